Background: an optimization exercise with open tools, aiming at small area. Do not read the settings as production practice.
At most, simulation tests tie the RTL to the original design; equivalence was not proved.
Runs are listed by start time; runs that overlapped did not see each other's results, and the first one shown may already differ from the original design.
The series may have gaps, and a smaller design here may also do less where the tests do not look.
For runs 1, 6, 17 and 22, only the layout was checked, not whether the RTL still works. The flow treats the clock pin as an ideal source, which a real chip does not have.

==> design/flow/design.v <==
package tpu_pkg;
  localparam int TPU_N      = 8;
  localparam int TPU_DATA_W = 16;
  typedef enum logic {COLLECT, FULL} gather_state_t;
endpackage
module gather_lane
#(
  parameter int N      = tpu_pkg::TPU_N,
  parameter int DATA_W = tpu_pkg::TPU_DATA_W,
  parameter int CW     = $clog2(N + 1)
) (
  input  logic                     clk,
  input  logic                     reset,
  input  logic                     clear,
  input  logic                     hs,
  input  logic                     beat,
  input  logic                     in_ready,
  input  logic [DATA_W-1:0]        data,
  output logic                     lane_full,
  output logic                     overrun,
  output logic [N-1:0][DATA_W-1:0] elems
);
  logic [CW-1:0]     cnt;
  logic              take;
  logic              acc;
  logic [DATA_W-1:0] store;
  assign take    = beat && in_ready && !clear;
  assign acc     = take && (cnt < CW'(N));
  assign overrun = take && (cnt == CW'(N));
  assign lane_full = (cnt == CW'(N)) || (acc && (cnt == CW'(N - 1)));
  assign store = data;
  always_ff @(posedge clk or posedge reset) begin
    if (reset)           cnt <= '0;
    else if (clear || hs) cnt <= '0;
    else if (acc)        cnt <= cnt + CW'(1);
  end
  always_ff @(posedge clk or posedge reset) begin
    if (reset) begin
      elems <= '0;
    end else begin
      for (int r = 0; r < N; r++)
        if (acc && (cnt == CW'(r))) elems[r] <= store;
    end
  end
endmodule
module output_gather
#(
  parameter int N      = tpu_pkg::TPU_N,
  parameter int DATA_W = tpu_pkg::TPU_DATA_W
) (
  input  logic                  clk,
  input  logic                  reset,
  input  logic                  clear,
  input  logic [N-1:0]          lane_valid,
  input  logic [N*DATA_W-1:0]   lane_data,
  output logic                  in_ready,
  output logic                  mat_valid,
  input  logic                  mat_ready,
  output logic [N*N*DATA_W-1:0] c_mat,
  output logic                  err
);
  tpu_pkg::gather_state_t           state, state_nxt;
  logic                             in_rdy;
  logic                             hs;
  logic [N-1:0]                     lane_full;
  logic [N-1:0]                     overrun;
  logic [N-1:0][N-1:0][DATA_W-1:0]  lane_elems;
  assign in_rdy        = (state == tpu_pkg::COLLECT);
  assign hs            = (state == tpu_pkg::FULL) && mat_ready;
  assign in_ready  = in_rdy;
  assign mat_valid = (state == tpu_pkg::FULL);
  gather_lane #(.N(N), .DATA_W(DATA_W)) u_lane [N-1:0] (
    .clk       (clk),
    .reset     (reset),
    .clear     (clear),
    .hs        (hs),
    .beat      (lane_valid),
    .in_ready  (in_rdy),
    .data      (lane_data),
    .lane_full (lane_full),
    .overrun   (overrun),
    .elems     (lane_elems)
  );
  for (genvar c = 0; c < N; c++) begin : g_col
    for (genvar r = 0; r < N; r++) begin : g_row
      assign c_mat[(r*N+c)*DATA_W +: DATA_W] = lane_elems[c][r];
    end
  end
  always_ff @(posedge clk or posedge reset) begin
    if (reset) state <= tpu_pkg::COLLECT;
    else       state <= state_nxt;
  end
  always_comb begin
    state_nxt = state;
    if (clear) begin
      state_nxt = tpu_pkg::COLLECT;
    end else begin
      case (state)
        tpu_pkg::COLLECT: if (&lane_full)    state_nxt = tpu_pkg::FULL;
        tpu_pkg::FULL:    if (mat_ready) state_nxt = tpu_pkg::COLLECT;
        default:                    state_nxt = tpu_pkg::COLLECT;
      endcase
    end
  end
  always_ff @(posedge clk or posedge reset) begin
    if (reset) err <= 1'b0;
    else if (!clear && ((|overrun) || ((|lane_valid) && !in_rdy)))
      err <= 1'b1;
  end
endmodule
==> design/flow/run.sh <==
#!/bin/bash
# synth_recipe.tcl (not shown) runs the flow's synth.tcl, then flattens the netlist and writes it again
# the make line also repeats each setting of config.mk as NAME=value (left out here)
make -C /OpenROAD-flow-scripts/flow DESIGN_CONFIG=/design/flow/config.mk WORK_HOME=/design/flow/orfs CLKGATE_MAP_FILE= SYNTH_SCRIPT=/design/flow/synth_recipe.tcl finish
==> design/flow/config.mk <==
export PLATFORM = sky130hd
export DESIGN_NAME = output_gather
export DESIGN_NICKNAME = output_gather
export VERILOG_FILES = /design/flow/design.v
export SDC_FILE = /design/flow/constraint.sdc
export NUM_CORES = 4
export LEC_CHECK = 0
export CAP_MARGIN = 20
export CORE_AREA = 10 10 410 410
export DIE_AREA = 0 0 420 420
export SLEW_MARGIN = 20
==> design/flow/constraint.sdc <==
create_clock -name core_clock -period 5.0 [get_ports {clk}]
set_input_delay 1.0000 -clock core_clock [delete_from_list [all_inputs] [get_ports {clk}]]
set_output_delay 1.0000 -clock core_clock [all_outputs]
set_load 0.01 [all_outputs]
==> results of run 1 <==
[cell usage after synthesis (2+ instances only)]
cell type	number
sky130_fd_sc_hd__mux2_2	1010
sky130_fd_sc_hd__nor4b_2	6
sky130_fd_sc_hd__a21oi_1	17
sky130_fd_sc_hd__dfrtp_1	1058
sky130_fd_sc_hd__and3b_1	4
sky130_fd_sc_hd__clkbuf_1	67
sky130_fd_sc_hd__ha_1	32
sky130_fd_sc_hd__and3_1	13
sky130_fd_sc_hd__nand2_1	73
sky130_fd_sc_hd__a31oi_1	9
sky130_fd_sc_hd__and2_0	4
sky130_fd_sc_hd__inv_1	19
sky130_fd_sc_hd__buf_2	14
sky130_fd_sc_hd__and2_1	3
sky130_fd_sc_hd__o22ai_1	4
sky130_fd_sc_hd__nand3_1	8
sky130_fd_sc_hd__xnor2_1	8
sky130_fd_sc_hd__nor2_1	37
sky130_fd_sc_hd__nor4_1	2
sky130_fd_sc_hd__buf_1	5
sky130_fd_sc_hd__mux2_1	14
sky130_fd_sc_hd__nor2b_1	7
[logic make-up after synthesis]
kind of cell             Yosys count  synth area share
XOR/XNOR                           8           0.00175
adder cells (fa/ha/maj)           32            0.0100
AO/OA/AOI/OAI                     36           0.00536
buffers and inverters            105            0.0103
flip-flops                      1058             0.663
multiplexers                    1024             0.289
AND/OR/NAND/NOR                  163            0.0207
[layer usage]
metal / share of wire / up-vias / GRT usage
met1: 0.37 / 13700 / 0.193
met5: 0.00083 / - / 0
met3: 0.068 / 270 / 0.0511
li1: - / 11200 / -
met2: 0.52 / 774 / 0.315
met4: 0.040 / 22 / 0.0722
[metrics by stage]
| step | hold slack, ns | area (µm²) | setup slack (ns) | utilization |
|---|---|---|---|---|
| floorplan | 0.497 | 39900 | -10.59 | - |
| global placement | 0.475 | 54400 | 0.579 | 0.343 |
| detailed placement | 0.481 | 54400 | 0.511 | 0.343 |
| CTS | 0.494 | 58500 | 1.32 | 0.369 |
| global route | 0.508 | 58500 | 1.25 | 0.369 |
| finish | 0.493 | 58500 | 1.51 | 0.369 |
[sequential cells by signal, indices dropped and copies added (netlist names)]
register	flops
u_lane.cnt	32
state	1
u_lane.elems	1024
err	1
[cell type report]
type	instances	area, µm²	share of cell area
antenna	3	7.51	0.000128
clock buffer	177	3510	0.0600
clock inverter	44	582	0.00994
inverter	19	75.1	0.00128
multi-input combinational	1263	13000	0.223
sequential	1058	26500	0.452
tap	2072	2590	0.0443
timing repair buffer	1229	12200	0.209
[worst paths after layout]
path | start | end | depth (start not counted)
worst max-delay path | clear | u_lane[6].elems[23] | 6
worst min-delay path | u_lane[7].elems[56] | u_lane[7].elems[56] | 1
worst max register to register | state | u_lane[0].elems[40] | 4
worst min register to register | u_lane[7].elems[56] | u_lane[7].elems[56] | 1
max in group asynchronous | reset | u_lane[6].elems[70] | 4
min in group asynchronous | reset | u_lane[4].elems[55] | 2
==> impl_table.tex, run 1 <==
\begin{tabular}{lr}
\hline
Metric & Value \\
\hline
\multicolumn{2}{l}{\textbf{Run status}} \\
\quad Status & finished clean \\
\multicolumn{2}{l}{\textbf{Worst setup path}} \\
\quad Highest net fanout along the worst path & 16 \\
\quad Critical path data arrival time & between 4 and 5 ns \\
\quad Type of element launching the critical path & input port \\
\quad Cell family with the largest share of critical-path delay & simple AND/OR/NAND/NOR gates \\
\quad Count of buffering cells on the critical path with inverters included & 2 \\
\quad Slowest cell on the critical path & sky130\_fd\_sc\_hd\_\_clkdlybuf4s50\_1 \\
\quad Sort of element at the end of the critical path & flop \\
\quad Kind of critical path & in -> reg \\
\quad Stage delay of the slowest cell on the critical path & between 0.7 and 0.8 ns \\
\quad WP data required & between 5 and 6 ns \\
\quad Register-to-register setup slack & 1.95 ns \\
\quad Worst path cell trace & clkdlybuf4s50\_1, buf\_4, nor4b\_4, nor2b\_1, nand2\_1, mux2\_2 \\
\multicolumn{2}{l}{\textbf{Timing}} \\
\quad Relative slew margins & 0.258 \\
\quad Final critical delay including setup and external delays & about 3.5 ns \\
\quad Unrepaired setup endpoints after global routing & false \\
\quad Final Hold Viols & 0 \\
\quad Fin Setup TNS & 0 ns \\
\quad Period utilization & 0.698 \\
\quad Peak clock frequency supported by timing & around 0.29 GHz \\
\quad Final setup violating endpoints & 0 \\
\quad Pins Over Slew Limit & 0 \\
\quad Final clock skew & between 0.06 and 0.07 ns \\
\quad Worst slew pin tran & 1.11 ns \\
\multicolumn{2}{l}{\textbf{Yosys}} \\
\quad Ranking of synthesized cells by area & sky130\_fd\_sc\_hd\_\_dfrtp\_1 (66\%), sky130\_fd\_sc\_hd\_\_mux2\_2 (28\%), sky130\_fd\_sc\_hd\_\_ha\_1 (1.0\%) \\
\quad Sequential element share of the synthesized area & 0.663 \\
\quad Total number of yosys warnings & 2 \\
\quad Top cell type's share of synthesized area & 0.663 \\
\quad Share of flip-flops with an asynchronous set or reset after synthesis & 1.00 \\
\quad Average footprint of a synthesized cell & 16.5 µm² \\
\quad Most instantiated flip-flop cell in the synthesis netlist & sky130\_fd\_sc\_hd\_\_dfrtp\_1 \\
\quad Synthesized netlist cell count & roughly 2400 \\
\quad Cell taking the most area after synthesis & sky130\_fd\_sc\_hd\_\_dfrtp\_1 \\
\quad Post-synth EDFFs & 0 \\
\quad Number of storage elements in the synthesis netlist & $\sim$1100 \\
\quad Synth unique cells & 34 \\
\quad Synthesized netlist net count & 2598 \\
\quad Cell area after synthesis & around 40000 µm² \\
\multicolumn{2}{l}{\textbf{Floorplanning}} \\
\quad Number of rows in the core area & 146 \\
\quad Total die area & around 180000 µm² \\
\quad Core ar. & approximately 160000 µm² \\
\quad Number of top-level pins & $\sim$1200 \\
\quad Initial cell density of the core & 0.252 \\
\quad Die width & around 420 µm \\
\quad Height of the chip & between 400 and 500 µm \\
\multicolumn{2}{l}{\textbf{Cells and area}} \\
\quad Layout cell share with drive strength beyond 1 & 0.338 \\
\quad Total of fill cells in the finished design & between 15000 and 20000 \\
\quad Commonest cells after routing, fill and taps aside & sky130\_fd\_sc\_hd\_\_clkdlybuf4s50\_1 (1166), sky130\_fd\_sc\_hd\_\_dfrtp\_1 (1058), sky130\_fd\_sc\_hd\_\_mux2\_2 (1010) \\
\quad Non-filler cells in the finished layout & 5865 \\
\quad Area Growth Syn to Fin & 46.6\% \\
\quad Commonest non-fill, non-tap cell in the layout & sky130\_fd\_sc\_hd\_\_clkdlybuf4s50\_1 \\
\quad Net count of the finished layout & 3861 \\
\multicolumn{2}{l}{\textbf{Clock tree}} \\
\quad Total number of H-tree levels & 3 \\
\quad Maximum count of clock buffers along a single path & 3 \\
\quad CTS tree & built \\
\quad \# hold bufs at CTS & 0 \\
\quad Clock insertion delay at the later pin of the skew report & slightly below 0.8 ns \\
\quad Root buf cell & sky130\_fd\_sc\_hd\_\_clkbuf\_16 \\
\quad Post-CTS Setup Inserts & 0 \\
\quad Resized cells post-CTS & 0 \\
\quad Clk sink count & roughly 1100 \\
\quad CTS clock-pin slew for the worst setup and hold paths & about 0.06 ns \\
\quad CTS Buf Count & 118 \\
\multicolumn{2}{l}{\textbf{GRT}} \\
\quad Largest net degree at the start of global routing & 150 \\
\quad GRT Resource Usage Total & 0.176 \\
\quad Wire length of the first global-routing pass & approximately 220000 µm \\
\quad Overflow after GRT & 0 \\
\quad Antenna violations before repair & 28 \\
\quad Vias in the first global route & approximately 27000 \\
\multicolumn{2}{l}{\textbf{Flow run}} \\
\quad \# Max-Cap Violations & 0 \\
\multicolumn{2}{l}{\textbf{Detailed routing}} \\
\quad Remaining routing DRC violations & 0 \\
\quad First DRT Iteration DRCs & around 1300 \\
\quad Length of the first detailed-routing pass in iterations & 7 \\
\quad Routed len/inst & 27.7 µm \\
\quad Vias post-DR & roughly 26000 \\
\quad ANT nets after route & 0 \\
\quad Routed wire length & 163000 µm \\
\quad Mean number of vias per cell & around 4.4 \\
\multicolumn{2}{l}{\textbf{Min path}} \\
\quad Path type of the worst min-delay path & reg -> reg \\
\multicolumn{2}{l}{\textbf{Placed design}} \\
\quad Placed cell count & around 5600 \\
\quad Post-DP HPWL & $\sim$120000 µm \\
\quad Routability Congestion & slightly above 0.8 \\
\quad Port bufs & roughly 1200 \\
\hline
\end{tabular}
Power of run 1 is not shown: the default activity estimate is doubtful for this run.
==> run 2: changes to the inputs <==
==> design/flow/design.v (replaced) <==
package tpu_pkg;
  localparam int TPU_N      = 8;
  localparam int TPU_DATA_W = 16;
  typedef enum logic {COLLECT, FULL} gather_state_t;
endpackage
module gather_lane
#(
  parameter int N      = tpu_pkg::TPU_N,
  parameter int DATA_W = tpu_pkg::TPU_DATA_W,
  parameter int CW     = $clog2(N + 1)
) (
  input  logic                     clk,
  input  logic                     reset,
  input  logic                     zero,       
  input  logic                     take,       
  input  logic [DATA_W-1:0]        data,
  output logic                     lane_full,
  output logic                     overrun,
  output logic [N-1:0][DATA_W-1:0] elems
);
  logic [CW-1:0] cnt;
  logic          acc;
  assign acc       = take && !cnt[CW-1];
  assign overrun   = take && cnt[CW-1];
  assign lane_full = cnt[CW-1] || (acc && (cnt == CW'(N - 1)));
  always_ff @(posedge clk or posedge reset) begin
    if (reset)     cnt <= '0;
    else if (zero) cnt <= '0;
    else if (acc)  cnt <= cnt + CW'(1);
  end
  always_ff @(posedge clk) begin
    if (acc) elems <= {data, elems[N-1:1]};
  end
endmodule
module output_gather
#(
  parameter int N      = tpu_pkg::TPU_N,
  parameter int DATA_W = tpu_pkg::TPU_DATA_W
) (
  input  logic                  clk,
  input  logic                  reset,
  input  logic                  clear,
  input  logic [N-1:0]          lane_valid,
  input  logic [N*DATA_W-1:0]   lane_data,
  output logic                  in_ready,
  output logic                  mat_valid,
  input  logic                  mat_ready,
  output logic [N*N*DATA_W-1:0] c_mat,
  output logic                  err
);
  logic                             full;    
  logic                             zero;
  logic [N-1:0]                     take;
  logic [N-1:0]                     lane_full;
  logic [N-1:0]                     overrun;
  logic [N-1:0][N-1:0][DATA_W-1:0]  lane_elems;
  assign in_ready  = !full;
  assign mat_valid = full;
  assign zero      = clear || (full && mat_ready);
  assign take      = lane_valid & {N{!full && !clear}};
  gather_lane #(.N(N), .DATA_W(DATA_W)) u_lane [N-1:0] (
    .clk       (clk),
    .reset     (reset),
    .zero      (zero),
    .take      (take),
    .data      (lane_data),
    .lane_full (lane_full),
    .overrun   (overrun),
    .elems     (lane_elems)
  );
  for (genvar c = 0; c < N; c++) begin : g_col
    for (genvar r = 0; r < N; r++) begin : g_row
      assign c_mat[(r*N+c)*DATA_W +: DATA_W] = lane_elems[c][r];
    end
  end
  always_ff @(posedge clk or posedge reset) begin
    if (reset)     full <= 1'b0;
    else if (zero) full <= 1'b0;
    else if (!full && (&lane_full)) full <= 1'b1;
  end
  always_ff @(posedge clk or posedge reset) begin
    if (reset) err <= 1'b0;
    else if (!clear && ((|overrun) || ((|lane_valid) && full)))
      err <= 1'b1;
  end
endmodule
==> impl_table.tex, run 2 <==
\begin{tabular}{lr}
\hline
Metric & Value \\
\hline
\multicolumn{2}{l}{\textbf{Worst setup path}} \\
\quad Stage delay of the slowest cell on the critical path & 0.98 ns (+0.26 ns) \\
\quad Highest net fanout along the worst path & 8 (-8) \\
\quad Slowest cell on the critical path & sky130\_fd\_sc\_hd\_\_clkdlybuf4s50\_1 \\
\quad Register-to-register setup slack & 2.35 ns (+0.40 ns) \\
\quad Kind of critical path & reg -> out \\
\quad WP data required & 4.00 ns (-1.63 ns) \\
\quad Worst path cell trace & inv\_1, clkdlybuf4s50\_1 \\
\quad Type of element launching the critical path & flop \\
\quad Cell family with the largest share of critical-path delay & buffers and inverters \\
\quad Critical Path End & in\_ready \\
\quad Reg2Reg Depth & 3 (-1) \\
\quad R2R Path End & u\_lane[7].elems[61] \\
\quad Setup crit start & full \\
\quad Sort of element at the end of the critical path & output port \\
\quad Count of buffering cells on the critical path with inverters included & 2 (unchanged) \\
\quad FF-to-FF Start & full \\
\quad Critical path data arrival time & 2.24 ns (-1.88 ns) \\
\quad Number of cells on the critical path & 2 (-4) \\
\multicolumn{2}{l}{\textbf{Yosys}} \\
\quad Number of storage elements in the synthesis netlist & 1058 (unchanged) \\
\quad Top cell type's share of synthesized area & 0.945 (+0.281) \\
\quad Average footprint of a synthesized cell & 27.5 µm² (+67\%) \\
\quad Post-synth EDFFs & 1024 (+1024) \\
\quad Sequential element share of the synthesized area & 0.971 (+0.308) \\
\quad Most instantiated flip-flop cell in the synthesis netlist & sky130\_fd\_sc\_hd\_\_edfxtp\_1 \\
\quad Synth unique cells & 25 (-26\%) \\
\quad Cell taking the most area after synthesis & sky130\_fd\_sc\_hd\_\_edfxtp\_1 \\
\quad Share of flip-flops with an asynchronous set or reset after synthesis & 0.0321 (-0.968) \\
\quad Synthesized netlist net count & 1334 (-49\%) \\
\quad Synthesized netlist cell count & 1186 (-51\%) \\
\quad Cell area after synthesis & 32600 µm² (-18\%) \\
\quad Post-synth top cells & sky130\_fd\_sc\_hd\_\_edfxtp\_1 (1024), sky130\_fd\_sc\_hd\_\_nor2\_1 (36), sky130\_fd\_sc\_hd\_\_dfrtp\_1 (34) \\
\quad Total number of yosys warnings & 2 (unchanged) \\
\quad Most used standard cell by instance count after synthesis & sky130\_fd\_sc\_hd\_\_edfxtp\_1 \\
\quad Ranking of synthesized cells by area & sky130\_fd\_sc\_hd\_\_edfxtp\_1 (94\%), sky130\_fd\_sc\_hd\_\_dfrtp\_1 (2.6\%), sky130\_fd\_sc\_hd\_\_nor3b\_4 (0.46\%) \\
\multicolumn{2}{l}{\textbf{Detailed routing}} \\
\quad First DRT Iteration DRCs & 1947 (+52\%) \\
\quad ANT nets after route & 0 (unchanged) \\
\quad Remaining routing DRC violations & 0 (unchanged) \\
\quad Routed len/inst & 27.1 µm (-2.4\%) \\
\quad Routed wire length & 126000 µm (-23\%) \\
\quad Mean number of vias per cell & 3.76 (-15\%) \\
\quad Vias post-DR & 17500 (-32\%) \\
\quad Length of the first detailed-routing pass in iterations & 5 (-2) \\
\multicolumn{2}{l}{\textbf{Clock tree}} \\
\quad CTS tree & built \\
\quad Maximum count of clock buffers along a single path & 3 (unchanged) \\
\quad Clock insertion delay at the later pin of the skew report & 0.71 ns (-0.06 ns) \\
\quad \# hold bufs at CTS & 0 (unchanged) \\
\quad Root buf cell & sky130\_fd\_sc\_hd\_\_clkbuf\_16 \\
\quad Resized cells post-CTS & 0 (unchanged) \\
\quad Post-CTS Setup Inserts & 0 (unchanged) \\
\quad Total number of H-tree levels & 3 (unchanged) \\
\quad CTS clock-pin slew for the worst setup and hold paths & 0.08 ns (+0.02 ns) \\
\quad CTS Buf Count & 110 (-6.8\%) \\
\quad Clk sink count & 1058 (unchanged) \\
\multicolumn{2}{l}{\textbf{Timing}} \\
\quad Period utilization & 0.649 (-0.0497) \\
\quad Final clock skew & 0.0441 ns (-0.0163 ns) \\
\quad Unrepaired setup endpoints after global routing & false \\
\quad Final setup violating endpoints & 0 (unchanged) \\
\quad Setup ws final & 1.76 ns (+0.248 ns) \\
\quad Peak clock frequency supported by timing & 0.308 GHz (+7.7\%) \\
\quad Relative slew margins & 0.313 (+0.0545) \\
\quad Final critical delay including setup and external delays & 3.24 ns (-0.248 ns) \\
\quad Pins Over Slew Limit & 0 (unchanged) \\
\quad Worst slew pin tran & 1.03 ns (-0.0802 ns) \\
\quad Final Hold Viols & 0 (unchanged) \\
\multicolumn{2}{l}{\textbf{GRT}} \\
\quad Antenna violations before repair & 22 (-21\%) \\
\quad GRT Resource Usage Total & 0.133 (-0.0432) \\
\quad Wire length of the first global-routing pass & 161000 µm (-27\%) \\
\quad Largest net degree at the start of global routing & 132 (-12\%) \\
\quad Overflow after GRT & 0 (unchanged) \\
\quad Vias in the first global route & 17400 (-35\%) \\
\multicolumn{2}{l}{\textbf{Cells and area}} \\
\quad Commonest non-fill, non-tap cell in the layout & sky130\_fd\_sc\_hd\_\_clkdlybuf4s50\_1 \\
\quad Commonest cells after routing, fill and taps aside & sky130\_fd\_sc\_hd\_\_clkdlybuf4s50\_1 (1166), sky130\_fd\_sc\_hd\_\_edfxtp\_1 (1024), sky130\_fd\_sc\_hd\_\_clkbuf\_16 (110) \\
\quad Number of flip-flops under the largest register name & 1024 (unchanged) \\
\quad Top reg by flops & u\_lane.elems \\
\quad Regs by FF count & u\_lane.elems (1024), u\_lane.cnt (32) \\
\quad Area Growth Syn to Fin & 55.7\% \\
\quad Layout cell share with drive strength beyond 1 & 0.0776 (-0.260) \\
\quad Net count of the finished layout & 2632 (-32\%) \\
\multicolumn{2}{l}{\textbf{Flow run}} \\
\quad \# Max-Cap Violations & 0 (unchanged) \\
\multicolumn{2}{l}{\textbf{Placed design}} \\
\quad Post-DP HPWL & 100000 µm (-19\%) \\
\quad Routability Congestion & 0.894 (+10\%) \\
\quad Setup slack after placement & 1.24 ns (+0.726 ns) \\
\quad Port bufs & 1166 (unchanged) \\
\multicolumn{2}{l}{\textbf{Floorplanning}} \\
\quad Die width & 420 µm (unchanged) \\
\quad Number of rows in the core area & 146 (unchanged) \\
\quad Core ar. & 159000 µm² (unchanged) \\
\quad Total die area & 176000 µm² (unchanged) \\
\quad Height of the chip & 420 µm (unchanged) \\
\quad Initial cell density of the core & 0.205 (-0.0464) \\
\quad Number of top-level pins & 1167 (unchanged) \\
\multicolumn{2}{l}{\textbf{Run status}} \\
\quad Status & finished clean \\
\multicolumn{2}{l}{\textbf{Min path}} \\
\quad Path type of the worst min-delay path & reg -> reg \\
\hline
\end{tabular}
[run 2: worst min path at each step]
stage,slack (ns),endpoint,depth (start not counted),startpoint
2_1_floorplan,0.49,err,1,err
3_3_place_gp,0.43,u_lane[7].elems[83],0,u_lane[7].elems[99]
3_5_place_dp,0.43,u_lane[1].elems[68],0,u_lane[1].elems[84]
4_1_cts,0.41,u_lane[5].elems[11],0,u_lane[5].elems[27]
5_1_grt,0.43,u_lane[2].elems[73],0,u_lane[2].elems[89]
6_report,0.43,u_lane[2].elems[73],0,u_lane[2].elems[89]
[run 2: area by class of cell]
type,instances,area [µm²]
fill,15200,108000
sequential,1058,31600
timing repair buffer,1191,12000
clock buffer,132,2840
tap,2072,2590
multi-input combinational,121,918
clock inverter,73,721
inverter,2,7.51
antenna,2,5.00
[run 2: per-layer routing]
| metal | GRT usage | share of wire |
|---|---|---|
| met3 | 0.0521 | 0.098 |
| met2 | 0.227 | 0.50 |
| met5 | 0 | 0.00068 |
| met4 | 0.0264 | 0.018 |
| met1 | 0.157 | 0.38 |
[run 2: cells by family (layout without fill, tap and decap cells)]
family	count (synthesis)	count (layout)	synth area share
multiplexers	8	8	0.00246
AND/OR/NAND/NOR	65	65	0.0128
adder cells (fa/ha/maj)	8	8	0.00307
flip-flops	1058	1058	0.971
AO/OA/AOI/OAI	24	24	0.00561
other	0	2	0
buffers and inverters	7	1398	0.00115
XOR/XNOR	16	16	0.00430
[run 2: worst reg2reg max path: stages (launching register included)]
cell and delay, ns:
sky130_fd_sc_hd__dfrtp_1 0.46, sky130_fd_sc_hd__or2_1 0.54, sky130_fd_sc_hd__nor3b_4 0.94, sky130_fd_sc_hd__buf_12 0.36
[run 2: metrics by stage]
stage               hold slack, ns  TNS, ns  area [µm²]  utilization  cells
finish                       0.425        0       50700        0.319   4651
global route                 0.432        0       50700        0.319   4649
global placement             0.428        0       47100        0.297   4444
floorplan                    0.493  -176.47       32600            -   1186
CTS                          0.412        0       50700        0.319   4649
detailed placement           0.430        0       47100        0.297   4444
Power of run 2 is not shown: the default activity estimate is doubtful for this run.
==> run 3: changes to the inputs <==
==> design/flow/flow/run.sh (new file) <==
#!/bin/bash
# Standard ORFS layout, with the smallest buffer on the ports and no CTS dummy loads.
set -euo pipefail
export BUFFER_PORTS_ARGS="-buffer_cell sky130_fd_sc_hd__buf_1"
export CTS_ARGS="-sink_clustering_enable -repair_clock_nets -dont_use_dummy_load"
bash standard.sh > standard.log 2>&1
==> design/flow/standard.sh (new file) <==
#!/bin/bash
# synth_recipe.tcl (not shown) runs the flow's synth.tcl, then flattens the netlist and writes it again
# the make line also repeats each setting of config.mk as NAME=value (left out here)
make -C /OpenROAD-flow-scripts/flow DESIGN_CONFIG=/design/flow/config.mk WORK_HOME=/design/flow/orfs CLKGATE_MAP_FILE= SYNTH_SCRIPT=/design/flow/synth_recipe.tcl "${@:-finish}"
removed: design/flow/run.sh
==> impl_table.tex, run 3 <==
\begin{tabular}{lr}
\hline
Metric & Value \\
\hline
\multicolumn{2}{l}{\textbf{Run status}} \\
\quad Status & finished clean \\
\multicolumn{2}{l}{\textbf{Worst setup path}} \\
\quad Register-to-register setup slack & 2.38 ns (+0.03 ns) \\
\quad WP data required & 4.00 ns (about the same) \\
\quad Kind of critical path & reg -> out \\
\quad Setup crit start & full \\
\quad FF-to-FF Start & full \\
\quad Sort of element at the end of the critical path & output port \\
\quad Highest net fanout along the worst path & 8 (unchanged) \\
\quad Type of element launching the critical path & flop \\
\quad Critical Path End & in\_ready \\
\quad Reg2Reg Depth & 3 (unchanged) \\
\quad Critical path data arrival time & 1.96 ns (-0.28 ns) \\
\quad R2R Path End & u\_lane[4].elems[40] \\
\multicolumn{2}{l}{\textbf{Yosys}} \\
\quad Top cell type's share of synthesized area & 0.945 (unchanged) \\
\quad Number of storage elements in the synthesis netlist & 1058 (unchanged) \\
\quad Post-synth EDFFs & 1024 (unchanged) \\
\quad Average footprint of a synthesized cell & 27.5 µm² (unchanged) \\
\quad Most used standard cell by instance count after synthesis & sky130\_fd\_sc\_hd\_\_edfxtp\_1 \\
\quad Share of flip-flops with an asynchronous set or reset after synthesis & 0.0321 (unchanged) \\
\quad Most instantiated flip-flop cell in the synthesis netlist & sky130\_fd\_sc\_hd\_\_edfxtp\_1 \\
\quad Total number of yosys warnings & 2 (unchanged) \\
\quad Synth unique cells & 25 (unchanged) \\
\quad Synthesized netlist net count & 1334 (unchanged) \\
\quad Post-synth top cells & sky130\_fd\_sc\_hd\_\_edfxtp\_1 (1024), sky130\_fd\_sc\_hd\_\_nor2\_1 (36), sky130\_fd\_sc\_hd\_\_dfrtp\_1 (34) \\
\quad Cell area after synthesis & 32600 µm² (unchanged) \\
\quad Cell taking the most area after synthesis & sky130\_fd\_sc\_hd\_\_edfxtp\_1 \\
\quad Sequential element share of the synthesized area & 0.971 (unchanged) \\
\quad Synthesized netlist cell count & 1186 (unchanged) \\
\quad Ranking of synthesized cells by area & sky130\_fd\_sc\_hd\_\_edfxtp\_1 (94\%), sky130\_fd\_sc\_hd\_\_dfrtp\_1 (2.6\%), sky130\_fd\_sc\_hd\_\_nor3b\_4 (0.46\%) \\
\multicolumn{2}{l}{\textbf{Timing}} \\
\quad Final Hold Viols & 0 (unchanged) \\
\quad Final clock skew & 0.0788 ns (+0.0347 ns) \\
\quad Pins Over Slew Limit & 0 (unchanged) \\
\quad Final setup violating endpoints & 0 (unchanged) \\
\quad Period utilization & 0.592 (-0.0567) \\
\quad Worst slew pin tran & 1.13 ns (+0.0981 ns) \\
\quad Unrepaired setup endpoints after global routing & false \\
\quad Peak clock frequency supported by timing & 0.338 GHz (+9.6\%) \\
\quad Relative slew margins & 0.248 (-0.0647) \\
\quad Final critical delay including setup and external delays & 2.96 ns (-0.284 ns) \\
\quad Worst hold margin & 0.399 ns (-0.0263 ns) \\
\multicolumn{2}{l}{\textbf{Clock tree}} \\
\quad \# hold bufs at CTS & 0 (unchanged) \\
\quad CTS Buf Count & 110 (unchanged) \\
\quad Total number of H-tree levels & 3 (unchanged) \\
\quad CTS tree & built \\
\quad Clock insertion delay at the later pin of the skew report & 0.74 ns (+0.03 ns) \\
\quad Root buf cell & sky130\_fd\_sc\_hd\_\_clkbuf\_16 \\
\quad Post-CTS Setup Inserts & 0 (unchanged) \\
\quad CTS clock-pin slew for the worst setup and hold paths & 0.06 ns (-0.02 ns) \\
\quad Clk sink count & 1058 (unchanged) \\
\quad Maximum count of clock buffers along a single path & 3 (unchanged) \\
\quad Resized cells post-CTS & 0 (unchanged) \\
\multicolumn{2}{l}{\textbf{Min path}} \\
\quad Path type of the worst min-delay path & reg -> reg \\
\multicolumn{2}{l}{\textbf{GRT}} \\
\quad Antenna violations before repair & 21 (-4.5\%) \\
\quad Vias in the first global route & 17300 (-0.71\%) \\
\quad Largest net degree at the start of global routing & 132 (unchanged) \\
\quad Overflow after GRT & 0 (unchanged) \\
\quad GRT Resource Usage Total & 0.127 (-0.00572) \\
\quad Wire length of the first global-routing pass & 154000 µm (-4.2\%) \\
\multicolumn{2}{l}{\textbf{Cells and area}} \\
\quad Regs by FF count & u\_lane.elems (1024), u\_lane.cnt (32) \\
\quad Net count of the finished layout & 2626 (-0.23\%) \\
\quad Layout cell share with drive strength beyond 1 & 0.0590 (-0.0186) \\
\quad Commonest cells after routing, fill and taps aside & sky130\_fd\_sc\_hd\_\_buf\_1 (1166), sky130\_fd\_sc\_hd\_\_edfxtp\_1 (1024), sky130\_fd\_sc\_hd\_\_clkbuf\_16 (110) \\
\quad Total of fill cells in the finished design & 16000 (+5.2\%) \\
\quad Number of flip-flops under the largest register name & 1024 (unchanged) \\
\quad Area of all placed cells without fillers & 42500 µm² (-16\%) \\
\quad Commonest non-fill, non-tap cell in the layout & sky130\_fd\_sc\_hd\_\_buf\_1 \\
\quad Top reg by flops & u\_lane.elems \\
\quad Area Growth Syn to Fin & 30.6\% \\
\multicolumn{2}{l}{\textbf{Flow run}} \\
\quad \# Max-Cap Violations & 0 (unchanged) \\
\multicolumn{2}{l}{\textbf{Detailed routing}} \\
\quad ANT nets after route & 0 (unchanged) \\
\quad Vias post-DR & 17500 (-0.040\%) \\
\quad Routed wire length & 121000 µm (-4.1\%) \\
\quad Remaining routing DRC violations & 0 (unchanged) \\
\quad First DRT Iteration DRCs & 2030 (+4.3\%) \\
\quad Routed len/inst & 26.5 µm (-2.0\%) \\
\quad Mean number of vias per cell & 3.84 (+2.1\%) \\
\quad Length of the first detailed-routing pass in iterations & 5 (unchanged) \\
\multicolumn{2}{l}{\textbf{Floorplanning}} \\
\quad Core ar. & 159000 µm² (unchanged) \\
\quad Number of top-level pins & 1167 (unchanged) \\
\quad Height of the chip & 420 µm (unchanged) \\
\quad Initial cell density of the core & 0.205 (unchanged) \\
\quad Die width & 420 µm (unchanged) \\
\quad Total die area & 176000 µm² (unchanged) \\
\quad Number of rows in the core area & 146 (unchanged) \\
\multicolumn{2}{l}{\textbf{Placed design}} \\
\quad Port bufs & 1166 (unchanged) \\
\quad Routability Congestion & 0.955 (+6.8\%) \\
\quad Post-DP HPWL & 95900 µm (-4.2\%) \\
\quad Post-DP Area & 39800 µm² (-16\%) \\
\hline
\end{tabular}
## run 3: area by class of cell
type | instances | area [µm²] | area share
diodes | 4 | 10.0 | 0.000235
clock buffers | 110 | 2750 | 0.0647
inverters | 2 | 7.51 | 0.000177
multi-input cells | 121 | 918 | 0.0216
flip-flops and latches | 1058 | 31600 | 0.743
well taps | 2072 | 2590 | 0.0610
repair buffers | 1185 | 4630 | 0.109
## run 3: how the worst min path moves through the flow
| stage | start | to | cells past startpoint |
|---|---|---|---|
| floorplan | err | err | 1 |
| global placement | u_lane[5].elems[90] | u_lane[5].elems[74] | 0 |
| detailed placement | u_lane[5].elems[74] | u_lane[5].elems[58] | 0 |
| CTS | lane_data[71] | u_lane[4].elems[119] | 1 |
| global route | lane_data[107] | u_lane[6].elems[123] | 1 |
| finish | u_lane[4].elems[111] | u_lane[4].elems[95] | 0 |
## run 3: worst max-delay path: stages, from the launching register on
cell                      delay [ns]
sky130_fd_sc_hd__dfrtp_1        0.46
sky130_fd_sc_hd__inv_1          0.09
sky130_fd_sc_hd__buf_1          0.72
## run 3: routing by layer
metal	up-vias	GRT usage	routed length, µm
li1	7316	-	-
met1	9038	0.151	44900
met2	967	0.213	60100
met3	163	0.0531	13400
met4	12	0.0292	2140
met5	-	0	75
## run 3: logic make-up (layout without fill, tap and decap cells)
group	count (synthesis)	in the layout	share of synthesized area
compound gates	24	24	0.00561
xor+xnor	16	16	0.00430
fa+ha+maj	8	8	0.00307
buf+inv	7	1297	0.00115
flops	1058	1058	0.971
mux	8	8	0.00246
other cells	0	4	0
simple gates	65	65	0.0128
## run 3: per-stage QoR
step / utilization / std cells / worst slack (ns) / setup TNS, ns
after floorplan: - / 1186 / -0.225 / -176.47
after global placement: 0.250 / 4438 / 1.72 / 0
after detailed placement: 0.250 / 4438 / 1.69 / 0
after CTS: 0.268 / 4548 / 1.86 / 0
after global routing: 0.268 / 4550 / 1.78 / 0
final: 0.268 / 4552 / 2.04 / 0
Power of run 3 is not shown: the default activity estimate is doubtful for this run.
==> run 4: changes to the inputs <==
==> design/flow/flow/run.sh (replaced) <==
#!/bin/bash
# Standard ORFS layout, with the smallest buffer on the ports and no CTS dummy loads.
set -euo pipefail
export BUFFER_PORTS_ARGS="-buffer_cell sky130_fd_sc_hd__buf_1"
export CTS_ARGS="-sink_clustering_enable -repair_clock_nets -dont_use_dummy_load -buf_list sky130_fd_sc_hd__clkbuf_8 -sink_clustering_size 16 -sink_clustering_max_diameter 40"
bash standard.sh > standard.log 2>&1
==> impl_table.tex, run 4 <==
\begin{tabular}{lr}
\hline
Metric & Value \\
\hline
\multicolumn{2}{l}{\textbf{Run status}} \\
\quad Status & finished clean \\
\multicolumn{2}{l}{\textbf{Cells and area}} \\
\quad Area of all placed cells without fillers & 41800 µm² (-1.7\%) \\
\quad Commonest cells after routing, fill and taps aside & sky130\_fd\_sc\_hd\_\_buf\_1 (1166), sky130\_fd\_sc\_hd\_\_edfxtp\_1 (1024), sky130\_fd\_sc\_hd\_\_clkbuf\_8 (147) \\
\quad Area Growth Syn to Fin & 28.4\% \\
\quad Top reg by flops & u\_lane.elems \\
\quad Non-filler cells in the finished layout & 4594 (+0.92\%) \\
\quad Net count of the finished layout & 2663 (+1.4\%) \\
\quad Commonest non-fill, non-tap cell in the layout & sky130\_fd\_sc\_hd\_\_buf\_1 \\
\quad Number of flip-flops under the largest register name & 1024 (unchanged) \\
\quad Layout cell share with drive strength beyond 1 & 0.0728 (+0.0139) \\
\quad Regs by FF count & u\_lane.elems (1024), u\_lane.cnt (32) \\
\multicolumn{2}{l}{\textbf{Clock tree}} \\
\quad Total number of H-tree levels & 4 (+1) \\
\quad CTS tree & built \\
\quad Clk sink count & 1058 (unchanged) \\
\quad Maximum count of clock buffers along a single path & 3 (unchanged) \\
\quad CTS clock-pin slew for the worst setup and hold paths & 0.09 ns (+0.03 ns) \\
\quad \# hold bufs at CTS & 0 (unchanged) \\
\quad Root buf cell & sky130\_fd\_sc\_hd\_\_clkbuf\_8 \\
\quad Post-CTS Setup Inserts & 0 (unchanged) \\
\quad CTS Buf Count & 147 (+34\%) \\
\quad Resized cells post-CTS & 0 (unchanged) \\
\quad Clock insertion delay at the later pin of the skew report & 0.89 ns (+0.15 ns) \\
\multicolumn{2}{l}{\textbf{Worst setup path}} \\
\quad Type of element launching the critical path & flop \\
\quad Count of buffering cells on the critical path with inverters included & 2 (unchanged) \\
\quad Stage delay of the slowest cell on the critical path & 0.74 ns (+0.02 ns) \\
\quad Critical path data arrival time & 2.11 ns (+0.15 ns) \\
\quad Kind of critical path & reg -> out \\
\quad Slowest cell on the critical path & sky130\_fd\_sc\_hd\_\_buf\_1 \\
\quad Worst path cell trace & inv\_1, buf\_1 \\
\quad Cell family with the largest share of critical-path delay & buffers and inverters \\
\quad Highest net fanout along the worst path & 8 (unchanged) \\
\quad WP data required & 4.00 ns (about the same) \\
\quad Sort of element at the end of the critical path & output port \\
\multicolumn{2}{l}{\textbf{Timing}} \\
\quad Final critical delay including setup and external delays & 3.11 ns (+0.153 ns) \\
\quad Unrepaired setup endpoints after global routing & false \\
\quad Peak clock frequency supported by timing & 0.321 GHz (-4.9\%) \\
\quad Period utilization & 0.623 (+0.0306) \\
\quad Pins Over Slew Limit & 0 (unchanged) \\
\quad Final clock skew & 0.0888 ns (+0.00997 ns) \\
\quad Final setup violating endpoints & 0 (unchanged) \\
\quad Final Hold Viols & 0 (unchanged) \\
\quad Relative slew margins & 0.279 (+0.0308) \\
\quad Worst hold margin & 0.228 ns (-0.172 ns) \\
\quad Worst slew pin tran & 1.08 ns (-0.0463 ns) \\
\multicolumn{2}{l}{\textbf{Placed design}} \\
\quad Post-DP Area & 39800 µm² (unchanged) \\
\quad Post-DP HPWL & 95900 µm (unchanged) \\
\quad Placed cell count & 4438 (unchanged) \\
\quad Port bufs & 1166 (unchanged) \\
\quad Routability Congestion & 0.955 (unchanged) \\
\multicolumn{2}{l}{\textbf{GRT}} \\
\quad Antenna violations before repair & 21 (unchanged) \\
\quad Overflow after GRT & 0 (unchanged) \\
\quad Largest net degree at the start of global routing & 132 (unchanged) \\
\quad Vias in the first global route & 17600 (+1.9\%) \\
\quad GRT Resource Usage Total & 0.128 (+0.000677) \\
\quad Wire length of the first global-routing pass & 154000 µm (+0.16\%) \\
\multicolumn{2}{l}{\textbf{Detailed routing}} \\
\quad Routed wire length & 121000 µm (+0.10\%) \\
\quad Length of the first detailed-routing pass in iterations & 6 (+1) \\
\quad Routed len/inst & 26.3 µm (-0.81\%) \\
\quad ANT nets after route & 0 (unchanged) \\
\quad Vias post-DR & 17600 (+0.76\%) \\
\quad Mean number of vias per cell & 3.84 (-0.16\%) \\
\quad First DRT Iteration DRCs & 1983 (-2.3\%) \\
\quad Remaining routing DRC violations & 0 (unchanged) \\
\multicolumn{2}{l}{\textbf{Yosys}} \\
\quad Most instantiated flip-flop cell in the synthesis netlist & sky130\_fd\_sc\_hd\_\_edfxtp\_1 \\
\quad Synth unique cells & 25 (unchanged) \\
\quad Post-synth top cells & sky130\_fd\_sc\_hd\_\_edfxtp\_1 (1024), sky130\_fd\_sc\_hd\_\_nor2\_1 (36), sky130\_fd\_sc\_hd\_\_dfrtp\_1 (34) \\
\quad Cell taking the most area after synthesis & sky130\_fd\_sc\_hd\_\_edfxtp\_1 \\
\quad Synthesized netlist net count & 1334 (unchanged) \\
\quad Total number of yosys warnings & 2 (unchanged) \\
\quad Number of storage elements in the synthesis netlist & 1058 (unchanged) \\
\quad Share of flip-flops with an asynchronous set or reset after synthesis & 0.0321 (unchanged) \\
\quad Cell area after synthesis & 32600 µm² (unchanged) \\
\quad Ranking of synthesized cells by area & sky130\_fd\_sc\_hd\_\_edfxtp\_1 (94\%), sky130\_fd\_sc\_hd\_\_dfrtp\_1 (2.6\%), sky130\_fd\_sc\_hd\_\_nor3b\_4 (0.46\%) \\
\quad Synthesized netlist cell count & 1186 (unchanged) \\
\quad Post-synth EDFFs & 1024 (unchanged) \\
\quad Most used standard cell by instance count after synthesis & sky130\_fd\_sc\_hd\_\_edfxtp\_1 \\
\quad Average footprint of a synthesized cell & 27.5 µm² (unchanged) \\
\quad Top cell type's share of synthesized area & 0.945 (unchanged) \\
\quad Sequential element share of the synthesized area & 0.971 (unchanged) \\
\multicolumn{2}{l}{\textbf{Floorplanning}} \\
\quad Core ar. & 159000 µm² (unchanged) \\
\quad Height of the chip & 420 µm (unchanged) \\
\quad Number of rows in the core area & 146 (unchanged) \\
\quad Number of top-level pins & 1167 (unchanged) \\
\quad Initial cell density of the core & 0.205 (unchanged) \\
\quad Die width & 420 µm (unchanged) \\
\quad Total die area & 176000 µm² (unchanged) \\
\multicolumn{2}{l}{\textbf{Min path}} \\
\quad Path type of the worst min-delay path & in -> async \\
\multicolumn{2}{l}{\textbf{Flow run}} \\
\quad \# Max-Cap Violations & 0 (unchanged) \\
\hline
\end{tabular}
-- run 4: worst reg2reg max path: stages (launching register included) --
cell and delay, ns:
sky130_fd_sc_hd__dfrtp_1 0.46, sky130_fd_sc_hd__or2_1 0.55, sky130_fd_sc_hd__nor3b_4 0.75, sky130_fd_sc_hd__buf_12 0.42
-- run 4: cell families (layout without fill, tap and decap cells) --
logic type,Yosys count,count (layout),synth area share
xor gates and xnor gates,16,16,0.00430
DFF,1058,1058,0.971
other,0,9,0
buffers and inverters,7,1334,0.00115
AOI/OAI and AO/OA,24,24,0.00561
and+or+nand+nor,65,65,0.0128
muxes,8,8,0.00246
adders and majority gates,8,8,0.00307
-- run 4: per-stage QoR --
stage	util	TNS (ns)	setup WS [ns]
5_1_grt	0.263	0	1.60
6_report	0.263	0	1.89
3_3_place_gp	0.250	0	1.72
4_1_cts	0.263	0	1.67
3_5_place_dp	0.250	0	1.69
2_1_floorplan	-	-176.47	-0.225
-- run 4: layout make-up --
class | instances | area (µm²)
sequential | 1058 | 31600
inverter | 2 | 7.51
antenna | 9 | 22.5
tap | 2072 | 2590
timing repair buffer | 1185 | 4630
clock buffer | 147 | 2020
multi-input combinational | 121 | 918
fill | 16200 | 117000
-- run 4: final timing paths --
kind,end,startpoint,slack [ns],depth (start not counted)
worst max-delay path,in_ready,full,1.89,2
worst min-delay path,u_lane[5].cnt[0],reset,0.23,3
worst max register to register,u_lane[0].elems[118],full,2.38,3
worst min register to register,u_lane[2].elems[105],u_lane[2].elems[121],0.37,0
max in group asynchronous,u_lane[1].cnt[0],reset,4.39,3
min in group core_clock,u_lane[2].elems[114],lane_data[34],0.28,1
-- run 4: metal layers --
| metal | vias up | GRT usage | share of wire |
|---|---|---|---|
| met5 | - | 0 | 0.00075 |
| li1 | 7371 | - | - |
| met4 | 14 | 0.0350 | 0.021 |
| met2 | 1043 | 0.212 | 0.50 |
| met3 | 186 | 0.0562 | 0.12 |
| met1 | 9015 | 0.149 | 0.37 |
Power of run 4 is not shown: the default activity estimate is doubtful for this run.
==> run 5: changes to the inputs <==
==> design/flow/flow/run.sh (replaced) <==
#!/bin/bash
# Standard ORFS layout, with the smallest buffer on the ports and no CTS dummy loads.
set -euo pipefail
export BUFFER_PORTS_ARGS="-buffer_cell sky130_fd_sc_hd__buf_1"
export CTS_ARGS="-sink_clustering_enable -repair_clock_nets -dont_use_dummy_load -buf_list sky130_fd_sc_hd__clkbuf_16 -sink_clustering_size 30 -sink_clustering_max_diameter 60"
bash standard.sh > standard.log 2>&1
==> impl_table.tex, run 5 <==
\begin{tabular}{lr}
\hline
Metric & Value \\
\hline
\multicolumn{2}{l}{\textbf{GRT}} \\
\quad Wire length of the first global-routing pass & 152000 µm (-1.2\%) \\
\quad GRT met2 Usage & 0.212 (+0.000498) \\
\quad Antenna violations before repair & 22 (+4.8\%) \\
\quad GRT Resource Usage Total & 0.125 (-0.00212) \\
\quad Met3 Usage GRT & 0.0513 (-0.00499) \\
\quad Layer carrying the most global-route usage & met2 \\
\quad Largest net degree at the start of global routing & 132 (unchanged) \\
\quad Grt met1 use & 0.149 (+0.000201) \\
\quad Vias in the first global route & 17000 (-3.8\%) \\
\quad Overflow after GRT & 0 (unchanged) \\
\multicolumn{2}{l}{\textbf{Cells and area}} \\
\quad Top reg by flops & u\_lane.elems \\
\quad Area of all placed cells without fillers & 41700 µm² (-0.15\%) \\
\quad Regs by FF count & u\_lane.elems (1024), u\_lane.cnt (32) \\
\quad Number of flip-flops under the largest register name & 1024 (unchanged) \\
\quad Area Growth Syn to Fin & 28.2\% \\
\quad Commonest cells after routing, fill and taps aside & sky130\_fd\_sc\_hd\_\_buf\_1 (1166), sky130\_fd\_sc\_hd\_\_edfxtp\_1 (1024), sky130\_fd\_sc\_hd\_\_clkbuf\_16 (79) \\
\quad Commonest non-fill, non-tap cell in the layout & sky130\_fd\_sc\_hd\_\_buf\_1 \\
\quad Layout cell share with drive strength beyond 1 & 0.0470 (-0.0258) \\
\quad Total of fill cells in the finished design & 16100 (-0.32\%) \\
\quad Net count of the finished layout & 2595 (-2.6\%) \\
\multicolumn{2}{l}{\textbf{Yosys}} \\
\quad Share of flip-flops with an asynchronous set or reset after synthesis & 0.0321 (unchanged) \\
\quad Synthesized netlist cell count & 1186 (unchanged) \\
\quad Sequential element share of the synthesized area & 0.971 (unchanged) \\
\quad Post-synth EDFFs & 1024 (unchanged) \\
\quad Synthesized netlist net count & 1334 (unchanged) \\
\quad Most used standard cell by instance count after synthesis & sky130\_fd\_sc\_hd\_\_edfxtp\_1 \\
\quad Most instantiated flip-flop cell in the synthesis netlist & sky130\_fd\_sc\_hd\_\_edfxtp\_1 \\
\quad Ranking of synthesized cells by area & sky130\_fd\_sc\_hd\_\_edfxtp\_1 (94\%), sky130\_fd\_sc\_hd\_\_dfrtp\_1 (2.6\%), sky130\_fd\_sc\_hd\_\_nor3b\_4 (0.46\%) \\
\quad Top cell type's share of synthesized area & 0.945 (unchanged) \\
\quad Total number of yosys warnings & 2 (unchanged) \\
\quad Cell area after synthesis & 32600 µm² (unchanged) \\
\quad Cell taking the most area after synthesis & sky130\_fd\_sc\_hd\_\_edfxtp\_1 \\
\quad Synth unique cells & 25 (unchanged) \\
\quad Number of storage elements in the synthesis netlist & 1058 (unchanged) \\
\quad Average footprint of a synthesized cell & 27.5 µm² (unchanged) \\
\quad Post-synth top cells & sky130\_fd\_sc\_hd\_\_edfxtp\_1 (1024), sky130\_fd\_sc\_hd\_\_nor2\_1 (36), sky130\_fd\_sc\_hd\_\_dfrtp\_1 (34) \\
\multicolumn{2}{l}{\textbf{Detailed routing}} \\
\quad Remaining routing DRC violations & 0 (unchanged) \\
\quad Routed wire length & 120000 µm (-0.97\%) \\
\quad Routed len/inst & 26.5 µm (+0.67\%) \\
\quad Length of the first detailed-routing pass in iterations & 5 (-1) \\
\quad Mean number of vias per cell & 3.83 (-0.16\%) \\
\quad ANT nets after route & 0 (unchanged) \\
\quad First DRT Iteration DRCs & 1882 (-5.1\%) \\
\quad Vias post-DR & 17300 (-1.8\%) \\
\multicolumn{2}{l}{\textbf{Clock tree}} \\
\quad Clock insertion delay at the later pin of the skew report & 0.68 ns (-0.21 ns) \\
\quad Maximum count of clock buffers along a single path & 3 (unchanged) \\
\quad Resized cells post-CTS & 0 (unchanged) \\
\quad Root buf cell & sky130\_fd\_sc\_hd\_\_clkbuf\_16 \\
\quad \# hold bufs at CTS & 0 (unchanged) \\
\quad CTS tree & built \\
\quad CTS Buf Count & 79 (-46\%) \\
\quad Total number of H-tree levels & 3 (-1) \\
\quad Post-CTS Setup Inserts & 0 (unchanged) \\
\quad CTS clock-pin slew for the worst setup and hold paths & 0.08 ns (about the same) \\
\quad Clk sink count & 1058 (unchanged) \\
\multicolumn{2}{l}{\textbf{Floorplanning}} \\
\quad Height of the chip & 420 µm (unchanged) \\
\quad Number of top-level pins & 1167 (unchanged) \\
\quad Core ar. & 159000 µm² (unchanged) \\
\quad Number of rows in the core area & 146 (unchanged) \\
\quad Die width & 420 µm (unchanged) \\
\quad Initial cell density of the core & 0.205 (unchanged) \\
\quad Total die area & 176000 µm² (unchanged) \\
\multicolumn{2}{l}{\textbf{Timing}} \\
\quad Fin Setup TNS & 0 ns (unchanged) \\
\quad Period utilization & 0.588 (-0.0342) \\
\quad Unrepaired setup endpoints after global routing & false \\
\quad Pins Over Slew Limit & 0 (unchanged) \\
\quad Final setup violating endpoints & 0 (unchanged) \\
\quad Final clock skew & 0.0751 ns (-0.0137 ns) \\
\quad Final Hold Viols & 0 (unchanged) \\
\quad Relative slew margins & 0.268 (-0.0114) \\
\quad Worst slew pin tran & 1.10 ns (+0.0171 ns) \\
\quad Final critical delay including setup and external delays & 2.94 ns (-0.171 ns) \\
\quad Peak clock frequency supported by timing & 0.340 GHz (+5.8\%) \\
\multicolumn{2}{l}{\textbf{Placed design}} \\
\quad Post-DP HPWL & 95900 µm (unchanged) \\
\quad Port bufs & 1166 (unchanged) \\
\quad Routability Congestion & 0.955 (unchanged) \\
\quad Post-DP Area & 39800 µm² (unchanged) \\
\multicolumn{2}{l}{\textbf{Worst setup path}} \\
\quad Highest net fanout along the worst path & 8 (unchanged) \\
\quad Type of element launching the critical path & flop \\
\quad R2R Path End & u\_lane[0].elems[115] \\
\quad Sort of element at the end of the critical path & output port \\
\quad Critical path data arrival time & 1.94 ns (-0.17 ns) \\
\quad WP data required & 4.00 ns (about the same) \\
\quad Reg2Reg Depth & 3 (unchanged) \\
\quad FF-to-FF Start & full \\
\quad Kind of critical path & reg -> out \\
\quad Register-to-register setup slack & 2.37 ns (about the same) \\
\multicolumn{2}{l}{\textbf{Flow run}} \\
\quad \# Max-Cap Violations & 0 (unchanged) \\
\multicolumn{2}{l}{\textbf{Run status}} \\
\quad Status & finished clean \\
\multicolumn{2}{l}{\textbf{Min path}} \\
\quad Path type of the worst min-delay path & in -> async \\
\hline
\end{tabular}
-- run 5: cell counts after synthesis --
Identical to the previous run, type by type.
-- run 5: stage by stage --
stage | hold WS [ns] | utilization | cells | setup WS (ns)
after global routing | 0.342 | 0.263 | 4518 | 1.81
after floorplan | 0.493 | - | 1186 | -0.225
after CTS | 0.293 | 0.263 | 4517 | 1.89
final | 0.367 | 0.263 | 4519 | 2.06
after global placement | 0.426 | 0.250 | 4438 | 1.72
after detailed placement | 0.430 | 0.250 | 4438 | 1.69
-- run 5: how the worst max path moves through the flow --
stage / start / end / cells past startpoint / slack (ns)
2_1_floorplan: clear / u_lane[2].cnt[1] / 5 / -0.23
4_1_cts: full / in_ready / 2 / 1.89
3_5_place_dp: clear / u_lane[4].elems[10] / 4 / 1.69
3_3_place_gp: clear / u_lane[0].elems[45] / 4 / 1.72
6_report: full / in_ready / 2 / 2.06
5_1_grt: full / in_ready / 2 / 1.81
-- run 5: kinds of logic after synthesis --
family	after synthesis	share of synthesized area
DFF	1058	0.971
buffers and inverters	7	0.00115
AOI/OAI and AO/OA	24	0.00561
adders and majority gates	8	0.00307
muxes	8	0.00246
xor gates and xnor gates	16	0.00430
and+or+nand+nor	65	0.0128
-- run 5: cell type report --
cell class	instances	area [µm²]	area share
timing repair buffer	1185	4630	0.111
multi-input combinational	121	918	0.0220
tap	2072	2590	0.0621
sequential	1058	31600	0.757
clock buffer	79	1980	0.0474
antenna	2	5.00	0.000120
inverter	2	7.51	0.000180
-- run 5: critical path, cell delays in order, from the launching register on --
cell	delay, ns
sky130_fd_sc_hd__dfrtp_1	0.46
sky130_fd_sc_hd__inv_1	0.08
sky130_fd_sc_hd__buf_1	0.74
-- run 5: metal layers --
| layer | vias up | share of wire |
|---|---|---|
| met4 | 14 | 0.017 |
| met3 | 150 | 0.11 |
| met2 | 930 | 0.50 |
| li1 | 7256 | - |
| met1 | 8964 | 0.38 |
| met5 | - | 0.00070 |
Power of run 5 is not shown: the default activity estimate is doubtful for this run.
==> run 6: changes to the inputs <==
--- a/design/flow/design.v
+++ b/design/flow/design.v
@@ -20,6 +20,7 @@
 );
   logic [CW-1:0] cnt;
   logic          acc;
+  logic          keep;
   assign acc       = take && !cnt[CW-1];
   assign overrun   = take && cnt[CW-1];
   assign lane_full = cnt[CW-1] || (acc && (cnt == CW'(N - 1)));
@@ -28,8 +29,9 @@
     else if (zero) cnt <= '0;
     else if (acc)  cnt <= cnt + CW'(1);
   end
+  assign keep = !acc && !zero;
   always_ff @(posedge clk) begin
-    if (acc) elems <= {data, elems[N-1:1]};
+    elems <= ({data, elems[N-1:1]} & {N*DATA_W{acc}}) | (elems & {N*DATA_W{keep}});
   end
 endmodule
 module output_gather
==> impl_table.tex, run 6 <==
\begin{tabular}{lr}
\hline
Metric & Value \\
\hline
\multicolumn{2}{l}{\textbf{Run status}} \\
\quad Status & finished clean \\
\multicolumn{2}{l}{\textbf{Worst setup path}} \\
\quad Highest net fanout along the worst path & 14 (+6) \\
\quad Number of cells on the critical path & 2 (unchanged) \\
\quad Critical path data arrival time & 2.33 ns (+0.39 ns) \\
\quad WP data required & 4.00 ns (about the same) \\
\quad Count of buffering cells on the critical path with inverters included & 2 (unchanged) \\
\quad Cell family with the largest share of critical-path delay & flip-flops \\
\quad Worst path cell trace & inv\_1, buf\_1 \\
\quad Reg2Reg Depth & 4 (+1) \\
\quad Slowest cell on the critical path & sky130\_fd\_sc\_hd\_\_dfrtp\_1 \\
\quad Stage delay of the slowest cell on the critical path & 1.03 ns (+0.29 ns) \\
\quad Sort of element at the end of the critical path & output port \\
\quad Type of element launching the critical path & flop \\
\quad Kind of critical path & reg -> out \\
\multicolumn{2}{l}{\textbf{Yosys}} \\
\quad Post-synth EDFFs & 0 (-100\%) \\
\quad Synth unique cells & 33 (+32\%) \\
\quad Most used standard cell by instance count after synthesis & sky130\_fd\_sc\_hd\_\_nand2\_1 \\
\quad Synthesized netlist cell count & 3512 (+200\%) \\
\quad Cell area after synthesis & 34500 µm² (+6.1\%) \\
\quad Post-synth top cells & sky130\_fd\_sc\_hd\_\_nand2\_1 (1032), sky130\_fd\_sc\_hd\_\_dfxtp\_1 (1024), sky130\_fd\_sc\_hd\_\_a22o\_1 (513) \\
\quad Share of flip-flops with an asynchronous set or reset after synthesis & 0.0321 (unchanged) \\
\quad Sequential element share of the synthesized area & 0.618 (-0.352) \\
\quad Top cell type's share of synthesized area & 0.594 (-0.351) \\
\quad Cell taking the most area after synthesis & sky130\_fd\_sc\_hd\_\_dfxtp\_1 \\
\quad Number of storage elements in the synthesis netlist & 1058 (unchanged) \\
\quad Ranking of synthesized cells by area & sky130\_fd\_sc\_hd\_\_dfxtp\_1 (59\%), sky130\_fd\_sc\_hd\_\_a22o\_1 (13\%), sky130\_fd\_sc\_hd\_\_nand2\_1 (11\%) \\
\quad Synthesized netlist net count & 3660 (+170\%) \\
\quad Most instantiated flip-flop cell in the synthesis netlist & sky130\_fd\_sc\_hd\_\_dfxtp\_1 \\
\quad Total number of yosys warnings & 2 (unchanged) \\
\quad Average footprint of a synthesized cell & 9.83 µm² (-64\%) \\
\multicolumn{2}{l}{\textbf{Cells and area}} \\
\quad Commonest non-fill, non-tap cell in the layout & sky130\_fd\_sc\_hd\_\_buf\_1 \\
\quad Regs by FF count & u\_lane.elems (1024), u\_lane.cnt (32) \\
\quad Area Growth Syn to Fin & 24.1\% \\
\quad Commonest cells after routing, fill and taps aside & sky130\_fd\_sc\_hd\_\_buf\_1 (1166), sky130\_fd\_sc\_hd\_\_nand2\_1 (1032), sky130\_fd\_sc\_hd\_\_dfxtp\_1 (1024) \\
\quad Total of fill cells in the finished design & 17100 (+6.4\%) \\
\quad Area of all placed cells without fillers & 42800 µm² (+2.7\%) \\
\quad Fin util & 0.270 (+0.00704) \\
\quad Layout cell share with drive strength beyond 1 & 0.0299 (-0.0171) \\
\quad Top reg by flops & u\_lane.elems \\
\quad Number of flip-flops under the largest register name & 1024 (unchanged) \\
\quad Non-filler cells in the finished layout & 6596 (+46\%) \\
\quad Net count of the finished layout & 4663 (+80\%) \\
\multicolumn{2}{l}{\textbf{Detailed routing}} \\
\quad ANT nets after route & 0 (unchanged) \\
\quad Remaining routing DRC violations & 0 (unchanged) \\
\quad Length of the first detailed-routing pass in iterations & 5 (unchanged) \\
\quad Vias post-DR & 29400 (+70\%) \\
\quad Mean number of vias per cell & 4.46 (+16\%) \\
\quad Routed len/inst & 22.2 µm (-16\%) \\
\quad Routed wire length & 146000 µm (+22\%) \\
\quad First DRT Iteration DRCs & 2940 (+56\%) \\
\multicolumn{2}{l}{\textbf{Placed design}} \\
\quad Routability Congestion & 0.915 (-4.1\%) \\
\quad Port bufs & 1166 (unchanged) \\
\quad Post-DP HPWL & 113000 µm (+18\%) \\
\quad Placed cell count & 6495 (+46\%) \\
\quad Post-DP Area & 40600 µm² (+2.1\%) \\
\multicolumn{2}{l}{\textbf{Flow run}} \\
\quad \# Max-Cap Violations & 0 (unchanged) \\
\multicolumn{2}{l}{\textbf{Timing}} \\
\quad Pins Over Slew Limit & 0 (unchanged) \\
\quad Fin Setup TNS & 0 ns (unchanged) \\
\quad Period utilization & 0.667 (+0.0784) \\
\quad Relative slew margins & 0.306 (+0.0384) \\
\quad Peak clock frequency supported by timing & 0.300 GHz (-12\%) \\
\quad Final Hold Viols & 0 (unchanged) \\
\quad Final setup violating endpoints & 0 (unchanged) \\
\quad Unrepaired setup endpoints after global routing & false \\
\quad Final clock skew & 0.0636 ns (-0.0115 ns) \\
\quad Worst slew pin tran & 1.04 ns (-0.0576 ns) \\
\quad Final critical delay including setup and external delays & 3.33 ns (+0.392 ns) \\
\multicolumn{2}{l}{\textbf{Clock tree}} \\
\quad CTS clock-pin slew for the worst setup and hold paths & 0.09 ns (about the same) \\
\quad Maximum count of clock buffers along a single path & 3 (unchanged) \\
\quad \# hold bufs at CTS & 0 (unchanged) \\
\quad Clock insertion delay at the later pin of the skew report & 0.67 ns (about the same) \\
\quad Clk sink count & 1058 (unchanged) \\
\quad CTS Buf Count & 90 (+14\%) \\
\quad Root buf cell & sky130\_fd\_sc\_hd\_\_clkbuf\_16 \\
\quad Total number of H-tree levels & 3 (unchanged) \\
\quad Post-CTS Setup Inserts & 0 (unchanged) \\
\quad CTS tree & built \\
\quad Resized cells post-CTS & 0 (unchanged) \\
\multicolumn{2}{l}{\textbf{Floorplanning}} \\
\quad Height of the chip & 420 µm (unchanged) \\
\quad Total die area & 176000 µm² (unchanged) \\
\quad Die width & 420 µm (unchanged) \\
\quad Number of rows in the core area & 146 (unchanged) \\
\quad Initial cell density of the core & 0.218 (+0.0125) \\
\quad Number of top-level pins & 1167 (unchanged) \\
\quad Core ar. & 159000 µm² (unchanged) \\
\multicolumn{2}{l}{\textbf{GRT}} \\
\quad Largest net degree at the start of global routing & 257 (+95\%) \\
\quad Antenna violations before repair & 34 (+55\%) \\
\quad Vias in the first global route & 26400 (+56\%) \\
\quad Wire length of the first global-routing pass & 200000 µm (+32\%) \\
\quad Overflow after GRT & 0 (unchanged) \\
\quad GRT Resource Usage Total & 0.153 (+0.0277) \\
\multicolumn{2}{l}{\textbf{Min path}} \\
\quad Number of instances on the worst hold path & 2 \\
\quad Path type of the worst min-delay path & reg -> reg \\
\hline
\end{tabular}
## run 6: cell types whose count changed after synthesis, moves of 11 or more
cell,before,now
sky130_fd_sc_hd__o21ai_0,0,504
sky130_fd_sc_hd__dfxtp_1,0,1024
sky130_fd_sc_hd__a22o_1,1,513
sky130_fd_sc_hd__nand2_1,0,1032
sky130_fd_sc_hd__buf_6,1,14
sky130_fd_sc_hd__edfxtp_1,1024,0
sky130_fd_sc_hd__buf_2,0,131
sky130_fd_sc_hd__clkbuf_1,3,124
sky130_fd_sc_hd__buf_4,1,12
## run 6: cell type report
type	count	area, µm²	area share
sequential	1058	21400	0.498
inverter	2	7.51	0.000175
timing repair buffer	1197	4760	0.111
multi-input combinational	2166	11900	0.277
clock buffer	90	2250	0.0526
antenna	11	27.5	0.000642
tap	2072	2590	0.0605
## run 6: final timing paths
kind,start,endpoint,slack (ns)
max in group asynchronous,reset,u_lane[7].cnt[0],4.17
worst max-delay path,full,in_ready,1.67
worst max register to register,full,u_lane[7].elems[69],1.86
min in group asynchronous,reset,u_lane[6].cnt[3],0.46
worst min register to register,u_lane[0].elems[21],u_lane[0].elems[5],0.43
worst min-delay path,u_lane[0].elems[21],u_lane[0].elems[5],0.43
## run 6: tightest hold or removal path: cells and delay by family, from the launching register on
kind / cells / cell delay, ns
flops: 1 / 0.31
compound gates: 1 / 0.06
simple gates: 1 / 0.05
## run 6: through the flow
stage	setup WS, ns	hold slack [ns]
after floorplan	2.71	0.480
after global placement	1.13	0.443
after detailed placement	1.11	0.447
after CTS	1.56	0.405
after global routing	1.56	0.436
final	1.67	0.431
## run 6: kinds of logic after synthesis
kind of cell    count (synthesis)  share of synthesized area
buf+inv                       288                     0.0404
flops                        1058                      0.618
mux                             8                    0.00232
compound gates               1049                      0.210
xor+xnor                       16                    0.00406
simple gates                 1085                      0.122
fa+ha+maj                       8                    0.00290
## run 6: routing by layer
layer / part of all wire / vias up / global-route usage / wire [µm]
met5: 0.0014 / - / 0 / 204
met4: 0.028 / 30 / 0.0426 / 4090
met3: 0.094 / 236 / 0.0519 / 13700
met2: 0.47 / 1157 / 0.248 / 68900
met1: 0.41 / 13900 / 0.193 / 59500
li1: - / 14100 / - / -
Power of run 6 is not shown: the default activity estimate is doubtful for this run.
==> run 7: changes to the inputs <==
--- a/design/flow/design.v
+++ b/design/flow/design.v
@@ -20,7 +20,6 @@
 );
   logic [CW-1:0] cnt;
   logic          acc;
-  logic          keep;
   assign acc       = take && !cnt[CW-1];
   assign overrun   = take && cnt[CW-1];
   assign lane_full = cnt[CW-1] || (acc && (cnt == CW'(N - 1)));
@@ -29,9 +28,8 @@
     else if (zero) cnt <= '0;
     else if (acc)  cnt <= cnt + CW'(1);
   end
-  assign keep = !acc && !zero;
   always_ff @(posedge clk) begin
-    elems <= ({data, elems[N-1:1]} & {N*DATA_W{acc}}) | (elems & {N*DATA_W{keep}});
+    if (acc) elems <= {data, elems[N-1:1]};
   end
 endmodule
 module output_gather
--- a/design/flow/config.mk
+++ b/design/flow/config.mk
@@ -6,6 +6,7 @@
 export NUM_CORES = 4
 export LEC_CHECK = 0
 export CAP_MARGIN = 20
-export CORE_AREA = 10 10 410 410
-export DIE_AREA = 0 0 420 420
+export CORE_AREA = 10 10 270 270
+export DIE_AREA = 0 0 280 280
+export PLACE_DENSITY = 0.7
 export SLEW_MARGIN = 20
==> impl_table.tex, run 7 <==
\begin{tabular}{lr}
\hline
Metric & Value \\
\hline
\multicolumn{2}{l}{\textbf{Floorplanning}} \\
\quad Die width & 280 µm (-33\%) \\
\quad Height of the chip & 280 µm (-33\%) \\
\quad Initial cell density of the core & 0.486 (+0.268) \\
\quad Number of rows in the core area & 95 (-35\%) \\
\multicolumn{2}{l}{\textbf{Yosys}} \\
\quad Cell taking the most area after synthesis & sky130\_fd\_sc\_hd\_\_edfxtp\_1 \\
\quad Share of flip-flops with an asynchronous set or reset after synthesis & 0.0321 (unchanged) \\
\quad Post-synth top cells & sky130\_fd\_sc\_hd\_\_edfxtp\_1 (1024), sky130\_fd\_sc\_hd\_\_nor2\_1 (36), sky130\_fd\_sc\_hd\_\_dfrtp\_1 (34) \\
\quad Most used standard cell by instance count after synthesis & sky130\_fd\_sc\_hd\_\_edfxtp\_1 \\
\quad Ranking of synthesized cells by area & sky130\_fd\_sc\_hd\_\_edfxtp\_1 (94\%), sky130\_fd\_sc\_hd\_\_dfrtp\_1 (2.6\%), sky130\_fd\_sc\_hd\_\_nor3b\_4 (0.46\%) \\
\quad Post-synth EDFFs & 1024 (+1024) \\
\quad Sequential element share of the synthesized area & 0.971 (+0.352) \\
\quad Average footprint of a synthesized cell & 27.5 µm² (+180\%) \\
\quad Most instantiated flip-flop cell in the synthesis netlist & sky130\_fd\_sc\_hd\_\_edfxtp\_1 \\
\quad Number of storage elements in the synthesis netlist & 1058 (unchanged) \\
\quad Top cell type's share of synthesized area & 0.945 (+0.351) \\
\quad Synthesized netlist net count & 1334 (-64\%) \\
\quad Cell area after synthesis & 32600 µm² (-5.7\%) \\
\quad Synthesized netlist cell count & 1186 (-66\%) \\
\quad Total number of yosys warnings & 2 (unchanged) \\
\quad Synth unique cells & 25 (-24\%) \\
\multicolumn{2}{l}{\textbf{Run status}} \\
\quad Log Error & [ERROR PPL-0024] Number of IO pins (1167) exceeds maximum number of available positions (1010). Increase the die perimeter from 1120.00um to 1587.12um. \\
\quad Status & did not finish \\
\quad Last stage & I/O pin placement \\
\hline
\end{tabular}
-- run 7: cell count changes after synthesis, moves of 131 or more --
cell                       before   now
sky130_fd_sc_hd__nand2_1     1032     0
sky130_fd_sc_hd__dfxtp_1     1024     0
sky130_fd_sc_hd__edfxtp_1       0  1024
sky130_fd_sc_hd__a22o_1       513     1
sky130_fd_sc_hd__o21ai_0      504     0
sky130_fd_sc_hd__buf_2        131     0
-- run 7: cell families after synthesis --
group / share of synthesized area
adder cells (fa/ha/maj): 0.00307
flip-flops: 0.971
AO/OA/AOI/OAI: 0.00561
XOR/XNOR: 0.00430
multiplexers: 0.00246
AND/OR/NAND/NOR: 0.0128
buffers and inverters: 0.00115
==> run 8: changes to the inputs <==
==> design/flow/flow/run.sh (replaced) <==
#!/bin/bash
# Standard ORFS layout, with the smallest buffer on the ports and no CTS dummy loads.
set -euo pipefail
export BUFFER_PORTS_ARGS="-buffer_cell sky130_fd_sc_hd__buf_1"
export PLACE_PINS_ARGS="-min_distance 1 -min_distance_in_tracks"
export CTS_ARGS="-sink_clustering_enable -repair_clock_nets -dont_use_dummy_load -buf_list sky130_fd_sc_hd__clkbuf_16 -sink_clustering_size 30 -sink_clustering_max_diameter 60"
bash standard.sh > standard.log 2>&1
--- a/design/flow/config.mk
+++ b/design/flow/config.mk
@@ -6,7 +6,6 @@
 export NUM_CORES = 4
 export LEC_CHECK = 0
 export CAP_MARGIN = 20
-export CORE_AREA = 10 10 270 270
-export DIE_AREA = 0 0 280 280
-export PLACE_DENSITY = 0.7
+export CORE_AREA = 10 10 310 310
+export DIE_AREA = 0 0 320 320
 export SLEW_MARGIN = 20
==> impl_table.tex, run 8 <==
\begin{tabular}{lr}
\hline
Metric & Value \\
\hline
\multicolumn{2}{l}{\textbf{Cells and area}} \\
\quad Commonest non-fill, non-tap cell in the layout & sky130\_fd\_sc\_hd\_\_buf\_1 \\
\quad Net count of the finished layout & 2594 \\
\quad Combined flip-flop and latch cell area & around 32000 µm² \\
\quad Commonest cells after routing, fill and taps aside & sky130\_fd\_sc\_hd\_\_buf\_1 (1166), sky130\_fd\_sc\_hd\_\_edfxtp\_1 (1024), sky130\_fd\_sc\_hd\_\_clkbuf\_16 (78) \\
\quad Layout cell share with drive strength beyond 1 & 0.0466 \\
\quad Area Growth Syn to Fin & 24.7\% \\
\quad Top reg by flops & u\_lane.elems \\
\quad Area of the multi-input gates & 918 µm² \\
\quad Regs by FF count & u\_lane.elems (1024), u\_lane.cnt (32) \\
\quad Number of flip-flops under the largest register name & about 1000 \\
\quad Total of fill cells in the finished design & roughly 7600 \\
\quad Area of all placed cells without fillers & between 40000 and 50000 µm² \\
\multicolumn{2}{l}{\textbf{GRT}} \\
\quad GRT Resource Usage Total & 0.187 \\
\quad Overflow after GRT & 0 \\
\quad Layer carrying the most global-route usage & met2 \\
\quad Grt met1 use & 0.189 \\
\quad Met3 Usage GRT & 0.0974 \\
\quad Antenna violations before repair & 17 \\
\quad Largest net degree at the start of global routing & between 100 and 150 \\
\quad GRT met2 Usage & 0.272 \\
\quad Wire length of the first global-routing pass & 138000 µm \\
\quad Vias in the first global route & about 18000 \\
\multicolumn{2}{l}{\textbf{Clock tree}} \\
\quad Root buf cell & sky130\_fd\_sc\_hd\_\_clkbuf\_16 \\
\quad CTS tree & built \\
\quad Post-CTS Setup Inserts & 0 \\
\quad CTS Buf Count & roughly 80 \\
\quad Clk sink count & 1058 \\
\quad Clock insertion delay at the later pin of the skew report & between 0.6 and 0.7 ns \\
\quad \# hold bufs at CTS & 0 \\
\quad Total number of H-tree levels & 3 \\
\quad CTS clock-pin slew for the worst setup and hold paths & around 0.090 ns \\
\quad Resized cells post-CTS & 0 \\
\quad Maximum count of clock buffers along a single path & 3 \\
\multicolumn{2}{l}{\textbf{Timing}} \\
\quad Peak clock frequency supported by timing & 0.369 GHz \\
\quad Final setup violating endpoints & 0 \\
\quad Worst slew pin tran & just over 1 ns \\
\quad Pins Over Slew Limit & 0 \\
\quad Unrepaired setup endpoints after global routing & false \\
\quad Final critical delay including setup and external delays & 2.71 ns \\
\quad Relative slew margins & 0.316 \\
\quad Setup ws final & approximately 2.3 ns \\
\quad Fin Setup TNS & 0 ns \\
\quad Period utilization & 0.543 \\
\quad Final Hold Viols & 0 \\
\quad Final clock skew & 0.0778 ns \\
\multicolumn{2}{l}{\textbf{Min path}} \\
\quad Path type of the worst min-delay path & reg -> reg \\
\quad Number of instances on the worst hold path & 0 \\
\multicolumn{2}{l}{\textbf{Yosys}} \\
\quad Cell area after synthesis & 32600 µm² (unchanged) \\
\quad Synthesized netlist cell count & 1186 (unchanged) \\
\quad Average footprint of a synthesized cell & 27.5 µm² (unchanged) \\
\quad Synth unique cells & 25 (unchanged) \\
\quad Share of flip-flops with an asynchronous set or reset after synthesis & 0.0321 (unchanged) \\
\quad Cell taking the most area after synthesis & sky130\_fd\_sc\_hd\_\_edfxtp\_1 \\
\quad Ranking of synthesized cells by area & sky130\_fd\_sc\_hd\_\_edfxtp\_1 (94\%), sky130\_fd\_sc\_hd\_\_dfrtp\_1 (2.6\%), sky130\_fd\_sc\_hd\_\_nor3b\_4 (0.46\%) \\
\quad Synthesized netlist net count & 1334 (unchanged) \\
\quad Top cell type's share of synthesized area & 0.945 (unchanged) \\
\quad Most instantiated flip-flop cell in the synthesis netlist & sky130\_fd\_sc\_hd\_\_edfxtp\_1 \\
\quad Sequential element share of the synthesized area & 0.971 (unchanged) \\
\quad Post-synth top cells & sky130\_fd\_sc\_hd\_\_edfxtp\_1 (1024), sky130\_fd\_sc\_hd\_\_nor2\_1 (36), sky130\_fd\_sc\_hd\_\_dfrtp\_1 (34) \\
\quad Post-synth EDFFs & 1024 (unchanged) \\
\quad Number of storage elements in the synthesis netlist & 1058 (unchanged) \\
\quad Total number of yosys warnings & 2 (unchanged) \\
\quad Most used standard cell by instance count after synthesis & sky130\_fd\_sc\_hd\_\_edfxtp\_1 \\
\multicolumn{2}{l}{\textbf{Placed design}} \\
\quad Post-DP Area & roughly 39000 µm² \\
\quad Port bufs & 1166 \\
\quad Setup slack after placement & around 1.6 ns \\
\quad Routability Congestion & 0.958 \\
\quad Post-DP HPWL & 77400 µm \\
\multicolumn{2}{l}{\textbf{Floorplanning}} \\
\quad Die width & 320 µm (+14\%) \\
\quad Core ar. & 88800 µm² \\
\quad Initial cell density of the core & 0.367 (-0.119) \\
\quad Number of rows in the core area & 109 (+15\%) \\
\quad Number of top-level pins & between 1000 and 1500 \\
\quad Height of the chip & 320 µm (+14\%) \\
\quad Total die area & just over 100000 µm² \\
\multicolumn{2}{l}{\textbf{Worst setup path}} \\
\quad Type of element launching the critical path & input port \\
\quad Highest net fanout along the worst path & 69 \\
\quad WP data required & between 5 and 6 ns \\
\quad Critical path data arrival time & $\sim$3 ns \\
\quad Sort of element at the end of the critical path & flop \\
\quad Reg2Reg Depth & 3 \\
\quad Kind of critical path & in -> reg \\
\multicolumn{2}{l}{\textbf{Detailed routing}} \\
\quad Vias post-DR & 17700 \\
\quad Remaining routing DRC violations & 0 \\
\quad Routed wire length & around 100000 µm \\
\quad Routed len/inst & around 28 µm \\
\quad Mean number of vias per cell & a little under 5 \\
\quad First DRT Iteration DRCs & 1813 \\
\quad ANT nets after route & 0 \\
\quad Length of the first detailed-routing pass in iterations & 5 \\
\multicolumn{2}{l}{\textbf{Run status}} \\
\quad Status & finished clean \\
\multicolumn{2}{l}{\textbf{Flow run}} \\
\quad \# Max-Cap Violations & 0 \\
\hline
\end{tabular}
[run 8: cell counts after synthesis]
Identical to the previous run, type by type.
[run 8: kinds of logic after synthesis]
| family | synth area share |
|---|---|
| buf+inv | 0.00115 |
| compound gates | 0.00561 |
| flops | 0.971 |
| xor+xnor | 0.00430 |
| fa+ha+maj | 0.00307 |
| mux | 0.00246 |
| simple gates | 0.0128 |
[run 8: layout make-up]
type / instances / share of cell area
inverter: 2 / 0.000185
antenna: 15 / 0.000924
timing repair buffer: 1185 / 0.114
clock buffer: 78 / 0.0481
sequential: 1058 / 0.778
multi-input combinational: 121 / 0.0226
tap: 1165 / 0.0359
[run 8: per-stage QoR]
step,util,hold slack [ns],instances
2_1_floorplan,-,0.493,1186
3_3_place_gp,0.435,0.427,3531
3_5_place_dp,0.435,0.430,3531
4_1_cts,0.457,0.415,3609
5_1_grt,0.457,0.425,3623
6_report,0.457,0.405,3624
[run 8: metal layers]
| metal | vias to the layer above | part of all wire |
|---|---|---|
| li1 | 7258 | - |
| met1 | 8672 | 0.32 |
| met2 | 1365 | 0.45 |
| met3 | 416 | 0.13 |
| met4 | 4 | 0.10 |
| met5 | - | 0.00049 |
[run 8: path summary, 6_finish.rpt]
| check | end | from | slack, ns |
|---|---|---|---|
| worst max register to register | u_lane[2].elems[23] | full | 2.30 |
| worst min-delay path | u_lane[4].elems[15] | u_lane[4].elems[31] | 0.40 |
| max in group asynchronous | u_lane[3].cnt[0] | reset | 4.13 |
| worst max-delay path | u_lane[2].elems[23] | clear | 2.29 |
| worst min register to register | u_lane[4].elems[15] | u_lane[4].elems[31] | 0.40 |
| min in group asynchronous | u_lane[4].cnt[2] | reset | 0.47 |
[run 8: worst max-delay path: stages]
cell and delay [ns]:
sky130_fd_sc_hd__buf_1 0.11, sky130_fd_sc_hd__or2_1 0.50, sky130_fd_sc_hd__nor3b_4 0.94, sky130_fd_sc_hd__buf_12 0.41
Power of run 8 is not shown: the default activity estimate is doubtful for this run.
==> run 9: changes to the inputs <==
==> design/flow/flow/run.sh (replaced) <==
#!/bin/bash
# Standard ORFS layout, with the smallest buffer on the ports and no CTS dummy loads.
set -euo pipefail
export BUFFER_PORTS_ARGS="-buffer_cell sky130_fd_sc_hd__buf_1"
export PLACE_PINS_ARGS="-min_distance 1 -min_distance_in_tracks"
export CTS_ARGS="-sink_clustering_enable -repair_clock_nets -dont_use_dummy_load -buf_list sky130_fd_sc_hd__clkbuf_16 -sink_clustering_size 36 -sink_clustering_max_diameter 60"
bash standard.sh > standard.log 2>&1
==> impl_table.tex, run 9 <==
\begin{tabular}{lr}
\hline
Metric & Value \\
\hline
\multicolumn{2}{l}{\textbf{Run status}} \\
\quad Status & finished clean \\
\multicolumn{2}{l}{\textbf{Yosys}} \\
\quad Share of flip-flops with an asynchronous set or reset after synthesis & 0.0321 (unchanged) \\
\quad Post-synth EDFFs & 1024 (unchanged) \\
\quad Synthesized netlist cell count & 1186 (unchanged) \\
\quad Sequential element share of the synthesized area & 0.971 (unchanged) \\
\quad Cell taking the most area after synthesis & sky130\_fd\_sc\_hd\_\_edfxtp\_1 \\
\quad Ranking of synthesized cells by area & sky130\_fd\_sc\_hd\_\_edfxtp\_1 (94\%), sky130\_fd\_sc\_hd\_\_dfrtp\_1 (2.6\%), sky130\_fd\_sc\_hd\_\_nor3b\_4 (0.46\%) \\
\quad Most instantiated flip-flop cell in the synthesis netlist & sky130\_fd\_sc\_hd\_\_edfxtp\_1 \\
\quad Synthesized netlist net count & 1334 (unchanged) \\
\quad Cell area after synthesis & 32600 µm² (unchanged) \\
\quad Synth unique cells & 25 (unchanged) \\
\quad Average footprint of a synthesized cell & 27.5 µm² (unchanged) \\
\quad Post-synth top cells & sky130\_fd\_sc\_hd\_\_edfxtp\_1 (1024), sky130\_fd\_sc\_hd\_\_nor2\_1 (36), sky130\_fd\_sc\_hd\_\_dfrtp\_1 (34) \\
\quad Most used standard cell by instance count after synthesis & sky130\_fd\_sc\_hd\_\_edfxtp\_1 \\
\quad Number of storage elements in the synthesis netlist & 1058 (unchanged) \\
\quad Total number of yosys warnings & 2 (unchanged) \\
\quad Top cell type's share of synthesized area & 0.945 (unchanged) \\
\multicolumn{2}{l}{\textbf{Worst setup path}} \\
\quad Kind of critical path & in -> reg \\
\quad Sort of element at the end of the critical path & flop \\
\quad Highest net fanout along the worst path & 69 (unchanged) \\
\quad Reg2Reg Depth & 3 (unchanged) \\
\quad Critical path data arrival time & 3.01 ns (about the same) \\
\quad R2R Path End & u\_lane[2].elems[23] \\
\quad Type of element launching the critical path & input port \\
\quad FF-to-FF Start & full \\
\quad WP data required & 5.30 ns (about the same) \\
\quad Register-to-register setup slack & 2.30 ns (about the same) \\
\multicolumn{2}{l}{\textbf{GRT}} \\
\quad Antenna violations before repair & 17 (unchanged) \\
\quad Overflow after GRT & 0 (unchanged) \\
\quad GRT Resource Usage Total & 0.187 (unchanged) \\
\quad Wire length of the first global-routing pass & 138000 µm (unchanged) \\
\quad Vias in the first global route & 18200 (unchanged) \\
\quad Largest net degree at the start of global routing & 132 (unchanged) \\
\multicolumn{2}{l}{\textbf{Floorplanning}} \\
\quad Number of top-level pins & 1167 (unchanged) \\
\quad Total die area & 102000 µm² (unchanged) \\
\quad Core ar. & 88800 µm² (unchanged) \\
\quad Die width & 320 µm (unchanged) \\
\quad Number of rows in the core area & 109 (unchanged) \\
\quad Initial cell density of the core & 0.367 (unchanged) \\
\quad Height of the chip & 320 µm (unchanged) \\
\multicolumn{2}{l}{\textbf{Placed design}} \\
\quad Port bufs & 1166 (unchanged) \\
\quad Placed cell count & 3531 (unchanged) \\
\quad Routability Congestion & 0.958 (unchanged) \\
\quad Post-DP HPWL & 77400 µm (unchanged) \\
\multicolumn{2}{l}{\textbf{Clock tree}} \\
\quad Maximum count of clock buffers along a single path & 3 (unchanged) \\
\quad CTS Buf Count & 78 (unchanged) \\
\quad Root buf cell & sky130\_fd\_sc\_hd\_\_clkbuf\_16 \\
\quad CTS clock-pin slew for the worst setup and hold paths & 0.09 ns (about the same) \\
\quad Resized cells post-CTS & 0 (unchanged) \\
\quad Clk sink count & 1058 (unchanged) \\
\quad Clock insertion delay at the later pin of the skew report & 0.67 ns (about the same) \\
\quad CTS tree & built \\
\quad Post-CTS Setup Inserts & 0 (unchanged) \\
\quad \# hold bufs at CTS & 0 (unchanged) \\
\quad Total number of H-tree levels & 3 (unchanged) \\
\multicolumn{2}{l}{\textbf{Detailed routing}} \\
\quad Remaining routing DRC violations & 0 (unchanged) \\
\quad ANT nets after route & 0 (unchanged) \\
\quad Mean number of vias per cell & 4.89 (unchanged) \\
\quad Uppermost metal layer occupied by signal nets & met5 \\
\quad First DRT Iteration DRCs & 1813 (unchanged) \\
\quad Routed wire length & 101000 µm (unchanged) \\
\quad Vias post-DR & 17700 (unchanged) \\
\quad Detailed route wirelength on metal2 & 45000 µm (unchanged) \\
\quad Wire length on met1 & 32500 µm (unchanged) \\
\quad Length of the first detailed-routing pass in iterations & 5 (unchanged) \\
\quad Routed len/inst & 27.8 µm (unchanged) \\
\quad Routed met3 length & 12900 µm (unchanged) \\
\multicolumn{2}{l}{\textbf{Timing}} \\
\quad Final critical delay including setup and external delays & 2.71 ns (unchanged) \\
\quad Peak clock frequency supported by timing & 0.369 GHz (unchanged) \\
\quad Worst slew pin tran & 1.02 ns (unchanged) \\
\quad Final Hold Viols & 0 (unchanged) \\
\quad Final clock skew & 0.0778 ns (unchanged) \\
\quad Unrepaired setup endpoints after global routing & false \\
\quad Period utilization & 0.543 (unchanged) \\
\quad Relative slew margins & 0.316 (unchanged) \\
\quad Pins Over Slew Limit & 0 (unchanged) \\
\quad Final setup violating endpoints & 0 (unchanged) \\
\multicolumn{2}{l}{\textbf{Flow run}} \\
\quad \# Max-Cap Violations & 0 (unchanged) \\
\multicolumn{2}{l}{\textbf{Cells and area}} \\
\quad Non-filler cells in the finished layout & 3624 (unchanged) \\
\quad Commonest non-fill, non-tap cell in the layout & sky130\_fd\_sc\_hd\_\_buf\_1 \\
\quad Net count of the finished layout & 2594 (unchanged) \\
\quad Number of flip-flops under the largest register name & 1024 (unchanged) \\
\quad Layout cell share with drive strength beyond 1 & 0.0466 (unchanged) \\
\quad Commonest cells after routing, fill and taps aside & sky130\_fd\_sc\_hd\_\_buf\_1 (1166), sky130\_fd\_sc\_hd\_\_edfxtp\_1 (1024), sky130\_fd\_sc\_hd\_\_clkbuf\_16 (78) \\
\quad Area Growth Syn to Fin & 24.7\% (unchanged) \\
\quad Regs by FF count & u\_lane.elems (1024), u\_lane.cnt (32) \\
\quad Top reg by flops & u\_lane.elems \\
\multicolumn{2}{l}{\textbf{Min path}} \\
\quad WHS Endpoint & u\_lane[4].elems[15] \\
\quad Worst min-delay path startpoint & u\_lane[4].elems[31] \\
\quad Number of instances on the worst hold path & 0 (unchanged) \\
\quad Path type of the worst min-delay path & reg -> reg \\
\hline
\end{tabular}
run 9: cell counts after synthesis:
No cell type changed its count.
run 9: kinds of logic (layout without fill, tap and decap cells):
group,after synthesis,in the layout,synth area share
muxes,8,8,0.00246
DFF,1058,1058,0.971
buffers and inverters,7,1265,0.00115
adders and majority gates,8,8,0.00307
AOI/OAI and AO/OA,24,24,0.00561
and+or+nand+nor,65,65,0.0128
xor gates and xnor gates,16,16,0.00430
other,0,15,0
run 9: metrics by stage:
step	setup slack (ns)	setup TNS (ns)	cell area, µm²	hold slack, ns	util
2_1_floorplan	-0.225	-176.47	32600	0.493	-
3_3_place_gp	1.64	0	38600	0.427	0.435
3_5_place_dp	1.60	0	38600	0.430	0.435
4_1_cts	2.21	0	40600	0.415	0.457
5_1_grt	2.13	0	40600	0.425	0.457
6_report	2.29	0	40600	0.405	0.457
run 9: how the worst max path moves through the flow:
| stage | from | to | cells after the start | slack, ns |
|---|---|---|---|---|
| floorplan | clear | u_lane[2].cnt[1] | 5 | -0.23 |
| global placement | clear | u_lane[7].elems[82] | 4 | 1.64 |
| detailed placement | clear | u_lane[2].elems[103] | 4 | 1.60 |
| CTS | full | u_lane[7].elems[105] | 3 | 2.21 |
| global route | full | u_lane[2].elems[18] | 3 | 2.13 |
| finish | clear | u_lane[2].elems[23] | 4 | 2.29 |
run 9: layer usage:
layer  global-route usage  vias to the layer above
met3               0.0974                      416
met1                0.189                     8672
met2                0.272                     1365
li1                     -                     7258
met4                0.183                        4
met5              0.00236                        -
run 9: critical path, stage by stage:
cell                      delay [ns]
sky130_fd_sc_hd__buf_1          0.11
sky130_fd_sc_hd__or2_1          0.50
sky130_fd_sc_hd__nor3b_4        0.94
sky130_fd_sc_hd__buf_12         0.41
run 9: layout make-up:
class,instances,area (µm²)
Multi-Input combinational cell,121,918
Sequential cell,1058,31600
Antenna cell,15,37.5
Timing Repair Buffer,1185,4630
Fill cell,7560,48200
Tap cell,1165,1460
Inverter,2,7.51
Clock buffer,78,1950
Power of run 9 is not shown: the default activity estimate is doubtful for this run.
==> run 10: changes to the inputs <==
==> design/flow/flow/run.sh (replaced) <==
#!/bin/bash
# Standard ORFS layout, with the smallest buffer on the ports and no CTS dummy loads.
set -euo pipefail
export BUFFER_PORTS_ARGS="-buffer_cell sky130_fd_sc_hd__buf_1"
export PLACE_PINS_ARGS="-min_distance 1 -min_distance_in_tracks"
export CTS_ARGS="-sink_clustering_enable -repair_clock_nets -dont_use_dummy_load -buf_list sky130_fd_sc_hd__clkbuf_16 -sink_clustering_size 32 -sink_clustering_max_diameter 80"
bash standard.sh > standard.log 2>&1
==> impl_table.tex, run 10 <==
\begin{tabular}{lr}
\hline
Metric & Value \\
\hline
\multicolumn{2}{l}{\textbf{Run status}} \\
\quad Status & finished clean \\
\multicolumn{2}{l}{\textbf{Yosys}} \\
\quad Average footprint of a synthesized cell & 27.5 µm² (unchanged) \\
\quad Number of storage elements in the synthesis netlist & 1058 (unchanged) \\
\quad Adder-cell area share of the yosys netlist & 0.00307 (unchanged) \\
\quad Most used standard cell by instance count after synthesis & sky130\_fd\_sc\_hd\_\_edfxtp\_1 \\
\quad Post-synth EDFFs & 1024 (unchanged) \\
\quad Sequential element share of the synthesized area & 0.971 (unchanged) \\
\quad Post-synth top cells & sky130\_fd\_sc\_hd\_\_edfxtp\_1 (1024), sky130\_fd\_sc\_hd\_\_nor2\_1 (36), sky130\_fd\_sc\_hd\_\_dfrtp\_1 (34) \\
\quad Synthesized netlist net count & 1334 (unchanged) \\
\quad Synth unique cells & 25 (unchanged) \\
\quad Largest family of logic cells by synthesized area & simple AND/OR/NAND/NOR gates \\
\quad Fraction of synthesized area in multiplexers & 0.00246 (unchanged) \\
\quad Share of flip-flops with an asynchronous set or reset after synthesis & 0.0321 (unchanged) \\
\quad Synthesized netlist cell count & 1186 (unchanged) \\
\quad Most instantiated flip-flop cell in the synthesis netlist & sky130\_fd\_sc\_hd\_\_edfxtp\_1 \\
\quad Cell area after synthesis & 32600 µm² (unchanged) \\
\quad XOR/XNOR Fraction of Synth Area & 0.00430 (unchanged) \\
\quad Compound-gate portion of the synthesized area & 0.00561 (unchanged) \\
\quad Total number of yosys warnings & 2 (unchanged) \\
\quad Post-synthesis simple-gate area fraction & 0.0128 (unchanged) \\
\quad Ranking of synthesized cells by area & sky130\_fd\_sc\_hd\_\_edfxtp\_1 (94\%), sky130\_fd\_sc\_hd\_\_dfrtp\_1 (2.6\%), sky130\_fd\_sc\_hd\_\_nor3b\_4 (0.46\%) \\
\quad Top cell type's share of synthesized area & 0.945 (unchanged) \\
\quad Cell taking the most area after synthesis & sky130\_fd\_sc\_hd\_\_edfxtp\_1 \\
\multicolumn{2}{l}{\textbf{Cells and area}} \\
\quad Area Growth Syn to Fin & 22.2\% \\
\quad Net count of the finished layout & 2561 (-1.3\%) \\
\quad Layout cell share with drive strength beyond 1 & 0.0336 (-0.0130) \\
\quad Fin util & 0.448 (-0.00933) \\
\quad Number of flip-flops under the largest register name & 1024 (unchanged) \\
\quad Commonest non-fill, non-tap cell in the layout & sky130\_fd\_sc\_hd\_\_buf\_1 \\
\quad Regs by FF count & u\_lane.elems (1024), u\_lane.cnt (32) \\
\quad Commonest cells after routing, fill and taps aside & sky130\_fd\_sc\_hd\_\_buf\_1 (1166), sky130\_fd\_sc\_hd\_\_edfxtp\_1 (1024), sky130\_fd\_sc\_hd\_\_clkbuf\_16 (45) \\
\quad Top reg by flops & u\_lane.elems \\
\quad Non-filler cells in the finished layout & 3590 (-0.94\%) \\
\multicolumn{2}{l}{\textbf{Clock tree}} \\
\quad Clk sink count & 1058 (unchanged) \\
\quad Clock insertion delay at the later pin of the skew report & 0.61 ns (-0.06 ns) \\
\quad CTS tree & built \\
\quad CTS clock-pin slew for the worst setup and hold paths & 0.11 ns (+0.02 ns) \\
\quad \# hold bufs at CTS & 0 (unchanged) \\
\quad Total number of H-tree levels & 2 (-1) \\
\quad Root buf cell & sky130\_fd\_sc\_hd\_\_clkbuf\_16 \\
\quad CTS Buf Count & 45 (-42\%) \\
\quad Resized cells post-CTS & 0 (unchanged) \\
\quad Maximum count of clock buffers along a single path & 3 (unchanged) \\
\quad Post-CTS Setup Inserts & 0 (unchanged) \\
\multicolumn{2}{l}{\textbf{Worst setup path}} \\
\quad Type of element launching the critical path & input port \\
\quad WP data required & 5.23 ns (-0.07 ns) \\
\quad Slowest cell on the critical path & sky130\_fd\_sc\_hd\_\_nor3b\_4 \\
\quad Cell family with the largest share of critical-path delay & simple AND/OR/NAND/NOR gates \\
\quad Count of buffering cells on the critical path with inverters included & 2 (unchanged) \\
\quad Worst path cell trace & buf\_1, or2\_1, nor3b\_4, buf\_12 \\
\quad Stage delay of the slowest cell on the critical path & 0.95 ns (about the same) \\
\quad Critical path data arrival time & 3.01 ns (about the same) \\
\quad Register-to-register setup slack & 2.24 ns (-0.06 ns) \\
\quad Highest net fanout along the worst path & 69 (unchanged) \\
\quad Sort of element at the end of the critical path & flop \\
\quad Reg2Reg Depth & 3 (unchanged) \\
\quad Kind of critical path & in -> reg \\
\quad Number of cells on the critical path & 4 (unchanged) \\
\multicolumn{2}{l}{\textbf{Timing}} \\
\quad Worst slew pin tran & 1.03 ns (+0.00928 ns) \\
\quad Final critical delay including setup and external delays & 2.79 ns (+0.0725 ns) \\
\quad Relative slew margins & 0.310 (-0.00619) \\
\quad Final Hold Viols & 0 (unchanged) \\
\quad Period utilization & 0.557 (+0.0145) \\
\quad Peak clock frequency supported by timing & 0.359 GHz (-2.6\%) \\
\quad Pins Over Slew Limit & 0 (unchanged) \\
\quad Final clock skew & 0.0480 ns (-0.0298 ns) \\
\quad Final setup violating endpoints & 0 (unchanged) \\
\quad Fin Setup TNS & 0 ns (unchanged) \\
\quad Unrepaired setup endpoints after global routing & false \\
\multicolumn{2}{l}{\textbf{Floorplanning}} \\
\quad Total die area & 102000 µm² (unchanged) \\
\quad Initial cell density of the core & 0.367 (unchanged) \\
\quad Die width & 320 µm (unchanged) \\
\quad Number of rows in the core area & 109 (unchanged) \\
\quad Height of the chip & 320 µm (unchanged) \\
\quad Number of top-level pins & 1167 (unchanged) \\
\quad Core ar. & 88800 µm² (unchanged) \\
\multicolumn{2}{l}{\textbf{Min path}} \\
\quad Number of instances on the worst hold path & 0 (unchanged) \\
\quad Path type of the worst min-delay path & reg -> reg \\
\multicolumn{2}{l}{\textbf{Detailed routing}} \\
\quad Length of the first detailed-routing pass in iterations & 5 (unchanged) \\
\quad Routed len/inst & 27.8 µm (-0.15\%) \\
\quad ANT nets after route & 0 (unchanged) \\
\quad Remaining routing DRC violations & 0 (unchanged) \\
\quad Vias post-DR & 17500 (-1.3\%) \\
\quad Routed wire length & 99700 µm (-1.1\%) \\
\quad First DRT Iteration DRCs & 1861 (+2.6\%) \\
\quad Mean number of vias per cell & 4.87 (-0.41\%) \\
\multicolumn{2}{l}{\textbf{Flow run}} \\
\quad \# Max-Cap Violations & 0 (unchanged) \\
\multicolumn{2}{l}{\textbf{Placed design}} \\
\quad Port bufs & 1166 (unchanged) \\
\quad Routability Congestion & 0.958 (unchanged) \\
\quad Placed cell count & 3531 (unchanged) \\
\quad Post-DP HPWL & 77400 µm (unchanged) \\
\multicolumn{2}{l}{\textbf{GRT}} \\
\quad GRT Resource Usage Total & 0.183 (-0.00366) \\
\quad Overflow after GRT & 0 (unchanged) \\
\quad Vias in the first global route & 18000 (-1.5\%) \\
\quad Wire length of the first global-routing pass & 136000 µm (-1.3\%) \\
\quad Antenna violations before repair & 17 (unchanged) \\
\quad Largest net degree at the start of global routing & 132 (unchanged) \\
\hline
\end{tabular}
## run 10: cell count changes in the layout (fill, tap and decap cells not counted)
cell,delta
sky130_fd_sc_hd__clkbuf_16,-33
sky130_fd_sc_hd__diode_2,-1
## run 10: cells by family after synthesis
| logic type | after synthesis |
|---|---|
| buffers and inverters | 7 |
| xor gates and xnor gates | 16 |
| adders and majority gates | 8 |
| and+or+nand+nor | 65 |
| DFF | 1058 |
| AOI/OAI and AO/OA | 24 |
| muxes | 8 |
## run 10: final cells by class
cell class / instances / area [µm²]
inverter: 2 / 7.51
clock buffer: 45 / 1130
antenna: 14 / 35.0
tap: 1165 / 1460
multi-input combinational: 121 / 918
timing repair buffer: 1185 / 4630
sequential: 1058 / 31600
fill: 7652 / 49000
## run 10: metrics by stage
stage / worst slack, ns / instance area [µm²] / hold WS (ns)
6_report: 2.21 / 39800 / 0.411
5_1_grt: 2.05 / 39800 / 0.417
4_1_cts: 2.18 / 39700 / 0.416
3_5_place_dp: 1.60 / 38600 / 0.430
3_3_place_gp: 1.64 / 38600 / 0.427
2_1_floorplan: -0.225 / 32600 / 0.493
## run 10: final timing paths
path | startpoint | to
setup / recovery | clear | u_lane[2].elems[7]
hold / removal | u_lane[4].elems[67] | u_lane[4].elems[51]
setup reg to reg | full | u_lane[2].elems[7]
hold reg to reg | u_lane[4].elems[67] | u_lane[4].elems[51]
max in group asynchronous | reset | u_lane[6].cnt[1]
min in group asynchronous | reset | u_lane[4].cnt[2]
## run 10: metal layers
layer / vias to the layer above / wire length, µm / global-route usage
met5: - / 27 / 0
met1: 8561 / 32200 / 0.187
met3: 386 / 12600 / 0.0909
met2: 1348 / 45100 / 0.274
li1: 7177 / - / -
met4: 4 / 9660 / 0.165
Power of run 10 is not shown: the default activity estimate is doubtful for this run.
==> run 11: changes to the inputs <==
--- a/design/flow/design.v
+++ b/design/flow/design.v
@@ -23,10 +23,9 @@
   assign acc       = take && !cnt[CW-1];
   assign overrun   = take && cnt[CW-1];
   assign lane_full = cnt[CW-1] || (acc && (cnt == CW'(N - 1)));
-  always_ff @(posedge clk or posedge reset) begin
-    if (reset)     cnt <= '0;
-    else if (zero) cnt <= '0;
-    else if (acc)  cnt <= cnt + CW'(1);
+  always_ff @(posedge clk) begin
+    if (reset || zero) cnt <= '0;
+    else if (acc)      cnt <= cnt + CW'(1);
   end
   always_ff @(posedge clk) begin
     if (acc) elems <= {data, elems[N-1:1]};
@@ -73,12 +72,11 @@
       assign c_mat[(r*N+c)*DATA_W +: DATA_W] = lane_elems[c][r];
     end
   end
-  always_ff @(posedge clk or posedge reset) begin
-    if (reset)     full <= 1'b0;
-    else if (zero) full <= 1'b0;
+  always_ff @(posedge clk) begin
+    if (reset || zero) full <= 1'b0;
     else if (!full && (&lane_full)) full <= 1'b1;
   end
-  always_ff @(posedge clk or posedge reset) begin
+  always_ff @(posedge clk) begin
     if (reset) err <= 1'b0;
     else if (!clear && ((|overrun) || ((|lane_valid) && full)))
       err <= 1'b1;
==> design/flow/flow/run.sh (replaced) <==
#!/bin/bash
# Standard ORFS layout, with the smallest buffer on the ports and no CTS dummy loads.
set -euo pipefail
export BUFFER_PORTS_ARGS="-buffer_cell sky130_fd_sc_hd__buf_1"
export CTS_ARGS="-sink_clustering_enable -repair_clock_nets -dont_use_dummy_load -buf_list sky130_fd_sc_hd__clkbuf_16 -sink_clustering_size 32 -sink_clustering_max_diameter 80"
bash standard.sh > standard.log 2>&1
--- a/design/flow/config.mk
+++ b/design/flow/config.mk
@@ -6,6 +6,6 @@
 export NUM_CORES = 4
 export LEC_CHECK = 0
 export CAP_MARGIN = 20
-export CORE_AREA = 10 10 310 310
-export DIE_AREA = 0 0 320 320
+export CORE_AREA = 10 10 410 410
+export DIE_AREA = 0 0 420 420
 export SLEW_MARGIN = 20
==> impl_table.tex, run 11 <==
\begin{tabular}{lr}
\hline
Metric & Value \\
\hline
\multicolumn{2}{l}{\textbf{Placed design}} \\
\quad Routability Congestion & 0.936 (-2.3\%) \\
\quad Port bufs & 1166 (unchanged) \\
\quad Post-DP Area & 39600 µm² (+2.6\%) \\
\quad Placed cell count & 4434 (+26\%) \\
\quad Post-DP HPWL & 92100 µm (+19\%) \\
\multicolumn{2}{l}{\textbf{Yosys}} \\
\quad Sequential element share of the synthesized area & 0.972 (+0.00101) \\
\quad Fraction of synthesized area in multiplexers & 0.00248 (+0.0000159) \\
\quad Number of storage elements in the synthesis netlist & 1058 (unchanged) \\
\quad Synth unique cells & 21 (-16\%) \\
\quad Post-synth top cells & sky130\_fd\_sc\_hd\_\_edfxtp\_1 (1024), sky130\_fd\_sc\_hd\_\_nor2\_1 (37), sky130\_fd\_sc\_hd\_\_dfxtp\_1 (34) \\
\quad Most instantiated flip-flop cell in the synthesis netlist & sky130\_fd\_sc\_hd\_\_edfxtp\_1 \\
\quad Post-synth EDFFs & 1024 (unchanged) \\
\quad Average footprint of a synthesized cell & 27.5 µm² (+0.12\%) \\
\quad Most used standard cell by instance count after synthesis & sky130\_fd\_sc\_hd\_\_edfxtp\_1 \\
\quad Cell area after synthesis & 32300 µm² (-0.64\%) \\
\quad Adder-cell area share of the yosys netlist & 0.00309 (+0.0000199) \\
\quad Synthesized netlist net count & 1325 (-0.67\%) \\
\quad Share of flip-flops with an asynchronous set or reset after synthesis & 0 (-0.0321) \\
\quad Compound-gate portion of the synthesized area & 0.00623 (+0.000616) \\
\quad Synthesized netlist cell count & 1177 (-0.76\%) \\
\quad Ranking of synthesized cells by area & sky130\_fd\_sc\_hd\_\_edfxtp\_1 (95\%), sky130\_fd\_sc\_hd\_\_dfxtp\_1 (2.1\%), sky130\_fd\_sc\_hd\_\_nor3b\_4 (0.46\%) \\
\quad Post-synthesis simple-gate area fraction & 0.0114 (-0.00135) \\
\quad Cell taking the most area after synthesis & sky130\_fd\_sc\_hd\_\_edfxtp\_1 \\
\quad Largest family of logic cells by synthesized area & simple AND/OR/NAND/NOR gates \\
\quad Top cell type's share of synthesized area & 0.951 (+0.00610) \\
\quad Total number of yosys warnings & 2 (unchanged) \\
\quad XOR/XNOR Fraction of Synth Area & 0.00433 (+0.0000278) \\
\multicolumn{2}{l}{\textbf{Cells and area}} \\
\quad Regs by FF count & u\_lane.elems (1024), u\_lane.cnt (32) \\
\quad Top reg by flops & u\_lane.elems \\
\quad Non-filler cells in the finished layout & 4500 (+25\%) \\
\quad Number of flip-flops under the largest register name & 1024 (unchanged) \\
\quad Area of all placed cells without fillers & 41100 µm² (+3.3\%) \\
\quad Commonest cells after routing, fill and taps aside & sky130\_fd\_sc\_hd\_\_buf\_1 (1166), sky130\_fd\_sc\_hd\_\_edfxtp\_1 (1024), sky130\_fd\_sc\_hd\_\_clkbuf\_16 (58) \\
\quad Combined flip-flop and latch cell area & 31400 µm² (-0.54\%) \\
\quad Net count of the finished layout & 2570 (+0.35\%) \\
\quad Layout cell share with drive strength beyond 1 & 0.0405 (+0.00690) \\
\quad Total of fill cells in the finished design & 16100 (+110\%) \\
\quad Area Growth Syn to Fin & 27.0\% \\
\quad Commonest non-fill, non-tap cell in the layout & sky130\_fd\_sc\_hd\_\_buf\_1 \\
\quad Area of the multi-input gates & 891 µm² (-3.0\%) \\
\multicolumn{2}{l}{\textbf{Detailed routing}} \\
\quad Length of the first detailed-routing pass in iterations & 5 (unchanged) \\
\quad Routed wire length & 114000 µm (+14\%) \\
\quad Remaining routing DRC violations & 0 (unchanged) \\
\quad First DRT Iteration DRCs & 1726 (-7.3\%) \\
\quad Mean number of vias per cell & 3.76 (-23\%) \\
\quad ANT nets after route & 0 (unchanged) \\
\quad Vias post-DR & 16900 (-3.2\%) \\
\quad Routed len/inst & 25.3 µm (-8.7\%) \\
\multicolumn{2}{l}{\textbf{GRT}} \\
\quad Antenna violations before repair & 26 (+9) \\
\quad Wire length of the first global-routing pass & 146000 µm (+7.1\%) \\
\quad Vias in the first global route & 16900 (-6.0\%) \\
\quad GRT Resource Usage Total & 0.118 (-0.0647) \\
\quad Largest net degree at the start of global routing & 133 (+0.76\%) \\
\quad Overflow after GRT & 0 (unchanged) \\
\multicolumn{2}{l}{\textbf{Timing}} \\
\quad Peak clock frequency supported by timing & 0.386 GHz (+7.6\%) \\
\quad Final critical delay including setup and external delays & 2.59 ns (-0.197 ns) \\
\quad Pins Over Slew Limit & 0 (unchanged) \\
\quad Final clock skew & 0.0927 ns (+0.0446 ns) \\
\quad Unrepaired setup endpoints after global routing & false \\
\quad Period utilization & 0.518 (-0.0395) \\
\quad Final setup violating endpoints & 0 (unchanged) \\
\quad Worst hold margin & 0.392 ns (-0.0198 ns) \\
\quad Relative slew margins & 0.223 (-0.0877) \\
\quad Final Hold Viols & 0 (unchanged) \\
\quad Worst slew pin tran & 1.17 ns (+0.133 ns) \\
\multicolumn{2}{l}{\textbf{Clock tree}} \\
\quad CTS clock-pin slew for the worst setup and hold paths & 0.11 ns (about the same) \\
\quad \# hold bufs at CTS & 0 (unchanged) \\
\quad Resized cells post-CTS & 0 (unchanged) \\
\quad CTS Buf Count & 58 (+29\%) \\
\quad Root buf cell & sky130\_fd\_sc\_hd\_\_clkbuf\_16 \\
\quad Clk sink count & 1058 (unchanged) \\
\quad Post-CTS Setup Inserts & 0 (unchanged) \\
\quad Clock insertion delay at the later pin of the skew report & 0.68 ns (+0.07 ns) \\
\quad Total number of H-tree levels & 2 (unchanged) \\
\quad Maximum count of clock buffers along a single path & 3 (unchanged) \\
\quad CTS tree & built \\
\multicolumn{2}{l}{\textbf{Min path}} \\
\quad Path type of the worst min-delay path & reg -> reg \\
\multicolumn{2}{l}{\textbf{Worst setup path}} \\
\quad Critical path data arrival time & 2.93 ns (-0.08 ns) \\
\quad Cell family with the largest share of critical-path delay & simple AND/OR/NAND/NOR gates \\
\quad Highest net fanout along the worst path & 22 (-68\%) \\
\quad Type of element launching the critical path & input port \\
\quad Worst path cell trace & buf\_1, or2\_1, nor3b\_4, buf\_4 \\
\quad Count of buffering cells on the critical path with inverters included & 2 (unchanged) \\
\quad Sort of element at the end of the critical path & flop \\
\quad Stage delay of the slowest cell on the critical path & 0.87 ns (-0.08 ns) \\
\quad Slowest cell on the critical path & sky130\_fd\_sc\_hd\_\_nor3b\_4 \\
\quad Kind of critical path & in -> reg \\
\quad WP data required & 5.34 ns (+0.11 ns) \\
\multicolumn{2}{l}{\textbf{Floorplanning}} \\
\quad Die width & 420 µm (+31\%) \\
\quad Height of the chip & 420 µm (+31\%) \\
\quad Core ar. & 159000 µm² (+79\%) \\
\quad Total die area & 176000 µm² (+72\%) \\
\quad Initial cell density of the core & 0.204 (-0.163) \\
\quad Number of top-level pins & 1167 (unchanged) \\
\quad Number of rows in the core area & 146 (+34\%) \\
\multicolumn{2}{l}{\textbf{Run status}} \\
\quad Status & finished clean \\
\multicolumn{2}{l}{\textbf{Flow run}} \\
\quad \# Max-Cap Violations & 0 (unchanged) \\
\hline
\end{tabular}
run 11: cell count changes after synthesis, moves of 8 or more:
cell                      before  now
sky130_fd_sc_hd__and3_1        8    0
sky130_fd_sc_hd__dfrtp_1      34    0
sky130_fd_sc_hd__a41oi_1       9   17
sky130_fd_sc_hd__dfxtp_1       0   34
sky130_fd_sc_hd__a31oi_1       8    0
run 11: path summary, 6_finish.rpt:
path                                          start             endpoint  slack [ns]  cells past startpoint
worst max register to register                 full   u_lane[7].elems[5]        2.45                      3
worst min-delay path            u_lane[0].elems[65]  u_lane[0].elems[49]        0.39                      0
worst min register to register  u_lane[0].elems[65]  u_lane[0].elems[49]        0.39                      0
worst max-delay path                          clear   u_lane[7].elems[5]        2.41                      4
run 11: per-stage QoR:
stage               setup TNS, ns  worst slack [ns]  utilization
floorplan                 -197.34            -0.237            -
global placement                0              1.57        0.249
detailed placement              0              1.55        0.249
CTS                             0              2.21        0.259
global route                    0              2.24        0.259
finish                          0              2.41        0.259
run 11: area by class of cell:
| class | instances | share of cell area |
|---|---|---|
| Sequential cell | 1058 | 0.765 |
| Timing Repair Buffer | 1189 | 0.114 |
| Tap cell | 2072 | 0.0631 |
| Clock buffer | 58 | 0.0353 |
| Multi-Input combinational cell | 114 | 0.0217 |
| Antenna cell | 8 | 0.000487 |
| Inverter | 1 | 0.0000914 |
run 11: routing by layer:
layer | track usage | wire (µm) | vias up
met3 | 0.0469 | 12400 | 147
met1 | 0.125 | 38000 | 8648
met5 | 0.00219 | 122 | -
met4 | 0.0440 | 4020 | 12
li1 | - | - | 7203
met2 | 0.211 | 59400 | 910
run 11: cells by family (layout without fill, tap and decap cells):
family / after synthesis / count (layout)
AOI/OAI and AO/OA: 24 / 24
adders and majority gates: 8 / 8
buffers and inverters: 5 / 1248
DFF: 1058 / 1058
and+or+nand+nor: 58 / 58
other: 0 / 8
muxes: 8 / 8
xor gates and xnor gates: 16 / 16
run 11: worst register-to-register path, stage by stage (launching register included):
cell and delay, ns:
sky130_fd_sc_hd__dfxtp_1 0.38, sky130_fd_sc_hd__or2_1 0.54, sky130_fd_sc_hd__nor3b_4 0.87, sky130_fd_sc_hd__buf_4 0.45
Power of run 11 is not shown: the default activity estimate is doubtful for this run.
==> run 12: changes to the inputs <==
--- a/design/flow/design.v
+++ b/design/flow/design.v
@@ -14,7 +14,7 @@
   input  logic                     zero,       
   input  logic                     take,       
   input  logic [DATA_W-1:0]        data,
-  output logic                     lane_full,
+  output logic                     lane_full,  
   output logic                     overrun,
   output logic [N-1:0][DATA_W-1:0] elems
 );
@@ -22,7 +22,7 @@
   logic          acc;
   assign acc       = take && !cnt[CW-1];
   assign overrun   = take && cnt[CW-1];
-  assign lane_full = cnt[CW-1] || (acc && (cnt == CW'(N - 1)));
+  assign lane_full = cnt[CW-1];
   always_ff @(posedge clk) begin
     if (reset || zero) cnt <= '0;
     else if (acc)      cnt <= cnt + CW'(1);
@@ -50,7 +50,7 @@
   logic                             full;    
   logic                             zero;
   logic [N-1:0]                     take;
-  logic [N-1:0]                     lane_full;
+  logic [N-1:0]                     lane_full_now;
   logic [N-1:0]                     overrun;
   logic [N-1:0][N-1:0][DATA_W-1:0]  lane_elems;
   assign in_ready  = !full;
@@ -63,7 +63,7 @@
     .zero      (zero),
     .take      (take),
     .data      (lane_data),
-    .lane_full (lane_full),
+    .lane_full (lane_full_now),
     .overrun   (overrun),
     .elems     (lane_elems)
   );
@@ -72,10 +72,7 @@
       assign c_mat[(r*N+c)*DATA_W +: DATA_W] = lane_elems[c][r];
     end
   end
-  always_ff @(posedge clk) begin
-    if (reset || zero) full <= 1'b0;
-    else if (!full && (&lane_full)) full <= 1'b1;
-  end
+  assign full = &lane_full_now;
   always_ff @(posedge clk) begin
     if (reset) err <= 1'b0;
     else if (!clear && ((|overrun) || ((|lane_valid) && full)))
==> design/flow/flow/run.sh (replaced) <==
#!/bin/bash
# Standard ORFS layout, with the smallest buffer on the ports and no CTS dummy loads.
set -euo pipefail
export BUFFER_PORTS_ARGS="-buffer_cell sky130_fd_sc_hd__buf_1"
export CTS_ARGS="-sink_clustering_enable -repair_clock_nets -dont_use_dummy_load -buf_list sky130_fd_sc_hd__clkbuf_16 -sink_clustering_size 32 -sink_clustering_max_diameter 100 -sink_clustering_levels 2"
bash standard.sh > standard.log 2>&1
==> impl_table.tex, run 12 <==
\begin{tabular}{lr}
\hline
Metric & Value \\
\hline
\multicolumn{2}{l}{\textbf{Run status}} \\
\quad Status & finished clean \\
\multicolumn{2}{l}{\textbf{Detailed routing}} \\
\quad Routed len/inst & 26.9 µm (+6.0\%) \\
\quad First DRT Iteration DRCs & 1844 (+6.8\%) \\
\quad Remaining routing DRC violations & 0 (unchanged) \\
\quad Uppermost metal layer occupied by signal nets & met5 \\
\quad Wire length on met1 & 44900 µm (+18\%) \\
\quad Detailed route wirelength on metal2 & 62500 µm (+5.2\%) \\
\quad ANT nets after route & 0 (unchanged) \\
\quad Vias post-DR & 17000 (+0.24\%) \\
\quad Length of the first detailed-routing pass in iterations & 5 (unchanged) \\
\quad Routed wire length & 121000 µm (+6.0\%) \\
\quad Routed met3 length & 11100 µm (-11\%) \\
\quad Mean number of vias per cell & 3.77 (+0.30\%) \\
\multicolumn{2}{l}{\textbf{Worst setup path}} \\
\quad Highest net fanout along the worst path & 5 (-77\%) \\
\quad Type of element launching the critical path & flop \\
\quad Kind of critical path & reg -> out \\
\quad Critical path data arrival time & 1.94 ns (-0.99 ns) \\
\quad Reg2Reg Depth & 2 (-1) \\
\quad Sort of element at the end of the critical path & output port \\
\quad WP data required & 4.00 ns (-1.34 ns) \\
\multicolumn{2}{l}{\textbf{GRT}} \\
\quad GRT Resource Usage Total & 0.126 (+0.00785) \\
\quad Wire length of the first global-routing pass & 153000 µm (+4.9\%) \\
\quad Vias in the first global route & 16300 (-3.6\%) \\
\quad Overflow after GRT & 0 (unchanged) \\
\quad Antenna violations before repair & 37 (+42\%) \\
\quad Largest net degree at the start of global routing & 130 (-2.3\%) \\
\multicolumn{2}{l}{\textbf{Floorplanning}} \\
\quad Core ar. & 159000 µm² (unchanged) \\
\quad Die width & 420 µm (unchanged) \\
\quad Height of the chip & 420 µm (unchanged) \\
\quad Initial cell density of the core & 0.203 (-0.000544) \\
\quad Number of top-level pins & 1167 (unchanged) \\
\quad Total die area & 176000 µm² (unchanged) \\
\quad Number of rows in the core area & 146 (unchanged) \\
\multicolumn{2}{l}{\textbf{Placed design}} \\
\quad Post-DP HPWL & 100000 µm (+9.0\%) \\
\quad Port bufs & 1166 (unchanged) \\
\quad Routability Congestion & 0.905 (-3.3\%) \\
\multicolumn{2}{l}{\textbf{Yosys}} \\
\quad Post-synth top cells & sky130\_fd\_sc\_hd\_\_edfxtp\_1 (1024), sky130\_fd\_sc\_hd\_\_dfxtp\_1 (33), sky130\_fd\_sc\_hd\_\_nor2\_1 (30) \\
\quad Cell area after synthesis & 32300 µm² (-0.27\%) \\
\quad Synthesized netlist cell count & 1165 (-1.0\%) \\
\quad Top cell type's share of synthesized area & 0.953 (+0.00254) \\
\quad Ranking of synthesized cells by area & sky130\_fd\_sc\_hd\_\_edfxtp\_1 (95\%), sky130\_fd\_sc\_hd\_\_dfxtp\_1 (2.0\%), sky130\_fd\_sc\_hd\_\_nor3b\_4 (0.41\%) \\
\quad Synthesized netlist net count & 1313 (-0.91\%) \\
\quad Synth unique cells & 24 (+14\%) \\
\quad Average footprint of a synthesized cell & 27.7 µm² (+0.76\%) \\
\quad Share of flip-flops with an asynchronous set or reset after synthesis & 0 (unchanged) \\
\quad Sequential element share of the synthesized area & 0.974 (+0.00198) \\
\quad Number of storage elements in the synthesis netlist & 1057 (-0.095\%) \\
\quad Cell taking the most area after synthesis & sky130\_fd\_sc\_hd\_\_edfxtp\_1 \\
\quad Most used standard cell by instance count after synthesis & sky130\_fd\_sc\_hd\_\_edfxtp\_1 \\
\quad Most instantiated flip-flop cell in the synthesis netlist & sky130\_fd\_sc\_hd\_\_edfxtp\_1 \\
\quad Post-synth EDFFs & 1024 (unchanged) \\
\quad Total number of yosys warnings & 2 (unchanged) \\
\multicolumn{2}{l}{\textbf{Timing}} \\
\quad Unrepaired setup endpoints after global routing & false \\
\quad Period utilization & 0.588 (+0.0704) \\
\quad Pins Over Slew Limit & 0 (unchanged) \\
\quad Worst slew pin tran & 1.09 ns (-0.0719 ns) \\
\quad Fin Setup TNS & 0 ns (unchanged) \\
\quad Final clock skew & 0.0896 ns (-0.00310 ns) \\
\quad Final critical delay including setup and external delays & 2.94 ns (+0.352 ns) \\
\quad Final setup violating endpoints & 0 (unchanged) \\
\quad Final Hold Viols & 0 (unchanged) \\
\quad Relative slew margins & 0.270 (+0.0472) \\
\quad Peak clock frequency supported by timing & 0.340 GHz (-12\%) \\
\multicolumn{2}{l}{\textbf{Flow run}} \\
\quad \# Max-Cap Violations & 0 (unchanged) \\
\multicolumn{2}{l}{\textbf{Clock tree}} \\
\quad Maximum count of clock buffers along a single path & 3 (unchanged) \\
\quad CTS tree & built \\
\quad Clock insertion delay at the later pin of the skew report & 0.65 ns (-0.03 ns) \\
\quad CTS Buf Count & 45 (-22\%) \\
\quad CTS clock-pin slew for the worst setup and hold paths & 0.12 ns (about the same) \\
\quad Resized cells post-CTS & 0 (unchanged) \\
\quad \# hold bufs at CTS & 0 (unchanged) \\
\quad Total number of H-tree levels & 2 (unchanged) \\
\quad Clk sink count & 1057 (-0.095\%) \\
\quad Root buf cell & sky130\_fd\_sc\_hd\_\_clkbuf\_16 \\
\quad Post-CTS Setup Inserts & 0 (unchanged) \\
\multicolumn{2}{l}{\textbf{Cells and area}} \\
\quad Number of flip-flops under the largest register name & 1024 (unchanged) \\
\quad Regs by FF count & u\_lane.elems (1024), u\_lane.cnt (32), err (1) \\
\quad Area Growth Syn to Fin & 26.7\% \\
\quad Commonest cells after routing, fill and taps aside & sky130\_fd\_sc\_hd\_\_buf\_1 (1165), sky130\_fd\_sc\_hd\_\_edfxtp\_1 (1024), sky130\_fd\_sc\_hd\_\_clkbuf\_16 (45) \\
\quad Top reg by flops & u\_lane.elems \\
\quad Total of fill cells in the finished design & 16200 (+0.41\%) \\
\quad Commonest non-fill, non-tap cell in the layout & sky130\_fd\_sc\_hd\_\_buf\_1 \\
\quad Layout cell share with drive strength beyond 1 & 0.0438 (+0.00331) \\
\quad Net count of the finished layout & 2570 (unchanged) \\
\multicolumn{2}{l}{\textbf{Min path}} \\
\quad Number of instances on the worst hold path & 0 (unchanged) \\
\quad Path type of the worst min-delay path & reg -> reg \\
\hline
\end{tabular}
[run 12: cell types whose count changed after synthesis, moves of 3 or more]
| cell | change |
|---|---|
| sky130_fd_sc_hd__a21oi_1 | -3 |
| sky130_fd_sc_hd__a41oi_1 | -9 |
| sky130_fd_sc_hd__buf_6 | +3 |
| sky130_fd_sc_hd__clkbuf_1 | -3 |
| sky130_fd_sc_hd__nand2_1 | +8 |
| sky130_fd_sc_hd__nand2_2 | -8 |
| sky130_fd_sc_hd__nor2_1 | -7 |
| sky130_fd_sc_hd__nor2_2 | +3 |
[run 12: cell type report]
cell class | instances | area, µm² | area share
flip-flops and latches | 1057 | 31400 | 0.768
repair buffers | 1214 | 4940 | 0.121
well taps | 2072 | 2590 | 0.0634
clock buffers | 45 | 1130 | 0.0275
multi-input cells | 102 | 805 | 0.0197
diodes | 5 | 12.5 | 0.000306
inverters | 2 | 7.51 | 0.000184
[run 12: final timing paths]
check | from | to | slack [ns]
max | u_lane[0].cnt[3] | in_ready | 2.06
min | u_lane[0].elems[117] | u_lane[0].elems[101] | 0.38
max reg2reg | u_lane[3].cnt[3] | u_lane[3].elems[23] | 2.98
min reg2reg | u_lane[0].elems[117] | u_lane[0].elems[101] | 0.38
[run 12: critical path: stages, from the launching register on]
cell and delay, ns:
sky130_fd_sc_hd__dfxtp_1 0.47, sky130_fd_sc_hd__nand4_1 0.16, sky130_fd_sc_hd__nor2_2 0.25, sky130_fd_sc_hd__inv_1 0.17, sky130_fd_sc_hd__buf_1 0.24
[run 12: cells by family (layout without fill, tap and decap cells)]
group	after synthesis	count (layout)	synth area share
flops	1057	1057	0.974
simple gates	55	55	0.0106
xor+xnor	16	16	0.00434
compound gates	15	15	0.00423
fa+ha+maj	8	8	0.00310
mux	8	8	0.00248
buf+inv	6	1261	0.00163
other cells	0	5	0
[run 12: per-stage QoR]
step | setup slack [ns] | cell area, µm² | cells | utilization | hold slack, ns
2_1_floorplan | -0.0677 | 32300 | 1165 | - | 0.479
3_3_place_gp | 1.44 | 39700 | 4445 | 0.250 | 0.427
3_5_place_dp | 1.68 | 39700 | 4446 | 0.250 | 0.430
4_1_cts | 1.90 | 40900 | 4491 | 0.257 | 0.392
5_1_grt | 1.90 | 40900 | 4492 | 0.258 | 0.398
6_report | 2.06 | 40900 | 4497 | 0.258 | 0.383
[run 12: per-layer routing]
layer  up-vias  global-route usage
li1       7142                   -
met1      8782               0.152
met2       903               0.223
met3       117              0.0356
met4        16              0.0269
met5         -                   0
Power of run 12 is not shown: the default activity estimate is doubtful for this run.
==> run 13: changes to the inputs <==
==> design/flow/flow/run.sh (replaced) <==
#!/bin/bash
# Standard ORFS layout, with the smallest buffer on the ports and no CTS dummy loads.
set -euo pipefail
export BUFFER_PORTS_ARGS="-buffer_cell sky130_fd_sc_hd__buf_1"
export CTS_ARGS="-sink_clustering_enable -repair_clock_nets -dont_use_dummy_load -buf_list sky130_fd_sc_hd__clkbuf_16 -sink_clustering_size 28 -sink_clustering_max_diameter 100"
bash standard.sh > standard.log 2>&1
==> impl_table.tex, run 13 <==
\begin{tabular}{lr}
\hline
Metric & Value \\
\hline
\multicolumn{2}{l}{\textbf{Worst setup path}} \\
\quad Highest net fanout along the worst path & 5 (unchanged) \\
\quad Kind of critical path & reg -> out \\
\quad Count of buffering cells on the critical path with inverters included & 2 (unchanged) \\
\quad Sort of element at the end of the critical path & output port \\
\quad WP data required & 4.00 ns (about the same) \\
\quad Slowest cell on the critical path & sky130\_fd\_sc\_hd\_\_dfxtp\_1 \\
\quad Worst path cell trace & nand4\_1, nor2\_2, inv\_1, buf\_1 \\
\quad Type of element launching the critical path & flop \\
\quad Critical path data arrival time & 1.93 ns (about the same) \\
\quad Stage delay of the slowest cell on the critical path & 0.46 ns (about the same) \\
\quad Cell family with the largest share of critical-path delay & flip-flops \\
\multicolumn{2}{l}{\textbf{Cells and area}} \\
\quad Layout cell share with drive strength beyond 1 & 0.0454 (+0.00158) \\
\quad Net count of the finished layout & 2574 (+0.16\%) \\
\quad Non-filler cells in the finished layout & 4502 (+0.11\%) \\
\quad Regs by FF count & u\_lane.elems (1024), u\_lane.cnt (32), err (1) \\
\quad Area Growth Syn to Fin & 27.1\% \\
\quad Commonest non-fill, non-tap cell in the layout & sky130\_fd\_sc\_hd\_\_buf\_1 \\
\quad Number of flip-flops under the largest register name & 1024 (unchanged) \\
\quad Commonest cells after routing, fill and taps aside & sky130\_fd\_sc\_hd\_\_buf\_1 (1165), sky130\_fd\_sc\_hd\_\_edfxtp\_1 (1024), sky130\_fd\_sc\_hd\_\_clkbuf\_16 (49) \\
\quad Top reg by flops & u\_lane.elems \\
\quad Area of all placed cells without fillers & 41000 µm² (+0.25\%) \\
\multicolumn{2}{l}{\textbf{Yosys}} \\
\quad Most used standard cell by instance count after synthesis & sky130\_fd\_sc\_hd\_\_edfxtp\_1 \\
\quad Compound-gate portion of the synthesized area & 0.00423 (unchanged) \\
\quad Post-synthesis simple-gate area fraction & 0.0106 (unchanged) \\
\quad Largest family of logic cells by synthesized area & simple AND/OR/NAND/NOR gates \\
\quad Average footprint of a synthesized cell & 27.7 µm² (unchanged) \\
\quad Sequential element share of the synthesized area & 0.974 (unchanged) \\
\quad Post-synth top cells & sky130\_fd\_sc\_hd\_\_edfxtp\_1 (1024), sky130\_fd\_sc\_hd\_\_dfxtp\_1 (33), sky130\_fd\_sc\_hd\_\_nor2\_1 (30) \\
\quad Top cell type's share of synthesized area & 0.953 (unchanged) \\
\quad Cell taking the most area after synthesis & sky130\_fd\_sc\_hd\_\_edfxtp\_1 \\
\quad Synthesized netlist net count & 1313 (unchanged) \\
\quad Most instantiated flip-flop cell in the synthesis netlist & sky130\_fd\_sc\_hd\_\_edfxtp\_1 \\
\quad Post-synth EDFFs & 1024 (unchanged) \\
\quad Adder-cell area share of the yosys netlist & 0.00310 (unchanged) \\
\quad Ranking of synthesized cells by area & sky130\_fd\_sc\_hd\_\_edfxtp\_1 (95\%), sky130\_fd\_sc\_hd\_\_dfxtp\_1 (2.0\%), sky130\_fd\_sc\_hd\_\_nor3b\_4 (0.41\%) \\
\quad Synth unique cells & 24 (unchanged) \\
\quad Total number of yosys warnings & 2 (unchanged) \\
\quad Fraction of synthesized area in multiplexers & 0.00248 (unchanged) \\
\quad Cell area after synthesis & 32300 µm² (unchanged) \\
\quad Number of storage elements in the synthesis netlist & 1057 (unchanged) \\
\quad XOR/XNOR Fraction of Synth Area & 0.00434 (unchanged) \\
\quad Synthesized netlist cell count & 1165 (unchanged) \\
\quad Share of flip-flops with an asynchronous set or reset after synthesis & 0 (unchanged) \\
\multicolumn{2}{l}{\textbf{Detailed routing}} \\
\quad ANT nets after route & 0 (unchanged) \\
\quad Routed wire length & 121000 µm (+0.21\%) \\
\quad Length of the first detailed-routing pass in iterations & 5 (unchanged) \\
\quad Routed len/inst & 26.9 µm (about the same) \\
\quad Remaining routing DRC violations & 0 (unchanged) \\
\quad Mean number of vias per cell & 3.77 (about the same) \\
\quad First DRT Iteration DRCs & 2019 (+9.5\%) \\
\quad Vias post-DR & 17000 (+0.19\%) \\
\multicolumn{2}{l}{\textbf{Timing}} \\
\quad Relative slew margins & 0.264 (-0.00528) \\
\quad Period utilization & 0.587 (-0.00151) \\
\quad Peak clock frequency supported by timing & 0.341 GHz (+0.26\%) \\
\quad Unrepaired setup endpoints after global routing & false \\
\quad Final clock skew & 0.0850 ns (-0.00460 ns) \\
\quad Final critical delay including setup and external delays & 2.93 ns (-0.00754 ns) \\
\quad Pins Over Slew Limit & 0 (unchanged) \\
\quad Final Hold Viols & 0 (unchanged) \\
\quad Worst slew pin tran & 1.10 ns (+0.00791 ns) \\
\quad Final setup violating endpoints & 0 (unchanged) \\
\multicolumn{2}{l}{\textbf{Clock tree}} \\
\quad \# hold bufs at CTS & 0 (unchanged) \\
\quad CTS clock-pin slew for the worst setup and hold paths & 0.10 ns (-0.02 ns) \\
\quad Resized cells post-CTS & 0 (unchanged) \\
\quad Maximum count of clock buffers along a single path & 3 (unchanged) \\
\quad Clk sink count & 1057 (unchanged) \\
\quad Root buf cell & sky130\_fd\_sc\_hd\_\_clkbuf\_16 \\
\quad Total number of H-tree levels & 2 (unchanged) \\
\quad CTS tree & built \\
\quad CTS Buf Count & 49 (+8.9\%) \\
\quad Clock insertion delay at the later pin of the skew report & 0.66 ns (about the same) \\
\quad Post-CTS Setup Inserts & 0 (unchanged) \\
\multicolumn{2}{l}{\textbf{Placed design}} \\
\quad Post-DP Area & 39700 µm² (unchanged) \\
\quad Placed cell count & 4446 (unchanged) \\
\quad Routability Congestion & 0.905 (unchanged) \\
\quad Post-DP HPWL & 100000 µm (unchanged) \\
\quad Port bufs & 1166 (unchanged) \\
\multicolumn{2}{l}{\textbf{Floorplanning}} \\
\quad Height of the chip & 420 µm (unchanged) \\
\quad Die width & 420 µm (unchanged) \\
\quad Core ar. & 159000 µm² (unchanged) \\
\quad Total die area & 176000 µm² (unchanged) \\
\quad Initial cell density of the core & 0.203 (unchanged) \\
\quad Number of top-level pins & 1167 (unchanged) \\
\quad Number of rows in the core area & 146 (unchanged) \\
\multicolumn{2}{l}{\textbf{GRT}} \\
\quad Overflow after GRT & 0 (unchanged) \\
\quad Largest net degree at the start of global routing & 130 (unchanged) \\
\quad GRT Resource Usage Total & 0.126 (+0.000302) \\
\quad Vias in the first global route & 16400 (+0.60\%) \\
\quad Antenna violations before repair & 37 (unchanged) \\
\quad Wire length of the first global-routing pass & 153000 µm (+0.39\%) \\
\multicolumn{2}{l}{\textbf{Min path}} \\
\quad Path type of the worst min-delay path & reg -> reg \\
\multicolumn{2}{l}{\textbf{Flow run}} \\
\quad \# Max-Cap Violations & 0 (unchanged) \\
\multicolumn{2}{l}{\textbf{Run status}} \\
\quad Status & finished clean \\
\hline
\end{tabular}
==> run 13: final timing paths <==
| check | cells after the start | from | endpoint | slack (ns) |
|---|---|---|---|---|
| worst max-delay path | 4 | u_lane[0].cnt[3] | in_ready | 2.07 |
| worst min-delay path | 0 | u_lane[6].elems[59] | u_lane[6].elems[43] | 0.40 |
| worst max register to register | 2 | u_lane[3].cnt[3] | u_lane[3].elems[112] | 2.98 |
| worst min register to register | 0 | u_lane[6].elems[59] | u_lane[6].elems[43] | 0.40 |
==> run 13: metal layers <==
layer	share of wire	global-route usage	wire (µm)	vias up
met2	0.52	0.223	62700	883
met1	0.37	0.154	45100	8832
met3	0.090	0.0339	10900	116
li1	-	-	-	7148
met4	0.019	0.0266	2290	14
met5	0.00072	0	87	-
==> run 13: area by class of cell <==
type | count | area (µm²)
antenna | 6 | 15.0
clock buffer | 49 | 1230
fill | 16200 | 118000
inverter | 2 | 7.51
multi-input combinational | 102 | 805
sequential | 1057 | 31400
tap | 2072 | 2590
timing repair buffer | 1214 | 4940
==> run 13: per-stage QoR <==
stage | setup TNS (ns) | hold slack [ns] | utilization | setup WS [ns]
finish | 0 | 0.397 | 0.258 | 2.07
global route | 0 | 0.409 | 0.258 | 1.90
CTS | 0 | 0.401 | 0.258 | 1.91
detailed placement | 0 | 0.430 | 0.250 | 1.68
global placement | 0 | 0.427 | 0.250 | 1.44
floorplan | -0.526 | 0.479 | - | -0.0677
==> run 13: cell families (layout without fill, tap and decap cells) <==
logic type	count (synthesis)	count (layout)
DFF	1057	1057
adders and majority gates	8	8
buffers and inverters	6	1265
other	0	6
xor gates and xnor gates	16	16
and+or+nand+nor	55	55
muxes	8	8
AOI/OAI and AO/OA	15	15
Power of run 13 is not shown: the default activity estimate is doubtful for this run.
==> run 14: changes to the inputs <==
==> design/flow/flow/run.sh (replaced) <==
#!/bin/bash
# Standard ORFS layout, with the smallest buffer on the ports and no CTS dummy loads.
set -euo pipefail
export BUFFER_PORTS_ARGS="-buffer_cell sky130_fd_sc_hd__buf_1"
export CTS_ARGS="-sink_clustering_enable -repair_clock_nets -dont_use_dummy_load -buf_list sky130_fd_sc_hd__clkbuf_16 -sink_clustering_size 32 -sink_clustering_max_diameter 60"
bash standard.sh > standard.log 2>&1
--- a/design/flow/config.mk
+++ b/design/flow/config.mk
@@ -8,4 +8,5 @@
 export CAP_MARGIN = 20
 export CORE_AREA = 10 10 410 410
 export DIE_AREA = 0 0 420 420
+export PLACE_DENSITY = 0.9
 export SLEW_MARGIN = 20
==> impl_table.tex, run 14 <==
\begin{tabular}{lr}
\hline
Metric & Value \\
\hline
\multicolumn{2}{l}{\textbf{Cells and area}} \\
\quad Regs by FF count & u\_lane.elems (1024), u\_lane.cnt (32), err (1) \\
\quad Net count of the finished layout & 2579 (+0.19\%) \\
\quad Non-filler cells in the finished layout & 4508 (+0.13\%) \\
\quad Total of fill cells in the finished design & 15900 (-1.7\%) \\
\quad Area of the multi-input gates & 805 µm² (unchanged) \\
\quad Commonest non-fill, non-tap cell in the layout & sky130\_fd\_sc\_hd\_\_buf\_1 \\
\quad Layout cell share with drive strength beyond 1 & 0.0469 (+0.00155) \\
\quad Area Growth Syn to Fin & 28.7\% \\
\quad Combined flip-flop and latch cell area & 31400 µm² (unchanged) \\
\quad Top reg by flops & u\_lane.elems \\
\quad Commonest cells after routing, fill and taps aside & sky130\_fd\_sc\_hd\_\_buf\_1 (1166), sky130\_fd\_sc\_hd\_\_edfxtp\_1 (1024), sky130\_fd\_sc\_hd\_\_clkbuf\_16 (80) \\
\quad Number of flip-flops under the largest register name & 1024 (unchanged) \\
\multicolumn{2}{l}{\textbf{Worst setup path}} \\
\quad Sort of element at the end of the critical path & output port \\
\quad Reg2Reg Depth & 2 (unchanged) \\
\quad Critical path data arrival time & 2.36 ns (+0.43 ns) \\
\quad WP data required & 4.00 ns (about the same) \\
\quad Register-to-register setup slack & 2.88 ns (-0.10 ns) \\
\quad Highest net fanout along the worst path & 5 (unchanged) \\
\quad Kind of critical path & reg -> out \\
\quad R2R Path End & u\_lane[4].elems[90] \\
\quad Critical Path End & mat\_valid \\
\quad FF-to-FF Start & u\_lane[4].cnt[3] \\
\quad Setup crit start & u\_lane[3].cnt[3] \\
\quad Type of element launching the critical path & flop \\
\multicolumn{2}{l}{\textbf{Floorplanning}} \\
\quad Initial cell density of the core & 0.203 (unchanged) \\
\quad Total die area & 176000 µm² (unchanged) \\
\quad Number of rows in the core area & 146 (unchanged) \\
\quad Number of top-level pins & 1167 (unchanged) \\
\quad Core ar. & 159000 µm² (unchanged) \\
\quad Height of the chip & 420 µm (unchanged) \\
\quad Die width & 420 µm (unchanged) \\
\multicolumn{2}{l}{\textbf{Detailed routing}} \\
\quad Vias post-DR & 18100 (+6.2\%) \\
\quad Routed len/inst & 31.5 µm (+17\%) \\
\quad Mean number of vias per cell & 4.00 (+6.1\%) \\
\quad First DRT Iteration DRCs & 2379 (+18\%) \\
\quad Routed met3 length & 16800 µm (+55\%) \\
\quad Remaining routing DRC violations & 0 (unchanged) \\
\quad Routed wire length & 142000 µm (+17\%) \\
\quad Detailed route wirelength on metal2 & 68100 µm (+8.7\%) \\
\quad Uppermost metal layer occupied by signal nets & met5 \\
\quad ANT nets after route & 0 (unchanged) \\
\quad Wire length on met1 & 53500 µm (+18\%) \\
\quad Length of the first detailed-routing pass in iterations & 5 (unchanged) \\
\multicolumn{2}{l}{\textbf{Yosys}} \\
\quad Number of storage elements in the synthesis netlist & 1057 (unchanged) \\
\quad Total number of yosys warnings & 2 (unchanged) \\
\quad Top cell type's share of synthesized area & 0.953 (unchanged) \\
\quad Average footprint of a synthesized cell & 27.7 µm² (unchanged) \\
\quad Sequential element share of the synthesized area & 0.974 (unchanged) \\
\quad Synthesized netlist net count & 1313 (unchanged) \\
\quad Share of flip-flops with an asynchronous set or reset after synthesis & 0 (unchanged) \\
\quad Cell area after synthesis & 32300 µm² (unchanged) \\
\quad Ranking of synthesized cells by area & sky130\_fd\_sc\_hd\_\_edfxtp\_1 (95\%), sky130\_fd\_sc\_hd\_\_dfxtp\_1 (2.0\%), sky130\_fd\_sc\_hd\_\_nor3b\_4 (0.41\%) \\
\quad Post-synth EDFFs & 1024 (unchanged) \\
\quad Synthesized netlist cell count & 1165 (unchanged) \\
\quad Most instantiated flip-flop cell in the synthesis netlist & sky130\_fd\_sc\_hd\_\_edfxtp\_1 \\
\quad Cell taking the most area after synthesis & sky130\_fd\_sc\_hd\_\_edfxtp\_1 \\
\quad Post-synth top cells & sky130\_fd\_sc\_hd\_\_edfxtp\_1 (1024), sky130\_fd\_sc\_hd\_\_dfxtp\_1 (33), sky130\_fd\_sc\_hd\_\_nor2\_1 (30) \\
\quad Most used standard cell by instance count after synthesis & sky130\_fd\_sc\_hd\_\_edfxtp\_1 \\
\quad Synth unique cells & 24 (unchanged) \\
\multicolumn{2}{l}{\textbf{GRT}} \\
\quad Wire length of the first global-routing pass & 176000 µm (+15\%) \\
\quad GRT Resource Usage Total & 0.150 (+0.0238) \\
\quad Vias in the first global route & 17200 (+5.0\%) \\
\quad Largest net degree at the start of global routing & 133 (+2.3\%) \\
\quad Antenna violations before repair & 26 (-30\%) \\
\quad Overflow after GRT & 0 (unchanged) \\
\multicolumn{2}{l}{\textbf{Timing}} \\
\quad Peak clock frequency supported by timing & 0.298 GHz (-13\%) \\
\quad Final clock skew & 0.121 ns (+0.0357 ns) \\
\quad Unrepaired setup endpoints after global routing & false \\
\quad Period utilization & 0.672 (+0.0855) \\
\quad Final critical delay including setup and external delays & 3.36 ns (+0.427 ns) \\
\quad Final setup violating endpoints & 0 (unchanged) \\
\quad Worst slew pin tran & 1.22 ns (+0.118 ns) \\
\quad Pins Over Slew Limit & 0 (unchanged) \\
\quad Worst hold margin & 0.402 ns (+0.00508 ns) \\
\quad Relative slew margins & 0.179 (-0.0851) \\
\quad Final Hold Viols & 0 (unchanged) \\
\quad Fin Setup TNS & 0 ns (unchanged) \\
\multicolumn{2}{l}{\textbf{Clock tree}} \\
\quad CTS Buf Count & 80 (+63\%) \\
\quad CTS clock-pin slew for the worst setup and hold paths & 0.08 ns (-0.02 ns) \\
\quad Maximum count of clock buffers along a single path & 3 (unchanged) \\
\quad Clock insertion delay at the later pin of the skew report & 0.70 ns (+0.04 ns) \\
\quad \# hold bufs at CTS & 0 (unchanged) \\
\quad Root buf cell & sky130\_fd\_sc\_hd\_\_clkbuf\_16 \\
\quad Post-CTS Setup Inserts & 0 (unchanged) \\
\quad Total number of H-tree levels & 3 (+1) \\
\quad Clk sink count & 1057 (unchanged) \\
\quad CTS tree & built \\
\quad Resized cells post-CTS & 0 (unchanged) \\
\multicolumn{2}{l}{\textbf{Min path}} \\
\quad Path type of the worst min-delay path & reg -> reg \\
\multicolumn{2}{l}{\textbf{Placed design}} \\
\quad Routability Congestion & 1.01 (+12\%) \\
\quad Placed cell count & 4420 (-0.58\%) \\
\quad Port bufs & 1166 (unchanged) \\
\quad Post-DP HPWL & 118000 µm (+18\%) \\
\multicolumn{2}{l}{\textbf{Run status}} \\
\quad Status & finished clean \\
\multicolumn{2}{l}{\textbf{Flow run}} \\
\quad \# Max-Cap Violations & 0 (unchanged) \\
\hline
\end{tabular}
[run 14: worst min-delay path by stage]
stage,from,to,slack (ns),cells after the start
after floorplan,u_lane[0].cnt[2],u_lane[0].cnt[2],0.48,2
after global placement,u_lane[0].elems[22],u_lane[0].elems[6],0.43,0
after detailed placement,u_lane[4].elems[52],u_lane[4].elems[36],0.43,0
after CTS,lane_data[62],u_lane[3].elems[126],0.35,1
after global routing,lane_data[62],u_lane[3].elems[126],0.37,1
final,u_lane[4].elems[90],u_lane[4].elems[74],0.40,0
[run 14: cell families (layout without fill, tap and decap cells)]
kind of cell	count (synthesis)	after routing	synth area share
other	0	7	0
muxes	8	8	0.00248
adders and majority gates	8	8	0.00310
DFF	1057	1057	0.974
and+or+nand+nor	55	55	0.0106
xor gates and xnor gates	16	16	0.00434
buffers and inverters	6	1270	0.00163
AOI/OAI and AO/OA	15	15	0.00423
[run 14: layout make-up]
type	instances	share of cell area
tap	2072	0.0625
inverter	2	0.000181
timing repair buffer	1188	0.113
multi-input combinational	102	0.0194
antenna	7	0.000422
clock buffer	80	0.0482
sequential	1057	0.757
[run 14: layer usage]
| metal | global-route usage | vias up |
|---|---|---|
| met5 | 0 | - |
| met4 | 0.0402 | 2 |
| met3 | 0.0571 | 167 |
| met2 | 0.243 | 1356 |
| met1 | 0.187 | 9348 |
| li1 | - | 7177 |
[run 14: metrics by stage]
stage | area, µm² | util | worst slack, ns
floorplan | 32300 | - | -0.0677
detailed placement | 39500 | 0.249 | 1.59
CTS | 41500 | 0.261 | 1.34
global route | 41500 | 0.261 | 1.39
global placement | 39500 | 0.249 | 1.59
finish | 41500 | 0.261 | 1.64
[run 14: critical path: stages (launching register included)]
cell	delay (ns)
sky130_fd_sc_hd__dfxtp_1	0.48
sky130_fd_sc_hd__nand4_1	0.30
sky130_fd_sc_hd__nor2_2	0.39
sky130_fd_sc_hd__buf_1	0.53
Power of run 14 is not shown: the default activity estimate is doubtful for this run.
==> run 15: changes to the inputs <==
--- a/design/flow/config.mk
+++ b/design/flow/config.mk
@@ -8,5 +8,5 @@
 export CAP_MARGIN = 20
 export CORE_AREA = 10 10 410 410
 export DIE_AREA = 0 0 420 420
-export PLACE_DENSITY = 0.9
+export PLACE_DENSITY = 0.8
 export SLEW_MARGIN = 20
==> impl_table.tex, run 15 <==
\begin{tabular}{lr}
\hline
Metric & Value \\
\hline
\multicolumn{2}{l}{\textbf{Run status}} \\
\quad Status & finished clean \\
\multicolumn{2}{l}{\textbf{Clock tree}} \\
\quad Root buf cell & sky130\_fd\_sc\_hd\_\_clkbuf\_16 \\
\quad CTS clock-pin slew for the worst setup and hold paths & 0.11 ns (+0.03 ns) \\
\quad Clock insertion delay at the later pin of the skew report & 0.70 ns (about the same) \\
\quad Post-CTS Setup Inserts & 0 (unchanged) \\
\quad Maximum count of clock buffers along a single path & 3 (unchanged) \\
\quad CTS Buf Count & 81 (+1.3\%) \\
\quad Clk sink count & 1057 (unchanged) \\
\quad Total number of H-tree levels & 3 (unchanged) \\
\quad \# hold bufs at CTS & 0 (unchanged) \\
\quad Resized cells post-CTS & 0 (unchanged) \\
\quad CTS tree & built \\
\multicolumn{2}{l}{\textbf{Worst setup path}} \\
\quad Sort of element at the end of the critical path & output port \\
\quad Critical path data arrival time & 2.10 ns (-0.26 ns) \\
\quad Highest net fanout along the worst path & 5 (unchanged) \\
\quad R2R Path End & u\_lane[3].elems[34] \\
\quad Register-to-register setup slack & 2.84 ns (-0.04 ns) \\
\quad WP data required & 4.00 ns (about the same) \\
\quad Reg2Reg Depth & 2 (unchanged) \\
\quad Kind of critical path & reg -> out \\
\quad Type of element launching the critical path & flop \\
\quad FF-to-FF Start & u\_lane[3].cnt[3] \\
\multicolumn{2}{l}{\textbf{Timing}} \\
\quad Worst hold margin & 0.382 ns (-0.0207 ns) \\
\quad Unrepaired setup endpoints after global routing & false \\
\quad Final critical delay including setup and external delays & 3.10 ns (-0.261 ns) \\
\quad Worst slew pin tran & 1.23 ns (+0.0150 ns) \\
\quad Pins Over Slew Limit & 0 (unchanged) \\
\quad Peak clock frequency supported by timing & 0.323 GHz (+8.4\%) \\
\quad Final setup violating endpoints & 0 (unchanged) \\
\quad Period utilization & 0.620 (-0.0523) \\
\quad Final clock skew & 0.104 ns (-0.0164 ns) \\
\quad Final Hold Viols & 0 (unchanged) \\
\quad Relative slew margins & 0.177 (-0.00250) \\
\multicolumn{2}{l}{\textbf{Min path}} \\
\quad Number of instances on the worst hold path & 0 (unchanged) \\
\quad Path type of the worst min-delay path & reg -> reg \\
\quad Worst min-delay path startpoint & u\_lane[3].elems[89] \\
\quad WHS Endpoint & u\_lane[3].elems[73] \\
\multicolumn{2}{l}{\textbf{Floorplanning}} \\
\quad Initial cell density of the core & 0.203 (unchanged) \\
\quad Core ar. & 159000 µm² (unchanged) \\
\quad Number of rows in the core area & 146 (unchanged) \\
\quad Height of the chip & 420 µm (unchanged) \\
\quad Die width & 420 µm (unchanged) \\
\quad Total die area & 176000 µm² (unchanged) \\
\quad Number of top-level pins & 1167 (unchanged) \\
\multicolumn{2}{l}{\textbf{Cells and area}} \\
\quad Number of flip-flops under the largest register name & 1024 (unchanged) \\
\quad Top reg by flops & u\_lane.elems \\
\quad Area of all placed cells without fillers & 41500 µm² (about the same) \\
\quad Regs by FF count & u\_lane.elems (1024), u\_lane.cnt (32), err (1) \\
\quad Area Growth Syn to Fin & 28.7\% (about the same) \\
\quad Net count of the finished layout & 2577 (-0.078\%) \\
\quad Layout cell share with drive strength beyond 1 & 0.0461 (-0.000785) \\
\quad Commonest non-fill, non-tap cell in the layout & sky130\_fd\_sc\_hd\_\_buf\_1 \\
\quad Commonest cells after routing, fill and taps aside & sky130\_fd\_sc\_hd\_\_buf\_1 (1166), sky130\_fd\_sc\_hd\_\_edfxtp\_1 (1024), sky130\_fd\_sc\_hd\_\_clkbuf\_16 (81) \\
\multicolumn{2}{l}{\textbf{Yosys}} \\
\quad Number of storage elements in the synthesis netlist & 1057 (unchanged) \\
\quad Synth unique cells & 24 (unchanged) \\
\quad Synthesized netlist cell count & 1165 (unchanged) \\
\quad Most instantiated flip-flop cell in the synthesis netlist & sky130\_fd\_sc\_hd\_\_edfxtp\_1 \\
\quad Share of flip-flops with an asynchronous set or reset after synthesis & 0 (unchanged) \\
\quad Most used standard cell by instance count after synthesis & sky130\_fd\_sc\_hd\_\_edfxtp\_1 \\
\quad Post-synth EDFFs & 1024 (unchanged) \\
\quad Sequential element share of the synthesized area & 0.974 (unchanged) \\
\quad Total number of yosys warnings & 2 (unchanged) \\
\quad Cell taking the most area after synthesis & sky130\_fd\_sc\_hd\_\_edfxtp\_1 \\
\quad Top cell type's share of synthesized area & 0.953 (unchanged) \\
\quad Cell area after synthesis & 32300 µm² (unchanged) \\
\quad Average footprint of a synthesized cell & 27.7 µm² (unchanged) \\
\quad Synthesized netlist net count & 1313 (unchanged) \\
\quad Post-synth top cells & sky130\_fd\_sc\_hd\_\_edfxtp\_1 (1024), sky130\_fd\_sc\_hd\_\_dfxtp\_1 (33), sky130\_fd\_sc\_hd\_\_nor2\_1 (30) \\
\quad Ranking of synthesized cells by area & sky130\_fd\_sc\_hd\_\_edfxtp\_1 (95\%), sky130\_fd\_sc\_hd\_\_dfxtp\_1 (2.0\%), sky130\_fd\_sc\_hd\_\_nor3b\_4 (0.41\%) \\
\multicolumn{2}{l}{\textbf{GRT}} \\
\quad Antenna violations before repair & 33 (+27\%) \\
\quad GRT Resource Usage Total & 0.147 (-0.00372) \\
\quad Wire length of the first global-routing pass & 172000 µm (-2.0\%) \\
\quad Largest net degree at the start of global routing & 133 (unchanged) \\
\quad Vias in the first global route & 17100 (-0.72\%) \\
\quad Overflow after GRT & 0 (unchanged) \\
\multicolumn{2}{l}{\textbf{Placed design}} \\
\quad Port bufs & 1166 (unchanged) \\
\quad Routability Congestion & 0.966 (-4.7\%) \\
\quad Post-DP Area & 39500 µm² (about the same) \\
\quad Post-DP HPWL & 114000 µm (-3.9\%) \\
\multicolumn{2}{l}{\textbf{Detailed routing}} \\
\quad Routed len/inst & 30.8 µm (-2.2\%) \\
\quad Routed met3 length & 16000 µm (-5.3\%) \\
\quad ANT nets after route & 0 (unchanged) \\
\quad Routed wire length & 139000 µm (-2.2\%) \\
\quad First DRT Iteration DRCs & 2395 (+0.67\%) \\
\quad Length of the first detailed-routing pass in iterations & 7 (+2) \\
\quad Remaining routing DRC violations & 0 (unchanged) \\
\quad Uppermost metal layer occupied by signal nets & met5 \\
\quad Vias post-DR & 18000 (-0.11\%) \\
\quad Wire length on met1 & 52600 µm (-1.6\%) \\
\quad Mean number of vias per cell & 4.00 (about the same) \\
\quad Detailed route wirelength on metal2 & 66600 µm (-2.2\%) \\
\multicolumn{2}{l}{\textbf{Flow run}} \\
\quad \# Max-Cap Violations & 0 (unchanged) \\
\hline
\end{tabular}
==> run 15: cell counts after synthesis <==
No cell type changed its count.
==> run 15: how the worst max path moves through the flow <==
stage | slack (ns) | end | startpoint
2_1_floorplan | -0.07 | u_lane[0].cnt[2] | clear
3_3_place_gp | 1.84 | u_lane[7].elems[115] | clear
3_5_place_dp | 1.79 | u_lane[7].elems[115] | clear
4_1_cts | 1.76 | in_ready | u_lane[7].cnt[3]
5_1_grt | 1.81 | in_ready | u_lane[7].cnt[3]
6_report | 1.90 | in_ready | u_lane[7].cnt[3]
==> run 15: critical path, stage by stage (launching register included) <==
cell and delay [ns]:
sky130_fd_sc_hd__dfxtp_1 0.48, sky130_fd_sc_hd__nand4_1 0.25, sky130_fd_sc_hd__nor2_2 0.47, sky130_fd_sc_hd__inv_1 0.07, sky130_fd_sc_hd__buf_1 0.15
==> run 15: cell type report <==
class	count	area (µm²)
well taps	2072	2590
inverters	2	7.51
diodes	8	20.0
multi-input cells	102	805
flip-flops and latches	1057	31400
fillers	16000	117000
repair buffers	1185	4640
clock buffers	81	2030
==> run 15: cells by family after synthesis <==
kind of cell,after synthesis,share of synthesized area
buffers and inverters,6,0.00163
multiplexers,8,0.00248
XOR/XNOR,16,0.00434
AND/OR/NAND/NOR,55,0.0106
flip-flops,1057,0.974
AO/OA/AOI/OAI,15,0.00423
adder cells (fa/ha/maj),8,0.00310
==> run 15: routing by layer <==
layer | GRT usage | up-vias
met5 | 0 | -
met4 | 0.0426 | 10
met3 | 0.0570 | 170
met2 | 0.236 | 1213
met1 | 0.182 | 9461
li1 | - | 7176
==> run 15: per-stage QoR <==
| stage | instances | setup slack [ns] | setup TNS, ns | util |
|---|---|---|---|---|
| floorplan | 1165 | -0.0677 | -0.526 | - |
| global placement | 4418 | 1.84 | 0 | 0.249 |
| detailed placement | 4418 | 1.79 | 0 | 0.249 |
| CTS | 4499 | 1.76 | 0 | 0.261 |
| global route | 4502 | 1.81 | 0 | 0.261 |
| finish | 4507 | 1.90 | 0 | 0.261 |
Power of run 15 is not shown: the default activity estimate is doubtful for this run.
==> run 16: changes to the inputs <==
==> design/flow/flow/run.sh (replaced) <==
#!/bin/bash
# Standard ORFS layout, with the smallest buffer on the ports and no CTS dummy loads.
set -euo pipefail
export BUFFER_PORTS_ARGS="-buffer_cell sky130_fd_sc_hd__buf_1"
export CTS_ARGS="-sink_clustering_enable -repair_clock_nets -dont_use_dummy_load -buf_list sky130_fd_sc_hd__clkbuf_16 -sink_clustering_size 28 -sink_clustering_max_diameter 100"
bash standard.sh > standard.log 2>&1
==> design/flow/config.mk (replaced) <==
export PLATFORM = sky130hd
export DESIGN_NAME = output_gather
export DESIGN_NICKNAME = output_gather
export VERILOG_FILES = /design/flow/design.v
export SDC_FILE = /design/flow/constraint.sdc
export NUM_CORES = 4
export LEC_CHECK = 0
export CAP_MARGIN = 0
export CORE_AREA = 10 10 410 410
export DIE_AREA = 0 0 420 420
export SLEW_MARGIN = 0
==> impl_table.tex, run 16 <==
\begin{tabular}{lr}
\hline
Metric & Value \\
\hline
\multicolumn{2}{l}{\textbf{Cells and area}} \\
\quad Number of flip-flops under the largest register name & 1024 (unchanged) \\
\quad Total of fill cells in the finished design & 16200 (+1.3\%) \\
\quad Commonest non-fill, non-tap cell in the layout & sky130\_fd\_sc\_hd\_\_buf\_1 \\
\quad Commonest cells after routing, fill and taps aside & sky130\_fd\_sc\_hd\_\_buf\_1 (1166), sky130\_fd\_sc\_hd\_\_edfxtp\_1 (1024), sky130\_fd\_sc\_hd\_\_clkbuf\_16 (48) \\
\quad Area of all placed cells without fillers & 40900 µm² (-1.4\%) \\
\quad Top reg by flops & u\_lane.elems \\
\quad Combined flip-flop and latch cell area & 31400 µm² (unchanged) \\
\quad Area Growth Syn to Fin & 26.8\% \\
\quad Net count of the finished layout & 2571 (-0.23\%) \\
\quad Layout cell share with drive strength beyond 1 & 0.0438 (-0.00236) \\
\quad Area of the multi-input gates & 805 µm² (unchanged) \\
\quad Regs by FF count & u\_lane.elems (1024), u\_lane.cnt (32), err (1) \\
\multicolumn{2}{l}{\textbf{Worst setup path}} \\
\quad WP data required & 4.00 ns (about the same) \\
\quad Critical path data arrival time & 1.97 ns (-0.13 ns) \\
\quad Slowest cell on the critical path & sky130\_fd\_sc\_hd\_\_dfxtp\_1 \\
\quad Cell family with the largest share of critical-path delay & flip-flops \\
\quad FF-to-FF Start & u\_lane[1].cnt[3] \\
\quad Number of cells on the critical path & 4 (unchanged) \\
\quad Type of element launching the critical path & flop \\
\quad Stage delay of the slowest cell on the critical path & 0.46 ns (-0.02 ns) \\
\quad Sort of element at the end of the critical path & output port \\
\quad Setup crit start & u\_lane[0].cnt[3] \\
\quad Kind of critical path & reg -> out \\
\quad Reg2Reg Depth & 2 (unchanged) \\
\quad Worst path cell trace & nand4\_1, nor2\_2, inv\_1, buf\_1 \\
\quad Count of buffering cells on the critical path with inverters included & 2 (unchanged) \\
\quad Highest net fanout along the worst path & 5 (unchanged) \\
\multicolumn{2}{l}{\textbf{Floorplanning}} \\
\quad Height of the chip & 420 µm (unchanged) \\
\quad Initial cell density of the core & 0.203 (unchanged) \\
\quad Core ar. & 159000 µm² (unchanged) \\
\quad Number of rows in the core area & 146 (unchanged) \\
\quad Number of top-level pins & 1167 (unchanged) \\
\quad Total die area & 176000 µm² (unchanged) \\
\quad Die width & 420 µm (unchanged) \\
\multicolumn{2}{l}{\textbf{Yosys}} \\
\quad Ranking of synthesized cells by area & sky130\_fd\_sc\_hd\_\_edfxtp\_1 (95\%), sky130\_fd\_sc\_hd\_\_dfxtp\_1 (2.0\%), sky130\_fd\_sc\_hd\_\_nor3b\_4 (0.41\%) \\
\quad Synthesized netlist cell count & 1165 (unchanged) \\
\quad Post-synth top cells & sky130\_fd\_sc\_hd\_\_edfxtp\_1 (1024), sky130\_fd\_sc\_hd\_\_dfxtp\_1 (33), sky130\_fd\_sc\_hd\_\_nor2\_1 (30) \\
\quad Synth unique cells & 24 (unchanged) \\
\quad Average footprint of a synthesized cell & 27.7 µm² (unchanged) \\
\quad Sequential element share of the synthesized area & 0.974 (unchanged) \\
\quad Share of flip-flops with an asynchronous set or reset after synthesis & 0 (unchanged) \\
\quad Most instantiated flip-flop cell in the synthesis netlist & sky130\_fd\_sc\_hd\_\_edfxtp\_1 \\
\quad Number of storage elements in the synthesis netlist & 1057 (unchanged) \\
\quad Cell taking the most area after synthesis & sky130\_fd\_sc\_hd\_\_edfxtp\_1 \\
\quad Most used standard cell by instance count after synthesis & sky130\_fd\_sc\_hd\_\_edfxtp\_1 \\
\quad Synthesized netlist net count & 1313 (unchanged) \\
\quad Cell area after synthesis & 32300 µm² (unchanged) \\
\quad Post-synth EDFFs & 1024 (unchanged) \\
\quad Top cell type's share of synthesized area & 0.953 (unchanged) \\
\quad Total number of yosys warnings & 2 (unchanged) \\
\multicolumn{2}{l}{\textbf{Clock tree}} \\
\quad Post-CTS Setup Inserts & 0 (unchanged) \\
\quad Root buf cell & sky130\_fd\_sc\_hd\_\_clkbuf\_16 \\
\quad CTS Buf Count & 48 (-41\%) \\
\quad Resized cells post-CTS & 0 (unchanged) \\
\quad Maximum count of clock buffers along a single path & 3 (unchanged) \\
\quad CTS tree & built \\
\quad \# hold bufs at CTS & 0 (unchanged) \\
\quad Total number of H-tree levels & 2 (-1) \\
\quad Clock insertion delay at the later pin of the skew report & 0.64 ns (-0.06 ns) \\
\quad CTS clock-pin slew for the worst setup and hold paths & 0.11 ns (about the same) \\
\quad Clk sink count & 1057 (unchanged) \\
\multicolumn{2}{l}{\textbf{Min path}} \\
\quad Path type of the worst min-delay path & reg -> reg \\
\quad Number of instances on the worst hold path & 0 (unchanged) \\
\quad Worst min-delay path startpoint & u\_lane[6].elems[59] \\
\multicolumn{2}{l}{\textbf{GRT}} \\
\quad Vias in the first global route & 16500 (-3.6\%) \\
\quad GRT Resource Usage Total & 0.126 (-0.0202) \\
\quad Largest net degree at the start of global routing & 130 (-2.3\%) \\
\quad Antenna violations before repair & 35 (+6.1\%) \\
\quad Wire length of the first global-routing pass & 153000 µm (-11\%) \\
\quad Overflow after GRT & 0 (unchanged) \\
\multicolumn{2}{l}{\textbf{Flow run}} \\
\quad \# Max-Cap Violations & 0 (unchanged) \\
\multicolumn{2}{l}{\textbf{Placed design}} \\
\quad Setup slack after placement & 1.43 ns (-0.365 ns) \\
\quad Post-DP Area & 39700 µm² (+0.64\%) \\
\quad Port bufs & 1166 (unchanged) \\
\quad Routability Congestion & 0.905 (-6.3\%) \\
\quad Post-DP HPWL & 100000 µm (-12\%) \\
\multicolumn{2}{l}{\textbf{Detailed routing}} \\
\quad ANT nets after route & 0 (unchanged) \\
\quad Remaining routing DRC violations & 0 (unchanged) \\
\quad Routed wire length & 121000 µm (-13\%) \\
\quad Length of the first detailed-routing pass in iterations & 6 (-1) \\
\quad First DRT Iteration DRCs & 1950 (-19\%) \\
\quad Vias post-DR & 17000 (-5.8\%) \\
\quad Routed len/inst & 26.9 µm (-13\%) \\
\quad Mean number of vias per cell & 3.78 (-5.6\%) \\
\multicolumn{2}{l}{\textbf{Timing}} \\
\quad Final clock skew & 0.0738 ns (-0.0305 ns) \\
\quad Unrepaired setup endpoints after global routing & false \\
\quad Final setup violating endpoints & 0 (unchanged) \\
\quad Relative slew margins & 0.150 (-0.0264) \\
\quad Worst slew pin tran & 1.27 ns (+0.0396 ns) \\
\quad Pins Over Slew Limit & 0 (unchanged) \\
\quad Setup ws final & 2.03 ns (+0.131 ns) \\
\quad Peak clock frequency supported by timing & 0.337 GHz (+4.4\%) \\
\quad Final critical delay including setup and external delays & 2.97 ns (-0.131 ns) \\
\quad Final Hold Viols & 0 (unchanged) \\
\quad Period utilization & 0.594 (-0.0261) \\
\multicolumn{2}{l}{\textbf{Run status}} \\
\quad Status & finished clean \\
\hline
\end{tabular}
-- run 16: cell counts after synthesis --
No cell type changed its count.
-- run 16: worst paths after layout --
path / slack [ns] / end
worst max-delay path: 2.03 / in_ready
worst min-delay path: 0.38 / u_lane[6].elems[43]
worst max register to register: 2.75 / u_lane[1].elems[70]
worst min register to register: 0.38 / u_lane[6].elems[43]
-- run 16: layout make-up --
type                            count  share of cell area
Sequential cell                  1057               0.768
Timing Repair Buffer             1212               0.120
Tap cell                         2072              0.0634
Clock buffer                       48              0.0294
Multi-Input combinational cell    102              0.0197
Inverter                            2            0.000183
Antenna cell                        3            0.000183
-- run 16: metrics by stage --
step                      hold slack [ns]  setup TNS [ns]  cells  utilization
after detailed placement            0.430               0   4445        0.250
after global routing                0.387               0   4493        0.258
after floorplan                     0.479          -0.526   1165            -
after global placement              0.427               0   4445        0.250
after CTS                           0.380               0   4493        0.258
final                               0.375               0   4496        0.258
-- run 16: logic make-up after synthesis --
| family | count (synthesis) | share of synthesized area |
|---|---|---|
| AOI/OAI and AO/OA | 15 | 0.00423 |
| buffers and inverters | 6 | 0.00163 |
| and+or+nand+nor | 55 | 0.0106 |
| DFF | 1057 | 0.974 |
| adders and majority gates | 8 | 0.00310 |
| muxes | 8 | 0.00248 |
| xor gates and xnor gates | 16 | 0.00434 |
-- run 16: metal layers --
| layer | up-vias | GRT usage | wire length [µm] |
|---|---|---|---|
| met1 | 8827 | 0.152 | 45400 |
| met3 | 146 | 0.0349 | 10400 |
| met5 | - | 0 | 100 |
| met4 | 16 | 0.0267 | 2350 |
| li1 | 7148 | - | - |
| met2 | 850 | 0.224 | 62700 |
Power of run 16 is not shown: the default activity estimate is doubtful for this run.
==> run 17: changes to the inputs <==
--- a/design/flow/design.v
+++ b/design/flow/design.v
@@ -27,8 +27,18 @@
     if (reset || zero) cnt <= '0;
     else if (acc)      cnt <= cnt + CW'(1);
   end
-  always_ff @(posedge clk) begin
-    if (acc) elems <= {data, elems[N-1:1]};
+  logic [N-1:0] live;
+  always_comb begin
+    live = '0;
+    for (int k = 0; k < N; k++)
+      if (cnt == CW'(k))
+        for (int r = N - 1 - k; r < N; r++) live[r] = 1'b1;
+  end
+  for (genvar r = 0; r < N; r++) begin : g_row
+    always_ff @(posedge clk) begin
+      if (acc && live[r])
+        elems[r] <= (r == N - 1) ? data : elems[(r + 1) % N];
+    end
   end
 endmodule
 module output_gather
==> impl_table.tex, run 17 <==
\begin{tabular}{lr}
\hline
Metric & Value \\
\hline
\multicolumn{2}{l}{\textbf{Run status}} \\
\quad Status & finished clean \\
\multicolumn{2}{l}{\textbf{Min path}} \\
\quad Worst min-delay path startpoint & u\_lane[5].elems[108] \\
\quad Path type of the worst min-delay path & reg -> reg \\
\multicolumn{2}{l}{\textbf{Timing}} \\
\quad Worst slew pin tran & 1.13 ns (-0.146 ns) \\
\quad Unrepaired setup endpoints after global routing & false \\
\quad Pins Over Slew Limit & 0 (unchanged) \\
\quad Final critical delay including setup and external delays & 3.43 ns (+0.459 ns) \\
\quad Relative slew margins & 0.243 (+0.0929) \\
\quad Period utilization & 0.685 (+0.0918) \\
\quad Final clock skew & 0.0790 ns (+0.00520 ns) \\
\quad Final Hold Viols & 0 (unchanged) \\
\quad Setup ws final & 1.57 ns (-0.459 ns) \\
\quad Final setup violating endpoints & 0 (unchanged) \\
\quad Fin Setup TNS & 0 ns (unchanged) \\
\quad Peak clock frequency supported by timing & 0.292 GHz (-13\%) \\
\multicolumn{2}{l}{\textbf{Clock tree}} \\
\quad Clock insertion delay at the later pin of the skew report & 0.66 ns (+0.02 ns) \\
\quad Total number of H-tree levels & 2 (unchanged) \\
\quad Root buf cell & sky130\_fd\_sc\_hd\_\_clkbuf\_16 \\
\quad CTS tree & built \\
\quad Clk sink count & 1057 (unchanged) \\
\quad \# hold bufs at CTS & 0 (unchanged) \\
\quad CTS clock-pin slew for the worst setup and hold paths & 0.11 ns (about the same) \\
\quad Resized cells post-CTS & 0 (unchanged) \\
\quad Post-CTS Setup Inserts & 0 (unchanged) \\
\quad Maximum count of clock buffers along a single path & 3 (unchanged) \\
\quad CTS Buf Count & 49 (+2.1\%) \\
\multicolumn{2}{l}{\textbf{Cells and area}} \\
\quad Fin util & 0.264 (+0.00635) \\
\quad Net count of the finished layout & 2789 (+8.5\%) \\
\quad Area Growth Syn to Fin & 25.5\% \\
\quad Non-filler cells in the finished layout & 4690 (+4.3\%) \\
\quad Commonest non-fill, non-tap cell in the layout & sky130\_fd\_sc\_hd\_\_buf\_1 \\
\quad Regs by FF count & u\_lane.elems (1024), u\_lane.cnt (32), err (1) \\
\quad Total of fill cells in the finished design & 16100 (-0.14\%) \\
\quad Number of flip-flops under the largest register name & 1024 (unchanged) \\
\quad Layout cell share with drive strength beyond 1 & 0.0574 (+0.0136) \\
\quad Commonest cells after routing, fill and taps aside & sky130\_fd\_sc\_hd\_\_buf\_1 (1165), sky130\_fd\_sc\_hd\_\_edfxtp\_1 (1024), sky130\_fd\_sc\_hd\_\_nor2\_1 (56) \\
\quad Top reg by flops & u\_lane.elems \\
\multicolumn{2}{l}{\textbf{Yosys}} \\
\quad Share of flip-flops with an asynchronous set or reset after synthesis & 0 (unchanged) \\
\quad Synthesized netlist net count & 1537 (+17\%) \\
\quad Cell area after synthesis & 33400 µm² (+3.5\%) \\
\quad Sequential element share of the synthesized area & 0.940 (-0.0333) \\
\quad Post-synth EDFFs & 1024 (unchanged) \\
\quad Number of storage elements in the synthesis netlist & 1057 (unchanged) \\
\quad Most used standard cell by instance count after synthesis & sky130\_fd\_sc\_hd\_\_edfxtp\_1 \\
\quad Total number of yosys warnings & 2 (unchanged) \\
\quad Top cell type's share of synthesized area & 0.921 (-0.0326) \\
\quad Average footprint of a synthesized cell & 24.5 µm² (-12\%) \\
\quad Cell taking the most area after synthesis & sky130\_fd\_sc\_hd\_\_edfxtp\_1 \\
\quad Most instantiated flip-flop cell in the synthesis netlist & sky130\_fd\_sc\_hd\_\_edfxtp\_1 \\
\quad Synth unique cells & 43 (+79\%) \\
\quad Synthesized netlist cell count & 1365 (+17\%) \\
\quad Post-synth top cells & sky130\_fd\_sc\_hd\_\_edfxtp\_1 (1024), sky130\_fd\_sc\_hd\_\_nor2\_1 (58), sky130\_fd\_sc\_hd\_\_dfxtp\_1 (33) \\
\quad Ranking of synthesized cells by area & sky130\_fd\_sc\_hd\_\_edfxtp\_1 (92\%), sky130\_fd\_sc\_hd\_\_dfxtp\_1 (2.0\%), sky130\_fd\_sc\_hd\_\_ha\_1 (1.2\%) \\
\multicolumn{2}{l}{\textbf{Floorplanning}} \\
\quad Die width & 420 µm (unchanged) \\
\quad Initial cell density of the core & 0.210 (+0.00720) \\
\quad Number of rows in the core area & 146 (unchanged) \\
\quad Core ar. & 159000 µm² (unchanged) \\
\quad Height of the chip & 420 µm (unchanged) \\
\quad Number of top-level pins & 1167 (unchanged) \\
\quad Total die area & 176000 µm² (unchanged) \\
\multicolumn{2}{l}{\textbf{Detailed routing}} \\
\quad Mean number of vias per cell & 4.10 (+8.5\%) \\
\quad First DRT Iteration DRCs & 2698 (+38\%) \\
\quad Routed len/inst & 30.8 µm (+15\%) \\
\quad ANT nets after route & 0 (unchanged) \\
\quad Remaining routing DRC violations & 0 (unchanged) \\
\quad Vias post-DR & 19200 (+13\%) \\
\quad Routed wire length & 145000 µm (+19\%) \\
\quad Length of the first detailed-routing pass in iterations & 5 (-1) \\
\multicolumn{2}{l}{\textbf{GRT}} \\
\quad Wire length of the first global-routing pass & 183000 µm (+19\%) \\
\quad GRT met2 Usage & 0.234 (+0.0102) \\
\quad Largest net degree at the start of global routing & 33 (-75\%) \\
\quad Met3 Usage GRT & 0.0476 (+0.0127) \\
\quad Antenna violations before repair & 24 (-31\%) \\
\quad Layer carrying the most global-route usage & met2 \\
\quad Overflow after GRT & 0 (unchanged) \\
\quad Vias in the first global route & 18500 (+12\%) \\
\quad Grt met1 use & 0.210 (+0.0582) \\
\quad GRT Resource Usage Total & 0.153 (+0.0263) \\
\multicolumn{2}{l}{\textbf{Worst setup path}} \\
\quad Highest net fanout along the worst path & 8 (+3) \\
\quad Kind of critical path & reg -> out \\
\quad WP data required & 4.00 ns (about the same) \\
\quad Setup crit start & u\_lane[1].cnt[3] \\
\quad Sort of element at the end of the critical path & output port \\
\quad Critical path data arrival time & 2.43 ns (+0.46 ns) \\
\quad FF-to-FF Start & u\_lane[1].cnt[3] \\
\quad Type of element launching the critical path & flop \\
\multicolumn{2}{l}{\textbf{Flow run}} \\
\quad \# Max-Cap Violations & 0 (unchanged) \\
\multicolumn{2}{l}{\textbf{Placed design}} \\
\quad Routability Congestion & 0.967 (+6.8\%) \\
\quad Placed cell count & 4638 (+4.3\%) \\
\quad Post-DP HPWL & 123000 µm (+22\%) \\
\quad Setup slack after placement & 1.37 ns (-0.0610 ns) \\
\quad Port bufs & 1166 (unchanged) \\
\hline
\end{tabular}
-- run 17: changes by cell type after synthesis, sizes merged, moves of 6 or more --
cell / previous run / this run
a21oi: 0 / 23
a41oi: 8 / 2
and3: 0 / 12
ha: 8 / 32
inv: 2 / 27
mux2i: 8 / 0
nand2: 8 / 29
nor2: 33 / 86
nor3: 0 / 14
nor4: 2 / 8
o21a: 0 / 7
o21ai: 0 / 6
-- run 17: stage by stage --
stage / cell area, µm² / hold slack [ns]
3_5_place_dp: 40700 / 0.431
5_1_grt: 41900 / 0.385
4_1_cts: 41900 / 0.390
3_3_place_gp: 40700 / 0.426
6_report: 41900 / 0.387
2_1_floorplan: 33400 / 0.493
-- run 17: worst paths after layout --
| kind | end | slack (ns) | cells after the start |
|---|---|---|---|
| worst min-delay path | u_lane[5].elems[92] | 0.39 | 0 |
| worst min register to register | u_lane[5].elems[92] | 0.39 | 0 |
| worst max-delay path | mat_valid | 1.57 | 3 |
| worst max register to register | u_lane[2].elems[96] | 2.44 | 4 |
-- run 17: kinds of logic (layout without fill, tap and decap cells) --
kind of cell	after synthesis	after routing	share of synthesized area
adders and majority gates	32	32	0.0120
AOI/OAI and AO/OA	52	52	0.00996
and+or+nand+nor	172	172	0.0284
buffers and inverters	36	1286	0.00509
DFF	1057	1057	0.940
xor gates and xnor gates	16	16	0.00420
other	0	3	0
-- run 17: critical path, cell delays in order (launching register included) --
cell and delay, ns:
sky130_fd_sc_hd__dfxtp_1 0.84, sky130_fd_sc_hd__nand4_2 0.23, sky130_fd_sc_hd__nor2_4 0.34, sky130_fd_sc_hd__buf_1 0.34
-- run 17: metal layers --
metal  vias to the layer above  wire, µm
met5                         -        78
met2                      1213     65800
li1                       7792         -
met3                       134     15100
met4                        12      2960
met1                     10100     60600
-- run 17: layout make-up --
| type | count | area [µm²] | share of cell area |
|---|---|---|---|
| Tap cell | 2072 | 2590 | 0.0618 |
| Antenna cell | 3 | 7.51 | 0.000179 |
| Multi-Input combinational cell | 272 | 1880 | 0.0449 |
| Timing Repair Buffer | 1210 | 4710 | 0.112 |
| Sequential cell | 1057 | 31400 | 0.749 |
| Clock buffer | 49 | 1230 | 0.0292 |
| Inverter | 27 | 101 | 0.00242 |
Power of run 17 is not shown: the default activity estimate is doubtful for this run.
==> run 18: changes to the inputs <==
--- a/design/flow/design.v
+++ b/design/flow/design.v
@@ -27,18 +27,8 @@
     if (reset || zero) cnt <= '0;
     else if (acc)      cnt <= cnt + CW'(1);
   end
-  logic [N-1:0] live;
-  always_comb begin
-    live = '0;
-    for (int k = 0; k < N; k++)
-      if (cnt == CW'(k))
-        for (int r = N - 1 - k; r < N; r++) live[r] = 1'b1;
-  end
-  for (genvar r = 0; r < N; r++) begin : g_row
-    always_ff @(posedge clk) begin
-      if (acc && live[r])
-        elems[r] <= (r == N - 1) ? data : elems[(r + 1) % N];
-    end
+  always_ff @(posedge clk) begin
+    if (acc) elems <= {data, elems[N-1:1]};
   end
 endmodule
 module output_gather
--- a/design/flow/config.mk
+++ b/design/flow/config.mk
@@ -5,7 +5,7 @@
 export SDC_FILE = /design/flow/constraint.sdc
 export NUM_CORES = 4
 export LEC_CHECK = 0
-export CAP_MARGIN = 0
+export CAP_MARGIN = 10
 export CORE_AREA = 10 10 410 410
 export DIE_AREA = 0 0 420 420
-export SLEW_MARGIN = 0
+export SLEW_MARGIN = 10
==> impl_table.tex, run 18 <==
\begin{tabular}{lr}
\hline
Metric & Value \\
\hline
\multicolumn{2}{l}{\textbf{Floorplanning}} \\
\quad Core ar. & 159000 µm² (unchanged) \\
\quad Total die area & 176000 µm² (unchanged) \\
\quad Die width & 420 µm (unchanged) \\
\quad Height of the chip & 420 µm (unchanged) \\
\quad Number of top-level pins & 1167 (unchanged) \\
\quad Number of rows in the core area & 146 (unchanged) \\
\quad Initial cell density of the core & 0.203 (-0.00720) \\
\multicolumn{2}{l}{\textbf{Cells and area}} \\
\quad Net count of the finished layout & 2573 (-7.7\%) \\
\quad Total of fill cells in the finished design & 16200 (+0.27\%) \\
\quad Top reg by flops & u\_lane.elems \\
\quad Area Growth Syn to Fin & 27.0\% \\
\quad Layout cell share with drive strength beyond 1 & 0.0446 (-0.0128) \\
\quad Non-filler cells in the finished layout & 4500 (-4.1\%) \\
\quad Regs by FF count & u\_lane.elems (1024), u\_lane.cnt (32), err (1) \\
\quad Commonest non-fill, non-tap cell in the layout & sky130\_fd\_sc\_hd\_\_buf\_1 \\
\quad Fin util & 0.258 (-0.00599) \\
\quad Commonest cells after routing, fill and taps aside & sky130\_fd\_sc\_hd\_\_buf\_1 (1166), sky130\_fd\_sc\_hd\_\_edfxtp\_1 (1024), sky130\_fd\_sc\_hd\_\_clkbuf\_16 (49) \\
\quad Number of flip-flops under the largest register name & 1024 (unchanged) \\
\quad Area of all placed cells without fillers & 41000 µm² (-2.3\%) \\
\multicolumn{2}{l}{\textbf{Yosys}} \\
\quad Top cell type's share of synthesized area & 0.953 (+0.0326) \\
\quad Synthesized netlist net count & 1313 (-15\%) \\
\quad Share of flip-flops with an asynchronous set or reset after synthesis & 0 (unchanged) \\
\quad Most instantiated flip-flop cell in the synthesis netlist & sky130\_fd\_sc\_hd\_\_edfxtp\_1 \\
\quad Cell taking the most area after synthesis & sky130\_fd\_sc\_hd\_\_edfxtp\_1 \\
\quad Number of storage elements in the synthesis netlist & 1057 (unchanged) \\
\quad Total number of yosys warnings & 2 (unchanged) \\
\quad Most used standard cell by instance count after synthesis & sky130\_fd\_sc\_hd\_\_edfxtp\_1 \\
\quad Average footprint of a synthesized cell & 27.7 µm² (+13\%) \\
\quad Ranking of synthesized cells by area & sky130\_fd\_sc\_hd\_\_edfxtp\_1 (95\%), sky130\_fd\_sc\_hd\_\_dfxtp\_1 (2.0\%), sky130\_fd\_sc\_hd\_\_nor3b\_4 (0.41\%) \\
\quad Synth unique cells & 24 (-44\%) \\
\quad Post-synth EDFFs & 1024 (unchanged) \\
\quad Cell area after synthesis & 32300 µm² (-3.4\%) \\
\quad Sequential element share of the synthesized area & 0.974 (+0.0333) \\
\quad Post-synth top cells & sky130\_fd\_sc\_hd\_\_edfxtp\_1 (1024), sky130\_fd\_sc\_hd\_\_dfxtp\_1 (33), sky130\_fd\_sc\_hd\_\_nor2\_1 (30) \\
\quad Synthesized netlist cell count & 1165 (-15\%) \\
\multicolumn{2}{l}{\textbf{Clock tree}} \\
\quad CTS clock-pin slew for the worst setup and hold paths & 0.10 ns (about the same) \\
\quad CTS Buf Count & 49 (unchanged) \\
\quad Resized cells post-CTS & 0 (unchanged) \\
\quad Root buf cell & sky130\_fd\_sc\_hd\_\_clkbuf\_16 \\
\quad \# hold bufs at CTS & 0 (unchanged) \\
\quad Clock insertion delay at the later pin of the skew report & 0.66 ns (about the same) \\
\quad CTS tree & built \\
\quad Post-CTS Setup Inserts & 0 (unchanged) \\
\quad Total number of H-tree levels & 2 (unchanged) \\
\quad Maximum count of clock buffers along a single path & 3 (unchanged) \\
\quad Clk sink count & 1057 (unchanged) \\
\multicolumn{2}{l}{\textbf{GRT}} \\
\quad Largest net degree at the start of global routing & 130 (+290\%) \\
\quad Vias in the first global route & 16400 (-11\%) \\
\quad GRT Resource Usage Total & 0.126 (-0.0262) \\
\quad Overflow after GRT & 0 (unchanged) \\
\quad Antenna violations before repair & 38 (+58\%) \\
\quad Wire length of the first global-routing pass & 153000 µm (-16\%) \\
\multicolumn{2}{l}{\textbf{Worst setup path}} \\
\quad Critical path data arrival time & 1.93 ns (-0.50 ns) \\
\quad Type of element launching the critical path & flop \\
\quad Kind of critical path & reg -> out \\
\quad Stage delay of the slowest cell on the critical path & 0.46 ns (-0.38 ns) \\
\quad Sort of element at the end of the critical path & output port \\
\quad Worst path cell trace & nand4\_1, nor2\_2, inv\_1, buf\_1 \\
\quad Highest net fanout along the worst path & 5 (-3) \\
\quad Slowest cell on the critical path & sky130\_fd\_sc\_hd\_\_dfxtp\_1 \\
\quad WP data required & 4.00 ns (about the same) \\
\multicolumn{2}{l}{\textbf{Timing}} \\
\quad Final setup violating endpoints & 0 (unchanged) \\
\quad Worst slew pin tran & 1.13 ns (+0.00168 ns) \\
\quad Relative slew margins & 0.246 (+0.00298) \\
\quad Pins Over Slew Limit & 0 (unchanged) \\
\quad Final critical delay including setup and external delays & 2.93 ns (-0.493 ns) \\
\quad Unrepaired setup endpoints after global routing & false \\
\quad Worst hold margin & 0.397 ns (+0.0103 ns) \\
\quad Period utilization & 0.587 (-0.0986) \\
\quad Peak clock frequency supported by timing & 0.341 GHz (+17\%) \\
\quad Final clock skew & 0.0846 ns (+0.00566 ns) \\
\quad Final Hold Viols & 0 (unchanged) \\
\multicolumn{2}{l}{\textbf{Placed design}} \\
\quad Placed cell count & 4446 (-4.1\%) \\
\quad Post-DP Area & 39700 µm² (-2.3\%) \\
\quad Port bufs & 1166 (unchanged) \\
\quad Routability Congestion & 0.905 (-6.4\%) \\
\quad Post-DP HPWL & 100000 µm (-18\%) \\
\multicolumn{2}{l}{\textbf{Detailed routing}} \\
\quad Routed len/inst & 26.9 µm (-13\%) \\
\quad Mean number of vias per cell & 3.78 (-7.8\%) \\
\quad First DRT Iteration DRCs & 1985 (-26\%) \\
\quad Routed wire length & 121000 µm (-16\%) \\
\quad Vias post-DR & 17000 (-12\%) \\
\quad Remaining routing DRC violations & 0 (unchanged) \\
\quad Length of the first detailed-routing pass in iterations & 5 (unchanged) \\
\quad ANT nets after route & 0 (unchanged) \\
\multicolumn{2}{l}{\textbf{Min path}} \\
\quad Path type of the worst min-delay path & reg -> reg \\
\multicolumn{2}{l}{\textbf{Flow run}} \\
\quad \# Max-Cap Violations & 0 (unchanged) \\
\multicolumn{2}{l}{\textbf{Run status}} \\
\quad Status & finished clean \\
\hline
\end{tabular}
-- run 18: critical path, delay by kind of cell, from the launching register on --
family / cells / cell delay [ns]
buffers and inverters: 2 / 0.41
DFF: 1 / 0.46
and+or+nand+nor: 2 / 0.41
-- run 18: final timing paths --
| kind | from | endpoint | slack (ns) | cells after the start |
|---|---|---|---|---|
| worst max register to register | u_lane[3].cnt[3] | u_lane[3].elems[112] | 3.01 | 2 |
| worst min register to register | u_lane[6].elems[59] | u_lane[6].elems[43] | 0.40 | 0 |
| worst min-delay path | u_lane[6].elems[59] | u_lane[6].elems[43] | 0.40 | 0 |
| worst max-delay path | u_lane[0].cnt[3] | in_ready | 2.07 | 4 |
-- run 18: kinds of logic (layout without fill, tap and decap cells) --
logic type      Yosys count  count (layout)  synth area share
other cells               0               5                 0
simple gates             55              55            0.0106
xor+xnor                 16              16           0.00434
fa+ha+maj                 8               8           0.00310
buf+inv                   6            1264           0.00163
mux                       8               8           0.00248
compound gates           15              15           0.00423
flops                  1057            1057             0.974
-- run 18: through the flow --
step,worst slack [ns],setup TNS (ns)
after floorplan,-0.0677,-0.526
after global placement,1.44,0
after detailed placement,1.68,0
after CTS,1.91,0
after global routing,1.90,0
final,2.07,0
-- run 18: cell type report --
cell class / count / area (µm²) / share of cell area
well taps: 2072 / 2590 / 0.0633
flip-flops and latches: 1057 / 31400 / 0.767
multi-input cells: 102 / 805 / 0.0196
clock buffers: 49 / 1230 / 0.0299
diodes: 5 / 12.5 / 0.000305
repair buffers: 1213 / 4920 / 0.120
inverters: 2 / 7.51 / 0.000183
-- run 18: per-layer routing --
layer  part of all wire  GRT usage  wire length (µm)  up-vias
met5            0.00072          0                87        -
met4              0.019     0.0266              2260       14
met3              0.093     0.0339             11200      116
met2               0.52      0.223             62600      938
met1               0.37      0.154             44900     8793
li1                   -          -                 -     7147
Power of run 18 is not shown: the default activity estimate is doubtful for this run.
==> run 19: changes to the inputs <==
--- a/design/flow/config.mk
+++ b/design/flow/config.mk
@@ -8,4 +8,5 @@
 export CAP_MARGIN = 10
 export CORE_AREA = 10 10 410 410
 export DIE_AREA = 0 0 420 420
+export GPL_TIMING_DRIVEN = 0
 export SLEW_MARGIN = 10
==> impl_table.tex, run 19 <==
\begin{tabular}{lr}
\hline
Metric & Value \\
\hline
\multicolumn{2}{l}{\textbf{Run status}} \\
\quad Status & finished clean \\
\multicolumn{2}{l}{\textbf{Timing}} \\
\quad Final setup violating endpoints & 0 (unchanged) \\
\quad Final critical delay including setup and external delays & 3.02 ns (+0.0907 ns) \\
\quad Final Hold Viols & 0 (unchanged) \\
\quad Fin Setup TNS & 0 ns (unchanged) \\
\quad Final clock skew & 0.123 ns (+0.0383 ns) \\
\quad Worst slew pin tran & 0.885 ns (-0.246 ns) \\
\quad Relative slew margins & 0.410 (+0.163) \\
\quad Pins Over Slew Limit & 0 (unchanged) \\
\quad Period utilization & 0.605 (+0.0181) \\
\quad Peak clock frequency supported by timing & 0.331 GHz (-3.0\%) \\
\quad Unrepaired setup endpoints after global routing & false \\
\multicolumn{2}{l}{\textbf{Detailed routing}} \\
\quad First DRT Iteration DRCs & 1784 (-10\%) \\
\quad Remaining routing DRC violations & 0 (unchanged) \\
\quad Vias post-DR & 17100 (+0.37\%) \\
\quad Length of the first detailed-routing pass in iterations & 5 (unchanged) \\
\quad ANT nets after route & 0 (unchanged) \\
\quad Routed wire length & 122000 µm (+0.34\%) \\
\quad Routed len/inst & 26.8 µm (-0.45\%) \\
\quad Mean number of vias per cell & 3.76 (-0.43\%) \\
\multicolumn{2}{l}{\textbf{Yosys}} \\
\quad Top cell type's share of synthesized area & 0.953 (unchanged) \\
\quad Synth unique cells & 24 (unchanged) \\
\quad Post-synth EDFFs & 1024 (unchanged) \\
\quad Ranking of synthesized cells by area & sky130\_fd\_sc\_hd\_\_edfxtp\_1 (95\%), sky130\_fd\_sc\_hd\_\_dfxtp\_1 (2.0\%), sky130\_fd\_sc\_hd\_\_nor3b\_4 (0.41\%) \\
\quad Cell taking the most area after synthesis & sky130\_fd\_sc\_hd\_\_edfxtp\_1 \\
\quad Total number of yosys warnings & 2 (unchanged) \\
\quad Average footprint of a synthesized cell & 27.7 µm² (unchanged) \\
\quad Share of flip-flops with an asynchronous set or reset after synthesis & 0 (unchanged) \\
\quad Cell area after synthesis & 32300 µm² (unchanged) \\
\quad Sequential element share of the synthesized area & 0.974 (unchanged) \\
\quad Most instantiated flip-flop cell in the synthesis netlist & sky130\_fd\_sc\_hd\_\_edfxtp\_1 \\
\quad Post-synth top cells & sky130\_fd\_sc\_hd\_\_edfxtp\_1 (1024), sky130\_fd\_sc\_hd\_\_dfxtp\_1 (33), sky130\_fd\_sc\_hd\_\_nor2\_1 (30) \\
\quad Number of storage elements in the synthesis netlist & 1057 (unchanged) \\
\quad Synthesized netlist cell count & 1165 (unchanged) \\
\quad Most used standard cell by instance count after synthesis & sky130\_fd\_sc\_hd\_\_edfxtp\_1 \\
\quad Synthesized netlist net count & 1313 (unchanged) \\
\multicolumn{2}{l}{\textbf{Clock tree}} \\
\quad Root buf cell & sky130\_fd\_sc\_hd\_\_clkbuf\_16 \\
\quad Total number of H-tree levels & 2 (unchanged) \\
\quad Clk sink count & 1057 (unchanged) \\
\quad CTS Buf Count & 52 (+6.1\%) \\
\quad Clock insertion delay at the later pin of the skew report & 0.69 ns (+0.03 ns) \\
\quad Maximum count of clock buffers along a single path & 3 (unchanged) \\
\quad Resized cells post-CTS & 0 (unchanged) \\
\quad \# hold bufs at CTS & 0 (unchanged) \\
\quad Post-CTS Setup Inserts & 0 (unchanged) \\
\quad CTS clock-pin slew for the worst setup and hold paths & 0.10 ns (about the same) \\
\quad CTS tree & built \\
\multicolumn{2}{l}{\textbf{Cells and area}} \\
\quad Commonest non-fill, non-tap cell in the layout & sky130\_fd\_sc\_hd\_\_buf\_1 \\
\quad Commonest cells after routing, fill and taps aside & sky130\_fd\_sc\_hd\_\_buf\_1 (1166), sky130\_fd\_sc\_hd\_\_edfxtp\_1 (1024), sky130\_fd\_sc\_hd\_\_buf\_8 (55) \\
\quad Number of flip-flops under the largest register name & 1024 (unchanged) \\
\quad Top reg by flops & u\_lane.elems \\
\quad Area Growth Syn to Fin & 29.4\% \\
\quad Layout cell share with drive strength beyond 1 & 0.0559 (+0.0113) \\
\quad Net count of the finished layout & 2602 (+1.1\%) \\
\quad Regs by FF count & u\_lane.elems (1024), u\_lane.cnt (32), err (1) \\
\multicolumn{2}{l}{\textbf{Placed design}} \\
\quad Routability Congestion & 0.929 (+2.6\%) \\
\quad Port bufs & 1166 (unchanged) \\
\quad Post-DP HPWL & 102000 µm (+1.4\%) \\
\multicolumn{2}{l}{\textbf{Worst setup path}} \\
\quad Sort of element at the end of the critical path & output port \\
\quad Slowest cell on the critical path & sky130\_fd\_sc\_hd\_\_dfxtp\_1 \\
\quad Stage delay of the slowest cell on the critical path & 0.44 ns (-0.02 ns) \\
\quad Kind of critical path & reg -> out \\
\quad Worst path cell trace & nand4\_1, nor2\_2, inv\_1, buf\_1 \\
\quad Highest net fanout along the worst path & 5 (unchanged) \\
\quad Type of element launching the critical path & flop \\
\quad Critical path data arrival time & 2.02 ns (+0.09 ns) \\
\quad WP data required & 4.00 ns (about the same) \\
\quad Reg2Reg Depth & 8 (+6) \\
\multicolumn{2}{l}{\textbf{Flow run}} \\
\quad \# Max-Cap Violations & 0 (unchanged) \\
\multicolumn{2}{l}{\textbf{GRT}} \\
\quad Overflow after GRT & 0 (unchanged) \\
\quad Wire length of the first global-routing pass & 155000 µm (+0.86\%) \\
\quad Largest net degree at the start of global routing & 29 (-78\%) \\
\quad Antenna violations before repair & 45 (+18\%) \\
\quad GRT Resource Usage Total & 0.127 (+0.00106) \\
\quad Vias in the first global route & 16700 (+1.7\%) \\
\multicolumn{2}{l}{\textbf{Floorplanning}} \\
\quad Height of the chip & 420 µm (unchanged) \\
\quad Number of top-level pins & 1167 (unchanged) \\
\quad Number of rows in the core area & 146 (unchanged) \\
\quad Total die area & 176000 µm² (unchanged) \\
\quad Die width & 420 µm (unchanged) \\
\quad Core ar. & 159000 µm² (unchanged) \\
\quad Initial cell density of the core & 0.203 (unchanged) \\
\multicolumn{2}{l}{\textbf{Min path}} \\
\quad Path type of the worst min-delay path & reg -> reg \\
\quad Number of instances on the worst hold path & 0 (unchanged) \\
\hline
\end{tabular}
## run 19: cell count changes in the layout (fill, tap and decap cells not counted)
cell,before,now
sky130_fd_sc_hd__buf_12,14,0
sky130_fd_sc_hd__diode_2,5,12
sky130_fd_sc_hd__buf_6,0,6
sky130_fd_sc_hd__clkbuf_16,49,52
sky130_fd_sc_hd__buf_4,32,0
sky130_fd_sc_hd__buf_16,1,12
sky130_fd_sc_hd__buf_8,0,55
## run 19: worst max-delay path, delay by kind of cell, from the launching register on
family / cells / cell delay [ns]
buffers and inverters: 2 / 0.46
DFF: 1 / 0.44
and+or+nand+nor: 2 / 0.43
## run 19: worst paths after layout
check	start	to	slack [ns]
max	u_lane[2].cnt[3]	in_ready	1.98
min	u_lane[3].elems[119]	u_lane[3].elems[103]	0.38
min reg2reg	u_lane[3].elems[119]	u_lane[3].elems[103]	0.38
max reg2reg	u_lane[5].cnt[3]	u_lane[5].elems[15]	2.32
## run 19: logic make-up after synthesis
group	share of synthesized area
muxes	0.00248
buffers and inverters	0.00163
adders and majority gates	0.00310
and+or+nand+nor	0.0106
AOI/OAI and AO/OA	0.00423
DFF	0.974
xor gates and xnor gates	0.00434
## run 19: routing by layer
metal  global-route usage  wire length [µm]
met5                    0               115
met4               0.0277              2660
met3               0.0413             12800
met2                0.223             62200
met1                0.152             43800
## run 19: metrics by stage
stage                     worst slack [ns]  cells  hold WS [ns]  instance area [µm²]  utilization
after detailed placement              1.32   4472         0.430                40400        0.255
after global routing                  1.81   4527         0.396                41700        0.263
after global placement               -2.49   4403         0.427                39200        0.247
final                                 1.98   4536         0.384                41700        0.263
after CTS                             1.84   4524         0.386                41700        0.263
after floorplan                    -0.0677   1165         0.479                32300            -
## run 19: area by class of cell
cell class	instances	area (µm²)
antenna	12	30.0
clock buffer	52	1300
buffer	4	45.0
multi-input combinational	102	805
timing repair buffer	1235	5560
fill	16100	117000
sequential	1057	31400
inverter	2	7.51
tap	2072	2590
Power of run 19 is not shown: the default activity estimate is doubtful for this run.
==> run 20: changes to the inputs <==
==> design/flow/flow/run.sh (replaced) <==
#!/bin/bash
# Standard ORFS layout, with the smallest buffer on the ports and no CTS dummy loads.
set -euo pipefail
export BUFFER_PORTS_ARGS="-buffer_cell sky130_fd_sc_hd__buf_1"
export CTS_ARGS="-sink_clustering_enable -repair_clock_nets -dont_use_dummy_load -buf_list sky130_fd_sc_hd__clkbuf_16 -sink_clustering_size 30 -sink_clustering_max_diameter 130"
bash standard.sh > standard.log 2>&1
--- a/design/flow/config.mk
+++ b/design/flow/config.mk
@@ -8,5 +8,4 @@
 export CAP_MARGIN = 10
 export CORE_AREA = 10 10 410 410
 export DIE_AREA = 0 0 420 420
-export GPL_TIMING_DRIVEN = 0
 export SLEW_MARGIN = 10
==> impl_table.tex, run 20 <==
\begin{tabular}{lr}
\hline
Metric & Value \\
\hline
\multicolumn{2}{l}{\textbf{Run status}} \\
\quad Status & finished clean \\
\multicolumn{2}{l}{\textbf{Detailed routing}} \\
\quad First DRT Iteration DRCs & 1806 (+1.2\%) \\
\quad Remaining routing DRC violations & 0 (unchanged) \\
\quad Mean number of vias per cell & 3.78 (+0.51\%) \\
\quad Length of the first detailed-routing pass in iterations & 5 (unchanged) \\
\quad ANT nets after route & 0 (unchanged) \\
\quad Routed wire length & 121000 µm (about the same) \\
\quad Vias post-DR & 17000 (-0.44\%) \\
\quad Routed len/inst & 27.0 µm (+0.86\%) \\
\multicolumn{2}{l}{\textbf{Timing}} \\
\quad Final clock skew & 0.0519 ns (-0.0711 ns) \\
\quad Relative slew margins & 0.250 (-0.159) \\
\quad Final critical delay including setup and external delays & 2.92 ns (-0.107 ns) \\
\quad Peak clock frequency supported by timing & 0.343 GHz (+3.7\%) \\
\quad Period utilization & 0.584 (-0.0213) \\
\quad Unrepaired setup endpoints after global routing & false \\
\quad Final Hold Viols & 0 (unchanged) \\
\quad Worst slew pin tran & 1.12 ns (+0.240 ns) \\
\quad Final setup violating endpoints & 0 (unchanged) \\
\quad Pins Over Slew Limit & 0 (unchanged) \\
\multicolumn{2}{l}{\textbf{Yosys}} \\
\quad Most instantiated flip-flop cell in the synthesis netlist & sky130\_fd\_sc\_hd\_\_edfxtp\_1 \\
\quad Synth unique cells & 24 (unchanged) \\
\quad Most used standard cell by instance count after synthesis & sky130\_fd\_sc\_hd\_\_edfxtp\_1 \\
\quad Synthesized netlist cell count & 1165 (unchanged) \\
\quad Average footprint of a synthesized cell & 27.7 µm² (unchanged) \\
\quad Cell taking the most area after synthesis & sky130\_fd\_sc\_hd\_\_edfxtp\_1 \\
\quad Top cell type's share of synthesized area & 0.953 (unchanged) \\
\quad Cell area after synthesis & 32300 µm² (unchanged) \\
\quad Share of flip-flops with an asynchronous set or reset after synthesis & 0 (unchanged) \\
\quad Ranking of synthesized cells by area & sky130\_fd\_sc\_hd\_\_edfxtp\_1 (95\%), sky130\_fd\_sc\_hd\_\_dfxtp\_1 (2.0\%), sky130\_fd\_sc\_hd\_\_nor3b\_4 (0.41\%) \\
\quad Sequential element share of the synthesized area & 0.974 (unchanged) \\
\quad Number of storage elements in the synthesis netlist & 1057 (unchanged) \\
\quad Post-synth EDFFs & 1024 (unchanged) \\
\quad Synthesized netlist net count & 1313 (unchanged) \\
\quad Post-synth top cells & sky130\_fd\_sc\_hd\_\_edfxtp\_1 (1024), sky130\_fd\_sc\_hd\_\_dfxtp\_1 (33), sky130\_fd\_sc\_hd\_\_nor2\_1 (30) \\
\quad Total number of yosys warnings & 2 (unchanged) \\
\multicolumn{2}{l}{\textbf{Worst setup path}} \\
\quad R2R Path End & u\_lane[4].elems[42] \\
\quad Sort of element at the end of the critical path & output port \\
\quad Worst path cell trace & nand4\_1, nor2\_2, inv\_1, buf\_1 \\
\quad Highest net fanout along the worst path & 5 (unchanged) \\
\quad FF-to-FF Start & u\_lane[4].cnt[3] \\
\quad Reg2Reg Depth & 2 (-6) \\
\quad Kind of critical path & reg -> out \\
\quad Critical path data arrival time & 1.92 ns (-0.10 ns) \\
\quad Type of element launching the critical path & flop \\
\quad Stage delay of the slowest cell on the critical path & 0.46 ns (+0.02 ns) \\
\quad Slowest cell on the critical path & sky130\_fd\_sc\_hd\_\_dfxtp\_1 \\
\quad Register-to-register setup slack & 2.96 ns (+0.64 ns) \\
\quad WP data required & 4.00 ns (about the same) \\
\multicolumn{2}{l}{\textbf{Cells and area}} \\
\quad Fin util & 0.257 (-0.00594) \\
\quad Top reg by flops & u\_lane.elems \\
\quad Area Growth Syn to Fin & 26.5\% \\
\quad Layout cell share with drive strength beyond 1 & 0.0418 (-0.0141) \\
\quad Total of fill cells in the finished design & 16200 (+0.35\%) \\
\quad Commonest non-fill, non-tap cell in the layout & sky130\_fd\_sc\_hd\_\_buf\_1 \\
\quad Non-filler cells in the finished layout & 4493 (-0.95\%) \\
\quad Regs by FF count & u\_lane.elems (1024), u\_lane.cnt (32), err (1) \\
\quad Area of the multi-input gates & 805 µm² (unchanged) \\
\quad Combined flip-flop and latch cell area & 31400 µm² (unchanged) \\
\quad Net count of the finished layout & 2566 (-1.4\%) \\
\quad Number of flip-flops under the largest register name & 1024 (unchanged) \\
\quad Commonest cells after routing, fill and taps aside & sky130\_fd\_sc\_hd\_\_buf\_1 (1166), sky130\_fd\_sc\_hd\_\_edfxtp\_1 (1024), sky130\_fd\_sc\_hd\_\_clkbuf\_16 (42) \\
\multicolumn{2}{l}{\textbf{GRT}} \\
\quad Wire length of the first global-routing pass & 153000 µm (-0.95\%) \\
\quad Vias in the first global route & 16300 (-2.2\%) \\
\quad GRT Resource Usage Total & 0.127 (-0.000940) \\
\quad Largest net degree at the start of global routing & 130 (+350\%) \\
\quad Overflow after GRT & 0 (unchanged) \\
\quad Antenna violations before repair & 38 (-16\%) \\
\multicolumn{2}{l}{\textbf{Placed design}} \\
\quad Post-DP HPWL & 100000 µm (-1.4\%) \\
\quad Routability Congestion & 0.905 (-2.6\%) \\
\quad Placed cell count & 4446 (-0.58\%) \\
\quad Port bufs & 1166 (unchanged) \\
\multicolumn{2}{l}{\textbf{Clock tree}} \\
\quad CTS clock-pin slew for the worst setup and hold paths & 0.11 ns (about the same) \\
\quad Total number of H-tree levels & 2 (unchanged) \\
\quad Post-CTS Setup Inserts & 0 (unchanged) \\
\quad CTS tree & built \\
\quad CTS Buf Count & 42 (-19\%) \\
\quad Resized cells post-CTS & 0 (unchanged) \\
\quad Root buf cell & sky130\_fd\_sc\_hd\_\_clkbuf\_16 \\
\quad Clock insertion delay at the later pin of the skew report & 0.63 ns (-0.06 ns) \\
\quad \# hold bufs at CTS & 0 (unchanged) \\
\quad Clk sink count & 1057 (unchanged) \\
\quad Maximum count of clock buffers along a single path & 3 (unchanged) \\
\multicolumn{2}{l}{\textbf{Floorplanning}} \\
\quad Core ar. & 159000 µm² (unchanged) \\
\quad Number of rows in the core area & 146 (unchanged) \\
\quad Die width & 420 µm (unchanged) \\
\quad Height of the chip & 420 µm (unchanged) \\
\quad Total die area & 176000 µm² (unchanged) \\
\quad Number of top-level pins & 1167 (unchanged) \\
\quad Initial cell density of the core & 0.203 (unchanged) \\
\multicolumn{2}{l}{\textbf{Min path}} \\
\quad Number of instances on the worst hold path & 0 (unchanged) \\
\quad Worst min-delay path startpoint & u\_lane[0].elems[70] \\
\quad Path type of the worst min-delay path & reg -> reg \\
\quad WHS Endpoint & u\_lane[0].elems[54] \\
\multicolumn{2}{l}{\textbf{Flow run}} \\
\quad \# Max-Cap Violations & 0 (unchanged) \\
\hline
\end{tabular}
run 20: cell counts after synthesis:
Identical to the previous run, type by type.
run 20: final cells by class:
cell class,instances,area share
Multi-Input combinational cell,102,0.0197
Sequential cell,1057,0.770
Antenna cell,5,0.000307
Inverter,2,0.000184
Tap cell,2072,0.0635
Clock buffer,42,0.0258
Timing Repair Buffer,1213,0.121
run 20: critical path, delay by kind of cell (launching register included):
family                 cells  cell delay [ns]
buffers and inverters      2             0.40
DFF                        1             0.46
and+or+nand+nor            2             0.42
run 20: worst max-delay path by stage:
| stage | start | endpoint | depth (start not counted) |
|---|---|---|---|
| floorplan | clear | u_lane[0].cnt[2] | 5 |
| global placement | clear | u_lane[1].elems[109] | 3 |
| detailed placement | clear | u_lane[5].elems[0] | 3 |
| CTS | u_lane[0].cnt[3] | in_ready | 4 |
| global route | u_lane[0].cnt[3] | in_ready | 4 |
| finish | u_lane[0].cnt[3] | in_ready | 4 |
run 20: metal layers:
layer	share of wire	GRT usage	up-vias
met2	0.52	0.224	910
li1	-	-	7130
met4	0.018	0.0259	14
met5	0.00072	0	-
met1	0.37	0.152	8829
met3	0.089	0.0357	113
run 20: cells by family after synthesis:
group           Yosys count  synth area share
compound gates           15           0.00423
xor+xnor                 16           0.00434
fa+ha+maj                 8           0.00310
buf+inv                   6           0.00163
flops                  1057             0.974
mux                       8           0.00248
simple gates             55            0.0106
run 20: metrics by stage:
step / setup WS [ns] / hold WS [ns] / setup TNS, ns / area, µm²
5_1_grt: 1.90 / 0.436 / 0 / 40800
6_report: 2.08 / 0.421 / 0 / 40800
3_5_place_dp: 1.68 / 0.430 / 0 / 39700
2_1_floorplan: -0.0677 / 0.479 / -0.526 / 32300
3_3_place_gp: 1.44 / 0.427 / 0 / 39700
4_1_cts: 1.92 / 0.427 / 0 / 40800
Power of run 20 is not shown: the default activity estimate is doubtful for this run.
==> run 21: changes to the inputs <==
==> design/flow/flow/run.sh (replaced) <==
#!/bin/bash
# Standard ORFS layout, with the smallest buffer on the ports and no CTS dummy loads.
set -euo pipefail
export BUFFER_PORTS_ARGS="-buffer_cell sky130_fd_sc_hd__buf_1"
export CTS_ARGS="-sink_clustering_enable -repair_clock_nets -dont_use_dummy_load -buf_list sky130_fd_sc_hd__clkbuf_16 -sink_clustering_size 30 -sink_clustering_max_diameter 115"
bash standard.sh > standard.log 2>&1
==> impl_table.tex, run 21 <==
\begin{tabular}{lr}
\hline
Metric & Value \\
\hline
\multicolumn{2}{l}{\textbf{Timing}} \\
\quad Final setup violating endpoints & 0 (unchanged) \\
\quad Pins Over Slew Limit & 0 (unchanged) \\
\quad Final Hold Viols & 0 (unchanged) \\
\quad Period utilization & 0.586 (+0.00203) \\
\quad Peak clock frequency supported by timing & 0.342 GHz (-0.35\%) \\
\quad Relative slew margins & 0.250 (-0.000369) \\
\quad Fin Setup TNS & 0 ns (unchanged) \\
\quad Worst slew pin tran & 1.13 ns (+0.000553 ns) \\
\quad Final clock skew & 0.0790 ns (+0.0271 ns) \\
\quad Unrepaired setup endpoints after global routing & false \\
\quad Final critical delay including setup and external delays & 2.93 ns (+0.0101 ns) \\
\multicolumn{2}{l}{\textbf{Cells and area}} \\
\quad Area of the multi-input gates & 805 µm² (unchanged) \\
\quad Total of fill cells in the finished design & 16200 (+0.043\%) \\
\quad Number of flip-flops under the largest register name & 1024 (unchanged) \\
\quad Area Growth Syn to Fin & 26.6\% \\
\quad Net count of the finished layout & 2568 (+0.078\%) \\
\quad Commonest non-fill, non-tap cell in the layout & sky130\_fd\_sc\_hd\_\_buf\_1 \\
\quad Regs by FF count & u\_lane.elems (1024), u\_lane.cnt (32), err (1) \\
\quad Layout cell share with drive strength beyond 1 & 0.0426 (+0.000793) \\
\quad Combined flip-flop and latch cell area & 31400 µm² (unchanged) \\
\quad Commonest cells after routing, fill and taps aside & sky130\_fd\_sc\_hd\_\_buf\_1 (1166), sky130\_fd\_sc\_hd\_\_edfxtp\_1 (1024), sky130\_fd\_sc\_hd\_\_clkbuf\_16 (44) \\
\quad Area of all placed cells without fillers & 40900 µm² (+0.12\%) \\
\quad Non-filler cells in the finished layout & 4494 (+0.022\%) \\
\quad Top reg by flops & u\_lane.elems \\
\multicolumn{2}{l}{\textbf{Clock tree}} \\
\quad CTS Buf Count & 44 (+4.8\%) \\
\quad \# hold bufs at CTS & 0 (unchanged) \\
\quad CTS clock-pin slew for the worst setup and hold paths & 0.11 ns (about the same) \\
\quad Post-CTS Setup Inserts & 0 (unchanged) \\
\quad Root buf cell & sky130\_fd\_sc\_hd\_\_clkbuf\_16 \\
\quad Clock insertion delay at the later pin of the skew report & 0.64 ns (about the same) \\
\quad Maximum count of clock buffers along a single path & 3 (unchanged) \\
\quad Resized cells post-CTS & 0 (unchanged) \\
\quad Total number of H-tree levels & 2 (unchanged) \\
\quad CTS tree & built \\
\quad Clk sink count & 1057 (unchanged) \\
\multicolumn{2}{l}{\textbf{Worst setup path}} \\
\quad Register-to-register setup slack & 3.00 ns (+0.04 ns) \\
\quad R2R Path End & u\_lane[0].elems[14] \\
\quad WP data required & 4.00 ns (about the same) \\
\quad Highest net fanout along the worst path & 5 (unchanged) \\
\quad Stage delay of the slowest cell on the critical path & 0.46 ns (about the same) \\
\quad Count of buffering cells on the critical path with inverters included & 2 (unchanged) \\
\quad FF-to-FF Start & u\_lane[0].cnt[3] \\
\quad Worst path cell trace & nand4\_1, nor2\_2, inv\_1, buf\_1 \\
\quad Critical path data arrival time & 1.93 ns (about the same) \\
\quad Sort of element at the end of the critical path & output port \\
\quad Reg2Reg Depth & 2 (unchanged) \\
\quad Slowest cell on the critical path & sky130\_fd\_sc\_hd\_\_dfxtp\_1 \\
\quad Type of element launching the critical path & flop \\
\quad Kind of critical path & reg -> out \\
\quad Cell family with the largest share of critical-path delay & flip-flops \\
\multicolumn{2}{l}{\textbf{Placed design}} \\
\quad Placed cell count & 4446 (unchanged) \\
\quad Routability Congestion & 0.905 (unchanged) \\
\quad Post-DP Area & 39700 µm² (unchanged) \\
\quad Port bufs & 1166 (unchanged) \\
\quad Post-DP HPWL & 100000 µm (unchanged) \\
\multicolumn{2}{l}{\textbf{Detailed routing}} \\
\quad Length of the first detailed-routing pass in iterations & 5 (unchanged) \\
\quad Mean number of vias per cell & 3.78 (-0.11\%) \\
\quad ANT nets after route & 0 (unchanged) \\
\quad Remaining routing DRC violations & 0 (unchanged) \\
\quad Routed wire length & 121000 µm (-0.27\%) \\
\quad First DRT Iteration DRCs & 1797 (-0.50\%) \\
\quad Routed len/inst & 26.9 µm (-0.29\%) \\
\quad Vias post-DR & 17000 (-0.088\%) \\
\multicolumn{2}{l}{\textbf{Yosys}} \\
\quad Adder-cell area share of the yosys netlist & 0.00310 (unchanged) \\
\quad Total number of yosys warnings & 2 (unchanged) \\
\quad Most instantiated flip-flop cell in the synthesis netlist & sky130\_fd\_sc\_hd\_\_edfxtp\_1 \\
\quad Top cell type's share of synthesized area & 0.953 (unchanged) \\
\quad Ranking of synthesized cells by area & sky130\_fd\_sc\_hd\_\_edfxtp\_1 (95\%), sky130\_fd\_sc\_hd\_\_dfxtp\_1 (2.0\%), sky130\_fd\_sc\_hd\_\_nor3b\_4 (0.41\%) \\
\quad Sequential element share of the synthesized area & 0.974 (unchanged) \\
\quad Average footprint of a synthesized cell & 27.7 µm² (unchanged) \\
\quad Fraction of synthesized area in multiplexers & 0.00248 (unchanged) \\
\quad Post-synth top cells & sky130\_fd\_sc\_hd\_\_edfxtp\_1 (1024), sky130\_fd\_sc\_hd\_\_dfxtp\_1 (33), sky130\_fd\_sc\_hd\_\_nor2\_1 (30) \\
\quad XOR/XNOR Fraction of Synth Area & 0.00434 (unchanged) \\
\quad Share of flip-flops with an asynchronous set or reset after synthesis & 0 (unchanged) \\
\quad Post-synthesis simple-gate area fraction & 0.0106 (unchanged) \\
\quad Cell taking the most area after synthesis & sky130\_fd\_sc\_hd\_\_edfxtp\_1 \\
\quad Post-synth EDFFs & 1024 (unchanged) \\
\quad Synthesized netlist net count & 1313 (unchanged) \\
\quad Cell area after synthesis & 32300 µm² (unchanged) \\
\quad Compound-gate portion of the synthesized area & 0.00423 (unchanged) \\
\quad Most used standard cell by instance count after synthesis & sky130\_fd\_sc\_hd\_\_edfxtp\_1 \\
\quad Synthesized netlist cell count & 1165 (unchanged) \\
\quad Synth unique cells & 24 (unchanged) \\
\quad Number of storage elements in the synthesis netlist & 1057 (unchanged) \\
\quad Largest family of logic cells by synthesized area & simple AND/OR/NAND/NOR gates \\
\multicolumn{2}{l}{\textbf{GRT}} \\
\quad Largest net degree at the start of global routing & 130 (unchanged) \\
\quad Vias in the first global route & 16300 (+0.35\%) \\
\quad Overflow after GRT & 0 (unchanged) \\
\quad Wire length of the first global-routing pass & 153000 µm (-0.18\%) \\
\quad Antenna violations before repair & 39 (+2.6\%) \\
\quad GRT Resource Usage Total & 0.126 (-0.000260) \\
\multicolumn{2}{l}{\textbf{Floorplanning}} \\
\quad Core ar. & 159000 µm² (unchanged) \\
\quad Number of top-level pins & 1167 (unchanged) \\
\quad Initial cell density of the core & 0.203 (unchanged) \\
\quad Total die area & 176000 µm² (unchanged) \\
\quad Height of the chip & 420 µm (unchanged) \\
\quad Number of rows in the core area & 146 (unchanged) \\
\quad Die width & 420 µm (unchanged) \\
\multicolumn{2}{l}{\textbf{Min path}} \\
\quad Worst min-delay path startpoint & u\_lane[6].elems[59] \\
\quad Path type of the worst min-delay path & reg -> reg \\
\quad Number of instances on the worst hold path & 0 (unchanged) \\
\quad WHS Endpoint & u\_lane[6].elems[43] \\
\multicolumn{2}{l}{\textbf{Run status}} \\
\quad Status & finished clean \\
\multicolumn{2}{l}{\textbf{Flow run}} \\
\quad \# Max-Cap Violations & 0 (unchanged) \\
\hline
\end{tabular}
==> run 21: cell counts after synthesis <==
Identical to the previous run, type by type.
==> run 21: final cells by class <==
class	count	area share
sequential	1057	0.769
timing repair buffer	1213	0.121
tap	2072	0.0635
clock buffer	44	0.0270
multi-input combinational	102	0.0197
antenna	4	0.000245
inverter	2	0.000184
==> run 21: cell families (layout without fill, tap and decap cells) <==
group | Yosys count | count (layout)
DFF | 1057 | 1057
and+or+nand+nor | 55 | 55
xor gates and xnor gates | 16 | 16
AOI/OAI and AO/OA | 15 | 15
adders and majority gates | 8 | 8
muxes | 8 | 8
buffers and inverters | 6 | 1259
other | 0 | 4
==> run 21: through the flow <==
step / hold WS (ns) / setup WS (ns) / util
6_report: 0.390 / 2.07 / 0.257
5_1_grt: 0.406 / 1.89 / 0.257
4_1_cts: 0.397 / 1.91 / 0.257
3_5_place_dp: 0.430 / 1.68 / 0.250
3_3_place_gp: 0.427 / 1.44 / 0.250
2_1_floorplan: 0.479 / -0.0677 / -
==> run 21: layer usage <==
layer	up-vias	wire, µm	global-route usage
met5	-	87	0
met4	14	2190	0.0260
met3	113	10900	0.0352
met2	866	62700	0.224
met1	8854	45200	0.152
li1	7134	-	-
==> run 21: worst max path at each step <==
stage                           from                    to  slack (ns)  cells past startpoint
floorplan                      clear      u_lane[0].cnt[2]       -0.07                      5
global placement               clear  u_lane[1].elems[109]        1.44                      3
detailed placement             clear    u_lane[5].elems[0]        1.68                      3
CTS                 u_lane[0].cnt[3]              in_ready        1.91                      4
global route        u_lane[0].cnt[3]              in_ready        1.89                      4
finish              u_lane[0].cnt[3]              in_ready        2.07                      4
Power of run 21 is not shown: the default activity estimate is doubtful for this run.
==> run 22: changes to the inputs <==
--- a/design/flow/design.v
+++ b/design/flow/design.v
@@ -27,8 +27,16 @@
     if (reset || zero) cnt <= '0;
     else if (acc)      cnt <= cnt + CW'(1);
   end
-  always_ff @(posedge clk) begin
-    if (acc) elems <= {data, elems[N-1:1]};
+  logic [3:0] en;
+  assign en[3] = acc;
+  assign en[2] = acc && (cnt[2] || cnt[1]);
+  assign en[1] = acc && cnt[2];
+  assign en[0] = acc && cnt[2] && cnt[1];
+  for (genvar r = 0; r < N; r++) begin : g_row
+    always_ff @(posedge clk) begin
+      if (en[r / 2])
+        elems[r] <= (r == N - 1) ? data : elems[(r + 1) % N];
+    end
   end
 endmodule
 module output_gather
==> design/flow/flow/run.sh (replaced) <==
#!/bin/bash
# Standard ORFS layout, with the smallest buffer on the ports and no CTS dummy loads.
set -euo pipefail
export BUFFER_PORTS_ARGS="-buffer_cell sky130_fd_sc_hd__buf_1"
export CTS_ARGS="-sink_clustering_enable -repair_clock_nets -dont_use_dummy_load -buf_list sky130_fd_sc_hd__clkbuf_16 -sink_clustering_size 30 -sink_clustering_max_diameter 130"
bash standard.sh > standard.log 2>&1
==> impl_table.tex, run 22 <==
\begin{tabular}{lr}
\hline
Metric & Value \\
\hline
\multicolumn{2}{l}{\textbf{GRT}} \\
\quad Vias in the first global route & 17100 (+4.7\%) \\
\quad GRT Resource Usage Total & 0.135 (+0.00876) \\
\quad Largest net degree at the start of global routing & 38 (-71\%) \\
\quad Wire length of the first global-routing pass & 162000 µm (+5.9\%) \\
\quad Overflow after GRT & 0 (unchanged) \\
\quad Antenna violations before repair & 30 (-23\%) \\
\multicolumn{2}{l}{\textbf{Worst setup path}} \\
\quad Cell family with the largest share of critical-path delay & flip-flops \\
\quad Highest net fanout along the worst path & 5 (unchanged) \\
\quad Worst path cell trace & nand4\_1, nor2\_2, inv\_1, buf\_1 \\
\quad R2R Path End & u\_lane[5].elems[25] \\
\quad Slowest cell on the critical path & sky130\_fd\_sc\_hd\_\_dfxtp\_1 \\
\quad Reg2Reg Depth & 3 (+1) \\
\quad Kind of critical path & reg -> out \\
\quad Type of element launching the critical path & flop \\
\quad FF-to-FF Start & u\_lane[5].cnt[3] \\
\quad Stage delay of the slowest cell on the critical path & 0.77 ns (+0.31 ns) \\
\quad Register-to-register setup slack & 2.50 ns (-0.50 ns) \\
\quad WP data required & 4.00 ns (about the same) \\
\quad Sort of element at the end of the critical path & output port \\
\quad Count of buffering cells on the critical path with inverters included & 2 (unchanged) \\
\quad Critical path data arrival time & 2.18 ns (+0.25 ns) \\
\multicolumn{2}{l}{\textbf{Cells and area}} \\
\quad Area of the multi-input gates & 991 µm² (+23\%) \\
\quad Combined flip-flop and latch cell area & 31400 µm² (unchanged) \\
\quad Area Growth Syn to Fin & 25.2\% \\
\quad Area of all placed cells without fillers & 40600 µm² (-0.53\%) \\
\quad Number of flip-flops under the largest register name & 1024 (unchanged) \\
\quad Total of fill cells in the finished design & 16100 (-0.49\%) \\
\quad Commonest non-fill, non-tap cell in the layout & sky130\_fd\_sc\_hd\_\_buf\_1 \\
\quad Net count of the finished layout & 2563 (-0.19\%) \\
\quad Fin util & 0.256 (-0.00136) \\
\quad Commonest cells after routing, fill and taps aside & sky130\_fd\_sc\_hd\_\_buf\_1 (1165), sky130\_fd\_sc\_hd\_\_edfxtp\_1 (1024), sky130\_fd\_sc\_hd\_\_clkbuf\_16 (44) \\
\quad Layout cell share with drive strength beyond 1 & 0.0406 (-0.00198) \\
\quad Top reg by flops & u\_lane.elems \\
\quad Regs by FF count & u\_lane.elems (1024), u\_lane.cnt (32), err (1) \\
\multicolumn{2}{l}{\textbf{Placed design}} \\
\quad Port bufs & 1166 (unchanged) \\
\quad Post-DP HPWL & 107000 µm (+6.6\%) \\
\quad Routability Congestion & 0.942 (+4.1\%) \\
\quad Post-DP Area & 39500 µm² (-0.56\%) \\
\multicolumn{2}{l}{\textbf{Clock tree}} \\
\quad CTS Buf Count & 44 (unchanged) \\
\quad Clock insertion delay at the later pin of the skew report & 0.66 ns (+0.02 ns) \\
\quad \# hold bufs at CTS & 0 (unchanged) \\
\quad CTS clock-pin slew for the worst setup and hold paths & 0.11 ns (about the same) \\
\quad CTS tree & built \\
\quad Total number of H-tree levels & 2 (unchanged) \\
\quad Clk sink count & 1057 (unchanged) \\
\quad Maximum count of clock buffers along a single path & 3 (unchanged) \\
\quad Root buf cell & sky130\_fd\_sc\_hd\_\_clkbuf\_16 \\
\quad Post-CTS Setup Inserts & 0 (unchanged) \\
\quad Resized cells post-CTS & 0 (unchanged) \\
\multicolumn{2}{l}{\textbf{Timing}} \\
\quad Final critical delay including setup and external delays & 3.18 ns (+0.249 ns) \\
\quad Final Hold Viols & 0 (unchanged) \\
\quad Relative slew margins & 0.304 (+0.0539) \\
\quad Worst hold margin & 0.397 ns (+0.00654 ns) \\
\quad Unrepaired setup endpoints after global routing & false \\
\quad Worst slew pin tran & 1.04 ns (-0.0808 ns) \\
\quad Fin Setup TNS & 0 ns (unchanged) \\
\quad Final clock skew & 0.0973 ns (+0.0184 ns) \\
\quad Final setup violating endpoints & 0 (unchanged) \\
\quad Period utilization & 0.635 (+0.0498) \\
\quad Peak clock frequency supported by timing & 0.315 GHz (-7.8\%) \\
\quad Pins Over Slew Limit & 0 (unchanged) \\
\multicolumn{2}{l}{\textbf{Yosys}} \\
\quad Most instantiated flip-flop cell in the synthesis netlist & sky130\_fd\_sc\_hd\_\_edfxtp\_1 \\
\quad Synthesized netlist cell count & 1189 (+2.1\%) \\
\quad Number of storage elements in the synthesis netlist & 1057 (unchanged) \\
\quad Post-synth top cells & sky130\_fd\_sc\_hd\_\_edfxtp\_1 (1024), sky130\_fd\_sc\_hd\_\_dfxtp\_1 (33), sky130\_fd\_sc\_hd\_\_nor2\_1 (25) \\
\quad Post-synth EDFFs & 1024 (unchanged) \\
\quad Synth unique cells & 28 (+17\%) \\
\quad Total number of yosys warnings & 2 (unchanged) \\
\quad Cell taking the most area after synthesis & sky130\_fd\_sc\_hd\_\_edfxtp\_1 \\
\quad Sequential element share of the synthesized area & 0.968 (-0.00559) \\
\quad Cell area after synthesis & 32400 µm² (+0.58\%) \\
\quad Average footprint of a synthesized cell & 27.3 µm² (-1.5\%) \\
\quad Top cell type's share of synthesized area & 0.948 (-0.00548) \\
\quad Synthesized netlist net count & 1337 (+1.8\%) \\
\quad Most used standard cell by instance count after synthesis & sky130\_fd\_sc\_hd\_\_edfxtp\_1 \\
\quad Ranking of synthesized cells by area & sky130\_fd\_sc\_hd\_\_edfxtp\_1 (95\%), sky130\_fd\_sc\_hd\_\_dfxtp\_1 (2.0\%), sky130\_fd\_sc\_hd\_\_nor3b\_4 (0.40\%) \\
\quad Share of flip-flops with an asynchronous set or reset after synthesis & 0 (unchanged) \\
\multicolumn{2}{l}{\textbf{Detailed routing}} \\
\quad Routed len/inst & 28.8 µm (+6.8\%) \\
\quad Mean number of vias per cell & 3.86 (+2.2\%) \\
\quad ANT nets after route & 0 (unchanged) \\
\quad Length of the first detailed-routing pass in iterations & 5 (unchanged) \\
\quad Vias post-DR & 17300 (+2.1\%) \\
\quad Remaining routing DRC violations & 0 (unchanged) \\
\quad First DRT Iteration DRCs & 1991 (+11\%) \\
\quad Routed wire length & 129000 µm (+6.7\%) \\
\multicolumn{2}{l}{\textbf{Floorplanning}} \\
\quad Total die area & 176000 µm² (unchanged) \\
\quad Core ar. & 159000 µm² (unchanged) \\
\quad Die width & 420 µm (unchanged) \\
\quad Number of rows in the core area & 146 (unchanged) \\
\quad Height of the chip & 420 µm (unchanged) \\
\quad Number of top-level pins & 1167 (unchanged) \\
\quad Initial cell density of the core & 0.204 (+0.00117) \\
\multicolumn{2}{l}{\textbf{Min path}} \\
\quad Path type of the worst min-delay path & reg -> reg \\
\quad Worst min-delay path startpoint & u\_lane[5].elems[81] \\
\quad Number of instances on the worst hold path & 0 (unchanged) \\
\quad WHS Endpoint & u\_lane[5].elems[65] \\
\multicolumn{2}{l}{\textbf{Flow run}} \\
\quad \# Max-Cap Violations & 0 (unchanged) \\
\multicolumn{2}{l}{\textbf{Run status}} \\
\quad Status & finished clean \\
\hline
\end{tabular}
[run 22: cell families (layout without fill, tap and decap cells)]
logic type | after synthesis | count (layout) | synth area share
AND/OR/NAND/NOR | 70 | 70 | 0.0152
XOR/XNOR | 16 | 16 | 0.00432
multiplexers | 8 | 8 | 0.00247
flip-flops | 1057 | 1057 | 0.968
buffers and inverters | 7 | 1231 | 0.00174
adder cells (fa/ha/maj) | 8 | 8 | 0.00308
AO/OA/AOI/OAI | 23 | 23 | 0.00521
other | 0 | 6 | 0
[run 22: how the worst max path moves through the flow]
stage / start / to / slack [ns] / cells past startpoint
after global routing: u_lane[5].cnt[3] / in_ready / 1.69 / 4
after detailed placement: clear / u_lane[0].elems[3] / 1.47 / 5
final: u_lane[5].cnt[3] / in_ready / 1.82 / 4
after global placement: clear / u_lane[0].elems[0] / 1.47 / 5
after floorplan: clear / u_lane[0].elems[0] / 1.07 / 2
after CTS: u_lane[5].cnt[3] / in_ready / 1.80 / 4
[run 22: final cells by class]
cell class | count | share of cell area
diodes | 6 | 0.000370
flip-flops and latches | 1057 | 0.773
inverters | 3 | 0.000277
clock buffers | 44 | 0.0271
well taps | 2072 | 0.0638
multi-input cells | 125 | 0.0244
repair buffers | 1184 | 0.111
[run 22: stage by stage]
stage	instances	setup slack, ns
after floorplan	1189	1.07
after global placement	4441	1.47
after detailed placement	4441	1.47
after CTS	4485	1.80
after global routing	4486	1.69
final	4491	1.82
[run 22: per-layer routing]
| metal | global-route usage | routed length (µm) |
|---|---|---|
| met1 | 0.142 | 42200 |
| met5 | 0 | 216 |
| met2 | 0.239 | 66200 |
| met3 | 0.0607 | 15900 |
| met4 | 0.0463 | 4640 |
Power of run 22 is not shown: the default activity estimate is doubtful for this run.
==> run 23: changes to the inputs <==
--- a/design/flow/design.v
+++ b/design/flow/design.v
@@ -27,14 +27,12 @@
     if (reset || zero) cnt <= '0;
     else if (acc)      cnt <= cnt + CW'(1);
   end
-  logic [3:0] en;
-  assign en[3] = acc;
-  assign en[2] = acc && (cnt[2] || cnt[1]);
-  assign en[1] = acc && cnt[2];
-  assign en[0] = acc && cnt[2] && cnt[1];
+  logic [1:0] en;
+  assign en[1] = acc;
+  assign en[0] = acc && cnt[2];
   for (genvar r = 0; r < N; r++) begin : g_row
     always_ff @(posedge clk) begin
-      if (en[r / 2])
+      if (en[r / 4])
         elems[r] <= (r == N - 1) ? data : elems[(r + 1) % N];
     end
   end
==> impl_table.tex, run 23 <==
\begin{tabular}{lr}
\hline
Metric & Value \\
\hline
\multicolumn{2}{l}{\textbf{Detailed routing}} \\
\quad Mean number of vias per cell & 3.77 (-2.3\%) \\
\quad ANT nets after route & 0 (unchanged) \\
\quad Length of the first detailed-routing pass in iterations & 8 (+3) \\
\quad Routed len/inst & 27.6 µm (-4.2\%) \\
\quad Vias post-DR & 16900 (-2.8\%) \\
\quad Remaining routing DRC violations & 0 (unchanged) \\
\quad First DRT Iteration DRCs & 1807 (-9.2\%) \\
\quad Routed wire length & 123000 µm (-4.6\%) \\
\multicolumn{2}{l}{\textbf{Timing}} \\
\quad Worst hold margin & 0.401 ns (+0.00379 ns) \\
\quad Fin Setup TNS & 0 ns (unchanged) \\
\quad Unrepaired setup endpoints after global routing & false \\
\quad Worst slew pin tran & 1.06 ns (+0.0208 ns) \\
\quad Period utilization & 0.623 (-0.0123) \\
\quad Pins Over Slew Limit & 0 (unchanged) \\
\quad Final Hold Viols & 0 (unchanged) \\
\quad Final clock skew & 0.116 ns (+0.0191 ns) \\
\quad Final critical delay including setup and external delays & 3.12 ns (-0.0613 ns) \\
\quad Final setup violating endpoints & 0 (unchanged) \\
\quad Peak clock frequency supported by timing & 0.321 GHz (+2.0\%) \\
\quad Relative slew margins & 0.290 (-0.0138) \\
\multicolumn{2}{l}{\textbf{Clock tree}} \\
\quad Post-CTS Setup Inserts & 0 (unchanged) \\
\quad \# hold bufs at CTS & 0 (unchanged) \\
\quad CTS clock-pin slew for the worst setup and hold paths & 0.10 ns (about the same) \\
\quad Total number of H-tree levels & 2 (unchanged) \\
\quad Clk sink count & 1057 (unchanged) \\
\quad Resized cells post-CTS & 0 (unchanged) \\
\quad Root buf cell & sky130\_fd\_sc\_hd\_\_clkbuf\_16 \\
\quad Clock insertion delay at the later pin of the skew report & 0.67 ns (about the same) \\
\quad CTS tree & built \\
\quad Maximum count of clock buffers along a single path & 3 (unchanged) \\
\quad CTS Buf Count & 45 (+2.3\%) \\
\multicolumn{2}{l}{\textbf{Yosys}} \\
\quad Ranking of synthesized cells by area & sky130\_fd\_sc\_hd\_\_edfxtp\_1 (95\%), sky130\_fd\_sc\_hd\_\_dfxtp\_1 (2.0\%), sky130\_fd\_sc\_hd\_\_nor3b\_4 (0.41\%) \\
\quad Total number of yosys warnings & 2 (unchanged) \\
\quad Fraction of synthesized area in multiplexers & 0.00248 (+0.0000119) \\
\quad Compound-gate portion of the synthesized area & 0.00364 (-0.00156) \\
\quad Share of flip-flops with an asynchronous set or reset after synthesis & 0 (unchanged) \\
\quad Synthesized netlist net count & 1321 (-1.2\%) \\
\quad Sequential element share of the synthesized area & 0.973 (+0.00465) \\
\quad Post-synthesis simple-gate area fraction & 0.0120 (-0.00314) \\
\quad Largest family of logic cells by synthesized area & simple AND/OR/NAND/NOR gates \\
\quad XOR/XNOR Fraction of Synth Area & 0.00434 (+0.0000207) \\
\quad Cell taking the most area after synthesis & sky130\_fd\_sc\_hd\_\_edfxtp\_1 \\
\quad Adder-cell area share of the yosys netlist & 0.00310 (+0.0000148) \\
\quad Cell area after synthesis & 32300 µm² (-0.48\%) \\
\quad Synth unique cells & 25 (-11\%) \\
\quad Average footprint of a synthesized cell & 27.5 µm² (+0.88\%) \\
\quad Top cell type's share of synthesized area & 0.952 (+0.00455) \\
\quad Most used standard cell by instance count after synthesis & sky130\_fd\_sc\_hd\_\_edfxtp\_1 \\
\quad Post-synth EDFFs & 1024 (unchanged) \\
\quad Synthesized netlist cell count & 1173 (-1.3\%) \\
\quad Number of storage elements in the synthesis netlist & 1057 (unchanged) \\
\quad Most instantiated flip-flop cell in the synthesis netlist & sky130\_fd\_sc\_hd\_\_edfxtp\_1 \\
\quad Post-synth top cells & sky130\_fd\_sc\_hd\_\_edfxtp\_1 (1024), sky130\_fd\_sc\_hd\_\_dfxtp\_1 (33), sky130\_fd\_sc\_hd\_\_nor2\_1 (30) \\
\multicolumn{2}{l}{\textbf{Floorplanning}} \\
\quad Number of top-level pins & 1167 (unchanged) \\
\quad Total die area & 176000 µm² (unchanged) \\
\quad Die width & 420 µm (unchanged) \\
\quad Initial cell density of the core & 0.203 (-0.000977) \\
\quad Number of rows in the core area & 146 (unchanged) \\
\quad Core ar. & 159000 µm² (unchanged) \\
\quad Height of the chip & 420 µm (unchanged) \\
\multicolumn{2}{l}{\textbf{GRT}} \\
\quad Overflow after GRT & 0 (unchanged) \\
\quad GRT Resource Usage Total & 0.129 (-0.00614) \\
\quad Wire length of the first global-routing pass & 156000 µm (-3.7\%) \\
\quad Largest net degree at the start of global routing & 68 (+79\%) \\
\quad Vias in the first global route & 16700 (-2.5\%) \\
\quad Antenna violations before repair & 13 (-57\%) \\
\multicolumn{2}{l}{\textbf{Worst setup path}} \\
\quad Worst path cell trace & nand4\_1, nor2\_2, buf\_1 \\
\quad Critical path data arrival time & 2.12 ns (-0.06 ns) \\
\quad Kind of critical path & reg -> out \\
\quad Type of element launching the critical path & flop \\
\quad Highest net fanout along the worst path & 5 (unchanged) \\
\quad Stage delay of the slowest cell on the critical path & 0.69 ns (-0.08 ns) \\
\quad Sort of element at the end of the critical path & output port \\
\quad WP data required & 4.00 ns (about the same) \\
\quad Slowest cell on the critical path & sky130\_fd\_sc\_hd\_\_dfxtp\_1 \\
\multicolumn{2}{l}{\textbf{Cells and area}} \\
\quad Layout cell share with drive strength beyond 1 & 0.0334 (-0.00721) \\
\quad Regs by FF count & u\_lane.elems (1024), u\_lane.cnt (32), err (1) \\
\quad Top reg by flops & u\_lane.elems \\
\quad Net count of the finished layout & 2545 (-0.70\%) \\
\quad Commonest cells after routing, fill and taps aside & sky130\_fd\_sc\_hd\_\_buf\_1 (1166), sky130\_fd\_sc\_hd\_\_edfxtp\_1 (1024), sky130\_fd\_sc\_hd\_\_clkbuf\_16 (45) \\
\quad Commonest non-fill, non-tap cell in the layout & sky130\_fd\_sc\_hd\_\_buf\_1 \\
\quad Non-filler cells in the finished layout & 4471 (-0.45\%) \\
\quad Area Growth Syn to Fin & 25.4\% \\
\quad Number of flip-flops under the largest register name & 1024 (unchanged) \\
\multicolumn{2}{l}{\textbf{Flow run}} \\
\quad \# Max-Cap Violations & 0 (unchanged) \\
\multicolumn{2}{l}{\textbf{Placed design}} \\
\quad Routability Congestion & 0.896 (-4.9\%) \\
\quad Placed cell count & 4422 (-0.43\%) \\
\quad Port bufs & 1166 (unchanged) \\
\quad Post-DP HPWL & 99900 µm (-6.7\%) \\
\multicolumn{2}{l}{\textbf{Run status}} \\
\quad Status & finished clean \\
\multicolumn{2}{l}{\textbf{Min path}} \\
\quad Path type of the worst min-delay path & reg -> reg \\
\hline
\end{tabular}
run 23: kinds of logic after synthesis:
| kind of cell | count (synthesis) |
|---|---|
| muxes | 8 |
| adders and majority gates | 8 |
| AOI/OAI and AO/OA | 15 |
| and+or+nand+nor | 62 |
| xor gates and xnor gates | 16 |
| buffers and inverters | 7 |
| DFF | 1057 |
run 23: metal layers:
metal / routed length (µm) / GRT usage
met1: 42700 / 0.143
met2: 62400 / 0.221
met3: 14100 / 0.0555
met4: 3950 / 0.0411
met5: 53 / 0
run 23: worst max-delay path: cells and delay by family, from the launching register on:
kind	cells	cell delay (ns)
buffers and inverters	1	0.30
DFF	1	0.69
and+or+nand+nor	2	0.49
run 23: area by class of cell:
type | instances | area (µm²)
flip-flops and latches | 1057 | 31400
multi-input cells | 109 | 846
inverters | 3 | 11.3
clock buffers | 45 | 1130
fillers | 16200 | 118000
diodes | 4 | 10.0
well taps | 2072 | 2590
repair buffers | 1181 | 4490
run 23: path summary, 6_finish.rpt:
path,startpoint,end,slack [ns],cells after the start
worst max register to register,u_lane[7].cnt[3],u_lane[7].elems[4],2.47,3
worst min-delay path,u_lane[4].elems[102],u_lane[4].elems[86],0.40,0
worst max-delay path,u_lane[7].cnt[3],mat_valid,1.88,3
worst min register to register,u_lane[4].elems[102],u_lane[4].elems[86],0.40,0
run 23: per-stage QoR:
stage | utilization | area (µm²) | worst slack [ns]
2_1_floorplan | - | 32300 | 0.0873
3_3_place_gp | 0.248 | 39300 | 1.70
3_5_place_dp | 0.248 | 39300 | 1.66
4_1_cts | 0.255 | 40500 | 1.73
5_1_grt | 0.255 | 40500 | 1.72
6_report | 0.255 | 40500 | 1.88
Power of run 23 is not shown: the default activity estimate is doubtful for this run.

==> what the ideal ports hide <==
In the flow no input, the clock included, has a driving cell. The finished layouts below were timed again as built, in two steps. Step 1 sets driving cells, clkbuf_16 on the clock port and buf_2 on the other inputs (assumed; they add their load-dependent delay and slew). Step 2 moves the port delays by t, midway between the first and last clock arrival at a register: inputs arrive t later, outputs are due t later. That takes back most of the time a late clock gives input paths. a / b / c = no drivers / after step 1 / after step 2; a / b = the first two.
run | t, ns | setup WS [ns] | hold slack, ns | latest minus earliest clock arrival (ns)
run 1 | 0.812 | 1.509 / 1.454 / 0.672 | 0.493 / 0.493 / 0.493 | 0.066 / 0.066
run 2 | 0.762 | 1.757 / 1.687 / 1.175 | 0.425 / 0.425 / 0.425 | 0.045 / 0.044
run 3 | 0.775 | 2.041 / 1.966 / 1.545 | 0.399 / 0.367 / 0.399 | 0.082 / 0.083
run 4 | 0.906 | 1.887 / 1.816 / 1.546 | 0.228 / 0.193 / 0.374 | 0.110 / 0.109
run 5 | 0.711 | 2.058 / 1.987 / 1.572 | 0.367 / 0.329 / 0.387 | 0.115 / 0.115
run 6 | 0.726 | 1.667 / 1.590 / 1.135 | 0.431 / 0.431 / 0.431 | 0.114 / 0.114
run 8 | 0.676 | 2.287 / 2.275 / 1.599 | 0.405 / 0.405 / 0.405 | 0.112 / 0.112
run 9 | 0.676 | 2.287 / 2.275 / 1.599 | 0.405 / 0.405 / 0.405 | 0.112 / 0.112
run 10 | 0.645 | 2.215 / 2.202 / 1.557 | 0.411 / 0.411 / 0.411 | 0.063 / 0.063
run 11 | 0.726 | 2.412 / 2.298 / 1.572 | 0.392 / 0.392 / 0.392 | 0.117 / 0.116
run 12 | 0.691 | 2.060 / 1.973 / 1.822 | 0.383 / 0.383 / 0.383 | 0.106 / 0.106
run 13 | 0.700 | 2.067 / 1.986 / 1.847 | 0.397 / 0.397 / 0.397 | 0.093 / 0.093
run 14 | 0.720 | 1.640 / 1.570 / 1.691 | 0.402 / 0.402 / 0.402 | 0.146 / 0.146
run 15 | 0.729 | 1.902 / 1.829 / 1.744 | 0.382 / 0.382 / 0.382 | 0.143 / 0.143
run 16 | 0.695 | 2.032 / 1.951 / 1.516 | 0.375 / 0.375 / 0.375 | 0.088 / 0.089
run 17 | 0.694 | 1.573 / 1.500 / 1.396 | 0.387 / 0.387 / 0.387 | 0.089 / 0.088
run 18 | 0.700 | 2.066 / 1.984 / 1.640 | 0.397 / 0.397 / 0.397 | 0.093 / 0.093
run 19 | 0.711 | 1.975 / 1.896 / 1.299 | 0.384 / 0.384 / 0.384 | 0.127 / 0.127
run 20 | 0.696 | 2.082 / 1.999 / 1.654 | 0.421 / 0.421 / 0.421 | 0.064 / 0.064
run 21 | 0.686 | 2.072 / 1.990 / 1.661 | 0.390 / 0.390 / 0.390 | 0.093 / 0.093
run 22 | 0.684 | 1.823 / 1.749 / 1.399 | 0.397 / 0.397 / 0.397 | 0.103 / 0.103
run 23 | 0.706 | 1.884 / 1.801 / 1.663 | 0.401 / 0.401 / 0.401 | 0.139 / 0.139
After both steps every run listed still meets setup and hold. For run 11, which loses most, drivers alone change the setup slack by -0.114 ns; drivers and shift together by -0.840 ns.
